This design comes from an exercise in tuning for small area, a short achievable clock period and few clock cycles per item on the open sky130 flow, not from production work.
Function was checked by simulation only, so behaviour that the tests miss may differ from the original.
Order is by start time. A run may have started before the one above it ended, and the first run may already hold edits.
The series may have gaps, and a smaller design here may also do less where the tests do not look.

--- run.sh ---
#!/bin/bash
# synth_recipe.tcl (not shown) runs the flow's synth.tcl, then flattens the netlist and writes it again
# the make line also repeats each setting of config.mk as NAME=value (left out here)
make -C /OpenROAD-flow-scripts/flow DESIGN_CONFIG=/design/flow/config.mk WORK_HOME=/design/flow/orfs CLKGATE_MAP_FILE= SYNTH_SCRIPT=/design/flow/synth_recipe.tcl finish
--- config.mk ---
export PLATFORM = sky130hd
export DESIGN_NAME = hex_neighbour_order
export DESIGN_NICKNAME = hex_neighbour_order
export VERILOG_FILES = /design/flow/design.v
export SDC_FILE = /design/flow/constraint.sdc
export NUM_CORES = 4
export LEC_CHECK = 0
export CAP_MARGIN = 20
export CORE_MARGIN = 2
export CORE_UTILIZATION = 40
export SLEW_MARGIN = 20
export SYNTH_MEMORY_MAX_BITS = 8192
--- constraint.sdc ---
create_clock -name core_clock -period 12.0 [get_ports {i_clk}]
set_input_delay 2.4000 -clock core_clock [delete_from_list [all_inputs] [get_ports {i_clk}]]
set_output_delay 2.4000 -clock core_clock [all_outputs]
set_load 0.01 [all_outputs]
--- design.v ---
`timescale 1ns / 1ps
package hno_pkg;
    localparam int NUM_CORNERS = 6;
    localparam logic [2:0] LAST_CORNER = 3'd5;
    localparam logic [15:0] RADIUS_RESET = 16'd256;
    localparam logic [16:0] SQRT3_HALF_Q16 = 17'd56756;
    localparam logic [31:0] ROUND_HALF_Q16 = 32'd32768;
    localparam logic signed [21:0] Q20_MAX = 22'sd524287;
    localparam logic signed [21:0] Q20_MIN = -22'sd524288;
    typedef enum logic [1:0] {
        MAG_ZERO,
        MAG_HALF,
        MAG_SQRT3,
        MAG_ONE
    } t_mag;
    localparam logic [NUM_CORNERS-1:0] SIN_NEG = 6'b110000;
    localparam logic [NUM_CORNERS-1:0] COS_NEG = 6'b011100;
    typedef enum logic [2:0] {
        ST_CLEAR,
        ST_IDLE,
        ST_POINT,
        ST_CELL,
        ST_CHECK,
        ST_EMIT
    } t_state;
    typedef struct packed {
        logic       start;
        logic       point;
        logic       lookup;
        logic       check;
        logic       clr;
        logic       load_out;
        logic [2:0] corner;
        logic [2:0] slot;
    } t_cmd;
    typedef struct packed {
        logic       clr_done;
        logic       out_free;
        logic [2:0] count;
    } t_sts;
endpackage
`timescale 1ns / 1ps
module hno_ram #(
    parameter int WIDTH = 1,
    parameter int DEPTH = 4096
) (
    input  logic                     i_clk,
    input  logic                     i_we,
    input  logic [$clog2(DEPTH)-1:0] i_waddr,
    input  logic [WIDTH-1:0]         i_wdata,
    input  logic [$clog2(DEPTH)-1:0] i_raddr,
    output logic [WIDTH-1:0]         o_rdata
);
    logic [WIDTH-1:0] r_mem [DEPTH];
    logic [WIDTH-1:0] r_rdata;
    always_ff @(posedge i_clk) begin
        if (i_we) begin
            r_mem[i_waddr] <= i_wdata;
        end
        r_rdata <= r_mem[i_raddr];
    end
    assign o_rdata = r_rdata;
endmodule
`timescale 1ns / 1ps
module hno_ctrl
(
    input  logic i_clk,
    input  logic i_rst_n,
    input  logic i_s_tvalid,
    output logic o_s_tready,
    input  hno_pkg::t_sts i_sts,
    output hno_pkg::t_cmd o_cmd
);
    hno_pkg::t_state     r_state, n_state;
    logic [2:0] r_k, n_k;
    logic [2:0] r_e, n_e;
    logic       w_accept;
    logic       w_emit_last;
    assign w_accept = i_s_tvalid && (r_state == hno_pkg::ST_IDLE);
    assign w_emit_last = (i_sts.count == 3'd0) || (r_e == i_sts.count - 3'd1);
    always_ff @(posedge i_clk) begin
        if (!i_rst_n) begin
            r_state <= hno_pkg::ST_CLEAR;
            r_k     <= 3'd0;
            r_e     <= 3'd0;
        end else begin
            r_state <= n_state;
            r_k     <= n_k;
            r_e     <= n_e;
        end
    end
    always_comb begin
        n_state = r_state;
        n_k     = r_k;
        n_e     = r_e;
        case (r_state)
            hno_pkg::ST_CLEAR: begin
                if (i_sts.clr_done) begin
                    n_state = hno_pkg::ST_IDLE;
                end
            end
            hno_pkg::ST_IDLE: begin
                if (w_accept) begin
                    n_state = hno_pkg::ST_POINT;
                    n_k     = 3'd0;
                end
            end
            hno_pkg::ST_POINT: begin
                n_state = hno_pkg::ST_CELL;
            end
            hno_pkg::ST_CELL: begin
                n_state = hno_pkg::ST_CHECK;
            end
            hno_pkg::ST_CHECK: begin
                if (r_k == hno_pkg::LAST_CORNER) begin
                    n_state = hno_pkg::ST_EMIT;
                    n_e     = 3'd0;
                end else begin
                    n_state = hno_pkg::ST_POINT;
                    n_k     = r_k + 3'd1;
                end
            end
            hno_pkg::ST_EMIT: begin
                if (i_sts.out_free) begin
                    if (w_emit_last) begin
                        n_state = hno_pkg::ST_IDLE;
                    end else begin
                        n_e = r_e + 3'd1;
                    end
                end
            end
            default: begin
                n_state = hno_pkg::ST_CLEAR;
            end
        endcase
    end
    always_comb begin
        o_cmd        = '0;
        o_cmd.corner = r_k;
        o_cmd.slot   = r_e;
        o_s_tready   = 1'b0;
        case (r_state)
            hno_pkg::ST_CLEAR: begin
                o_cmd.clr = 1'b1;
            end
            hno_pkg::ST_IDLE: begin
                o_s_tready  = 1'b1;
                o_cmd.start = w_accept;
            end
            hno_pkg::ST_POINT: begin
                o_cmd.point = 1'b1;
            end
            hno_pkg::ST_CELL: begin
                o_cmd.lookup = 1'b1;
            end
            hno_pkg::ST_CHECK: begin
                o_cmd.check = 1'b1;
            end
            hno_pkg::ST_EMIT: begin
                o_cmd.load_out = i_sts.out_free;
            end
            default: begin
                o_cmd = '0;
            end
        endcase
    end
endmodule
`timescale 1ns / 1ps
module hno_datapath
#(
    parameter int GRID_SIDE = 32
) (
    input  logic        i_clk,
    input  logic        i_rst_n,
    input  logic        i_cfg_we,
    input  logic [15:0] i_cfg_wdata,
    input  logic [39:0] i_s_tdata,
    output logic        o_m_tvalid,
    input  logic        i_m_tready,
    output logic [47:0] o_m_tdata,
    output logic        o_m_tlast,
    output logic [0:0]  o_m_tuser,
    input  hno_pkg::t_cmd        i_cmd,
    output hno_pkg::t_sts        o_sts
);
    localparam int CELLS  = GRID_SIDE * GRID_SIDE;
    localparam int ADDR_W = $clog2(CELLS);
    localparam int VW     = 22 + $clog2(GRID_SIDE);
    localparam int QW     = VW - 8;
    localparam logic signed [VW-1:0] GS = GRID_SIDE;
    localparam logic [QW-1:0] CELLS_Q = QW'(CELLS);
    localparam logic [ADDR_W-1:0] LAST_ADDR = ADDR_W'(CELLS - 1);
    localparam logic signed [VW-1:0] V_LOW = -256;
    logic [15:0]              r_radius;
    logic [15:0]              r_mag_s;
    logic signed [19:0]       r_cx, r_cy, r_rx, r_ry;
    logic                     r_have;
    logic signed [19:0]       r_px, r_py;
    logic [ADDR_W-1:0]        r_addr;
    logic                     r_inr;
    logic [41:0]              r_dx2, r_dy2;
    logic [ADDR_W-1:0]        r_clr;
    logic [2:0]               r_n;
    logic [42:0]              r_sd [hno_pkg::NUM_CORNERS];
    logic [2:0]               r_sk [hno_pkg::NUM_CORNERS];
    logic signed [19:0]       r_sx [hno_pkg::NUM_CORNERS];
    logic signed [19:0]       r_sy [hno_pkg::NUM_CORNERS];
    logic                     r_ov;
    logic [47:0]              r_odata;
    logic                     r_olast;
    logic                     r_ofound;
    logic [31:0]              w_prod;
    logic [15:0]              w_mag_h;
    logic signed [16:0]       w_off_x, w_off_y;
    logic signed [21:0]       w_sum_x, w_sum_y;
    logic signed [VW-1:0]     w_xe, w_ye, w_v;
    logic [QW-1:0]            w_vq;
    logic [ADDR_W-1:0]        w_raddr;
    logic                     w_inr;
    logic signed [20:0]       w_dx, w_dy;
    logic signed [41:0]       w_sqx, w_sqy;
    logic                     w_rdata;
    logic                     w_free;
    logic                     w_we;
    logic [ADDR_W-1:0]        w_waddr;
    logic [42:0]              w_dist;
    logic [hno_pkg::NUM_CORNERS-1:0]   w_gt;
    logic [42:0]              n_sd [hno_pkg::NUM_CORNERS];
    logic [2:0]               n_sk [hno_pkg::NUM_CORNERS];
    logic signed [19:0]       n_sx [hno_pkg::NUM_CORNERS];
    logic signed [19:0]       n_sy [hno_pkg::NUM_CORNERS];
    function automatic hno_pkg::t_mag f_sin_mag(input logic [2:0] k);
        case (k)
            3'd1, 3'd2, 3'd4, 3'd5: f_sin_mag = hno_pkg::MAG_SQRT3;
            default:                f_sin_mag = hno_pkg::MAG_ZERO;
        endcase
    endfunction
    function automatic hno_pkg::t_mag f_cos_mag(input logic [2:0] k);
        case (k)
            3'd0, 3'd3: f_cos_mag = hno_pkg::MAG_ONE;
            default:    f_cos_mag = hno_pkg::MAG_HALF;
        endcase
    endfunction
    function automatic logic signed [16:0] f_offset(
        input hno_pkg::t_mag        mag,
        input logic        neg,
        input logic [15:0] r,
        input logic [15:0] h,
        input logic [15:0] s
    );
        logic [15:0] m;
        case (mag)
            hno_pkg::MAG_ZERO:  m = 16'd0;
            hno_pkg::MAG_HALF:  m = h;
            hno_pkg::MAG_SQRT3: m = s;
            hno_pkg::MAG_ONE:   m = r;
            default:   m = 16'd0;
        endcase
        f_offset = neg ? -$signed({1'b0, m}) : $signed({1'b0, m});
    endfunction
    function automatic logic signed [19:0] f_sat(input logic signed [21:0] v);
        if (v > hno_pkg::Q20_MAX) begin
            f_sat = 20'sh7FFFF;
        end else if (v < hno_pkg::Q20_MIN) begin
            f_sat = 20'sh80000;
        end else begin
            f_sat = v[19:0];
        end
    endfunction
    assign w_prod  = (r_radius * hno_pkg::SQRT3_HALF_Q16[15:0]) + hno_pkg::ROUND_HALF_Q16;
    assign w_mag_h = 16'(({1'b0, r_radius} + 17'd1) >> 1);
    assign w_off_x = f_offset(f_sin_mag(i_cmd.corner), hno_pkg::SIN_NEG[i_cmd.corner],
                              r_radius, w_mag_h, r_mag_s);
    assign w_off_y = f_offset(f_cos_mag(i_cmd.corner), hno_pkg::COS_NEG[i_cmd.corner],
                              r_radius, w_mag_h, r_mag_s);
    assign w_sum_x = r_cx + w_off_x;
    assign w_sum_y = r_cy + w_off_y;
    assign w_xe    = r_px;
    assign w_ye    = r_py;
    assign w_v     = w_xe + w_ye * GS;
    assign w_vq    = w_v[VW-1:8];
    assign w_inr   = (w_v > V_LOW) && (w_v[VW-1] || (w_vq < CELLS_Q));
    assign w_raddr = w_v[VW-1] ? '0 : w_vq[ADDR_W-1:0];
    assign w_dx  = r_px - r_rx;
    assign w_dy  = r_py - r_ry;
    assign w_sqx = w_dx * w_dx;
    assign w_sqy = w_dy * w_dy;
    assign w_free  = i_cmd.check && r_inr && !w_rdata;
    assign w_we    = i_cmd.clr || w_free;
    assign w_waddr = i_cmd.clr ? r_clr : r_addr;
    assign w_dist  = {1'b0, r_dx2} + {1'b0, r_dy2};
    hno_ram #(
        .WIDTH (1),
        .DEPTH (CELLS)
    ) u_map (
        .i_clk   (i_clk),
        .i_we    (w_we),
        .i_waddr (w_waddr),
        .i_wdata (!i_cmd.clr),
        .i_raddr (w_raddr),
        .o_rdata (w_rdata)
    );
    always_comb begin
        for (int j = 0; j < hno_pkg::NUM_CORNERS; j++) begin
            w_gt[j] = (3'(j) < r_n) && (r_sd[j] > w_dist);
        end
        for (int j = 0; j < hno_pkg::NUM_CORNERS; j++) begin
            if (w_gt[j] || (3'(j) == r_n)) begin
                n_sd[j] = w_dist;
                n_sk[j] = i_cmd.corner;
                n_sx[j] = r_px;
                n_sy[j] = r_py;
            end else begin
                n_sd[j] = r_sd[j];
                n_sk[j] = r_sk[j];
                n_sx[j] = r_sx[j];
                n_sy[j] = r_sy[j];
            end
        end
        for (int j = 1; j < hno_pkg::NUM_CORNERS; j++) begin
            if (w_gt[j-1]) begin
                n_sd[j] = r_sd[j-1];
                n_sk[j] = r_sk[j-1];
                n_sx[j] = r_sx[j-1];
                n_sy[j] = r_sy[j-1];
            end
        end
    end
    always_ff @(posedge i_clk) begin
        if (!i_rst_n) begin
            r_radius <= hno_pkg::RADIUS_RESET;
            r_rx     <= '0;
            r_ry     <= '0;
            r_have   <= 1'b0;
            r_clr    <= '0;
            r_n      <= 3'd0;
            r_ov     <= 1'b0;
        end else begin
            if (i_cfg_we) begin
                r_radius <= i_cfg_wdata;
            end
            if (i_cmd.clr) begin
                r_clr <= r_clr + ADDR_W'(1);
            end
            if (i_cmd.start) begin
                r_n <= 3'd0;
                if (!r_have) begin
                    r_rx   <= $signed(i_s_tdata[19:0]);
                    r_ry   <= $signed(i_s_tdata[39:20]);
                    r_have <= 1'b1;
                end
            end
            if (w_free) begin
                r_n <= r_n + 3'd1;
            end
            if (i_cmd.load_out) begin
                r_ov <= 1'b1;
            end else if (i_m_tready) begin
                r_ov <= 1'b0;
            end
        end
    end
    always_ff @(posedge i_clk) begin
        r_mag_s <= w_prod[31:16];
        if (i_cmd.start) begin
            r_cx <= $signed(i_s_tdata[19:0]);
            r_cy <= $signed(i_s_tdata[39:20]);
        end
        if (i_cmd.point) begin
            r_px <= f_sat(w_sum_x);
            r_py <= f_sat(w_sum_y);
        end
        if (i_cmd.lookup) begin
            r_addr <= w_raddr;
            r_inr  <= w_inr;
            r_dx2  <= $unsigned(w_sqx);
            r_dy2  <= $unsigned(w_sqy);
        end
        if (w_free) begin
            for (int j = 0; j < hno_pkg::NUM_CORNERS; j++) begin
                r_sd[j] <= n_sd[j];
                r_sk[j] <= n_sk[j];
                r_sx[j] <= n_sx[j];
                r_sy[j] <= n_sy[j];
            end
        end
        if (i_cmd.load_out) begin
            if (r_n == 3'd0) begin
                r_odata  <= '0;
                r_ofound <= 1'b0;
                r_olast  <= 1'b1;
            end else begin
                r_odata  <= {5'd0, r_sy[i_cmd.slot], r_sx[i_cmd.slot], r_sk[i_cmd.slot]};
                r_ofound <= 1'b1;
                r_olast  <= (i_cmd.slot == r_n - 3'd1);
            end
        end
    end
    assign o_sts.clr_done = (r_clr == LAST_ADDR);
    assign o_sts.out_free = !r_ov || i_m_tready;
    assign o_sts.count    = r_n;
    assign o_m_tvalid = r_ov;
    assign o_m_tdata  = r_odata;
    assign o_m_tlast  = r_olast;
    assign o_m_tuser  = r_ofound;
endmodule
`timescale 1ns / 1ps
module hex_neighbour_order
#(
    parameter int GRID_SIDE = 32
) (
    input  logic        i_clk,
    input  logic        i_rst_n,
    input  logic        i_cfg_we,
    input  logic [15:0] i_cfg_wdata,    
    input  logic        i_s_tvalid,
    output logic        o_s_tready,
    input  logic [39:0] i_s_tdata,      
    output logic        o_m_tvalid,
    input  logic        i_m_tready,
    output logic [47:0] o_m_tdata,      
    output logic        o_m_tlast,
    output logic [0:0]  o_m_tuser       
);
    hno_pkg::t_cmd w_cmd;
    hno_pkg::t_sts w_sts;
    hno_ctrl u_ctrl (
        .i_clk      (i_clk),
        .i_rst_n    (i_rst_n),
        .i_s_tvalid (i_s_tvalid),
        .o_s_tready (o_s_tready),
        .i_sts      (w_sts),
        .o_cmd      (w_cmd)
    );
    hno_datapath #(
        .GRID_SIDE (GRID_SIDE)
    ) u_dp (
        .i_clk       (i_clk),
        .i_rst_n     (i_rst_n),
        .i_cfg_we    (i_cfg_we),
        .i_cfg_wdata (i_cfg_wdata),
        .i_s_tdata   (i_s_tdata),
        .o_m_tvalid  (o_m_tvalid),
        .i_m_tready  (i_m_tready),
        .o_m_tdata   (o_m_tdata),
        .o_m_tlast   (o_m_tlast),
        .o_m_tuser   (o_m_tuser),
        .i_cmd       (w_cmd),
        .o_sts       (w_sts)
    );
endmodule
==> out/qor.txt, run 1 <==
minimum clock period: 11,330 ps
Reg clk slew, reported paths: 60 ps
detailed placer's ending HPWL: 272 mm
drt first pass iters: 6
gr usage total: 25.2%
port buffer count: 107
Area Overhead vs Synth: 10.6%
DR vias: 88.6k
Mapped Cells: 11.3k
EDFF count, synth: 1,758
total gr overflow: 0
number of global-route vias before repair: 91.5k
min setup slack post-route: 670 ps
clk_skew: 107 ps
largest net degree at the start of global routing: 279
fill cell count: 28.8k
die height: 560 um
final hold vios: 0
CP max-delay cell: fa_1
die area: 314,000 um^2
largest stage delay on the critical path: 550 ps
initial DRC count: 9,982
Wirelength per Cell: 25.6 um
Post-DRT Antenna Nets: 0
Crit Path Class: flip-flop to flip-flop
Netlist cell types: 91
routability congestion estimate: 0.918
Slew @ Worst Pin: 1400 ps
met3 Usage GRT: 4.05%
Core ar.: 308,000 um^2
outcome: no timing/DRC/antenna violations
Slew Viols, Final: 0
TritonCTS Buffers: 195
HP Class: flip-flop to flip-flop
Avg Cell Area, Syn: 11.0 um^2
count of standard-cell rows: 204
Yosys reg bits: 1,855
final routed DRC violation total: 0
Root Buffer: clkbuf_16
ys async rst share: 0%
most frequent CP cell: fa_1
data arrival time of the critical path: 11,890 ps
startpoint types: flip-flop
most common cell in the netlist: edfxtp_1
post-synth top area share: 42.7%
initial core utilization: 40.1%
critical path fanouts, max: 10
initial antenna violation count: 25
# clock sinks: 1,855
slew margin rel.: 6.62%
Ys Warns: 11
max_cap viols: 0
Clock Latency Late Sink: 890 ps
final setup fails: 0
Layout Nets: 13.1k
final worst-path cycle share: 94.4%
GRT Max-Usage Layer: met2
M1 GR Usage: 31.1%
Cell Area, Synth: 124,000 um^2
Via density: 5.68
Die X: 560 um
M2 GR Usage: 42.8%
CP Capture Type: flip-flop
synth cell count leaders: edfxtp_1 (1,758), nor2_1 (1,698), inv_1 (1,330), nand2_1 (966), fa_1 (931)
share of cells above drive strength 1: 9.92%
synth top area cells: edfxtp_1 (43%), fa_1 (15%), ha_1 (7.7%), nor2_1 (5.2%), inv_1 (4.0%)
global-route wire length before repair: 592 mm
I/O Pins: 113
H-tree Lvls: 4
largest area contributor in the netlist: edfxtp_1
register area share after synthesis: 44.2%
CTS tree: done
maximum clock path buffer count: 3
Peak Freq: 88.3 MHz
wirelength, routed: 399 mm
Setup TNS Final: 0 ps
top_reg_cell synth: edfxtp_1
Worst Path Required: 12,560 ps
dpl ws: 496 ps
==> cell families (layout without fill, tap and decap cells) <==
logic type | after synthesis | count (layout) | synth area share (%)
DFF | 1855 | 1855 | 44.2
and+or+nand+nor | 3377 | 3377 | 11.5
buffers and inverters | 1899 | 2069 | 5.80
AOI/OAI and AO/OA | 1636 | 1636 | 8.71
muxes | 506 | 506 | 4.70
other | 1 | 15 | 0.00303
xor gates and xnor gates | 316 | 316 | 2.24
adders and majority gates | 1695 | 1695 | 22.8
==> worst paths after layout <==
check | startpoint | end | slack (ps) | depth (start not counted)
worst max-delay path | u_dp.r_px[0] | u_dp.r_dx2[41] | 670 | 43
worst min-delay path | u_dp.r_rx[15] | u_dp.r_rx[15] | 460 | 2
worst min register to register | u_dp.r_rx[15] | u_dp.r_rx[15] | 460 | 2
worst max register to register | u_dp.r_px[0] | u_dp.r_dx2[41] | 670 | 43
==> sequential cells by signal, summed over array words and instances, names as in the netlist, 20 cells and up <==
register / flops
u_dp.r_px: 20
u_dp.r_rx: 20
u_dp.r_cy: 20
u_dp.r_sx: 120
u_dp.u_map.r_mem: 1024
u_dp.r_py: 20
u_dp.r_ry: 20
u_dp.r_odata: 43
u_dp.r_sd: 258
u_dp.r_dy2: 41
u_dp.r_sy: 120
u_dp.r_cx: 20
u_dp.r_dx2: 41
==> cell type report <==
class	count	area, um^2	area share, %
antenna	10	25.0	0.0183
clock buffer	260	5220	3.82
clock inverter	102	1150	0.839
inverter	1340	5050	3.69
multi-input combinational	7535	62300	45.6
sequential	1855	54700	40.0
tap	4120	5150	3.77
timing repair buffer	367	3130	2.29
==> what timing repair did <==
item	4_1_cts	5_1_grt
setup buffers	0	6
hold buffers	0	0
resized for setup	0	3
setup endpoints to repair	0	3
==> metal layers <==
| metal | up-vias | part of all wire (%) |
|---|---|---|
| met5 | - | 0.017 |
| met2 | 3953 | 48 |
| met4 | 10 | 5.7 |
| li1 | 38690 | - |
| met1 | 44918 | 38 |
| met3 | 985 | 8.0 |
==> metrics by stage <==
step | instances | hold slack (ps) | instance area (um^2) | utilization [%]
6_report | 15589 | 455 | 137000 | 44.4
4_1_cts | 15570 | 456 | 137000 | 44.3
5_1_grt | 15584 | 471 | 137000 | 44.4
2_1_floorplan | 11289 | 436 | 124000 | -
3_3_place_gp | 15207 | 445 | 130000 | 42.2
3_5_place_dp | 15208 | 447 | 130000 | 42.2
==> critical path: cells and delay by family, from the launching register on <==
kind	cells	cell delay (ps)
flip-flops	1	450
buffers and inverters	7	980
adder cells (fa/ha/maj)	10	4530
AND/OR/NAND/NOR	7	1020
AO/OA/AOI/OAI	17	3790
XOR/XNOR	2	290
==> cell usage in the layout, fill, tap and decap left out, types with 97 or more instances in the layout <==
master | netlist | layout
xor2_1 | 109 | 106
nor2_1 | 1698 | 1686
nand2_1 | 966 | 923
nand4_1 | 113 | 113
clkbuf_16 | 0 | 195
a31oi_1 | 138 | 133
inv_1 | 1330 | 1325
o21ai_0 | 284 | 283
a21oi_1 | 413 | 411
a22oi_1 | 139 | 139
mux2_2 | 425 | 425
buf_4 | 5 | 250
nor3_1 | 106 | 98
a21o_1 | 108 | 107
edfxtp_1 | 1758 | 1758
dfxtp_1 | 97 | 97
clkdlybuf4s50_1 | 0 | 107
ha_1 | 764 | 764
xnor2_1 | 207 | 202
fa_1 | 931 | 931
nand3_1 | 166 | 166
Testbench counts, summed over its fixed seeds: cycles 60,584, items 2,400.
Power of run 1 is not shown: the default activity estimate is doubtful for this run.
==> inputs of run 2 (changes only) <==
==> design.v (replaced) <==
`timescale 1ns / 1ps
package hno_pkg;
    localparam logic [15:0] RADIUS_RESET = 16'd256;
    localparam logic [15:0] SQRT3_HALF_Q16 = 16'd56756;
endpackage
`timescale 1ns / 1ps
module hno_ram (
    input  logic       i_clk,
    input  logic       i_clr,
    input  logic       i_on_a,
    input  logic [9:0] i_addr_a,
    input  logic       i_on_b,
    input  logic [9:0] i_addr_b,
    output logic       o_free_a,
    output logic       o_free_b
);
    logic [1023:0] r_map;
    logic          w_ma, w_mb;
    assign w_ma = r_map[i_addr_a];
    assign w_mb = r_map[i_addr_b];
    assign o_free_a = i_on_a && !w_ma;
    assign o_free_b = i_on_b && !w_mb && !(o_free_a && (i_addr_a == i_addr_b));
    always_ff @(posedge i_clk) begin
        if (i_clr) begin
            r_map <= '0;
        end else begin
            if (o_free_a) r_map[i_addr_a] <= 1'b1;
            if (o_free_b) r_map[i_addr_b] <= 1'b1;
        end
    end
endmodule
`timescale 1ns / 1ps
`timescale 1ns / 1ps
`timescale 1ns / 1ps
module hex_neighbour_order
#(
    parameter int GRID_SIDE = 32
) (
    input  logic        i_clk,
    input  logic        i_rst_n,
    input  logic        i_cfg_we,
    input  logic [15:0] i_cfg_wdata,    
    input  logic        i_s_tvalid,
    output logic        o_s_tready,
    input  logic [39:0] i_s_tdata,      
    output logic        o_m_tvalid,
    input  logic        i_m_tready,
    output logic [47:0] o_m_tdata,      
    output logic        o_m_tlast,
    output logic [0:0]  o_m_tuser       
);
    localparam int QD = 4;
    localparam logic [2:0] T_NONE = 3'd0;
    localparam logic [2:0] T_S    = 3'd1;
    localparam logic [2:0] T_K    = 3'd2;
    localparam logic [2:0] T_PK   = 3'd3;
    localparam logic [2:0] T_NK   = 3'd4;
    localparam logic [2:0] T_Y    = 3'd5;
    function automatic logic signed [19:0] f_sat(input logic signed [21:0] v);
        if (v > 22'sd524287) begin
            f_sat = 20'sh7FFFF;
        end else if (v < -22'sd524288) begin
            f_sat = 20'sh80000;
        end else begin
            f_sat = v[19:0];
        end
    endfunction
    logic r_rst;
    always_ff @(posedge i_clk) begin
        r_rst <= !i_rst_n;
    end
    logic [15:0]        r_radius;
    logic [15:0]        r_s;          
    logic signed [33:0] r_kn;         
    logic [1:0]         r_cseq;       
    logic [15:0]        w_h;
    assign w_h = 16'(({1'b0, r_radius} + 17'd1) >> 1);
    logic [15:0]        r_ma;
    logic signed [22:0] r_mb;
    logic [2:0]         r_mt;
    logic signed [40:0] w_prod;
    logic signed [40:0] w_madd;
    logic signed [40:0] r_pk, r_nk, r_y;
    always_comb begin
        case (r_mt)
            T_S:        w_madd = 41'sd32768;
            T_PK, T_NK: w_madd = 41'(r_kn);
            default:    w_madd = '0;
        endcase
    end
    assign w_prod = 41'($signed({1'b0, r_ma}) * r_mb) + w_madd;
    logic               r_ag;         
    logic [1:0]         r_ph;         
    logic signed [19:0] r_cx, r_cy;
    logic               r_have;
    logic signed [19:0] r_ox, r_oy;
    logic [2:0]         r_F;          
    logic               w_rdy, w_acc, w_pop;
    assign w_rdy = !r_rst && (r_cseq == 2'd0 || r_cseq == 2'd3) &&
                   (!r_ag || r_ph == 2'd2) && (r_F != 3'(QD));
    assign w_acc = i_s_tvalid && w_rdy;
    assign o_s_tready = w_rdy;
    logic signed [16:0] w_oxa, w_oya, w_oxb, w_oyb;
    logic signed [19:0] w_pxa, w_pya, w_pxb, w_pyb;
    logic signed [25:0] w_va, w_vb;
    logic               w_ona, w_onb;
    logic [9:0]         w_aa, w_ab;
    always_comb begin
        case (r_ph)
            2'd0: begin
                w_oxa = '0;                        w_oya = $signed({1'b0, r_radius});
                w_oxb = $signed({1'b0, r_s});      w_oyb = $signed({1'b0, w_h});
            end
            2'd1: begin
                w_oxa = $signed({1'b0, r_s});      w_oya = -$signed({1'b0, w_h});
                w_oxb = '0;                        w_oyb = -$signed({1'b0, r_radius});
            end
            default: begin
                w_oxa = -$signed({1'b0, r_s});     w_oya = -$signed({1'b0, w_h});
                w_oxb = -$signed({1'b0, r_s});     w_oyb = $signed({1'b0, w_h});
            end
        endcase
    end
    assign w_pxa = f_sat(22'(r_cx) + 22'(w_oxa));
    assign w_pya = f_sat(22'(r_cy) + 22'(w_oya));
    assign w_pxb = f_sat(22'(r_cx) + 22'(w_oxb));
    assign w_pyb = f_sat(22'(r_cy) + 22'(w_oyb));
    assign w_va  = 26'(w_pxa) + (26'(w_pya) <<< 5);
    assign w_vb  = 26'(w_pxb) + (26'(w_pyb) <<< 5);
    assign w_ona = (w_va > -26'sd256) && (w_va < 26'sd262144);
    assign w_onb = (w_vb > -26'sd256) && (w_vb < 26'sd262144);
    assign w_aa  = w_va[25] ? 10'd0 : w_va[17:8];
    assign w_ab  = w_vb[25] ? 10'd0 : w_vb[17:8];
    logic signed [20:0] w_dx, w_dy;
    logic [19:0]        w_roomp, w_roomn;
    logic [15:0]        w_ap, w_an;
    assign w_dx = 21'(r_cx) - 21'(r_ox);
    assign w_dy = 21'(r_cy) - 21'(r_oy);
    assign w_roomp = {r_cx[19], ~r_cx[18:0]};     
    assign w_roomn = {~r_cx[19], r_cx[18:0]};     
    assign w_ap = (w_roomp < 20'(r_s)) ? w_roomp[15:0] : r_s;
    assign w_an = (w_roomn < 20'(r_s)) ? w_roomn[15:0] : r_s;
    logic               r_lv;
    logic [1:0]         r_lph;
    logic [9:0]         r_la, r_lb;
    logic               r_lona, r_lonb;
    logic               w_fa, w_fb;
    logic [5:0]         r_free;
    hno_ram u_map (
        .i_clk    (i_clk),
        .i_clr    (r_rst),
        .i_on_a   (r_lv && r_lona),
        .i_addr_a (r_la),
        .i_on_b   (r_lv && r_lonb),
        .i_addr_b (r_lb),
        .o_free_a (w_fa),
        .o_free_b (w_fb)
    );
    logic               r_sv;
    logic signed [20:0] r_dyd;        
    logic               r_dyneg, r_dyzero;
    logic signed [42:0] w_b, w_ym, w_yp3, w_pk, w_nk, w_e;
    logic               w_yle0, w_bge0;
    logic [5:0][5:0]    w_bef;        
    logic [5:0][2:0]    w_rank;
    assign w_pk  = 43'(r_pk);
    assign w_nk  = 43'(r_nk);
    assign w_b   = 43'(r_y) + 43'(r_dyd);
    assign w_ym  = 43'(r_y) - 43'(r_dyd);
    assign w_yp3 = (43'(r_y) <<< 1) + w_b;
    assign w_e   = w_nk - w_pk;
    assign w_yle0 = (r_radius == 16'd0) || r_dyneg || r_dyzero;
    assign w_bge0 = (r_radius == 16'd0) || !r_dyneg;
    logic [5:0][5:0]    c;
    always_comb begin
        c = '0;
        c[0][1] = (w_pk - w_ym)  >= 0;
        c[0][2] = (w_pk - w_yp3) >= 0;
        c[0][3] = w_yle0;
        c[0][4] = (w_nk - w_yp3) >= 0;
        c[0][5] = (w_nk - w_ym)  >= 0;
        c[1][2] = w_yle0;
        c[1][3] = (w_pk + w_yp3) <= 0;
        c[1][4] = (w_e - (w_b <<< 1)) >= 0;
        c[1][5] = w_e >= 0;
        c[2][3] = (w_pk + w_ym)  <= 0;
        c[2][4] = w_e >= 0;
        c[2][5] = (w_e + (w_b <<< 1)) >= 0;
        c[3][4] = (w_nk + w_ym)  >= 0;
        c[3][5] = (w_nk + w_yp3) >= 0;
        c[4][5] = w_bge0;
        for (int j = 0; j < 6; j++) begin
            for (int k = 0; k < 6; k++) begin
                if (j < k)      w_bef[j][k] = c[j][k];
                else if (j > k) w_bef[j][k] = !c[k][j];
                else            w_bef[j][k] = 1'b0;
            end
        end
        for (int k = 0; k < 6; k++) begin
            w_rank[k] = '0;
            for (int j = 0; j < 6; j++) begin
                w_rank[k] = w_rank[k] + 3'(r_free[j] && w_bef[j][k]);
            end
        end
    end
    logic signed [19:0] e_cx [QD];
    logic signed [19:0] e_cy [QD];
    logic [5:0]         e_free [QD];
    logic [5:0][2:0]    e_rank [QD];
    logic [QD-1:0]      e_done;
    logic [1:0]         r_wp, r_sp, r_rp;
    logic [2:0]         r_slot;
    logic               r_ov;
    logic [47:0]        r_odata;
    logic               r_olast;
    logic               r_ouser;
    logic               w_load;
    logic [5:0]         w_hfree;
    logic [5:0][2:0]    w_hrank;
    logic [2:0]         w_hn;
    logic [2:0]         w_k;
    logic               w_empty, w_last;
    logic signed [16:0] w_oox, w_ooy;
    logic signed [19:0] w_opx, w_opy;
    assign w_hfree = e_free[r_rp];
    assign w_hrank = e_rank[r_rp];
    assign w_load  = (!r_ov || i_m_tready) && e_done[r_rp];
    assign w_empty = (w_hfree == 6'd0);
    always_comb begin
        w_hn = '0;
        for (int j = 0; j < 6; j++) w_hn = w_hn + 3'(w_hfree[j]);
        w_k = '0;
        for (int j = 0; j < 6; j++) begin
            if (w_hfree[j] && (w_hrank[j] == r_slot)) w_k = 3'(j);
        end
    end
    assign w_last = w_empty || (r_slot == w_hn - 3'd1);
    always_comb begin
        case (w_k)
            3'd0:    begin w_oox = '0;                      w_ooy = $signed({1'b0, r_radius}); end
            3'd1:    begin w_oox = $signed({1'b0, r_s});    w_ooy = $signed({1'b0, w_h}); end
            3'd2:    begin w_oox = $signed({1'b0, r_s});    w_ooy = -$signed({1'b0, w_h}); end
            3'd3:    begin w_oox = '0;                      w_ooy = -$signed({1'b0, r_radius}); end
            3'd4:    begin w_oox = -$signed({1'b0, r_s});   w_ooy = -$signed({1'b0, w_h}); end
            default: begin w_oox = -$signed({1'b0, r_s});   w_ooy = $signed({1'b0, w_h}); end
        endcase
    end
    assign w_opx = f_sat(22'(e_cx[r_rp]) + 22'(w_oox));
    assign w_opy = f_sat(22'(e_cy[r_rp]) + 22'(w_ooy));
    assign w_pop = w_load && w_last;
    always_ff @(posedge i_clk) begin
        if (i_cfg_we) begin
            r_radius <= i_cfg_wdata;
        end else if (r_rst) begin
            r_radius <= hno_pkg::RADIUS_RESET;
        end
        if (i_cfg_we) begin
            r_cseq <= 2'd1;
        end else if (r_rst) begin
            r_cseq <= 2'd0;
        end else if (r_cseq != 2'd0) begin
            r_cseq <= r_cseq + 2'd1;
        end
        if (r_rst) begin
            r_s  <= 16'd222;
            r_kn <= -34'sd49152;
        end else begin
            if (r_mt == T_S) r_s  <= w_prod[31:16];
            if (r_mt == T_K) r_kn <= w_prod[33:0];
        end
        if (r_mt == T_PK) r_pk <= w_prod;
        if (r_mt == T_NK) r_nk <= w_prod;
        if (r_mt == T_Y)  r_y  <= w_prod;
        if (r_cseq == 2'd1) begin
            r_ma <= r_radius;
            r_mb <= 23'sd56756;
            r_mt <= T_S;
        end else if (r_cseq == 2'd2) begin
            r_ma <= r_radius - w_h;
            r_mb <= -$signed({7'd0, r_radius} + {7'd0, w_h});
            r_mt <= T_K;
        end else if (r_ag) begin
            case (r_ph)
                2'd0: begin
                    r_ma <= w_ap;
                    r_mb <= (23'(w_dx) <<< 1) + $signed({7'd0, w_ap});
                    r_mt <= T_PK;
                end
                2'd1: begin
                    r_ma <= w_an;
                    r_mb <= $signed({7'd0, w_an}) - (23'(w_dx) <<< 1);
                    r_mt <= T_NK;
                end
                default: begin
                    r_ma <= r_radius;
                    r_mb <= 23'(w_dy);
                    r_mt <= T_Y;
                end
            endcase
        end else begin
            r_mt <= T_NONE;
        end
        if (r_rst) r_mt <= T_NONE;
        if (r_ag && r_ph == 2'd2) begin
            r_dyd    <= r_radius[0] ? w_dy : 21'sd0;
            r_dyneg  <= w_dy < 0;
            r_dyzero <= w_dy == 0;
        end
        if (w_acc) begin
            r_cx <= $signed(i_s_tdata[19:0]);
            r_cy <= $signed(i_s_tdata[39:20]);
        end
        if (r_rst) begin
            r_have <= 1'b0;
        end else if (w_acc && !r_have) begin
            r_have <= 1'b1;
            r_ox   <= $signed(i_s_tdata[19:0]);
            r_oy   <= $signed(i_s_tdata[39:20]);
        end
        if (r_rst) begin
            r_ag <= 1'b0;
            r_ph <= 2'd0;
        end else if (w_acc) begin
            r_ag <= 1'b1;
            r_ph <= 2'd0;
        end else if (r_ag) begin
            r_ag <= (r_ph != 2'd2);
            r_ph <= r_ph + 2'd1;
        end
        if (r_rst) begin
            r_F <= '0;
        end else begin
            r_F <= r_F + 3'(w_acc) - 3'(w_pop);
        end
        if (r_rst) begin
            r_lv <= 1'b0;
        end else begin
            r_lv <= r_ag;
        end
        r_lph  <= r_ph;
        r_la   <= w_aa;
        r_lb   <= w_ab;
        r_lona <= w_ona;
        r_lonb <= w_onb;
        if (r_lv) begin
            case (r_lph)
                2'd0:    r_free[1:0] <= {w_fb, w_fa};
                2'd1:    r_free[3:2] <= {w_fb, w_fa};
                default: r_free[5:4] <= {w_fb, w_fa};
            endcase
        end
        if (r_rst) begin
            r_sv <= 1'b0;
        end else begin
            r_sv <= r_lv && (r_lph == 2'd2);
        end
        if (w_acc) begin
            e_cx[r_wp] <= $signed(i_s_tdata[19:0]);
            e_cy[r_wp] <= $signed(i_s_tdata[39:20]);
        end
        if (r_sv) begin
            e_free[r_sp] <= r_free;
            e_rank[r_sp] <= w_rank;
        end
        if (r_rst) begin
            r_wp   <= '0;
            r_sp   <= '0;
            r_rp   <= '0;
            e_done <= '0;
            r_slot <= '0;
        end else begin
            if (w_acc) r_wp <= r_wp + 2'd1;
            if (r_sv) r_sp <= r_sp + 2'd1;
            for (int q = 0; q < QD; q++) begin
                if (r_sv && r_sp == 2'(q)) e_done[q] <= 1'b1;
                else if (w_pop && r_rp == 2'(q)) e_done[q] <= 1'b0;
            end
            if (w_load) begin
                if (w_last) begin
                    r_slot <= '0;
                    r_rp   <= r_rp + 2'd1;
                end else begin
                    r_slot <= r_slot + 3'd1;
                end
            end
        end
        if (r_rst) begin
            r_ov <= 1'b0;
        end else if (w_load) begin
            r_ov <= 1'b1;
        end else if (i_m_tready) begin
            r_ov <= 1'b0;
        end
        if (w_load) begin
            r_odata <= w_empty ? 48'd0 : {5'd0, w_opy, w_opx, w_k};
            r_olast <= w_last;
            r_ouser <= !w_empty;
        end
    end
    assign o_m_tvalid   = r_ov;
    assign o_m_tdata    = r_odata;
    assign o_m_tlast    = r_olast;
    assign o_m_tuser[0] = r_ouser;
endmodule
==> run 2 against run 1 <==
  * Still clean
  * Clock-buffer cell count up 8
  * Sequential share of layout area shrank 12 points
  * Die area up 6.2%
  * Utilization shrank 0.56 points
  * Flip-flop and latch count decreased by 150
  * Register-to-register slack lost 140 ps
  * Final cell count is 16% higher
  * Critical path depth down 3
  * Wire length is 31% higher
  * Critical endpoint is now e_rank[3][10]
  * Highest routed layer unchanged
==> out/qor.txt, run 2 <==
outcome: no timing/DRC/antenna violations (unchanged)
Netlist cell types: 92 (was 91)
Multi-input gate area: 84,400 um^2 (was 62,300 um^2)
RR Endpoint: e_rank[3][10] (was u_dp.r_dx2[41])
WP buf/inv: 2 (was 7)
startpoint types: flip-flop (unchanged)
Setup TNS Final: 0 ps (unchanged)
# clock sinks: 1,705 (was 1,855)
critical path fanouts, max: 10 (unchanged)
count of standard-cell rows: 210 (was 204)
largest area contributor in the netlist: dfxtp_1 (was edfxtp_1)
routability congestion estimate: 1.08 (was 0.918)
Root Buffer: clkbuf_16 (unchanged)
Slew Viols, Final: 0 (unchanged)
Peak Freq: 87.2 MHz (was 88.3 MHz)
Worst Path Required: 12,550 ps (was 12,560 ps)
slew margin rel.: 4.29% (was 6.62%)
Crit Path Class: flip-flop to flip-flop (unchanged)
Largest regs: u_map.r_map (1024), e_cx (80), e_cy (80) (was u_dp.u_map.r_mem (1024), u_dp.r_sd (258))
Reg with most FFs: u_map.r_map (was u_dp.u_map.r_mem)
H-tree Lvls: 4 (unchanged)
Area Overhead vs Synth: 9.04% (was 10.6%)
dpl ws: 683 ps (was 496 ps)
global-route wire length before repair: 751 mm (was 592 mm)
detailed placer's ending HPWL: 389 mm (was 272 mm)
Ys Warns: 2 (was 11)
initial DRC count: 14.4k (was 9,982)
register area: 39,700 um^2 (was 54,700 um^2)
largest net degree at the start of global routing: 171 (was 279)
R2R Setup Slk: 530 ps (was 670 ps)
CP max-delay cell: o41ai_1 (was fa_1)
Crit path max-delay family: compound AO/OA/AOI/OAI gates (was adder cells)
Slew @ Worst Pin: 1420 ps (was 1400 ps)
fill cell count: 31.8k (was 28.8k)
final routed DRC violation total: 0 (unchanged)
HP Class: flip-flop to flip-flop (unchanged)
synth cell count leaders: nand2_1 (1,548), dfxtp_1 (1,152), inv_1 (1,060), ha_1 (1,020), o21ai_0 (935) (was edfxtp_1 (1,758), nor2_1 (1,698), inv_1 (1,330), nand2_1 (966), fa_1 (931))
number of global-route vias before repair: 108k (was 91.5k)
Yosys reg bits: 1,705 (was 1,855)
total gr overflow: 0 (unchanged)
DR vias: 114k (was 88.6k)
Core ar.: 327,000 um^2 (was 308,000 um^2)
CP Capture Type: flip-flop (unchanged)
EDFF count, synth: 553 (was 1,758)
Clock Latency Late Sink: 930 ps (was 890 ps)
Cell Area, Synth: 131,000 um^2 (was 124,000 um^2)
min setup slack post-route: 533 ps (was 670 ps)
port buffer count: 107 (unchanged)
register area share after synthesis: 30.2% (was 44.2%)
Via density: 6.33 (was 5.68)
TritonCTS Buffers: 196 (was 195)
synth top area cells: dfxtp_1 (18%), edfxtp_1 (13%), mux4_2 (10%), ha_1 (9.7%), fa_1 (6.8%) (was edfxtp_1 (43%), fa_1 (15%), ha_1 (7.7%), nor2_1 (5.2%), inv_1 (4.0%))
unrepaired setup endpoints after global routing: no
die height: 577 um (was 560 um)
data arrival time of the critical path: 12,020 ps (was 11,890 ps)
final setup fails: 0 (unchanged)
Wirelength per Cell: 29.0 um (was 25.6 um)
cts repair resizes: 0 (unchanged)
largest stage delay on the critical path: 620 ps (was 550 ps)
Worst R2R Path Depth: 40 (was 43)
max reg flops: 1,024 (unchanged)
Layout Nets: 15.0k (was 13.1k)
fin util: 43.8% (was 44.4%)
commonest non-fill, non-tap cell in the layout: nand2_1 (was edfxtp_1)
Worst Hold End: r_lph[1] (was u_dp.r_rx[15])
initial core utilization: 40.2% (was 40.1%)
ys async rst share: 0% (unchanged)
drt first pass iters: 8 (was 6)
CTS Hold Bufs: 0 (unchanged)
Setup Buffers After CTS: 0 (unchanged)
most common cell in the netlist: nand2_1 (was edfxtp_1)
most frequent cells in the layout: nand2_1 (1,539), dfxtp_1 (1,140), inv_1 (1,056) (was edfxtp_1 (1,758), nor2_1 (1,686), inv_1 (1,325))
die area: 333,000 um^2 (was 314,000 um^2)
Hold Path Depth: 0 (was 2)
Reg clk slew, reported paths: 60 ps (about the same)
wirelength, routed: 524 mm (was 399 mm)
clk_skew: 113 ps (was 107 ps)
I/O Pins: 113 (unchanged)
gr usage total: 30.5% (was 25.2%)
Worst R2R Start: r_y[13] (was u_dp.r_px[0])
initial antenna violation count: 82 (was 25)
Post-DRT Antenna Nets: 0 (unchanged)
Die X: 577 um (was 560 um)
share of cells above drive strength 1: 9.96% (was 9.92%)
final hold vios: 0 (unchanged)
HP Start: r_ph[1] (was u_dp.r_rx[15])
post-synth top area share: 17.6% (was 42.7%)
final worst-path cycle share: 95.6% (was 94.4%)
max_cap viols: 0 (unchanged)
CTS tree: done (unchanged)
maximum clock path buffer count: 4 (was 3)
top_reg_cell synth: dfxtp_1 (was edfxtp_1)
minimum clock period: 11,470 ps (was 11,330 ps)
Mapped Cells: 13.8k (was 11.3k)
Avg Cell Area, Syn: 9.53 um^2 (was 11.0 um^2)
-- run 2: cell types whose count changed after synthesis, moves of 469 or more --
| cell | delta |
|---|---|
| edfxtp_1 | -1205 |
| dfxtp_1 | +1055 |
| nor2_1 | -1022 |
| o21ai_0 | +651 |
| mux4_2 | +597 |
| nand2_1 | +582 |
| fa_1 | -486 |
| o221ai_1 | +469 |
-- run 2: logic make-up after synthesis --
kind of cell             share of synthesized area (%)
flip-flops                                        30.2
AO/OA/AOI/OAI                                     19.6
other                                          0.00285
adder cells (fa/ha/maj)                           16.5
buffers and inverters                             5.84
multiplexers                                      12.0
AND/OR/NAND/NOR                                   12.1
XOR/XNOR                                          3.67
-- run 2: area by class of cell --
class                           count  area share (%)
Inverter                         1071            2.81
Sequential cell                  1705            27.7
Tap cell                         4346            3.80
Clock inverter                     84           0.665
Timing Repair Buffer              350            2.09
Antenna cell                       55          0.0961
Multi-Input combinational cell  10170            58.9
Clock buffer                      268            3.89
-- run 2: metal layers --
layer  vias up  track usage [%]  wire, um
li1      50105                -         -
met1     56391             39.8    207000
met2      6349             44.7    221000
met3      1352             8.27     57600
met4        50             18.8     37000
met5         -                0       533
-- run 2: worst max-delay path by stage --
stage	to	start	cells past startpoint	slack (ps)
after detailed placement	e_rank[0][10]	r_y[13]	40	680
after global routing	e_rank[1][10]	r_y[13]	40	110
after floorplan	r_nk[37]	r_mt[0]	26	2190
final	e_rank[3][10]	r_y[13]	40	530
after CTS	e_rank[2][10]	r_y[13]	40	590
after global placement	e_rank[0][10]	r_y[13]	40	620
-- run 2: metrics by stage --
step                hold WS, ps  std cells  instance area [um^2]
global placement            374      17634                136000
finish                      397      18049                143000
detailed placement          385      17638                137000
global route                412      18030                143000
floorplan                   367      13798                131000
CTS                         399      17990                143000
Testbench counts for the RTL of run 2, summed over its fixed seeds: cycles 8,218, items 2,400.
Power of run 2 is not shown: the default activity estimate is doubtful for this run.
==> inputs of run 3 (changes only) <==
==> design.v (replaced) <==
`timescale 1ns / 1ps
package hno_pkg;
    localparam logic [15:0] RADIUS_RESET = 16'd256;
    localparam logic [15:0] SQRT3_HALF_Q16 = 16'd56756;
endpackage
`timescale 1ns / 1ps
module hno_ram (
    input  logic       i_clk,
    input  logic       i_clr,
    input  logic       i_on_a,
    input  logic [9:0] i_addr_a,
    input  logic       i_on_b,
    input  logic [9:0] i_addr_b,
    output logic       o_free_a,
    output logic       o_free_b
);
    logic [1023:0] r_map;
    logic          r_wva, r_wvb;
    logic [9:0]    r_wa, r_wb;
    logic          w_ma, w_mb;
    assign w_ma = r_map[i_addr_a] || (r_wva && r_wa == i_addr_a) || (r_wvb && r_wb == i_addr_a);
    assign w_mb = r_map[i_addr_b] || (r_wva && r_wa == i_addr_b) || (r_wvb && r_wb == i_addr_b);
    assign o_free_a = i_on_a && !w_ma;
    assign o_free_b = i_on_b && !w_mb && !(o_free_a && (i_addr_a == i_addr_b));
    always_ff @(posedge i_clk) begin
        if (i_clr) begin
            r_map <= '0;
            r_wva <= 1'b0;
            r_wvb <= 1'b0;
        end else begin
            if (r_wva) r_map[r_wa] <= 1'b1;
            if (r_wvb) r_map[r_wb] <= 1'b1;
            r_wva <= o_free_a;
            r_wvb <= o_free_b;
        end
        r_wa <= i_addr_a;
        r_wb <= i_addr_b;
    end
endmodule
`timescale 1ns / 1ps
`timescale 1ns / 1ps
module hno_mul (
    input  logic               i_clk,
    input  logic [8:0]         i_neg,      
    input  logic [8:0]         i_one,
    input  logic [8:0]         i_two,
    input  logic signed [22:0] i_b,
    input  logic [40:0]        i_c,        
    output logic [40:0]        o_p
);
    logic [8:0]         w_neg, w_one, w_two;
    logic [24:0]        w_row [9];     
    logic [40:0]        w_sh  [9];
    assign w_neg = i_neg;
    assign w_one = i_one;
    assign w_two = i_two;
    logic [24:0]        w_mag [9];
    logic [24:0]        w_r   [9];
    for (genvar i = 0; i < 9; i++) begin : g_pp
        assign w_mag[i] = w_one[i] ? 25'(i_b) : (w_two[i] ? (25'(i_b) <<< 1) : 25'd0);
        assign w_r[i]   = w_neg[i] ? ~w_mag[i] : w_mag[i];
        assign w_row[i] = {~w_r[i][24], w_r[i][23:0]};
        if (i == 0) begin : g_sh0
            assign w_sh[i] = 41'(w_row[i]);
        end else begin : g_shi
            assign w_sh[i] = (41'(w_row[i]) << (2*i)) | (41'(w_neg[i-1]) << (2*i-2));
        end
    end
    function automatic logic [81:0] f_csa(input logic [40:0] x, input logic [40:0] y,
                                          input logic [40:0] z);
        logic [40:0] s, c;
        s = x ^ y ^ z;
        c = ((x & y) | (x & z) | (y & z)) << 1;
        f_csa = {c, s};
    endfunction
    logic [40:0] w_l1 [7];
    logic [40:0] w_l2 [5];
    logic [40:0] w_l3 [4];
    logic [40:0] w_l4 [3];
    logic [40:0] w_l5 [2];
    assign {w_l1[1], w_l1[0]} = f_csa(w_sh[0], w_sh[1], w_sh[2]);
    assign {w_l1[3], w_l1[2]} = f_csa(w_sh[3], w_sh[4], w_sh[5]);
    assign {w_l1[5], w_l1[4]} = f_csa(w_sh[6], w_sh[7], w_sh[8]);
    assign w_l1[6] = i_c;
    assign {w_l2[1], w_l2[0]} = f_csa(w_l1[0], w_l1[1], w_l1[2]);
    assign {w_l2[3], w_l2[2]} = f_csa(w_l1[3], w_l1[4], w_l1[5]);
    assign w_l2[4] = w_l1[6];
    assign {w_l3[1], w_l3[0]} = f_csa(w_l2[0], w_l2[1], w_l2[2]);
    assign w_l3[2] = w_l2[3];
    assign w_l3[3] = w_l2[4];
    assign {w_l4[1], w_l4[0]} = f_csa(w_l3[0], w_l3[1], w_l3[2]);
    assign w_l4[2] = w_l3[3];
    assign {w_l5[1], w_l5[0]} = f_csa(w_l4[0], w_l4[1], w_l4[2]);
    logic [40:0] r_s0, r_s1;
    always_ff @(posedge i_clk) begin
        r_s0 <= w_l5[0];
        r_s1 <= w_l5[1];
    end
    assign o_p = r_s0 + r_s1;
endmodule
module hno_booth (
    input  logic [15:0] i_a,
    output logic [8:0]  o_neg,
    output logic [8:0]  o_one,
    output logic [8:0]  o_two
);
    logic [17:0] w_a;
    assign w_a = {2'b00, i_a};
    for (genvar i = 0; i < 9; i++) begin : g_dig
        logic a2, a1, a0;
        assign a2 = w_a[2*i+1];
        assign a1 = w_a[2*i];
        if (i == 0) begin : g_lsb
            assign a0 = 1'b0;
        end else begin : g_mid
            assign a0 = w_a[2*i-1];
        end
        assign o_neg[i] = a2 && !(a1 && a0);
        assign o_one[i] = a1 ^ a0;
        assign o_two[i] = (a2 && !a1 && !a0) || (!a2 && a1 && a0);
    end
endmodule
`timescale 1ns / 1ps
module hex_neighbour_order
#(
    parameter int GRID_SIDE = 32
) (
    input  logic        i_clk,
    input  logic        i_rst_n,
    input  logic        i_cfg_we,
    input  logic [15:0] i_cfg_wdata,    
    input  logic        i_s_tvalid,
    output logic        o_s_tready,
    input  logic [39:0] i_s_tdata,      
    output logic        o_m_tvalid,
    input  logic        i_m_tready,
    output logic [47:0] o_m_tdata,      
    output logic        o_m_tlast,
    output logic [0:0]  o_m_tuser       
);
    localparam int QD = 4;
    localparam logic [40:0] KB = 41'h0AAAB000000;
    localparam logic [2:0] T_NONE = 3'd0;
    localparam logic [2:0] T_S    = 3'd1;
    localparam logic [2:0] T_K    = 3'd2;
    localparam logic [2:0] T_M    = 3'd3;
    localparam logic [2:0] T_PK   = 3'd4;
    localparam logic [2:0] T_NK   = 3'd5;
    function automatic logic signed [19:0] f_sat(input logic signed [21:0] v);
        if (v > 22'sd524287) begin
            f_sat = 20'sh7FFFF;
        end else if (v < -22'sd524288) begin
            f_sat = 20'sh80000;
        end else begin
            f_sat = v[19:0];
        end
    endfunction
    logic r_rst;
    always_ff @(posedge i_clk) begin
        r_rst <= !i_rst_n;
    end
    logic [15:0]        r_radius;
    logic [15:0]        r_h;          
    logic [15:0]        r_s;          
    logic [40:0]        r_knc;        
    logic [1:0]         r_cseq;       
    logic [15:0]        w_ma;
    logic signed [22:0] w_mb;
    logic [2:0]         w_mt;
    logic [8:0]         w_bneg, w_bone, w_btwo;
    logic [8:0]         r_bneg, r_bone, r_btwo;
    logic signed [22:0] r_mb;
    logic [2:0]         r_mt, r_mt1, r_mt2;    
    logic [40:0]        w_mc;
    logic [40:0]        w_prod;
    logic signed [37:0] r_p0, r_p1, r_p2;
    always_comb begin
        case (r_mt)
            T_S:        w_mc = KB + 41'd32768;
            T_K:        w_mc = KB + KB;
            T_PK, T_NK: w_mc = r_knc;
            default:    w_mc = KB;
        endcase
    end
    hno_booth u_booth (
        .i_a   (w_ma),
        .o_neg (w_bneg),
        .o_one (w_bone),
        .o_two (w_btwo)
    );
    hno_mul u_mul (
        .i_clk (i_clk),
        .i_neg (r_bneg),
        .i_one (r_bone),
        .i_two (r_btwo),
        .i_b   (r_mb),
        .i_c   (w_mc),
        .o_p   (w_prod)
    );
    logic               r_ag;         
    logic [1:0]         r_ph;         
    logic signed [19:0] r_cx, r_cy;
    logic               r_satp, r_satn;  
    logic [15:0]        r_ap, r_an;   
    logic               r_have;
    logic signed [19:0] r_ox, r_oy;
    logic [2:0]         r_F;          
    logic               w_rdy, w_acc, w_pop;
    logic [19:0]        w_roomp, w_roomn;
    assign w_rdy = !r_rst && (r_cseq == 2'd0) &&
                   (!r_ag || r_ph == 2'd2) && (r_F != 3'(QD));
    assign w_acc = i_s_tvalid && w_rdy;
    assign o_s_tready = w_rdy;
    assign w_roomp = {i_s_tdata[19], ~i_s_tdata[18:0]};     
    assign w_roomn = {~i_s_tdata[19], i_s_tdata[18:0]};     
    assign r_ap = r_satp ? ~r_cx[15:0] : r_s;
    assign r_an = r_satn ? r_cx[15:0] : r_s;
    logic [15:0]        w_oxa, w_oya, w_oxb, w_oyb;
    logic               w_sxa, w_sya, w_sxb, w_syb;    
    logic signed [20:0] w_xa, w_xb;
    logic signed [21:0] w_ya, w_yb;
    logic               r_gv;
    logic [1:0]         r_gph;
    logic signed [20:0] r_xa, r_xb;
    logic signed [21:0] r_ya, r_yb;
    always_comb begin
        case (r_ph)
            2'd0: begin
                w_oxa = '0;   w_sxa = 1'b0;   w_oya = r_radius; w_sya = 1'b0;
                w_oxb = r_ap; w_sxb = 1'b0;   w_oyb = r_h;      w_syb = 1'b0;
            end
            2'd1: begin
                w_oxa = r_ap; w_sxa = 1'b0;   w_oya = r_h;      w_sya = 1'b1;
                w_oxb = '0;   w_sxb = 1'b0;   w_oyb = r_radius; w_syb = 1'b1;
            end
            default: begin
                w_oxa = r_an; w_sxa = 1'b1;   w_oya = r_h;      w_sya = 1'b1;
                w_oxb = r_an; w_sxb = 1'b1;   w_oyb = r_h;      w_syb = 1'b0;
            end
        endcase
    end
    assign w_xa = 21'(r_cx) + $signed({5'd0, w_oxa} ^ {21{w_sxa}}) + 21'(w_sxa);
    assign w_xb = 21'(r_cx) + $signed({5'd0, w_oxb} ^ {21{w_sxb}}) + 21'(w_sxb);
    assign w_ya = 22'(r_cy) + $signed({6'd0, w_oya} ^ {22{w_sya}}) + 22'(w_sya);
    assign w_yb = 22'(r_cy) + $signed({6'd0, w_oyb} ^ {22{w_syb}}) + 22'(w_syb);
    logic signed [26:0] w_va, w_vb;
    logic               w_ona, w_onb;
    logic [9:0]         w_aa, w_ab;
    assign w_va  = 27'(r_xa) + (27'(r_ya) <<< 5);
    assign w_vb  = 27'(r_xb) + (27'(r_yb) <<< 5);
    assign w_ona = (w_va[26:18] == 9'd0) ||
                   ((w_va[26:8] == '1) && (w_va[7:0] != 8'd0));
    assign w_onb = (w_vb[26:18] == 9'd0) ||
                   ((w_vb[26:8] == '1) && (w_vb[7:0] != 8'd0));
    assign w_aa  = w_va[26] ? 10'd0 : w_va[17:8];
    assign w_ab  = w_vb[26] ? 10'd0 : w_vb[17:8];
    logic signed [20:0] w_dy;
    logic signed [20:0] r_dx, r_dy;
    assign w_dy = 21'(r_cy) - 21'(r_oy);
    always_comb begin
        w_mt = T_NONE;
        w_ma = r_radius;
        w_mb = 23'sd56756;
        if (r_cseq == 2'd1) begin
            w_mt = T_S;
        end else if (r_cseq == 2'd2) begin
            w_mt = T_K;
            w_ma = r_radius - r_h;
            w_mb = -$signed({7'd0, r_radius} + {7'd0, r_h});
        end else if (r_ag) begin
            case (r_ph)
                2'd0: begin
                    w_mt = T_M;
                    w_ma = {r_radius[15:1], 1'b0};
                    w_mb = 23'(w_dy);
                end
                2'd1: begin
                    w_mt = T_PK;
                    w_ma = r_ap;
                    w_mb = (23'(r_dx) <<< 1) + $signed({7'd0, r_ap});
                end
                default: begin
                    w_mt = T_NK;
                    w_ma = r_an;
                    w_mb = $signed({7'd0, r_an}) - (23'(r_dx) <<< 1);
                end
            endcase
        end
    end
    logic               r_lv;
    logic [1:0]         r_lph;
    logic [9:0]         r_la, r_lb;
    logic               r_lona, r_lonb;
    logic               w_fa, w_fb;
    logic [3:0]         r_free;
    logic [5:0]         r_free1, r_free2;
    hno_ram u_map (
        .i_clk    (i_clk),
        .i_clr    (r_rst),
        .i_on_a   (r_lv && r_lona),
        .i_addr_a (r_la),
        .i_on_b   (r_lv && r_lonb),
        .i_addr_b (r_lb),
        .o_free_a (w_fa),
        .o_free_b (w_fb)
    );
    logic signed [20:0] r_dq;         
    logic               r_dyneg, r_dyzero;
    logic signed [39:0] r_yp3, r_b2;
    logic signed [39:0] w_m0, w_yp3n, w_b2n;
    logic signed [39:0] w_pk5, w_m5;
    logic signed [39:0] w_nk6, w_pk6, w_m6;
    logic               w_yle0, w_yge0;
    logic [3:0]         r_cp;         
    logic               r_sv0, r_sv1;
    logic               r_yle0, r_yge0;
    logic [5:0][5:0]    c;
    logic [5:0][5:0]    r_c;
    assign w_m0  = 40'(r_p0);
    assign w_yp3n = w_m0 + (w_m0 <<< 1) + (40'(r_dq) <<< 2);
    assign w_b2n  = (w_m0 <<< 1) + (40'(r_dq) <<< 2);
    assign w_pk5 = 40'(r_p0);
    assign w_m5  = 40'(r_p1);
    assign w_nk6 = 40'(r_p0);
    assign w_pk6 = 40'(r_p1);
    assign w_m6  = 40'(r_p2);
    assign w_yle0 = (r_radius == 16'd0) || r_dyneg || r_dyzero;
    assign w_yge0 = (r_radius == 16'd0) || !r_dyneg;
    always_comb begin
        c = '0;
        c[0][1] = r_cp[0];
        c[0][2] = r_cp[1];
        c[1][3] = r_cp[2];
        c[2][3] = r_cp[3];
        c[0][3] = r_yle0;
        c[1][2] = r_yle0;
        c[4][5] = r_yge0;
        c[0][4] = w_nk6 >= r_yp3;
        c[0][5] = w_nk6 >= w_m6;
        c[3][4] = (w_nk6 + w_m6) >= 0;
        c[3][5] = (w_nk6 + r_yp3) >= 0;
        c[1][4] = (w_nk6 - w_pk6 - r_b2) >= 0;
        c[1][5] = w_nk6 >= w_pk6;
        c[2][4] = c[1][5];
        c[2][5] = (w_nk6 - w_pk6 + r_b2) >= 0;
    end
    logic [5:0][5:0]    w_bef;        
    logic [5:0][2:0]    w_rank;
    logic [5:0][2:0]    w_ord;
    logic [2:0]         w_n;
    always_comb begin
        for (int j = 0; j < 6; j++) begin
            for (int k = 0; k < 6; k++) begin
                if (j < k)      w_bef[j][k] = r_c[j][k];
                else if (j > k) w_bef[j][k] = !r_c[k][j];
                else            w_bef[j][k] = 1'b0;
            end
        end
        w_n = '0;
        for (int k = 0; k < 6; k++) begin
            w_n = w_n + 3'(r_free2[k]);
            w_rank[k] = '0;
            for (int j = 0; j < 6; j++) begin
                w_rank[k] = w_rank[k] + 3'(r_free2[j] && w_bef[j][k]);
            end
        end
        w_ord = '0;
        for (int s = 0; s < 6; s++) begin
            for (int k = 0; k < 6; k++) begin
                if (r_free2[k] && w_rank[k] == 3'(s)) w_ord[s] = 3'(k);
            end
        end
    end
    logic signed [19:0] e_cx [QD];
    logic signed [19:0] e_cy [QD];
    logic [5:0][2:0]    e_ord [QD];
    logic [2:0]         e_lslot [QD];   
    logic [QD-1:0]      e_empty;
    logic [QD-1:0]      e_done;
    logic [1:0]         r_wp, r_sp, r_rp;
    logic [2:0]         r_slot;
    logic [2:0]         r_k;            
    logic               r_ov;
    logic [47:0]        r_odata;
    logic               r_olast;
    logic               r_ouser;
    logic               w_load;
    logic               w_empty, w_last;
    logic [1:0]         w_rpn;
    logic [2:0]         w_slotn;
    logic [15:0]        w_oox, w_ooy;
    logic               w_sox, w_soy;
    logic signed [21:0] w_sx, w_sy;
    logic signed [19:0] w_opx, w_opy;
    assign w_load  = (!r_ov || i_m_tready) && e_done[r_rp];
    assign w_empty = e_empty[r_rp];
    assign w_last  = (r_slot == e_lslot[r_rp]);
    assign w_pop   = w_load && w_last;
    logic [1:0]         w_rp1;
    logic [2:0]         w_slot1, w_k0, w_k1;
    logic [5:0][2:0]    w_ord0, w_ord1;
    always_comb begin
        w_rp1   = w_last ? r_rp + 2'd1 : r_rp;
        w_slot1 = w_last ? 3'd0 : r_slot + 3'd1;
        w_ord0  = (r_sv1 && r_sp == r_rp) ? w_ord : e_ord[r_rp];
        w_ord1  = (r_sv1 && r_sp == w_rp1) ? w_ord : e_ord[w_rp1];
        w_k0    = w_ord0[r_slot];
        w_k1    = w_ord1[w_slot1];
        w_rpn   = w_load ? w_rp1 : r_rp;
        w_slotn = w_load ? w_slot1 : r_slot;
    end
    always_comb begin
        case (r_k)
            3'd0:    begin w_oox = '0;  w_sox = 1'b0; w_ooy = r_radius; w_soy = 1'b0; end
            3'd1:    begin w_oox = r_s; w_sox = 1'b0; w_ooy = r_h;      w_soy = 1'b0; end
            3'd2:    begin w_oox = r_s; w_sox = 1'b0; w_ooy = r_h;      w_soy = 1'b1; end
            3'd3:    begin w_oox = '0;  w_sox = 1'b0; w_ooy = r_radius; w_soy = 1'b1; end
            3'd4:    begin w_oox = r_s; w_sox = 1'b1; w_ooy = r_h;      w_soy = 1'b1; end
            default: begin w_oox = r_s; w_sox = 1'b1; w_ooy = r_h;      w_soy = 1'b0; end
        endcase
    end
    assign w_sx  = 22'(e_cx[r_rp]) + $signed({6'd0, w_oox} ^ {22{w_sox}}) + 22'(w_sox);
    assign w_sy  = 22'(e_cy[r_rp]) + $signed({6'd0, w_ooy} ^ {22{w_soy}}) + 22'(w_soy);
    assign w_opx = f_sat(w_sx);
    assign w_opy = f_sat(w_sy);
    always_ff @(posedge i_clk) begin
        if (i_cfg_we) begin
            r_radius <= i_cfg_wdata;
            r_h      <= 16'(({1'b0, i_cfg_wdata} + 17'd1) >> 1);
        end else if (r_rst) begin
            r_radius <= hno_pkg::RADIUS_RESET;
            r_h      <= 16'd128;
        end
        if (i_cfg_we) begin
            r_cseq <= 2'd1;
        end else if (r_rst) begin
            r_cseq <= 2'd0;
        end else if (r_cseq != 2'd0) begin
            r_cseq <= r_cseq + 2'd1;
        end
        r_bneg <= w_bneg;
        r_bone <= w_bone;
        r_btwo <= w_btwo;
        r_mb   <= w_mb;
        r_mt   <= r_rst ? T_NONE : w_mt;
        r_mt1  <= r_rst ? T_NONE : r_mt;
        r_mt2  <= r_rst ? T_NONE : r_mt1;
        if (r_rst) begin
            r_s   <= 16'd222;
            r_knc <= KB - 41'd49152;
        end else begin
            if (r_mt1 == T_S) r_s   <= w_prod[31:16];
            if (r_mt1 == T_K) r_knc <= w_prod;
        end
        r_p0 <= w_prod[37:0];
        r_p1 <= r_p0;
        r_p2 <= r_p1;
        if (r_ag && r_ph == 2'd0) begin
            r_dq     <= r_radius[0] ? w_dy : 21'sd0;
            r_dyneg  <= w_dy < 0;
            r_dyzero <= w_dy == 0;
        end
        r_dx <= 21'(r_cx) - 21'(r_ox);
        if (r_mt2 == T_M) begin
            r_yp3  <= w_yp3n;
            r_b2   <= w_b2n;
            r_yle0 <= w_yle0;
            r_yge0 <= w_yge0;
        end
        r_cp[0] <= w_pk5 >= w_m5;
        r_cp[1] <= w_pk5 >= r_yp3;
        r_cp[2] <= (w_pk5 + r_yp3) <= 0;
        r_cp[3] <= (w_pk5 + w_m5) <= 0;
        if (w_acc) begin
            r_cx <= $signed(i_s_tdata[19:0]);
            r_cy <= $signed(i_s_tdata[39:20]);
            r_satp <= (w_roomp < 20'(r_s));
            r_satn <= (w_roomn < 20'(r_s));
        end
        if (r_rst) begin
            r_have <= 1'b0;
        end else if (w_acc && !r_have) begin
            r_have <= 1'b1;
        end
        if (w_acc && !r_have) begin
            r_ox   <= $signed(i_s_tdata[19:0]);
            r_oy   <= $signed(i_s_tdata[39:20]);
        end
        if (r_rst) begin
            r_ag <= 1'b0;
            r_ph <= 2'd0;
        end else if (w_acc) begin
            r_ag <= 1'b1;
            r_ph <= 2'd0;
        end else if (r_ag) begin
            r_ag <= (r_ph != 2'd2);
            r_ph <= r_ph + 2'd1;
        end
        if (r_rst) begin
            r_F <= '0;
        end else begin
            r_F <= w_pop ? (w_acc ? r_F : r_F - 3'd1) : (w_acc ? r_F + 3'd1 : r_F);
        end
        r_gv  <= r_rst ? 1'b0 : r_ag;
        r_gph <= r_ph;
        r_xa  <= w_xa;
        r_xb  <= w_xb;
        r_ya  <= w_ya;
        r_yb  <= w_yb;
        r_lv   <= r_rst ? 1'b0 : r_gv;
        r_lph  <= r_gph;
        r_la   <= w_aa;
        r_lb   <= w_ab;
        r_lona <= w_ona;
        r_lonb <= w_onb;
        if (r_lv) begin
            case (r_lph)
                2'd0:    r_free[1:0] <= {w_fb, w_fa};
                2'd1:    r_free[3:2] <= {w_fb, w_fa};
                default: r_free1 <= {w_fb, w_fa, r_free};
            endcase
        end
        if (r_rst) begin
            r_sv0 <= 1'b0;
            r_sv1 <= 1'b0;
        end else begin
            r_sv0 <= r_lv && (r_lph == 2'd2);
            r_sv1 <= r_sv0;
        end
        r_c     <= c;
        r_free2 <= r_free1;
        if (w_acc) begin
            e_cx[r_wp] <= $signed(i_s_tdata[19:0]);
            e_cy[r_wp] <= $signed(i_s_tdata[39:20]);
        end
        if (r_sv1) begin
            e_ord[r_sp]   <= w_ord;
            e_lslot[r_sp] <= (w_n == 3'd0) ? 3'd0 : w_n - 3'd1;
        end
        r_k <= w_load ? w_k1 : w_k0;
        if (r_rst) begin
            r_wp    <= '0;
            r_sp    <= '0;
            r_rp    <= '0;
            e_done  <= '0;
            r_slot  <= '0;
        end else begin
            if (w_acc) r_wp <= r_wp + 2'd1;
            if (r_sv1) r_sp <= r_sp + 2'd1;
            for (int q = 0; q < QD; q++) begin
                if (r_sv1 && r_sp == 2'(q)) begin
                    e_done[q]  <= 1'b1;
                    e_empty[q] <= (w_n == 3'd0);
                end else if (w_pop && r_rp == 2'(q)) begin
                    e_done[q] <= 1'b0;
                end
            end
            r_rp   <= w_rpn;
            r_slot <= w_slotn;
        end
        if (r_rst) begin
            r_ov <= 1'b0;
        end else if (w_load) begin
            r_ov <= 1'b1;
        end else if (i_m_tready) begin
            r_ov <= 1'b0;
        end
        if (w_load) begin
            r_odata <= w_empty ? 48'd0 : {5'd0, w_opy, w_opx, r_k};
            r_olast <= w_last;
            r_ouser <= !w_empty;
        end
    end
    assign o_m_tvalid   = r_ov;
    assign o_m_tdata    = r_odata;
    assign o_m_tlast    = r_olast;
    assign o_m_tuser[0] = r_ouser;
endmodule
==> run 3 against run 2 <==
  * Critical path depth fell by 27
  * Global-route usage fell by 1.6 points
  * Clock-buffer cell count rose by 58
  * Die area rose by 0.17%
  * Flip-flop and latch count rose by 348
  * Critical path type unchanged
==> out/qor.txt, run 3 <==
outcome: no timing/DRC/antenna violations (unchanged)
synth cell count leaders: nor2_1 (1,542), dfxtp_1 (1,533), a21oi_1 (927), clkbuf_1 (810), ha_1 (797) (was nand2_1 (1,548), dfxtp_1 (1,152), inv_1 (1,060), ha_1 (1,020), o21ai_0 (935))
EDFF count, synth: 520 (was 553)
largest net degree at the start of global routing: 219 (was 171)
HP Start: r_gph[0] (was r_ph[1])
CTS tree: done (unchanged)
startpoint types: flip-flop (unchanged)
Slew @ Worst Pin: 1350 ps (was 1420 ps)
Cell Area, Synth: 132,000 um^2 (was 131,000 um^2)
most frequent cells in the layout: dfxtp_1 (1,519), nor2_1 (1,498), a21oi_1 (925) (was nand2_1 (1,539), dfxtp_1 (1,140), inv_1 (1,056))
Reg with most FFs: u_map.r_map (unchanged)
register area share after synthesis: 35.2% (was 30.2%)
ys async rst share: 0% (unchanged)
Netlist cell types: 93 (was 92)
largest area contributor in the netlist: dfxtp_1 (unchanged)
Via density: 6.39 (was 6.33)
Clock Latency Late Sink: 980 ps (was 930 ps)
clk_skew: 111 ps (was 113 ps)
Reg clk slew, reported paths: 60 ps (about the same)
CTS Hold Bufs: 0 (unchanged)
die height: 578 um (was 577 um)
CP Capture Type: flip-flop (unchanged)
final hold slack: 320 ps (was 397 ps)
count of standard-cell rows: 210 (unchanged)
max_cap viols: 0 (unchanged)
Yosys reg bits: 2,053 (was 1,705)
total gr overflow: 0 (unchanged)
commonest non-fill, non-tap cell in the layout: dfxtp_1 (was nand2_1)
Hold Path Depth: 0 (unchanged)
CP Cell Sequence: buf_4 > buf_4 > mux4_2 > mux4_2 > mux2_2 > nand2_1 > o21ai_0 > mux4_2 > mux2i_1 > nand3b_1 > nand2_1 > a21oi_2 > and2_1
Largest regs: u_map.r_map (1024), e_cx (80), e_cy (80) (unchanged)
wirelength, routed: 495 mm (was 524 mm)
Worst R2R Path Depth: 13 (was 40)
detailed placer's ending HPWL: 344 mm (was 389 mm)
final routed DRC violation total: 0 (unchanged)
die area: 334,000 um^2 (was 333,000 um^2)
CP max-delay cell: buf_4 (was o41ai_1)
routability congestion estimate: 1.01 (was 1.08)
initial antenna violation count: 26 (was 82)
Die X: 578 um (was 577 um)
Worst R2R Start: r_la[1] (was r_y[13])
HP Class: flip-flop to flip-flop (unchanged)
Mapped Cells: 13.5k (was 13.8k)
initial core utilization: 40.2% (about the same)
Slew Viols, Final: 0 (unchanged)
drt first pass iters: 6 (was 8)
Worst Hold End: r_lph[0] (was r_lph[1])
share of cells above drive strength 1: 11.4% (was 9.96%)
Setup Buffers After CTS: 0 (unchanged)
final worst-path cycle share: 51.5% (was 95.6%)
Multi-input gate area: 79,000 um^2 (was 84,400 um^2)
minimum clock period: 6180 ps (was 11,470 ps)
critical path fanouts, max: 46 (was 10)
synth top area cells: dfxtp_1 (23%), mux4_2 (13%), edfxtp_1 (12%), ha_1 (7.6%), a221oi_1 (4.6%) (was dfxtp_1 (18%), edfxtp_1 (13%), mux4_2 (10%), ha_1 (9.7%), fa_1 (6.8%))
post-synth top area share: 23.3% (was 17.6%)
port buffer count: 107 (unchanged)
Root Buffer: clkbuf_16 (unchanged)
Peak Freq: 162 MHz (was 87.2 MHz)
R2R Setup Slk: 5820 ps (was 530 ps)
final hold vios: 0 (unchanged)
data arrival time of the critical path: 6970 ps (was 12,020 ps)
register area: 46,300 um^2 (was 39,700 um^2)
top_reg_cell synth: dfxtp_1 (unchanged)
most frequent CP cell: mux4_2
Worst Path Required: 12,790 ps (was 12,550 ps)
most common cell in the netlist: nor2_1 (was nand2_1)
largest stage delay on the critical path: 920 ps (was 620 ps)
Core ar.: 327,000 um^2 (about the same)
initial DRC count: 14.6k (was 14.4k)
Setup TNS Final: 0 ps (unchanged)
H-tree Lvls: 4 (unchanged)
number of global-route vias before repair: 106k (was 108k)
cts repair resizes: 0 (unchanged)
max reg flops: 1,024 (unchanged)
# clock sinks: 2,053 (was 1,705)
min setup slack post-route: 5820 ps (was 533 ps)
slew margin rel.: 9.92% (was 4.29%)
dpl ws: 6230 ps (was 683 ps)
Crit Path Class: flip-flop to flip-flop (unchanged)
Layout Nets: 14.2k (was 15.0k)
Post-DRT Antenna Nets: 0 (unchanged)
RR Endpoint: u_map.r_wvb (was e_rank[3][10])
TritonCTS Buffers: 228 (was 196)
Wirelength per Cell: 28.1 um (was 29.0 um)
final setup fails: 0 (unchanged)
maximum clock path buffer count: 4 (unchanged)
I/O Pins: 113 (unchanged)
Area Overhead vs Synth: 9.72% (was 9.04%)
Avg Cell Area, Syn: 9.75 um^2 (was 9.53 um^2)
DR vias: 113k (was 114k)
gr usage total: 28.8% (was 30.5%)
unrepaired setup endpoints after global routing: no (unchanged)
global-route wire length before repair: 725 mm (was 751 mm)
Ys Warns: 12 (was 2)
fill cell count: 31.3k (was 31.8k)
[run 3: cell types whose count changed after synthesis, sizes merged, moves of 314 or more]
| cell | previous run | this run |
|---|---|---|
| nor2 | 677 | 1543 |
| o21ai | 978 | 452 |
| a221oi | 51 | 696 |
| dfxtp | 1152 | 1533 |
| a31oi | 71 | 398 |
| nand3 | 188 | 502 |
| nand2 | 1548 | 733 |
| o221ai | 530 | 4 |
| a22oi | 537 | 150 |
[run 3: kinds of logic after synthesis]
family	after synthesis	share of synthesized area (%)
buffers and inverters	1759	5.14
and+or+nand+nor	3714	12.8
other	1	0.00285
AOI/OAI and AO/OA	3397	17.3
xor gates and xnor gates	628	4.18
muxes	899	13.9
DFF	2053	35.2
adders and majority gates	1054	11.5
[run 3: worst max-delay path by stage]
stage,to,cells past startpoint,slack (ps),start
2_1_floorplan,r_odata[14],18,6600,flip-flop
3_3_place_gp,u_map.r_wvb,13,6210,r_la[1]
3_5_place_dp,u_map.r_wvb,11,6230,r_la[0]
4_1_cts,u_map.r_wvb,11,6130,r_la[0]
5_1_grt,u_map.r_wvb,13,5890,r_la[1]
6_report,u_map.r_wvb,13,5820,r_la[1]
[run 3: layout make-up]
class                      count  share of cell area, %
tap                         4346                   3.77
timing repair buffer         310                   1.93
antenna                       12                 0.0208
inverter                     779                   2.02
sequential                  2053                   32.1
multi-input combinational   9697                   54.7
clock inverter               101                  0.805
clock buffer                 326                   4.69
[run 3: routing by layer]
layer | vias up | global-route usage, % | routed length [um]
met3 | 1403 | 7.79 | 54500
met4 | 24 | 17.5 | 35300
met5 | - | 0 | 156
met2 | 6599 | 42.8 | 212000
li1 | 49137 | - | -
met1 | 55434 | 37.4 | 193000
[run 3: worst max-delay path, delay by kind of cell (launching register included)]
family                 cells  cell delay [ps]
and+or+nand+nor            4              860
buffers and inverters      2             1820
AOI/OAI and AO/OA          2              510
DFF                        1              740
muxes                      5             1990
[run 3: through the flow]
stage	cell area, um^2	std cells	utilization [%]
global route	144000	17614	44.1
detailed placement	136000	17182	41.6
CTS	144000	17609	44.1
global placement	136000	17181	41.6
floorplan	132000	13509	-
finish	144000	17624	44.1
Testbench counts for the RTL of run 3, summed over its fixed seeds: cycles 8,490, items 2,400.
Power of run 3 is not shown: the default activity estimate is doubtful for this run.
==> inputs of run 4 (changes only) <==
--- a/config.mk
+++ b/config.mk
@@ -8,5 +8,7 @@
 export CAP_MARGIN = 20
 export CORE_MARGIN = 2
-export CORE_UTILIZATION = 40
+export CORE_UTILIZATION = 60
+export PLACE_DENSITY = 0.7
+export SETUP_SLACK_MARGIN = 5
 export SLEW_MARGIN = 20
 export SYNTH_MEMORY_MAX_BITS = 8192
==> run 4 against run 3 <==
  * Still clean on timing, DRC and antenna
  * Wire length increased by 2.8%
  * Flip-flop and latch count unchanged
  * Die area decreased by 33%
  * Non-clock buffer count grew 2
  * Register-to-register slack better by 380 ps
  * Critical path type is now flip-flop to output port
==> out/qor.txt, run 4 <==
Via density: 7.32 (was 6.39)
R2R Setup Slk: 6200 ps (was 5820 ps)
RR Endpoint: u_map.r_wvb (unchanged)
final setup fails: 0 (unchanged)
largest stage delay on the critical path: 860 ps (was 920 ps)
ys async rst share: 0% (unchanged)
CP Capture Type: output port (was flip-flop)
Crit. Startpoint: r_rst (was r_la[1])
synth top area cells: dfxtp_1 (23%), mux4_2 (13%), edfxtp_1 (12%), ha_1 (7.6%), a221oi_1 (4.6%) (unchanged)
port buffer count: 107 (unchanged)
DR vias: 118k (was 113k)
max reg flops: 1,024 (unchanged)
CP max-delay cell: clkdlybuf4s50_1 (was buf_4)
most common cell in the netlist: nor2_1 (unchanged)
Reg clk slew, reported paths: 60 ps (about the same)
Largest regs: u_map.r_map (1024), e_cx (80), e_cy (80) (unchanged)
data arrival time of the critical path: 3790 ps (was 6970 ps)
Critical Path End: o_s_tready (was u_map.r_wvb)
slew margin rel.: 4.71% (was 9.92%)
register area share after synthesis: 35.2% (unchanged)
synth cell count leaders: nor2_1 (1,542), dfxtp_1 (1,533), a21oi_1 (927), clkbuf_1 (810), ha_1 (797) (unchanged)
routability congestion estimate: 1.08 (was 1.01)
max_cap viols: 0 (unchanged)
most frequent cells in the layout: dfxtp_1 (1,518), nor2_1 (1,494), a21oi_1 (922) (was dfxtp_1 (1,519), nor2_1 (1,498), a21oi_1 (925))
Netlist cell types: 93 (unchanged)
minimum clock period: 6190 ps (was 6180 ps)
commonest non-fill, non-tap cell in the layout: dfxtp_1 (unchanged)
Reg with most FFs: u_map.r_map (unchanged)
final routed DRC violation total: 0 (unchanged)
top_reg_cell synth: dfxtp_1 (unchanged)
total gr overflow: 0 (unchanged)
# clock sinks: 2,053 (unchanged)
Root Buffer: clkbuf_16 (unchanged)
TritonCTS Buffers: 217 (was 228)
Layout Nets: 14.2k (about the same)
die area: 223,000 um^2 (was 334,000 um^2)
largest net degree at the start of global routing: 227 (was 219)
initial DRC count: 19.6k (was 14.6k)
initial antenna violation count: 65 (was 26)
HP Class: flip-flop to flip-flop (unchanged)
final worst-path cycle share: 51.6% (was 51.5%)
Slew Viols, Final: 0 (unchanged)
I/O Pins: 113 (unchanged)
die height: 472 um (was 578 um)
wirelength, routed: 509 mm (was 495 mm)
Worst R2R Path Depth: 11 (was 13)
Area Overhead vs Synth: 8.02% (was 9.72%)
EDFF count, synth: 520 (unchanged)
outcome: no timing/DRC/antenna violations (unchanged)
CTS tree: done (unchanged)
Ys Warns: 12 (unchanged)
Mapped Cells: 13.5k (unchanged)
largest area contributor in the netlist: dfxtp_1 (unchanged)
number of global-route vias before repair: 111k (was 106k)
CP Cell Sequence: inv_1 > buf_4 > nand3_1 > a31oi_1 > clkdlybuf4s50_1 (was buf_4 > buf_4 > mux4_2 > mux4_2 > mux2_2 > nand2_1 > o21ai_0 > mux4_2 > mux2i_1 > nand3b_1 > nand2_1 > a21oi_2 > and2_1)
maximum clock path buffer count: 3 (was 4)
final hold vios: 0 (unchanged)
Worst R2R Start: r_la[2] (was r_la[1])
Die X: 472 um (was 578 um)
Wirelength per Cell: 31.5 um (was 28.1 um)
detailed placer's ending HPWL: 358 mm (was 344 mm)
unrepaired setup endpoints after global routing: no (unchanged)
Crit Path Class: flip-flop to output port (was flip-flop to flip-flop)
initial core utilization: 60.5% (was 40.2%)
drt first pass iters: 10 (was 6)
clk_skew: 102 ps (was 111 ps)
fin util: 65.3% (was 44.1%)
Clock Latency Late Sink: 930 ps (was 980 ps)
Avg Cell Area, Syn: 9.75 um^2 (unchanged)
global-route wire length before repair: 737 mm (was 725 mm)
cts repair resizes: 0 (unchanged)
Post-DRT Antenna Nets: 0 (unchanged)
count of standard-cell rows: 171 (was 210)
critical path fanouts, max: 47 (was 46)
CTS Hold Bufs: 0 (unchanged)
Peak Freq: 161 MHz (was 162 MHz)
Setup Buffers After CTS: 0 (unchanged)
Worst Path Required: 9600 ps (was 12,790 ps)
startpoint types: flip-flop (unchanged)
Cell Area, Synth: 132,000 um^2 (unchanged)
share of cells above drive strength 1: 11.3% (was 11.4%)
post-synth top area share: 23.3% (unchanged)
Yosys reg bits: 2,053 (unchanged)
Slew @ Worst Pin: 1430 ps (was 1350 ps)
gr usage total: 44.3% (was 28.8%)
H-tree Lvls: 4 (unchanged)
Setup TNS Final: 0 ps (unchanged)
Core ar.: 218,000 um^2 (was 327,000 um^2)
==> run 4: cell families after synthesis <==
kind of cell    after synthesis  synth area share, %
simple gates               3714                 12.8
compound gates             3397                 17.3
flops                      2053                 35.2
buf+inv                    1759                 5.14
fa+ha+maj                  1054                 11.5
mux                         899                 13.9
xor+xnor                    628                 4.18
other cells                   1              0.00285
==> run 4: cell type report <==
type	count	area [um^2]
diodes	44	110
clock buffers	279	5980
clock inverters	125	1430
fillers	17062	75400
inverters	779	2920
multi-input cells	9697	79000
flip-flops and latches	2053	46300
well taps	2854	3570
repair buffers	312	2830
==> run 4: layer usage <==
metal | global-route usage [%] | wire length [um]
met1 | 57.9 | 189000
met2 | 61.3 | 206000
met3 | 19.7 | 80400
met4 | 23.2 | 32400
met5 | 2.60 | 1030
==> run 4: per-stage QoR <==
stage | instance area (um^2) | std cells | worst slack (ps) | hold slack, ps
finish | 142000 | 16143 | 5810 | 313
global route | 142000 | 16107 | 5700 | 320
CTS | 142000 | 16092 | 5840 | 313
detailed placement | 134000 | 15688 | 6030 | 321
global placement | 134000 | 15688 | 5900 | 317
floorplan | 132000 | 13509 | 6600 | 310
==> run 4: how the worst min path moves through the flow <==
stage | cells after the start | slack, ps | endpoint | start
after floorplan | 0 | 310 | r_c[15] | r_cp[3]
after global placement | 0 | 320 | r_c[15] | r_cp[3]
after detailed placement | 0 | 320 | r_c[9] | r_cp[2]
after CTS | 0 | 310 | r_p2[7] | r_p1[7]
after global routing | 0 | 320 | r_p2[7] | r_p1[7]
final | 0 | 310 | r_p2[7] | r_p1[7]
==> run 4: worst max-delay path: cells and delay by family, from the launching register on <==
kind	cells	cell delay, ps
and+or+nand+nor	1	140
buffers and inverters	3	1370
DFF	1	540
AOI/OAI and AO/OA	1	810
Power of run 4 is not shown: the default activity estimate is doubtful for this run.
==> inputs of run 5 (changes only) <==
--- a/design.v
+++ b/design.v
@@ -6,31 +6,54 @@
 `timescale 1ns / 1ps
 module hno_ram (
-    input  logic       i_clk,
-    input  logic       i_clr,
-    input  logic       i_on_a,
-    input  logic [9:0] i_addr_a,
-    input  logic       i_on_b,
-    input  logic [9:0] i_addr_b,
-    output logic       o_free_a,
-    output logic       o_free_b
+    input  logic        i_clk,
+    input  logic        i_clr,
+    input  logic        i_on_a,
+    input  logic [9:0]  i_addr_a,
+    input  logic [31:0] i_row_a,      
+    input  logic        i_on_b,
+    input  logic [9:0]  i_addr_b,
+    input  logic [31:0] i_row_b,      
+    output logic        o_free_a,
+    output logic        o_free_b
 );
-    logic [1023:0] r_map;
-    logic          r_wva, r_wvb;
-    logic [9:0]    r_wa, r_wb;
-    logic          w_ma, w_mb;
-    assign w_ma = r_map[i_addr_a] || (r_wva && r_wa == i_addr_a) || (r_wvb && r_wb == i_addr_a);
-    assign w_mb = r_map[i_addr_b] || (r_wva && r_wa == i_addr_b) || (r_wvb && r_wb == i_addr_b);
+    logic [31:0][31:0] r_map;         
+    logic              r_wva, r_wvb;
+    logic [9:0]        r_wa, r_wb;
+    logic [31:0]       r_wra, r_wrb;  
+    logic [31:0]       w_wca, w_wcb;
+    logic [31:0]       w_cola, w_colb;
+    logic              w_ma, w_mb;
+    always_comb begin
+        for (int c = 0; c < 32; c++) begin
+            w_cola[c] = 1'b0;
+            w_colb[c] = 1'b0;
+            for (int r = 0; r < 32; r++) begin
+                w_cola[c] = w_cola[c] | (r_map[r][c] & i_row_a[r]);
+                w_colb[c] = w_colb[c] | (r_map[r][c] & i_row_b[r]);
+            end
+            w_wca[c] = (r_wa[4:0] == 5'(c));
+            w_wcb[c] = (r_wb[4:0] == 5'(c));
+        end
+    end
+    assign w_ma = w_cola[i_addr_a[4:0]] || (r_wva && r_wa == i_addr_a) || (r_wvb && r_wb == i_addr_a);
+    assign w_mb = w_colb[i_addr_b[4:0]] || (r_wva && r_wa == i_addr_b) || (r_wvb && r_wb == i_addr_b);
     assign o_free_a = i_on_a && !w_ma;
     assign o_free_b = i_on_b && !w_mb && !(o_free_a && (i_addr_a == i_addr_b));
     always_ff @(posedge i_clk) begin
+        for (int r = 0; r < 32; r++) begin
+            for (int c = 0; c < 32; c++) begin
+                r_map[r][c] <= !i_clr && (r_map[r][c] || (r_wra[r] && w_wca[c]) || (r_wrb[r] && w_wcb[c]));
+            end
+        end
         if (i_clr) begin
-            r_map <= '0;
             r_wva <= 1'b0;
             r_wvb <= 1'b0;
+            r_wra <= '0;
+            r_wrb <= '0;
         end else begin
-            if (r_wva) r_map[r_wa] <= 1'b1;
-            if (r_wvb) r_map[r_wb] <= 1'b1;
             r_wva <= o_free_a;
             r_wvb <= o_free_b;
+            r_wra <= o_free_a ? i_row_a : 32'd0;
+            r_wrb <= o_free_b ? i_row_b : 32'd0;
         end
         r_wa <= i_addr_a;
@@ -139,5 +162,5 @@
     output logic [0:0]  o_m_tuser       
 );
-    localparam int QD = 4;
+    localparam int QD = 5;
     localparam logic [40:0] KB = 41'h0AAAB000000;
     localparam logic [2:0] T_NONE = 3'd0;
@@ -147,4 +170,7 @@
     localparam logic [2:0] T_PK   = 3'd4;
     localparam logic [2:0] T_NK   = 3'd5;
+    function automatic logic [2:0] f_inc(input logic [2:0] p);
+        f_inc = (p == 3'(QD - 1)) ? 3'd0 : p + 3'd1;
+    endfunction
     function automatic logic signed [19:0] f_sat(input logic signed [21:0] v);
         if (v > 22'sd524287) begin
@@ -200,4 +226,5 @@
     logic               r_ag;         
     logic [1:0]         r_ph;         
+    logic [2:0]         r_phs;        
     logic signed [19:0] r_cx, r_cy;
     logic               r_satp, r_satn;  
@@ -225,18 +252,12 @@
     logic signed [21:0] r_ya, r_yb;
     always_comb begin
-        case (r_ph)
-            2'd0: begin
-                w_oxa = '0;   w_sxa = 1'b0;   w_oya = r_radius; w_sya = 1'b0;
-                w_oxb = r_ap; w_sxb = 1'b0;   w_oyb = r_h;      w_syb = 1'b0;
-            end
-            2'd1: begin
-                w_oxa = r_ap; w_sxa = 1'b0;   w_oya = r_h;      w_sya = 1'b1;
-                w_oxb = '0;   w_sxb = 1'b0;   w_oyb = r_radius; w_syb = 1'b1;
-            end
-            default: begin
-                w_oxa = r_an; w_sxa = 1'b1;   w_oya = r_h;      w_sya = 1'b1;
-                w_oxb = r_an; w_sxb = 1'b1;   w_oyb = r_h;      w_syb = 1'b0;
-            end
-        endcase
+        w_oxa = ({16{r_phs[1]}} & r_ap) | ({16{r_phs[2]}} & r_an);
+        w_sxa = r_phs[2];
+        w_oya = r_phs[0] ? r_radius : r_h;
+        w_sya = !r_phs[0];
+        w_oxb = ({16{r_phs[0]}} & r_ap) | ({16{r_phs[2]}} & r_an);
+        w_sxb = r_phs[2];
+        w_oyb = r_phs[1] ? r_radius : r_h;
+        w_syb = r_phs[1];
     end
     assign w_xa = 21'(r_cx) + $signed({5'd0, w_oxa} ^ {21{w_sxa}}) + 21'(w_sxa);
@@ -268,22 +289,16 @@
             w_ma = r_radius - r_h;
             w_mb = -$signed({7'd0, r_radius} + {7'd0, r_h});
-        end else if (r_ag) begin
-            case (r_ph)
-                2'd0: begin
-                    w_mt = T_M;
-                    w_ma = {r_radius[15:1], 1'b0};
-                    w_mb = 23'(w_dy);
-                end
-                2'd1: begin
-                    w_mt = T_PK;
-                    w_ma = r_ap;
-                    w_mb = (23'(r_dx) <<< 1) + $signed({7'd0, r_ap});
-                end
-                default: begin
-                    w_mt = T_NK;
-                    w_ma = r_an;
-                    w_mb = $signed({7'd0, r_an}) - (23'(r_dx) <<< 1);
-                end
-            endcase
+        end else if (r_phs[0]) begin
+            w_mt = T_M;
+            w_ma = {r_radius[15:1], 1'b0};
+            w_mb = 23'(w_dy);
+        end else if (r_phs[1]) begin
+            w_mt = T_PK;
+            w_ma = r_ap;
+            w_mb = (23'(r_dx) <<< 1) + $signed({7'd0, r_ap});
+        end else if (r_phs[2]) begin
+            w_mt = T_NK;
+            w_ma = r_an;
+            w_mb = $signed({7'd0, r_an}) - (23'(r_dx) <<< 1);
         end
     end
@@ -291,8 +306,9 @@
     logic [1:0]         r_lph;
     logic [9:0]         r_la, r_lb;
+    logic [31:0]        r_lra, r_lrb;     
     logic               r_lona, r_lonb;
     logic               w_fa, w_fb;
     logic [3:0]         r_free;
-    logic [5:0]         r_free1, r_free2;
+    logic [5:0]         r_free1;
     hno_ram u_map (
         .i_clk    (i_clk),
@@ -300,6 +316,8 @@
         .i_on_a   (r_lv && r_lona),
         .i_addr_a (r_la),
+        .i_row_a  (r_lra),
         .i_on_b   (r_lv && r_lonb),
         .i_addr_b (r_lb),
+        .i_row_b  (r_lrb),
         .o_free_a (w_fa),
         .o_free_b (w_fb)
@@ -313,5 +331,7 @@
     logic               w_yle0, w_yge0;
     logic [3:0]         r_cp;         
-    logic               r_sv0, r_sv1;
+    logic [7:0]         r_cq;         
+    logic signed [39:0] r_e;          
+    logic               r_sv0, r_sv1, r_sv2;
     logic               r_yle0, r_yge0;
     logic [5:0][5:0]    c;
@@ -329,19 +349,19 @@
     always_comb begin
         c = '0;
-        c[0][1] = r_cp[0];
-        c[0][2] = r_cp[1];
-        c[1][3] = r_cp[2];
-        c[2][3] = r_cp[3];
+        c[0][1] = r_cq[0];
+        c[0][2] = r_cq[1];
+        c[1][3] = r_cq[2];
+        c[2][3] = r_cq[3];
+        c[0][4] = r_cq[4];
+        c[0][5] = r_cq[5];
+        c[3][4] = r_cq[6];
+        c[3][5] = r_cq[7];
         c[0][3] = r_yle0;
         c[1][2] = r_yle0;
         c[4][5] = r_yge0;
-        c[0][4] = w_nk6 >= r_yp3;
-        c[0][5] = w_nk6 >= w_m6;
-        c[3][4] = (w_nk6 + w_m6) >= 0;
-        c[3][5] = (w_nk6 + r_yp3) >= 0;
-        c[1][4] = (w_nk6 - w_pk6 - r_b2) >= 0;
-        c[1][5] = w_nk6 >= w_pk6;
+        c[1][4] = r_e >= r_b2;
+        c[1][5] = r_e >= 0;
         c[2][4] = c[1][5];
-        c[2][5] = (w_nk6 - w_pk6 + r_b2) >= 0;
+        c[2][5] = (r_e + r_b2) >= 0;
     end
     logic [5:0][5:0]    w_bef;        
@@ -359,8 +379,8 @@
         w_n = '0;
         for (int k = 0; k < 6; k++) begin
-            w_n = w_n + 3'(r_free2[k]);
+            w_n = w_n + 3'(r_free1[k]);
             w_rank[k] = '0;
             for (int j = 0; j < 6; j++) begin
-                w_rank[k] = w_rank[k] + 3'(r_free2[j] && w_bef[j][k]);
+                w_rank[k] = w_rank[k] + 3'(r_free1[j] && w_bef[j][k]);
             end
         end
@@ -368,5 +388,5 @@
         for (int s = 0; s < 6; s++) begin
             for (int k = 0; k < 6; k++) begin
-                if (r_free2[k] && w_rank[k] == 3'(s)) w_ord[s] = 3'(k);
+                if (r_free1[k] && w_rank[k] == 3'(s)) w_ord[s] = 3'(k);
             end
         end
@@ -378,5 +398,5 @@
     logic [QD-1:0]      e_empty;
     logic [QD-1:0]      e_done;
-    logic [1:0]         r_wp, r_sp, r_rp;
+    logic [2:0]         r_wp, r_sp, r_rp;
     logic [2:0]         r_slot;
     logic [2:0]         r_k;            
@@ -387,5 +407,5 @@
     logic               w_load;
     logic               w_empty, w_last;
-    logic [1:0]         w_rpn;
+    logic [2:0]         w_rpn;
     logic [2:0]         w_slotn;
     logic [15:0]        w_oox, w_ooy;
@@ -397,12 +417,12 @@
     assign w_last  = (r_slot == e_lslot[r_rp]);
     assign w_pop   = w_load && w_last;
-    logic [1:0]         w_rp1;
+    logic [2:0]         w_rp1;
     logic [2:0]         w_slot1, w_k0, w_k1;
     logic [5:0][2:0]    w_ord0, w_ord1;
     always_comb begin
-        w_rp1   = w_last ? r_rp + 2'd1 : r_rp;
+        w_rp1   = w_last ? f_inc(r_rp) : r_rp;
         w_slot1 = w_last ? 3'd0 : r_slot + 3'd1;
-        w_ord0  = (r_sv1 && r_sp == r_rp) ? w_ord : e_ord[r_rp];
-        w_ord1  = (r_sv1 && r_sp == w_rp1) ? w_ord : e_ord[w_rp1];
+        w_ord0  = (r_sv2 && r_sp == r_rp) ? w_ord : e_ord[r_rp];
+        w_ord1  = (r_sv2 && r_sp == w_rp1) ? w_ord : e_ord[w_rp1];
         w_k0    = w_ord0[r_slot];
         w_k1    = w_ord1[w_slot1];
@@ -410,16 +430,35 @@
         w_slotn = w_load ? w_slot1 : r_slot;
     end
-    always_comb begin
-        case (r_k)
-            3'd0:    begin w_oox = '0;  w_sox = 1'b0; w_ooy = r_radius; w_soy = 1'b0; end
-            3'd1:    begin w_oox = r_s; w_sox = 1'b0; w_ooy = r_h;      w_soy = 1'b0; end
-            3'd2:    begin w_oox = r_s; w_sox = 1'b0; w_ooy = r_h;      w_soy = 1'b1; end
-            3'd3:    begin w_oox = '0;  w_sox = 1'b0; w_ooy = r_radius; w_soy = 1'b1; end
-            3'd4:    begin w_oox = r_s; w_sox = 1'b1; w_ooy = r_h;      w_soy = 1'b1; end
-            default: begin w_oox = r_s; w_sox = 1'b1; w_ooy = r_h;      w_soy = 1'b0; end
+    function automatic logic [33:0] f_off(input logic [2:0] k, input logic [15:0] r,
+                                          input logic [15:0] s, input logic [15:0] h);
+        case (k)
+            3'd0:    f_off = {16'd0, 1'b0, r, 1'b0};
+            3'd1:    f_off = {s,     1'b0, h, 1'b0};
+            3'd2:    f_off = {s,     1'b0, h, 1'b1};
+            3'd3:    f_off = {16'd0, 1'b0, r, 1'b1};
+            3'd4:    f_off = {s,     1'b1, h, 1'b1};
+            default: f_off = {s,     1'b1, h, 1'b0};
         endcase
-    end
-    assign w_sx  = 22'(e_cx[r_rp]) + $signed({6'd0, w_oox} ^ {22{w_sox}}) + 22'(w_sox);
-    assign w_sy  = 22'(e_cy[r_rp]) + $signed({6'd0, w_ooy} ^ {22{w_soy}}) + 22'(w_soy);
+    endfunction
+    logic [33:0]        r_ooff;         
+    logic signed [19:0] r_hcx, r_hcy;   
+    logic signed [19:0] w_hx0, w_hy0, w_hx1, w_hy1;
+    always_comb begin
+        w_hx0 = e_cx[r_rp];
+        w_hy0 = e_cy[r_rp];
+        if (w_acc && r_wp == r_rp) begin
+            w_hx0 = $signed(i_s_tdata[19:0]);
+            w_hy0 = $signed(i_s_tdata[39:20]);
+        end
+        w_hx1 = e_cx[w_rp1];
+        w_hy1 = e_cy[w_rp1];
+        if (w_acc && r_wp == w_rp1) begin
+            w_hx1 = $signed(i_s_tdata[19:0]);
+            w_hy1 = $signed(i_s_tdata[39:20]);
+        end
+    end
+    assign {w_oox, w_sox, w_ooy, w_soy} = r_ooff;
+    assign w_sx  = 22'(r_hcx) + $signed({6'd0, w_oox} ^ {22{w_sox}}) + 22'(w_sox);
+    assign w_sy  = 22'(r_hcy) + $signed({6'd0, w_ooy} ^ {22{w_soy}}) + 22'(w_soy);
     assign w_opx = f_sat(w_sx);
     assign w_opy = f_sat(w_sy);
@@ -456,5 +495,5 @@
         r_p1 <= r_p0;
         r_p2 <= r_p1;
-        if (r_ag && r_ph == 2'd0) begin
+        if (r_phs[0]) begin
             r_dq     <= r_radius[0] ? w_dy : 21'sd0;
             r_dyneg  <= w_dy < 0;
@@ -472,4 +511,6 @@
         r_cp[2] <= (w_pk5 + r_yp3) <= 0;
         r_cp[3] <= (w_pk5 + w_m5) <= 0;
+        r_cq <= {(w_nk6 + r_yp3) >= 0, (w_nk6 + w_m6) >= 0, w_nk6 >= w_m6, w_nk6 >= r_yp3, r_cp};
+        r_e  <= w_nk6 - w_pk6;
         if (w_acc) begin
             r_cx <= $signed(i_s_tdata[19:0]);
@@ -488,4 +529,11 @@
         end
         if (r_rst) begin
+            r_phs <= 3'b000;
+        end else if (w_acc) begin
+            r_phs <= 3'b001;
+        end else begin
+            r_phs <= {r_phs[1:0], 1'b0};
+        end
+        if (r_rst) begin
             r_ag <= 1'b0;
             r_ph <= 2'd0;
@@ -512,4 +560,6 @@
         r_la   <= w_aa;
         r_lb   <= w_ab;
+        r_lra  <= 32'd1 << w_aa[9:5];
+        r_lrb  <= 32'd1 << w_ab[9:5];
         r_lona <= w_ona;
         r_lonb <= w_onb;
@@ -524,19 +574,23 @@
             r_sv0 <= 1'b0;
             r_sv1 <= 1'b0;
+            r_sv2 <= 1'b0;
         end else begin
             r_sv0 <= r_lv && (r_lph == 2'd2);
             r_sv1 <= r_sv0;
+            r_sv2 <= r_sv1;
         end
         r_c     <= c;
-        r_free2 <= r_free1;
         if (w_acc) begin
             e_cx[r_wp] <= $signed(i_s_tdata[19:0]);
             e_cy[r_wp] <= $signed(i_s_tdata[39:20]);
         end
-        if (r_sv1) begin
+        if (r_sv2) begin
             e_ord[r_sp]   <= w_ord;
             e_lslot[r_sp] <= (w_n == 3'd0) ? 3'd0 : w_n - 3'd1;
         end
-        r_k <= w_load ? w_k1 : w_k0;
+        r_k    <= w_load ? w_k1 : w_k0;
+        r_hcx  <= w_load ? w_hx1 : w_hx0;
+        r_hcy  <= w_load ? w_hy1 : w_hy0;
+        r_ooff <= w_load ? f_off(w_k1, r_radius, r_s, r_h) : f_off(w_k0, r_radius, r_s, r_h);
         if (r_rst) begin
             r_wp    <= '0;
@@ -546,11 +600,11 @@
             r_slot  <= '0;
         end else begin
-            if (w_acc) r_wp <= r_wp + 2'd1;
-            if (r_sv1) r_sp <= r_sp + 2'd1;
+            if (w_acc) r_wp <= f_inc(r_wp);
+            if (r_sv2) r_sp <= f_inc(r_sp);
             for (int q = 0; q < QD; q++) begin
-                if (r_sv1 && r_sp == 2'(q)) begin
+                if (r_sv2 && r_sp == 3'(q)) begin
                     e_done[q]  <= 1'b1;
                     e_empty[q] <= (w_n == 3'd0);
-                end else if (w_pop && r_rp == 2'(q)) begin
+                end else if (w_pop && r_rp == 3'(q)) begin
                     e_done[q] <= 1'b0;
                 end
--- a/config.mk
+++ b/config.mk
@@ -8,7 +8,5 @@
 export CAP_MARGIN = 20
 export CORE_MARGIN = 2
-export CORE_UTILIZATION = 60
-export PLACE_DENSITY = 0.7
-export SETUP_SLACK_MARGIN = 5
+export CORE_UTILIZATION = 40
 export SLEW_MARGIN = 20
 export SYNTH_MEMORY_MAX_BITS = 8192
==> run 5 against run 4 <==
  * Sequential share of layout area rose by 3.7 points
  * Via count is 5.9% higher
  * Register-to-register slack lost 910 ps
  * Synthesized area increased by 0.74%
  * Clock skew decreased by 29 ps
  * Largest cell class unchanged
  * Highest routed layer unchanged
==> out/qor.txt, run 5 <==
CTS tree: done (unchanged)
initial core utilization: 40.1% (was 60.5%)
cts repair resizes: 0 (unchanged)
wirelength, routed: 586 mm (was 509 mm)
startpoint types: flip-flop (unchanged)
largest net degree at the start of global routing: 192 (was 227)
port buffer count: 107 (unchanged)
Core ar.: 330,000 um^2 (was 218,000 um^2)
Hold Path Depth: 0 (unchanged)
TritonCTS Buffers: 267 (was 217)
Setup TNS Final: 0 ps (unchanged)
routability congestion estimate: 0.998 (was 1.08)
number of global-route vias before repair: 114k (was 111k)
Worst Path Required: 12,730 ps (was 9600 ps)
final hold slack: 328 ps (was 313 ps)
die area: 336,000 um^2 (was 223,000 um^2)
Slew Viols, Final: 0 (unchanged)
Die X: 580 um (was 472 um)
Cell Area, Synth: 133,000 um^2 (was 132,000 um^2)
share of cells above drive strength 1: 8.60% (was 11.3%)
most frequent cells in the layout: nor2_1 (1,700), dfxtp_1 (1,647), a221oi_1 (1,262) (was dfxtp_1 (1,518), nor2_1 (1,494), a21oi_1 (922))
Setup Buffers After CTS: 0 (unchanged)
HP Class: flip-flop to flip-flop (unchanged)
synth cell count leaders: dfxtp_1 (1,785), nor2_1 (1,769), a221oi_1 (1,262), clkbuf_1 (1,010), ha_1 (788) (was nor2_1 (1,542), dfxtp_1 (1,533), a21oi_1 (927), clkbuf_1 (810), ha_1 (797))
CP Capture Type: flip-flop (was output port)
R2R Setup Slk: 5290 ps (was 6200 ps)
global-route wire length before repair: 824 mm (was 737 mm)
initial DRC count: 25.0k (was 19.6k)
Root Buffer: clkbuf_16 (unchanged)
post-synth top area share: 26.9% (was 23.3%)
Avg Cell Area, Syn: 9.47 um^2 (was 9.75 um^2)
final routed DRC violation total: 0 (unchanged)
most common cell in the netlist: dfxtp_1 (was nor2_1)
Clock Latency Late Sink: 910 ps (was 930 ps)
RR Endpoint: r_ooff[2] (was u_map.r_wvb)
Finished Layout Cells: 18.3k (was 16.1k)
Via density: 6.86 (was 7.32)
initial antenna violation count: 55 (was 65)
Worst R2R Path Depth: 14 (was 11)
count of standard-cell rows: 211 (was 171)
Yosys reg bits: 2,367 (was 2,053)
Netlist cell types: 95 (was 93)
fill cell count: 31.4k (was 17.1k)
synth top area cells: dfxtp_1 (27%), edfxtp_1 (13%), a221oi_1 (8.3%), ha_1 (7.4%), nor2_1 (5.0%) (was dfxtp_1 (23%), mux4_2 (13%), edfxtp_1 (12%), ha_1 (7.6%), a221oi_1 (4.6%))
die height: 580 um (was 472 um)
Wirelength per Cell: 32.1 um (was 31.5 um)
minimum clock period: 6710 ps (was 6190 ps)
final hold vios: 0 (unchanged)
DR vias: 125k (was 118k)
Layout Nets: 14.7k (was 14.2k)
HP Start: r_gph[1] (was r_p1[7])
CTS Hold Bufs: 0 (unchanged)
register area share after synthesis: 40.1% (was 35.2%)
unrepaired setup endpoints after global routing: no (unchanged)
Largest regs: u_map.r_map (1024), e_cx (100), e_cy (100) (was u_map.r_map (1024), e_cx (80), e_cy (80))
final worst-path cycle share: 56.0% (was 51.6%)
Slew @ Worst Pin: 1370 ps (was 1430 ps)
max reg flops: 1,024 (unchanged)
placed cell count: 17.7k (was 15.7k)
# clock sinks: 2,367 (was 2,053)
H-tree Lvls: 5 (was 4)
Reg clk slew, reported paths: 60 ps (about the same)
detailed placer's ending HPWL: 352 mm (was 358 mm)
clk_skew: 72.4 ps (was 102 ps)
critical path fanouts, max: 51 (was 47)
slew margin rel.: 8.66% (was 4.71%)
total gr overflow: 0 (unchanged)
Worst Hold End: r_lph[1] (was r_p2[7])
drt first pass iters: 15 (was 10)
data arrival time of the critical path: 7450 ps (was 3790 ps)
outcome: no timing/DRC/antenna violations (unchanged)
Ys Warns: 12 (unchanged)
max_cap viols: 0 (unchanged)
Multi-input gate area: 72,600 um^2 (was 79,000 um^2)
ys async rst share: 0% (unchanged)
Peak Freq: 149 MHz (was 161 MHz)
Post-DRT Antenna Nets: 0 (unchanged)
largest area contributor in the netlist: dfxtp_1 (unchanged)
top_reg_cell synth: dfxtp_1 (unchanged)
commonest non-fill, non-tap cell in the layout: nor2_1 (was dfxtp_1)
EDFF count, synth: 582 (was 520)
I/O Pins: 113 (unchanged)
gr usage total: 33.2% (was 44.3%)
Mapped Cells: 14.0k (was 13.5k)
final setup fails: 0 (unchanged)
Reg with most FFs: u_map.r_map (unchanged)
Area Overhead vs Synth: 11.0% (was 8.02%)
register area: 53,400 um^2 (was 46,300 um^2)
maximum clock path buffer count: 4 (was 3)
Crit Path Class: flip-flop to flip-flop (was flip-flop to output port)
-- run 5: cell types whose count changed in the layout (fill, tap and decap cells not counted), moves of 206 or more --
cell,before,now
a21oi_1,922,589
a22oi_1,149,702
nand3_1,501,202
mux4_2,741,116
a221oi_1,696,1262
nor2_1,1494,1700
a31oi_1,398,53
-- run 5: worst max-delay path: stages, from the launching register on --
cell and delay [ps]:
dfxtp_4 490, buf_4 770, mux2i_1 330, xnor2_1 120, o221ai_1 720, nand4_1 540
nand2_4 400, buf_4 790, mux4_2 620, a211oi_1 180, o32ai_1 220, or2_1 310
a21oi_4 410, nor2_4 250, mux2_1 360
-- run 5: logic make-up (layout without fill, tap and decap cells) --
| kind of cell | Yosys count | in the layout | share of synthesized area, % |
|---|---|---|---|
| other | 1 | 75 | 0.00283 |
| multiplexers | 319 | 319 | 3.52 |
| AO/OA/AOI/OAI | 4011 | 4011 | 22.5 |
| adder cells (fa/ha/maj) | 1044 | 1044 | 11.3 |
| flip-flops | 2367 | 2367 | 40.1 |
| XOR/XNOR | 661 | 661 | 4.37 |
| buffers and inverters | 1874 | 1684 | 5.35 |
| AND/OR/NAND/NOR | 3730 | 3730 | 12.8 |
-- run 5: per-stage QoR --
step | cell area (um^2) | utilization, % | setup slack (ps)
4_1_cts | 147000 | 44.5 | 5290
3_5_place_dp | 138000 | 41.8 | 5340
5_1_grt | 147000 | 44.5 | 4770
3_3_place_gp | 138000 | 41.8 | 5390
2_1_floorplan | 133000 | - | 4980
6_report | 147000 | 44.6 | 5290
-- run 5: worst max path at each step --
stage                from         end  slack [ps]  cells past startpoint
3_5_place_dp    flip-flop   r_ooff[2]        5340                     14
2_1_floorplan  i_s_tvalid  e_cx[1][0]        4980                      3
3_3_place_gp    flip-flop   r_ooff[2]        5390                     14
6_report        flip-flop   r_ooff[2]        5290                     14
5_1_grt         flip-flop   r_ooff[2]        4770                     14
4_1_cts         flip-flop   r_ooff[2]        5290                     14
-- run 5: metal layers --
| layer | vias up | share of wire [%] | global-route usage (%) |
|---|---|---|---|
| met5 | - | 0.15 | 1.94 |
| met4 | 50 | 7.9 | 18.0 |
| met3 | 3453 | 15 | 15.6 |
| met2 | 10536 | 38 | 44.9 |
| met1 | 59847 | 38 | 43.0 |
| li1 | 51290 | - | - |
-- run 5: layout make-up --
class                      count  share of cell area [%]
tap                         4366                    3.71
clock buffer                 379                    5.33
inverter                     779                    1.99
timing repair buffer         434                    2.41
antenna                       70                   0.119
multi-input combinational   9770                    49.4
sequential                  2367                    36.3
clock inverter                92                   0.779
Testbench counts for the RTL of run 5, summed over its fixed seeds: cycles 8,240, items 2,400.
Power of run 5 is not shown: the default activity estimate is doubtful for this run.
==> inputs of run 6 (changes only) <==
--- a/design.v
+++ b/design.v
@@ -32,6 +32,6 @@
                 w_colb[c] = w_colb[c] | (r_map[r][c] & i_row_b[r]);
             end
-            w_wca[c] = (r_wa[4:0] == 5'(c));
-            w_wcb[c] = (r_wb[4:0] == 5'(c));
+            w_wca[c] = r_wva && (r_wa[4:0] == 5'(c));
+            w_wcb[c] = r_wvb && (r_wb[4:0] == 5'(c));
         end
     end
@@ -49,12 +49,10 @@
             r_wva <= 1'b0;
             r_wvb <= 1'b0;
-            r_wra <= '0;
-            r_wrb <= '0;
         end else begin
             r_wva <= o_free_a;
             r_wvb <= o_free_b;
-            r_wra <= o_free_a ? i_row_a : 32'd0;
-            r_wrb <= o_free_b ? i_row_b : 32'd0;
         end
+        r_wra <= i_row_a;
+        r_wrb <= i_row_b;
         r_wa <= i_addr_a;
         r_wb <= i_addr_b;
@@ -69,10 +67,10 @@
     input  logic [8:0]         i_two,
     input  logic signed [22:0] i_b,
-    input  logic [40:0]        i_c,        
-    output logic [40:0]        o_p
+    input  logic [37:0]        i_c,        
+    output logic [37:0]        o_p
 );
     logic [8:0]         w_neg, w_one, w_two;
     logic [24:0]        w_row [9];     
-    logic [40:0]        w_sh  [9];
+    logic [37:0]        w_sh  [9];
     assign w_neg = i_neg;
     assign w_one = i_one;
@@ -85,21 +83,21 @@
         assign w_row[i] = {~w_r[i][24], w_r[i][23:0]};
         if (i == 0) begin : g_sh0
-            assign w_sh[i] = 41'(w_row[i]);
+            assign w_sh[i] = 38'(w_row[i]);
         end else begin : g_shi
-            assign w_sh[i] = (41'(w_row[i]) << (2*i)) | (41'(w_neg[i-1]) << (2*i-2));
+            assign w_sh[i] = (38'(w_row[i]) << (2*i)) | (38'(w_neg[i-1]) << (2*i-2));
         end
     end
-    function automatic logic [81:0] f_csa(input logic [40:0] x, input logic [40:0] y,
-                                          input logic [40:0] z);
-        logic [40:0] s, c;
+    function automatic logic [75:0] f_csa(input logic [37:0] x, input logic [37:0] y,
+                                          input logic [37:0] z);
+        logic [37:0] s, c;
         s = x ^ y ^ z;
         c = ((x & y) | (x & z) | (y & z)) << 1;
         f_csa = {c, s};
     endfunction
-    logic [40:0] w_l1 [7];
-    logic [40:0] w_l2 [5];
-    logic [40:0] w_l3 [4];
-    logic [40:0] w_l4 [3];
-    logic [40:0] w_l5 [2];
+    logic [37:0] w_l1 [7];
+    logic [37:0] w_l2 [5];
+    logic [37:0] w_l3 [4];
+    logic [37:0] w_l4 [3];
+    logic [37:0] w_l5 [2];
     assign {w_l1[1], w_l1[0]} = f_csa(w_sh[0], w_sh[1], w_sh[2]);
     assign {w_l1[3], w_l1[2]} = f_csa(w_sh[3], w_sh[4], w_sh[5]);
@@ -115,5 +113,5 @@
     assign w_l4[2] = w_l3[3];
     assign {w_l5[1], w_l5[0]} = f_csa(w_l4[0], w_l4[1], w_l4[2]);
-    logic [40:0] r_s0, r_s1;
+    logic [37:0] r_s0, r_s1;
     always_ff @(posedge i_clk) begin
         r_s0 <= w_l5[0];
@@ -163,5 +161,5 @@
 );
     localparam int QD = 5;
-    localparam logic [40:0] KB = 41'h0AAAB000000;
+    localparam logic [37:0] KB = 38'h2AAB000000;
     localparam logic [2:0] T_NONE = 3'd0;
     localparam logic [2:0] T_S    = 3'd1;
@@ -189,5 +187,5 @@
     logic [15:0]        r_h;          
     logic [15:0]        r_s;          
-    logic [40:0]        r_knc;        
+    logic [37:0]        r_knc;        
     logic [1:0]         r_cseq;       
     logic [15:0]        w_ma;
@@ -198,10 +196,10 @@
     logic signed [22:0] r_mb;
     logic [2:0]         r_mt, r_mt1, r_mt2;    
-    logic [40:0]        w_mc;
-    logic [40:0]        w_prod;
+    logic [37:0]        w_mc;
+    logic [37:0]        w_prod;
     logic signed [37:0] r_p0, r_p1, r_p2;
     always_comb begin
         case (r_mt)
-            T_S:        w_mc = KB + 41'd32768;
+            T_S:        w_mc = KB + 38'd32768;
             T_K:        w_mc = KB + KB;
             T_PK, T_NK: w_mc = r_knc;
@@ -235,6 +233,9 @@
     logic               w_rdy, w_acc, w_pop;
     logic [19:0]        w_roomp, w_roomn;
-    assign w_rdy = !r_rst && (r_cseq == 2'd0) &&
-                   (!r_ag || r_ph == 2'd2) && (r_F != 3'(QD));
+    logic               r_rdy;
+    logic [1:0]         w_cseq_n, w_ph_n;
+    logic               w_ag_n;
+    logic [2:0]         w_F_n;
+    assign w_rdy = r_rdy;
     assign w_acc = i_s_tvalid && w_rdy;
     assign o_s_tready = w_rdy;
@@ -326,9 +327,7 @@
     logic               r_dyneg, r_dyzero;
     logic signed [39:0] r_yp3, r_b2;
-    logic signed [39:0] w_m0, w_yp3n, w_b2n;
-    logic signed [39:0] w_pk5, w_m5;
+    logic signed [39:0] w_m0, w_b2n;
     logic signed [39:0] w_nk6, w_pk6, w_m6;
     logic               w_yle0, w_yge0;
-    logic [3:0]         r_cp;         
     logic [7:0]         r_cq;         
     logic signed [39:0] r_e;          
@@ -338,8 +337,5 @@
     logic [5:0][5:0]    r_c;
     assign w_m0  = 40'(r_p0);
-    assign w_yp3n = w_m0 + (w_m0 <<< 1) + (40'(r_dq) <<< 2);
     assign w_b2n  = (w_m0 <<< 1) + (40'(r_dq) <<< 2);
-    assign w_pk5 = 40'(r_p0);
-    assign w_m5  = 40'(r_p1);
     assign w_nk6 = 40'(r_p0);
     assign w_pk6 = 40'(r_p1);
@@ -407,27 +403,26 @@
     logic               w_load;
     logic               w_empty, w_last;
-    logic [2:0]         w_rpn;
-    logic [2:0]         w_slotn;
     logic [15:0]        w_oox, w_ooy;
     logic               w_sox, w_soy;
     logic signed [21:0] w_sx, w_sy;
     logic signed [19:0] w_opx, w_opy;
-    assign w_load  = (!r_ov || i_m_tready) && e_done[r_rp];
-    assign w_empty = e_empty[r_rp];
-    assign w_last  = (r_slot == e_lslot[r_rp]);
+    logic               r_hdone, r_hempty;
+    logic [2:0]         r_hlslot;
+    logic [5:0][2:0]    r_hord;
+    logic [33:0]        r_ooff;         
+    logic signed [19:0] r_hcx, r_hcy;
+    logic [2:0]         w_rpi;          
+    logic               w_wh, w_wn;     
+    logic [2:0]         w_lsn;          
+    logic [2:0]         w_kn, w_ks;     
+    logic [33:0]        w_on, w_os, w_oh;
+    assign w_load  = (!r_ov || i_m_tready) && r_hdone;
+    assign w_empty = r_hempty;
+    assign w_last  = (r_slot == r_hlslot);
     assign w_pop   = w_load && w_last;
-    logic [2:0]         w_rp1;
-    logic [2:0]         w_slot1, w_k0, w_k1;
-    logic [5:0][2:0]    w_ord0, w_ord1;
-    always_comb begin
-        w_rp1   = w_last ? f_inc(r_rp) : r_rp;
-        w_slot1 = w_last ? 3'd0 : r_slot + 3'd1;
-        w_ord0  = (r_sv2 && r_sp == r_rp) ? w_ord : e_ord[r_rp];
-        w_ord1  = (r_sv2 && r_sp == w_rp1) ? w_ord : e_ord[w_rp1];
-        w_k0    = w_ord0[r_slot];
-        w_k1    = w_ord1[w_slot1];
-        w_rpn   = w_load ? w_rp1 : r_rp;
-        w_slotn = w_load ? w_slot1 : r_slot;
-    end
+    assign w_rpi   = f_inc(r_rp);
+    assign w_wh    = r_sv2 && (r_sp == r_rp);
+    assign w_wn    = r_sv2 && (r_sp == w_rpi);
+    assign w_lsn   = (w_n == 3'd0) ? 3'd0 : w_n - 3'd1;
     function automatic logic [33:0] f_off(input logic [2:0] k, input logic [15:0] r,
                                           input logic [15:0] s, input logic [15:0] h);
@@ -441,20 +436,10 @@
         endcase
     endfunction
-    logic [33:0]        r_ooff;         
-    logic signed [19:0] r_hcx, r_hcy;   
-    logic signed [19:0] w_hx0, w_hy0, w_hx1, w_hy1;
     always_comb begin
-        w_hx0 = e_cx[r_rp];
-        w_hy0 = e_cy[r_rp];
-        if (w_acc && r_wp == r_rp) begin
-            w_hx0 = $signed(i_s_tdata[19:0]);
-            w_hy0 = $signed(i_s_tdata[39:20]);
-        end
-        w_hx1 = e_cx[w_rp1];
-        w_hy1 = e_cy[w_rp1];
-        if (w_acc && r_wp == w_rp1) begin
-            w_hx1 = $signed(i_s_tdata[19:0]);
-            w_hy1 = $signed(i_s_tdata[39:20]);
-        end
+        w_kn = w_wn ? w_ord[0] : e_ord[w_rpi][0];
+        w_ks = r_hord[r_slot + 3'd1];
+        w_on = f_off(w_kn, r_radius, r_s, r_h);
+        w_os = f_off(w_ks, r_radius, r_s, r_h);
+        w_oh = f_off(w_ord[0], r_radius, r_s, r_h);
     end
     assign {w_oox, w_sox, w_ooy, w_soy} = r_ooff;
@@ -463,4 +448,25 @@
     assign w_opx = f_sat(w_sx);
     assign w_opy = f_sat(w_sy);
+    always_comb begin
+        if (i_cfg_we)               w_cseq_n = 2'd1;
+        else if (r_rst)             w_cseq_n = 2'd0;
+        else if (r_cseq != 2'd0)    w_cseq_n = r_cseq + 2'd1;
+        else                        w_cseq_n = r_cseq;
+        if (r_rst) begin
+            w_ag_n = 1'b0;
+            w_ph_n = 2'd0;
+        end else if (w_acc) begin
+            w_ag_n = 1'b1;
+            w_ph_n = 2'd0;
+        end else if (r_ag) begin
+            w_ag_n = (r_ph != 2'd2);
+            w_ph_n = r_ph + 2'd1;
+        end else begin
+            w_ag_n = r_ag;
+            w_ph_n = r_ph;
+        end
+        if (r_rst)  w_F_n = '0;
+        else        w_F_n = w_pop ? (w_acc ? r_F : r_F - 3'd1) : (w_acc ? r_F + 3'd1 : r_F);
+    end
     always_ff @(posedge i_clk) begin
         if (i_cfg_we) begin
@@ -471,11 +477,7 @@
             r_h      <= 16'd128;
         end
-        if (i_cfg_we) begin
-            r_cseq <= 2'd1;
-        end else if (r_rst) begin
-            r_cseq <= 2'd0;
-        end else if (r_cseq != 2'd0) begin
-            r_cseq <= r_cseq + 2'd1;
-        end
+        r_cseq <= w_cseq_n;
+        r_rdy  <= i_rst_n && (w_cseq_n == 2'd0) && (!w_ag_n || w_ph_n == 2'd2) &&
+                  (w_F_n != 3'(QD));
         r_bneg <= w_bneg;
         r_bone <= w_bone;
@@ -487,10 +489,10 @@
         if (r_rst) begin
             r_s   <= 16'd222;
-            r_knc <= KB - 41'd49152;
+            r_knc <= KB - 38'd49152;
         end else begin
             if (r_mt1 == T_S) r_s   <= w_prod[31:16];
             if (r_mt1 == T_K) r_knc <= w_prod;
         end
-        r_p0 <= w_prod[37:0];
+        r_p0 <= w_prod;
         r_p1 <= r_p0;
         r_p2 <= r_p1;
@@ -501,15 +503,12 @@
         end
         r_dx <= 21'(r_cx) - 21'(r_ox);
+        r_yp3 <= 40'(r_p1) + r_b2;
         if (r_mt2 == T_M) begin
-            r_yp3  <= w_yp3n;
             r_b2   <= w_b2n;
             r_yle0 <= w_yle0;
             r_yge0 <= w_yge0;
         end
-        r_cp[0] <= w_pk5 >= w_m5;
-        r_cp[1] <= w_pk5 >= r_yp3;
-        r_cp[2] <= (w_pk5 + r_yp3) <= 0;
-        r_cp[3] <= (w_pk5 + w_m5) <= 0;
-        r_cq <= {(w_nk6 + r_yp3) >= 0, (w_nk6 + w_m6) >= 0, w_nk6 >= w_m6, w_nk6 >= r_yp3, r_cp};
+        r_cq <= {(w_nk6 + r_yp3) >= 0, (w_nk6 + w_m6) >= 0, w_nk6 >= w_m6, w_nk6 >= r_yp3,
+                 (w_pk6 + w_m6) <= 0, (w_pk6 + r_yp3) <= 0, w_pk6 >= r_yp3, w_pk6 >= w_m6};
         r_e  <= w_nk6 - w_pk6;
         if (w_acc) begin
@@ -535,19 +534,7 @@
             r_phs <= {r_phs[1:0], 1'b0};
         end
-        if (r_rst) begin
-            r_ag <= 1'b0;
-            r_ph <= 2'd0;
-        end else if (w_acc) begin
-            r_ag <= 1'b1;
-            r_ph <= 2'd0;
-        end else if (r_ag) begin
-            r_ag <= (r_ph != 2'd2);
-            r_ph <= r_ph + 2'd1;
-        end
-        if (r_rst) begin
-            r_F <= '0;
-        end else begin
-            r_F <= w_pop ? (w_acc ? r_F : r_F - 3'd1) : (w_acc ? r_F + 3'd1 : r_F);
-        end
+        r_ag <= w_ag_n;
+        r_ph <= w_ph_n;
+        r_F  <= w_F_n;
         r_gv  <= r_rst ? 1'b0 : r_ag;
         r_gph <= r_ph;
@@ -587,10 +574,42 @@
         if (r_sv2) begin
             e_ord[r_sp]   <= w_ord;
-            e_lslot[r_sp] <= (w_n == 3'd0) ? 3'd0 : w_n - 3'd1;
+            e_lslot[r_sp] <= w_lsn;
+        end
+        if (w_pop) begin
+            r_hord   <= w_wn ? w_ord : e_ord[w_rpi];
+            r_hlslot <= w_wn ? w_lsn : e_lslot[w_rpi];
+            r_hempty <= w_wn ? (w_n == 3'd0) : e_empty[w_rpi];
+            r_k      <= w_kn;
+            r_ooff   <= w_on;
+            if (w_acc && r_wp == w_rpi) begin
+                r_hcx <= $signed(i_s_tdata[19:0]);
+                r_hcy <= $signed(i_s_tdata[39:20]);
+            end else begin
+                r_hcx <= e_cx[w_rpi];
+                r_hcy <= e_cy[w_rpi];
+            end
+        end else begin
+            if (w_wh) begin
+                r_hord   <= w_ord;
+                r_hlslot <= w_lsn;
+                r_hempty <= (w_n == 3'd0);
+                r_k      <= w_ord[0];
+                r_ooff   <= w_oh;
+            end else if (w_load) begin
+                r_k      <= w_ks;
+                r_ooff   <= w_os;
+            end
+            if (w_acc && r_wp == r_rp) begin
+                r_hcx <= $signed(i_s_tdata[19:0]);
+                r_hcy <= $signed(i_s_tdata[39:20]);
+            end
+        end
+        if (r_rst) begin
+            r_hdone <= 1'b0;
+        end else if (w_pop) begin
+            r_hdone <= w_wn || e_done[w_rpi];
+        end else if (w_wh) begin
+            r_hdone <= 1'b1;
         end
-        r_k    <= w_load ? w_k1 : w_k0;
-        r_hcx  <= w_load ? w_hx1 : w_hx0;
-        r_hcy  <= w_load ? w_hy1 : w_hy0;
-        r_ooff <= w_load ? f_off(w_k1, r_radius, r_s, r_h) : f_off(w_k0, r_radius, r_s, r_h);
         if (r_rst) begin
             r_wp    <= '0;
@@ -610,6 +629,10 @@
                 end
             end
-            r_rp   <= w_rpn;
-            r_slot <= w_slotn;
+            if (w_pop) begin
+                r_rp   <= w_rpi;
+                r_slot <= '0;
+            end else if (w_load) begin
+                r_slot <= r_slot + 3'd1;
+            end
         end
         if (r_rst) begin
==> run 6 against run 5 <==
  * Sequential share of layout area increased by 0.33 points
  * Utilization is essentially flat
  * Largest cell class unchanged
  * Wire length up 0.68%
  * Setup slack better by 810 ps
  * Highest routed layer unchanged
  * First-iteration DRC count is 8.3% lower
  * Non-clock buffer count shrank 46
  * Final area up 0.85%
  * Critical path type unchanged
  * Clock skew increased by 58 ps
==> out/qor.txt, run 6 <==
outcome: no timing/DRC/antenna violations (unchanged)
Reg clk slew, reported paths: 60 ps (about the same)
global-route wire length before repair: 829 mm (was 824 mm)
most common cell in the netlist: nor2_1 (was dfxtp_1)
CTS tree: done (unchanged)
register area share after synthesis: 40.4% (was 40.1%)
EDFF count, synth: 639 (was 582)
Post-DRT Antenna Nets: 0 (unchanged)
HP Class: flip-flop to flip-flop (unchanged)
Worst R2R Start: r_la[0]
Clock Latency Late Sink: 950 ps (was 910 ps)
Setup Buffers After CTS: 0 (unchanged)
Peak Freq: 169 MHz (was 149 MHz)
slew margin rel.: 12.8% (was 8.66%)
CP Cell Sequence: buf_4 > buf_4 > nand4_1 > nor4_1 > a21oi_1 > a21oi_1 > mux4_2 > nor2b_1 > or4_1 > o2111a_1 > and2_1 (was buf_4 > mux2i_1 > xnor2_1 > o221ai_1 > nand4_1 > nand2_4 > buf_4 > mux4_2 > a211oi_1 > o32ai_1 > or2_1 > a21oi_4 > nor2_4 > mux2_1)
total gr overflow: 0 (unchanged)
CP max-delay cell: nor4_1 (was buf_4)
gr usage total: 33.1% (was 33.2%)
Crit Path Class: flip-flop to flip-flop (unchanged)
Area Overhead vs Synth: 10.9% (was 11.0%)
min setup slack post-route: 6090 ps (was 5290 ps)
final setup fails: 0 (unchanged)
data arrival time of the critical path: 6700 ps (was 7450 ps)
# clock sinks: 2,383 (was 2,367)
DR vias: 127k (was 125k)
commonest non-fill, non-tap cell in the layout: nor2_1 (unchanged)
port buffer count: 107 (unchanged)
Crit. Startpoint: r_la[0]
Avg Cell Area, Syn: 9.30 um^2 (was 9.47 um^2)
Layout Nets: 15.2k (was 14.7k)
detailed placer's ending HPWL: 363 mm (was 352 mm)
max_cap viols: 0 (unchanged)
final routed DRC violation total: 0 (unchanged)
dpl ws: 5770 ps (was 5340 ps)
die height: 582 um (was 580 um)
Crit path depth: 11 (was 14)
most frequent cells in the layout: nor2_1 (1,687), dfxtp_1 (1,609), a221oi_1 (1,294) (was nor2_1 (1,700), dfxtp_1 (1,647), a221oi_1 (1,262))
final hold slack: 314 ps (was 328 ps)
synth cell count leaders: nor2_1 (1,756), dfxtp_1 (1,744), a221oi_1 (1,294), clkbuf_1 (928), ha_1 (902) (was dfxtp_1 (1,785), nor2_1 (1,769), a221oi_1 (1,262), clkbuf_1 (1,010), ha_1 (788))
R2R Setup Slk: 6090 ps (was 5290 ps)
post-synth top area share: 26.1% (was 26.9%)
final hold vios: 0 (unchanged)
TritonCTS Buffers: 270 (was 267)
drt first pass iters: 14 (was 15)
synth top area cells: dfxtp_1 (26%), edfxtp_1 (14%), a221oi_1 (8.5%), ha_1 (8.4%), nor2_1 (4.9%) (was dfxtp_1 (27%), edfxtp_1 (13%), a221oi_1 (8.3%), ha_1 (7.4%), nor2_1 (5.0%))
H-tree Lvls: 5 (unchanged)
initial DRC count: 22.9k (was 25.0k)
WP buf/inv: 2 (unchanged)
die area: 339,000 um^2 (was 336,000 um^2)
share of cells above drive strength 1: 7.43% (was 8.60%)
cts repair resizes: 0 (unchanged)
number of global-route vias before repair: 115k (was 114k)
ys async rst share: 0% (unchanged)
Ys Warns: 12 (unchanged)
Setup TNS Final: 0 ps (unchanged)
Slew Viols, Final: 0 (unchanged)
top_reg_cell synth: dfxtp_1 (unchanged)
initial antenna violation count: 45 (was 55)
RR Endpoint: u_map.r_wvb (was r_ooff[2])
Yosys reg bits: 2,383 (was 2,367)
final worst-path cycle share: 49.2% (was 56.0%)
Netlist cell types: 108 (was 95)
critical path fanouts, max: 20 (was 51)
largest net degree at the start of global routing: 235 (was 192)
Mapped Cells: 14.4k (was 14.0k)
unrepaired setup endpoints after global routing: no (unchanged)
Critical Path End: u_map.r_wvb (was r_ooff[2])
wirelength, routed: 590 mm (was 586 mm)
largest stage delay on the critical path: 1010 ps (was 790 ps)
count of standard-cell rows: 212 (was 211)
Slew @ Worst Pin: 1300 ps (was 1370 ps)
CP Capture Type: flip-flop (unchanged)
Cell Area, Synth: 134,000 um^2 (was 133,000 um^2)
Via density: 6.79 (was 6.86)
maximum clock path buffer count: 4 (unchanged)
Root Buffer: clkbuf_16 (unchanged)
clk_skew: 130 ps (was 72.4 ps)
Die X: 582 um (was 580 um)
I/O Pins: 113 (unchanged)
routability congestion estimate: 1.00 (was 0.998)
Core ar.: 333,000 um^2 (was 330,000 um^2)
Largest regs: u_map.r_map (1024), e_cx (100), e_cy (100) (unchanged)
CTS Hold Bufs: 0 (unchanged)
Wirelength per Cell: 31.6 um (was 32.1 um)
Reg with most FFs: u_map.r_map (unchanged)
Worst Path Required: 12,790 ps (was 12,730 ps)
Crit path max-delay family: simple AND/OR/NAND/NOR gates (was buffers and inverters)
Worst R2R Path Depth: 11 (was 14)
minimum clock period: 5910 ps (was 6710 ps)
max reg flops: 1,024 (unchanged)
startpoint types: flip-flop (unchanged)
initial core utilization: 40.2% (was 40.1%)
largest area contributor in the netlist: dfxtp_1 (unchanged)
==> run 6: changes by cell type in the layout (fill, tap and decap cells not counted), moves of 43 or more <==
cell      previous run  this run
a21oi_1            589       762
a22o_1             169       241
a22oi_1            702       556
a311oi_1             9        78
and3_1             106        63
buf_4              325       274
edfxtp_1           582       639
ha_1               788       901
mux2i_1            189        70
mux4_2             116         4
nand2_1            650       788
nor2b_1             97       145
o22ai_1             18        89
==> run 6: cells by family (layout without fill, tap and decap cells) <==
group,count (synthesis),count (layout),share of synthesized area [%]
flip-flops,2383,2383,40.4
adder cells (fa/ha/maj),1121,1121,11.7
buffers and inverters,1827,1640,5.25
other,1,74,0.00280
multiplexers,84,84,0.675
XOR/XNOR,680,680,4.46
AND/OR/NAND/NOR,3953,3953,13.4
AO/OA/AOI/OAI,4345,4345,24.0
==> run 6: how the worst min path moves through the flow <==
stage / endpoint / from / depth (start not counted)
5_1_grt: r_c[1] / r_cq[0] / 0
4_1_cts: r_c[1] / r_cq[0] / 0
6_report: r_c[1] / r_cq[0] / 0
3_3_place_gp: r_lph[0] / r_gph[0] / 0
2_1_floorplan: r_c[15] / r_cq[3] / 0
3_5_place_dp: r_c[2] / r_cq[1] / 0
==> run 6: through the flow <==
step           util, %  area (um^2)  cells
6_report          44.5       148000  18667
5_1_grt           44.5       148000  18605
4_1_cts           44.5       148000  18596
3_5_place_dp      41.7       139000  18110
3_3_place_gp      41.7       139000  18110
2_1_floorplan        -       134000  14398
==> run 6: metal layers <==
metal | up-vias | track usage [%] | wire, um
li1 | 52801 | - | -
met1 | 60610 | 41.8 | 226000
met2 | 9996 | 45.7 | 229000
met3 | 3251 | 15.5 | 86900
met4 | 47 | 18.9 | 47400
met5 | - | 2.04 | 1230
==> run 6: cell type report <==
cell class	instances	area, um^2
Antenna cell	69	173
Clock buffer	365	7680
Clock inverter	121	1540
Fill cell	32048	185000
Inverter	766	2880
Multi-Input combinational cell	10188	73000
Sequential cell	2383	54400
Tap cell	4387	5490
Timing Repair Buffer	388	3250
Testbench counts for the RTL of run 6, summed over its fixed seeds: cycles 8,240, items 2,400.
Power of run 6 is not shown: the default activity estimate is doubtful for this run.
==> inputs of run 7 (changes only) <==
==> flow/run.sh (new file) <==
#!/bin/bash
# Standard layout, with the timing repair asked to leave 7 ns of setup slack
# at the design's 12 ns clock (the clock and constraints are unchanged).
export SETUP_SLACK_MARGIN=7
bash standard.sh > standard.log 2>&1
==> standard.sh (new file) <==
#!/bin/bash
# synth_recipe.tcl (not shown) runs the flow's synth.tcl, then flattens the netlist and writes it again
# the make line also repeats each setting of config.mk as NAME=value (left out here)
make -C /OpenROAD-flow-scripts/flow DESIGN_CONFIG=/design/flow/config.mk WORK_HOME=/design/flow/orfs CLKGATE_MAP_FILE= SYNTH_SCRIPT=/design/flow/synth_recipe.tcl "${@:-finish}"
--- a/config.mk
+++ b/config.mk
@@ -9,4 +9,5 @@
 export CORE_MARGIN = 2
 export CORE_UTILIZATION = 40
+export CTS_BUF_LIST = sky130_fd_sc_hd__clkbuf_8
 export SLEW_MARGIN = 20
 export SYNTH_MEMORY_MAX_BITS = 8192
removed: run.sh
==> run 7 against run 6 <==
  * First-iteration DRC count grew 2.1%
  * Non-clock buffer count is 19 lower
  * Clock-buffer cell count is 98 higher
==> out/qor.txt, run 7 <==
most frequent cells in the layout: nor2_1 (1,688), dfxtp_1 (1,609), a221oi_1 (1,294) (was nor2_1 (1,687), dfxtp_1 (1,609), a221oi_1 (1,294))
maximum clock path buffer count: 4 (unchanged)
Setup Buffers After CTS: 0 (unchanged)
Finished Layout Cells: 18.9k (was 18.7k)
Area Overhead vs Synth: 9.97% (was 10.9%)
unrepaired setup endpoints after global routing: no (unchanged)
final setup fails: 0 (unchanged)
port buffer count: 107 (unchanged)
count of standard-cell rows: 212 (unchanged)
CTS tree: done (unchanged)
number of global-route vias before repair: 116k (was 115k)
detailed placer's ending HPWL: 353 mm (was 363 mm)
Core ar.: 333,000 um^2 (unchanged)
largest stage delay on the critical path: 1060 ps (was 1010 ps)
most frequent CP cell: a21oi_1
drt first pass iters: 15 (was 14)
total gr overflow: 0 (unchanged)
Crit Path Class: flip-flop to flip-flop (unchanged)
CP Cell Sequence: buf_4 > nand4_1 > nor4_1 > a21oi_1 > a21oi_1 > mux4_2 > nor2b_1 > or4_1 > o2111a_1 > and2_1 (was buf_4 > buf_4 > nand4_1 > nor4_1 > a21oi_1 > a21oi_1 > mux4_2 > nor2b_1 > or4_1 > o2111a_1 > and2_1)
critical path fanouts, max: 20 (unchanged)
die area: 339,000 um^2 (unchanged)
max_cap viols: 0 (unchanged)
startpoint types: flip-flop (unchanged)
EDFF count, synth: 639 (unchanged)
routability congestion estimate: 0.980 (was 1.00)
Slew @ Worst Pin: 1390 ps (was 1300 ps)
minimum clock period: 5400 ps (was 5910 ps)
placed cell count: 18.1k (about the same)
Layout Nets: 15.3k (was 15.2k)
Die X: 582 um (unchanged)
initial core utilization: 40.2% (unchanged)
synth top area cells: dfxtp_1 (26%), edfxtp_1 (14%), a221oi_1 (8.5%), ha_1 (8.4%), nor2_1 (4.9%) (unchanged)
Mapped Cells: 14.4k (unchanged)
max reg flops: 1,024 (unchanged)
synth cell count leaders: nor2_1 (1,756), dfxtp_1 (1,744), a221oi_1 (1,294), clkbuf_1 (928), ha_1 (902) (unchanged)
Via density: 6.75 (was 6.79)
Reg clk slew, reported paths: 70 ps (was 60 ps)
initial DRC count: 23.4k (was 22.9k)
Ys Warns: 12 (unchanged)
largest net degree at the start of global routing: 94 (was 235)
Crit path depth: 10 (was 11)
Netlist cell types: 108 (unchanged)
initial antenna violation count: 56 (was 45)
Peak Freq: 185 MHz (was 169 MHz)
Setup TNS Final: 0 ps (unchanged)
ys async rst share: 0% (unchanged)
die height: 582 um (unchanged)
slew margin rel.: 6.49% (was 12.8%)
HP Class: flip-flop to flip-flop (unchanged)
Placed Area: 139,000 um^2 (about the same)
I/O Pins: 113 (unchanged)
Cell Area, Synth: 134,000 um^2 (unchanged)
# clock sinks: 2,383 (unchanged)
Final Instance Area: 147,000 um^2 (was 148,000 um^2)
WP buf/inv: 1 (was 2)
Hold Path Depth: 0 (unchanged)
TritonCTS Buffers: 401 (was 270)
final routed DRC violation total: 0 (unchanged)
Worst Path Required: 12,980 ps (was 12,790 ps)
gr usage total: 32.9% (was 33.1%)
H-tree Lvls: 5 (unchanged)
CP Capture Type: flip-flop (unchanged)
final hold vios: 0 (unchanged)
commonest non-fill, non-tap cell in the layout: nor2_1 (unchanged)
wirelength, routed: 586 mm (was 590 mm)
Reg with most FFs: u_map.r_map (unchanged)
Clock Latency Late Sink: 1220 ps (was 950 ps)
data arrival time of the critical path: 6380 ps (was 6700 ps)
most common cell in the netlist: nor2_1 (unchanged)
Avg Cell Area, Syn: 9.30 um^2 (unchanged)
share of cells above drive strength 1: 8.14% (was 7.43%)
DR vias: 127k (about the same)
global-route wire length before repair: 826 mm (was 829 mm)
CP max-delay cell: dfxtp_2 (was nor4_1)
final worst-path cycle share: 45.0% (was 49.2%)
Largest regs: u_map.r_map (1024), e_cx (100), e_cy (100) (unchanged)
largest area contributor in the netlist: dfxtp_1 (unchanged)
Crit path max-delay family: simple AND/OR/NAND/NOR gates (unchanged)
Post-DRT Antenna Nets: 0 (unchanged)
outcome: no timing/DRC/antenna violations (unchanged)
post-synth top area share: 26.1% (unchanged)
register area share after synthesis: 40.4% (unchanged)
Slew Viols, Final: 0 (unchanged)
Yosys reg bits: 2,383 (unchanged)
Wirelength per Cell: 31.0 um (was 31.6 um)
fill cell count: 32.2k (was 32.0k)
clk_skew: 173 ps (was 130 ps)
Worst R2R Path Depth: 10 (was 11)
top_reg_cell synth: dfxtp_1 (unchanged)
Root Buffer: clkbuf_8 (was clkbuf_16)
[run 7: final timing paths]
path	to	slack (ps)	startpoint
setup / recovery	u_map.r_wvb	6600	r_la[0]
hold reg to reg	r_c[23]	320	r_cq[7]
setup reg to reg	u_map.r_wvb	6600	r_la[0]
hold / removal	r_c[23]	320	r_cq[7]
[run 7: cell type report]
class | count | area, um^2 | share of cell area, %
clock buffer | 463 | 6370 | 4.33
sequential | 2383 | 54400 | 37.0
clock inverter | 273 | 1720 | 1.17
antenna | 69 | 173 | 0.117
tap | 4387 | 5490 | 3.73
inverter | 766 | 2880 | 1.96
timing repair buffer | 369 | 3040 | 2.07
multi-input combinational | 10188 | 73100 | 49.7
[run 7: metal layers]
metal  routed length [um]  GRT usage, %  part of all wire [%]  up-vias
met5                  656         0.609                  0.11        -
met4                49500          21.2                   8.4       44
met3                84700          14.8                    14     3424
met2               230000          45.3                    39    10543
met1               222000          41.3                    38    60357
li1                     -             -                     -    53110
[run 7: stage by stage]
step | hold WS [ps] | setup WS, ps | util, %
finish | 319 | 6600 | 44.2
global route | 343 | 7000 | 44.1
CTS | 331 | 7200 | 44.1
detailed placement | 317 | 6030 | 41.7
global placement | 312 | 6080 | 41.7
floorplan | 310 | 6990 | -
[run 7: cells by family after synthesis]
kind of cell / share of synthesized area (%)
fa+ha+maj: 11.7
simple gates: 13.4
compound gates: 24.0
buf+inv: 5.25
mux: 0.675
flops: 40.4
xor+xnor: 4.46
other cells: 0.00280
[run 7: repair_timing]
action	4_1_cts	5_1_grt
hold endpoints to repair	0	0
hold buffers	0	0
resized for setup	0	6
setup endpoints to repair	0	62
[run 7: worst register-to-register path, delay by kind of cell (launching register included)]
family	cells	cell delay [ps]
DFF	1	1060
and+or+nand+nor	5	2010
muxes	1	420
buffers and inverters	1	640
AOI/OAI and AO/OA	3	1100
Power of run 7 is not shown: the default activity estimate is doubtful for this run.

[separate check: timing with driven ports]
Ports are ideal in the flow. The routed layouts listed here were re-timed in OpenROAD.
Step 1 sets driving cells, clkbuf_16 on the clock port and buf_2 on the other inputs (assumed; they add their load-dependent delay and slew).
Step 2 adds t to the input delays and takes it off the output delays; t is the mean of the earliest and latest rising clock arrival at the registers after step 1. Input paths then give back, and output paths get back, about the clock's delay inside the block.
Three values: ideal, step 1, step 2; two values: the first two.
| run | shift t [ns] | setup WS [ns] | clock arrival spread, ns |
|---|---|---|---|
| run 1 | 0.938 | 0.670 / 0.670 / 0.670 | 0.114 / 0.114 |
| run 2 | 0.982 | 0.533 / 0.533 / 0.533 | 0.118 / 0.118 |
| run 3 | 1.018 | 5.825 / 5.825 / 5.825 | 0.121 / 0.122 |
| run 4 | 0.978 | 5.806 / 5.710 / 6.205 | 0.113 / 0.113 |
| run 5 | 0.967 | 5.285 / 5.285 / 5.285 | 0.085 / 0.084 |
| run 6 | 0.998 | 6.092 / 6.092 / 5.783 | 0.151 / 0.152 |
| run 7 | 1.219 | 6.598 / 6.598 / 6.188 | 0.222 / 0.222 |
After both steps setup and hold are still met in every run listed. For run 7, which loses most, drivers alone change the setup slack by 0.000 ns; drivers and shift together by -0.410 ns.
